From an optimization exercise on the open Yosys and OpenROAD flow, aimed at small area; shortcuts taken in it are not production practice.
Function was checked by simulation only, so behaviour that the tests miss may differ from the original.
Order is by start time. A run may have started before the one above it ended, and the first run may already hold edits.
The series may have gaps, and a smaller design here may also do less where the tests do not look.
Power and IR drop assume default switching activity.

**flow/design.v**
```verilog
module axis_register #(
    parameter int MODE           = 0,
    parameter int TREADY_RST_VAL = 0,
    parameter int ENABLE_TKEEP   = 1,
    parameter int ENABLE_TLAST   = 1,
    parameter int ENABLE_TID     = 0,
    parameter int ENABLE_TDEST   = 0,
    parameter int ENABLE_TUSER   = 1,
    parameter int TDATA_WIDTH    = 512,
    parameter int TID_WIDTH      = 8,
    parameter int TDEST_WIDTH    = 8,
    parameter int TUSER_WIDTH    = 1
) (
    input  logic                     clk,
    input  logic                     rst,
    output logic                     s_tready,
    input  logic                     s_tvalid,
    input  logic [TDATA_WIDTH-1:0]   s_tdata,
    input  logic [TDATA_WIDTH/8-1:0] s_tkeep,
    input  logic                     s_tlast,
    input  logic [TID_WIDTH-1:0]     s_tid,
    input  logic [TDEST_WIDTH-1:0]   s_tdest,
    input  logic [TUSER_WIDTH-1:0]   s_tuser,
    input  logic                     m_tready,
    output logic                     m_tvalid,
    output logic [TDATA_WIDTH-1:0]   m_tdata,
    output logic [TDATA_WIDTH/8-1:0] m_tkeep,
    output logic                     m_tlast,
    output logic [TID_WIDTH-1:0]     m_tid,
    output logic [TDEST_WIDTH-1:0]   m_tdest,
    output logic [TUSER_WIDTH-1:0]   m_tuser
);
    localparam int KW = TDATA_WIDTH / 8;
    localparam int PW = TDATA_WIDTH + KW + 1 + TID_WIDTH + TDEST_WIDTH + TUSER_WIDTH;
    logic [KW-1:0]          keep_in;
    logic                   last_in;
    logic [TID_WIDTH-1:0]   id_in;
    logic [TDEST_WIDTH-1:0] dest_in;
    logic [TUSER_WIDTH-1:0] user_in;
    logic [PW-1:0]          s_payload;
    logic [PW-1:0]          m_payload;
    assign keep_in   = (ENABLE_TKEEP != 0) ? s_tkeep : '0;
    assign last_in   = (ENABLE_TLAST != 0) ? s_tlast : 1'b0;
    assign id_in     = (ENABLE_TID   != 0) ? s_tid   : '0;
    assign dest_in   = (ENABLE_TDEST != 0) ? s_tdest : '0;
    assign user_in   = (ENABLE_TUSER != 0) ? s_tuser : '0;
    assign s_payload = {s_tdata, keep_in, last_in, id_in, dest_in, user_in};
    assign {m_tdata, m_tkeep, m_tlast, m_tid, m_tdest, m_tuser} = m_payload;
    if (MODE == 0) begin : g_skid
        typedef enum logic [1:0] {EMPTY, ONE, TWO} state_t;
        state_t        state_q, state_d;
        logic          s_tready_q, s_tready_d;
        logic          m_tvalid_q, m_tvalid_d;
        logic [PW-1:0] out_q, out_d;
        logic [PW-1:0] skid_q, skid_d;
        logic          accept;
        assign accept = s_tvalid && s_tready_q;
        always_ff @(posedge clk or posedge rst) begin
            if (rst) begin
                state_q    <= EMPTY;
                s_tready_q <= (TREADY_RST_VAL != 0);
                m_tvalid_q <= 1'b0;
                out_q      <= '0;
                skid_q     <= '0;
            end else begin
                state_q    <= state_d;
                s_tready_q <= s_tready_d;
                m_tvalid_q <= m_tvalid_d;
                out_q      <= out_d;
                skid_q     <= skid_d;
            end
        end
        always_comb begin
            state_d = state_q;
            case (state_q)
                EMPTY: if (accept) state_d = ONE;
                ONE: begin
                    if (accept && !m_tready)      state_d = TWO;
                    else if (!accept && m_tready) state_d = EMPTY;
                end
                TWO:     if (m_tready) state_d = ONE;
                default: state_d = EMPTY;
            endcase
        end
        always_comb begin
            out_d  = out_q;
            skid_d = skid_q;
            case (state_q)
                EMPTY: if (accept) out_d = s_payload;
                ONE: begin
                    if (accept && m_tready)       out_d  = s_payload;
                    else if (accept && !m_tready) skid_d = s_payload;
                end
                TWO:     if (m_tready) out_d = skid_q;
                default: ;
            endcase
            m_tvalid_d = (state_d != EMPTY);
            s_tready_d = (state_d != TWO);
        end
        assign s_tready  = s_tready_q;
        assign m_tvalid  = m_tvalid_q;
        assign m_payload = out_q;
    end else if (MODE == 1) begin : g_simple
        logic          s_tready_q, s_tready_d;
        logic          m_tvalid_q, m_tvalid_d;
        logic [PW-1:0] out_q, out_d;
        logic          accept;
        assign accept = s_tvalid && s_tready_q;
        always_ff @(posedge clk or posedge rst) begin
            if (rst) begin
                s_tready_q <= (TREADY_RST_VAL != 0);
                m_tvalid_q <= 1'b0;
                out_q      <= '0;
            end else begin
                s_tready_q <= s_tready_d;
                m_tvalid_q <= m_tvalid_d;
                out_q      <= out_d;
            end
        end
        always_comb begin
            m_tvalid_d = m_tvalid_q;
            out_d      = out_q;
            if (accept) begin
                m_tvalid_d = 1'b1;
                out_d      = s_payload;
            end else if (m_tready) begin
                m_tvalid_d = 1'b0;
            end
            s_tready_d = !m_tvalid_d;
        end
        assign s_tready  = s_tready_q;
        assign m_tvalid  = m_tvalid_q;
        assign m_payload = out_q;
    end else begin : g_bypass
        logic unused_clk_rst;
        assign unused_clk_rst = clk ^ rst;
        assign s_tready       = m_tready;
        assign m_tvalid       = s_tvalid;
        assign m_payload      = s_payload;
    end
endmodule
```
**flow/run.sh**
```bash
#!/bin/bash
# synth_recipe.tcl (not shown) runs the flow's synth.tcl, then flattens the netlist and writes it again
# the make line also repeats each setting of config.mk as NAME=value (left out here)
make -C /OpenROAD-flow-scripts/flow DESIGN_CONFIG=/design/flow/config.mk WORK_HOME=/design/flow/orfs CLKGATE_MAP_FILE= SYNTH_SCRIPT=/design/flow/synth_recipe.tcl finish
```
**flow/config.mk**
```make
export PLATFORM = sky130hd
export DESIGN_NAME = axis_register
export DESIGN_NICKNAME = axis_register
export VERILOG_FILES = /design/flow/design.v
export SDC_FILE = /design/flow/constraint.sdc
export NUM_CORES = 4
export LEC_CHECK = 0
export CAP_MARGIN = 20
export CORE_AREA = 5 5 415 415
export DIE_AREA = 0 0 420 420
export SLEW_MARGIN = 20
```
**flow/constraint.sdc**
```tcl
create_clock -name core_clock -period 3.0 [get_ports {clk}]
set_input_delay 0.6000 -clock core_clock [delete_from_list [all_inputs] [get_ports {clk}]]
set_output_delay 0.6000 -clock core_clock [all_outputs]
set_load 0.01 [all_outputs]
```
==> implementation parameters, run 1 <==
Parameter                              Value

Worst setup path
  Setup Crit Path Kind    flip-flop to output pin
  Worst path arrival time    just under 2000 ps
  Reg-to-reg critical path endpoint    g_skid.out_q[389]
  Maximum fanout count along the critical path    2
  Highest-delay cell along the critical path    sky130_fd_sc_hd__clkdlybuf4s50_1
  Cell count of the worst reg-to-reg path    7
  Critical Path, Cell by Cell    clkdlybuf4s50_1
  Register-to-register setup slack    610 ps
  Stage delay of the slowest cell on the critical path    680 ps
  Nature of the critical path startpoint    flip-flop
  Worst flop-to-flop path startpoint    g_skid.state_q[1]
  CP required    2400 ps
  Worst path bufs/invs    1
  Critical path capture point type    output pin
  Top cell family by delay on the critical path    buffers and inverters

CTS
  Cell chosen for the clock root    sky130_fd_sc_hd__clkbuf_16
  Hold_buf cts    0
  Setup bufs post-CTS    0
  Clk slew on worst S/H paths    60 ps
  Clock insertion delay at the later pin of the skew report    780 ps
  CTS tree    done
  Quantity of gates resized following cts    0
  Buffer depth of the longest clock path    3
  H-tree levels    4
  Total clock buffers created by CTS    137
  Clock sink count    1,160

Final layout
  Fillcell total    15,900
  Layout Nets    between 5,000 and 6,000
  Share of cells above drive strength 1    18.6%
  Area Growth Syn to Fin    40.5%

Power
  Static Leak    29.0 nW
  Worst-case vdd ir drop    0.580 mV
  Power density relative to cell area    1070 nW/um2

GRT
  Gr usage total    about a fifth
  Global-route wire length before repair    263 mm
  Number of global-route vias before repair    roughly 37,000
  Pin count of the biggest net entering global routing    98
  Antenna violations before repair    63
  Total gr overflow    0

Detailed routing
  Post-route DRC violation count    0
  Remaining number of nets flagged by the antenna check after routing    0
  Routed wirelength normalized by instance count    25.2 um
  WL final    185 mm
  DRC marker count from the first detailed-route iteration    2,863
  Router iterations before antenna repair    6
  Via density    5.05
  Detailed-route via count    37,100

Synthesis
  Number of synthesized flops with an enable pin    0
  Primary FF master, synth    sky130_fd_sc_hd__dfrtp_1
  Syn Std Cell Area    47,800 um2
  Number of register bits inferred by synthesis    around 1,200
  Cells after synthesis    roughly 3,800
  Distinct cell type count of the synthesized netlist    22
  Proportion of synthesized flip-flops having asynchronous set or reset    100%
  Synthesized area divided by synthesized cell count    12.5 um2
  Yosys warnings    1
  Sequential fraction of the synthesis area    about three fifths

Outcome
  Run status    complete, no violations

Timing
  Post-route clock period utilization    84.8%
  Hold Worst Slack    305 ps
  Unrepaired setup endpoints after global routing    no
  Final hold violations    0
  Final setup violating endpoints    0
  Worst Clk Skew    around 32 ps
  Sum of negative setup slack    0 ps
  Setup slack after layout    456 ps
  Worst Tran Pin Value    924 ps
  Shortest clock period the worst path allows after layout    between 2000 and 3000 ps
  Slew Limit Fails    0
  Relative slew slack    38.2%
  Fmax    between 300 and 400 MHz

Place
  Weighted congestion reported at the end of routability-driven placement    0.904
  Dpl ws    around 2.2 ps
  Number of port buffers    1,161
  HPWL after detailed placement    135 mm

Die
  Boundary Pins    around 1,200
  Area of the die    176,000 um2
  Initial standard-cell utilization of the core    between 20% and 30%
  Horizontal die dimension    about 420 um
  Core area    167,000 um2
  Vert. Die Dim    420 um
  Standard-cell rows    150

Worst hold path
  HP Class    input pin to asynchronous set/reset pin

Run
  Maximum Capacitance Violations    0
-- how the worst max path moves through the flow --
stage          cells after the start                 to              start
2_1_floorplan                      1  g_skid.m_tvalid_q                rst
3_3_place_gp                       8  g_skid.out_q[389]           s_tvalid
3_5_place_dp                       8  g_skid.out_q[389]           s_tvalid
4_1_cts                            1       m_tdata[169]  g_skid.out_q[251]
5_1_grt                            1        m_tdata[94]  g_skid.out_q[176]
6_report                           1       m_tdata[456]  g_skid.out_q[538]
-- synth_stat cells, types with 20 or more instances --
cell type / number / share of area (%)
sky130_fd_sc_hd__a21oi_1: 580 / 6.1
sky130_fd_sc_hd__inv_1: 579 / 4.5
sky130_fd_sc_hd__buf_2: 236 / 2.5
sky130_fd_sc_hd__buf_4: 20 / 0.31
sky130_fd_sc_hd__mux2_2: 530 / 12
sky130_fd_sc_hd__o32ai_1: 578 / 11
sky130_fd_sc_hd__dfrtp_1: 1160 / 61
sky130_fd_sc_hd__clkbuf_1: 24 / 0.19
sky130_fd_sc_hd__mux2_1: 49 / 1.2
sky130_fd_sc_hd__buf_6: 52 / 1.2
-- stage by stage --
| step | cell area [um2] | instances | util, % | power [mW] |
|---|---|---|---|---|
| 5_1_grt | 67200 | 7335 | 40.2 | 75.9 |
| 4_1_cts | 67100 | 7314 | 40.1 | 72.8 |
| 6_report | 67200 | 7353 | 40.2 | 72.1 |
| 3_5_place_dp | 62700 | 7080 | 37.5 | 56.0 |
| 2_1_floorplan | 47900 | 3842 | - | 40.6 |
| 3_3_place_gp | 62700 | 7080 | 37.5 | 55.3 |
-- power by group --
part	switching, mW	leakage [nW]	internal (mW)
registers	4.48	13.3	23.5
logic	13.4	13.5	14.3
clock network	6.75	2.16	9.66
total	24.6	29.0	47.5
-- layout make-up --
| type | count | area (um2) | area share (%) |
|---|---|---|---|
| sequential | 1160 | 29000 | 43.2 |
| multi-input combinational | 1767 | 14700 | 21.8 |
| timing repair buffer | 1370 | 14100 | 21.0 |
| clock buffer | 193 | 3940 | 5.86 |
| tap | 2204 | 2760 | 4.10 |
| inverter | 579 | 2180 | 3.24 |
| clock inverter | 41 | 440 | 0.655 |
| antenna | 39 | 97.6 | 0.145 |
-- metal layers --
metal  vias up  share of wire [%]  global-route usage, %
met5         -               0.12                      0
met4        34                3.8                   7.99
met3       321                8.0                   6.14
met2      1333                 47                   31.3
met1     19300                 41                   26.1
li1      16200                  -                      -
-- cell usage in the layout, fill, tap and decap left out, types with 2 or more instances in the layout --
cell type	netlist	final
sky130_fd_sc_hd__o21ai_0	2	2
sky130_fd_sc_hd__clkbuf_16	0	138
sky130_fd_sc_hd__inv_1	579	578
sky130_fd_sc_hd__mux2_1	49	49
sky130_fd_sc_hd__clkbuf_1	24	27
sky130_fd_sc_hd__clkinvlp_4	0	4
sky130_fd_sc_hd__diode_2	0	39
sky130_fd_sc_hd__buf_4	20	136
sky130_fd_sc_hd__clkinv_4	0	2
sky130_fd_sc_hd__clkinv_2	0	20
sky130_fd_sc_hd__inv_6	0	8
sky130_fd_sc_hd__a21oi_1	580	580
sky130_fd_sc_hd__bufinv_16	0	6
sky130_fd_sc_hd__dfrtp_1	1160	1160
sky130_fd_sc_hd__clkdlybuf4s50_1	0	1161
sky130_fd_sc_hd__buf_12	2	73
sky130_fd_sc_hd__or2_2	2	2
sky130_fd_sc_hd__clkbuf_8	0	28
sky130_fd_sc_hd__nand3b_1	2	2
sky130_fd_sc_hd__mux2_2	530	530
sky130_fd_sc_hd__o32ai_1	578	578
sky130_fd_sc_hd__conb_1	1	16
-- tightest hold or removal path, cell delays in order --
cell and delay [ps]:
sky130_fd_sc_hd__clkdlybuf4s50_1 440, sky130_fd_sc_hd__clkinvlp_4 160, sky130_fd_sc_hd__buf_12 220
-- flip-flops by register name, indices dropped and copies added, names as in the netlist --
| name | flops |
|---|---|
| g_skid.state_q | 2 |
| g_skid.skid_q | 578 |
| g_skid.out_q | 578 |
| g_skid.s_tready_q | 1 |
| g_skid.m_tvalid_q | 1 |
-- logic make-up (layout without fill, tap and decap cells) --
group | Yosys count | after routing | synth area share [%]
compound gates | 1161 | 1161 | 16.7
buf+inv | 915 | 2183 | 8.84
flops | 1160 | 1160 | 60.7
mux | 579 | 579 | 13.6
other cells | 1 | 55 | 0.00784
simple gates | 11 | 11 | 0.139
==> run 2, diff against run 1 <==
--- a/flow/design.v
+++ b/flow/design.v
@@ -46,55 +46,30 @@
     assign user_in   = (ENABLE_TUSER != 0) ? s_tuser : '0;
     assign s_payload = {s_tdata, keep_in, last_in, id_in, dest_in, user_in};
-    assign {m_tdata, m_tkeep, m_tlast, m_tid, m_tdest, m_tuser} = m_payload;
+    logic [TID_WIDTH-1:0]   id_out;
+    logic [TDEST_WIDTH-1:0] dest_out;
+    assign {m_tdata, m_tkeep, m_tlast, id_out, dest_out, m_tuser} = m_payload;
+    assign m_tid   = (ENABLE_TID   != 0) ? id_out   : '0;
+    assign m_tdest = (ENABLE_TDEST != 0) ? dest_out : '0;
     if (MODE == 0) begin : g_skid
-        typedef enum logic [1:0] {EMPTY, ONE, TWO} state_t;
-        state_t        state_q, state_d;
         logic          s_tready_q, s_tready_d;
         logic          m_tvalid_q, m_tvalid_d;
-        logic [PW-1:0] out_q, out_d;
-        logic [PW-1:0] skid_q, skid_d;
+        logic [PW-1:0] out_q;
+        logic [PW-1:0] skid_q;
         logic          accept;
         assign accept = s_tvalid && s_tready_q;
+        assign m_tvalid_d = accept || (m_tvalid_q && (!m_tready || !s_tready_q));
+        assign s_tready_d = !m_tvalid_q || m_tready || (s_tready_q && !s_tvalid);
         always_ff @(posedge clk or posedge rst) begin
             if (rst) begin
-                state_q    <= EMPTY;
                 s_tready_q <= (TREADY_RST_VAL != 0);
                 m_tvalid_q <= 1'b0;
-                out_q      <= '0;
-                skid_q     <= '0;
             end else begin
-                state_q    <= state_d;
                 s_tready_q <= s_tready_d;
                 m_tvalid_q <= m_tvalid_d;
-                out_q      <= out_d;
-                skid_q     <= skid_d;
             end
         end
-        always_comb begin
-            state_d = state_q;
-            case (state_q)
-                EMPTY: if (accept) state_d = ONE;
-                ONE: begin
-                    if (accept && !m_tready)      state_d = TWO;
-                    else if (!accept && m_tready) state_d = EMPTY;
-                end
-                TWO:     if (m_tready) state_d = ONE;
-                default: state_d = EMPTY;
-            endcase
-        end
-        always_comb begin
-            out_d  = out_q;
-            skid_d = skid_q;
-            case (state_q)
-                EMPTY: if (accept) out_d = s_payload;
-                ONE: begin
-                    if (accept && m_tready)       out_d  = s_payload;
-                    else if (accept && !m_tready) skid_d = s_payload;
-                end
-                TWO:     if (m_tready) out_d = skid_q;
-                default: ;
-            endcase
-            m_tvalid_d = (state_d != EMPTY);
-            s_tready_d = (state_d != TWO);
+        always_ff @(posedge clk) begin
+            if (!m_tvalid_q || m_tready) out_q <= s_tready_q ? s_payload : skid_q;
+            if (s_tready_q)              skid_q <= s_payload;
         end
         assign s_tready  = s_tready_q;
==> implementation parameters, run 2 <==
Parameter                              Value

Outcome
  Run status    complete, no violations (unchanged)

GRT
  Antenna violations before repair    66 (was 63)
  Gr usage total    13.2% (was 20.1%)
  Pin count of the biggest net entering global routing    69 (was 98)
  Number of global-route vias before repair    20,800 (was 37,100)
  Total gr overflow    0 (unchanged)
  Global-route wire length before repair    163 mm (was 263 mm)

Worst setup path
  Critical path capture point type    output pin (unchanged)
  Top cell family by delay on the critical path    buffers and inverters (unchanged)
  CP required    2400 ps (about the same)
  Reg-to-reg critical path endpoint    g_skid.out_q[139] (was g_skid.out_q[389])
  Cell count of the worst reg-to-reg path    3 (was 7)
  Worst path arrival time    1890 ps (was 1940 ps)
  Maximum fanout count along the critical path    1 (was 2)
  Critical Path, Cell by Cell    clkdlybuf4s50_1 (unchanged)
  Register-to-register setup slack    960 ps (was 610 ps)
  Highest-delay cell along the critical path    sky130_fd_sc_hd__clkdlybuf4s50_1 (unchanged)
  Setup Crit Path Kind    flip-flop to output pin (unchanged)
  Worst flop-to-flop path startpoint    g_skid.s_tready_q (was g_skid.state_q[1])
  Stage delay of the slowest cell on the critical path    630 ps (was 680 ps)
  Worst path bufs/invs    1 (unchanged)
  Nature of the critical path startpoint    flip-flop (unchanged)

Power
  Switch Pwr    9.37 mW (was 24.6 mW)
  Power density relative to cell area    724 nW/um2 (was 1070 nW/um2)
  Gate power share    13.9% (was 38.4%)
  Worst-case vdd ir drop    0.527 mV (was 0.580 mV)
  Reg power frac    48.2% (was 38.8%)
  Sw Share    23.5% (was 34.1%)
  Pint    30.4 mW (was 47.5 mW)
  Part of the power in the clock network    37.9% (was 22.8%)
  Static Leak    20.5 nW (was 29.0 nW)

Place
  Dpl ws    693 ps (was 2.15 ps)
  Weighted congestion reported at the end of routability-driven placement    0.817 (was 0.904)
  HPWL after detailed placement    96.7 mm (was 135 mm)
  DP Cell Count    5,170 (was 7,080)
  Number of port buffers    1,161 (unchanged)

Timing
  Hold Worst Slack    470 ps (was 305 ps)
  Worst Clk Skew    35.9 ps (was 32.3 ps)
  Worst Tran Pin Value    664 ps (was 924 ps)
  Post-route clock period utilization    83.1% (was 84.8%)
  Setup slack after layout    508 ps (was 456 ps)
  Unrepaired setup endpoints after global routing    no (unchanged)
  Fmax    401 MHz (was 393 MHz)
  Final hold violations    0 (unchanged)
  Final setup violating endpoints    0 (unchanged)
  Shortest clock period the worst path allows after layout    2490 ps (was 2540 ps)
  Relative slew slack    55.7% (was 38.2%)
  Slew Limit Fails    0 (unchanged)

Detailed routing
  Detailed-route via count    20,300 (was 37,100)
  DRC marker count from the first detailed-route iteration    1,199 (was 2,863)
  Router iterations before antenna repair    4 (was 6)
  WL final    123 mm (was 185 mm)
  Routed wirelength normalized by instance count    22.7 um (was 25.2 um)
  Via density    3.75 (was 5.05)
  Post-route DRC violation count    0 (unchanged)
  Remaining number of nets flagged by the antenna check after routing    0 (unchanged)

Synthesis
  Main area contributors after synthesis    sky130_fd_sc_hd__edfxtp_1 (48%), sky130_fd_sc_hd__dfxtp_1 (32%), sky130_fd_sc_hd__mux2_2 (15%), sky130_fd_sc_hd__mux2_4 (3.6%), sky130_fd_sc_hd__buf_4 (1.2%) (was sky130_fd_sc_hd__dfrtp_1 (61%), sky130_fd_sc_hd__mux2_2 (12%), sky130_fd_sc_hd__o32ai_1 (11%), sky130_fd_sc_hd__a21oi_1 (6.1%), sky130_fd_sc_hd__inv_1 (4.5%))
  Ranking of synthesized cells by instance count    sky130_fd_sc_hd__dfxtp_1 (578), sky130_fd_sc_hd__edfxtp_1 (578), sky130_fd_sc_hd__mux2_2 (491) (was sky130_fd_sc_hd__dfrtp_1 (1,160), sky130_fd_sc_hd__a21oi_1 (580), sky130_fd_sc_hd__inv_1 (579))
  Syn Std Cell Area    36,500 um2 (was 47,800 um2)
  Sequential fraction of the synthesis area    79.5% (was 60.7%)
  Number of register bits inferred by synthesis    1,158 (was 1,160)
  Number of synthesized flops with an enable pin    578 (was 0)
  Cells after synthesis    1,824 (was 3,827)
  Area leader, netlist    sky130_fd_sc_hd__edfxtp_1 (was sky130_fd_sc_hd__dfrtp_1)
  Yosys warnings    1 (unchanged)
  Synthesized area divided by synthesized cell count    20.0 um2 (was 12.5 um2)
  Area share of the leading cell type in the synthesized netlist    47.6% (was 60.7%)
  Primary FF master, synth    sky130_fd_sc_hd__edfxtp_1 (was sky130_fd_sc_hd__dfrtp_1)
  Proportion of synthesized flip-flops having asynchronous set or reset    0.173% (was 100%)
  Distinct cell type count of the synthesized netlist    14 (was 22)

Die
  Horizontal die dimension    420 um (unchanged)
  Vert. Die Dim    420 um (unchanged)
  Boundary Pins    1,194 (unchanged)
  Standard-cell rows    150 (unchanged)
  Area of the die    176,000 um2 (unchanged)
  Core area    167,000 um2 (unchanged)
  Initial standard-cell utilization of the core    21.8% (was 28.6%)

CTS
  Total clock buffers created by CTS    121 (was 137)
  Clock insertion delay at the later pin of the skew report    730 ps (was 780 ps)
  H-tree levels    3 (was 4)
  Cell chosen for the clock root    sky130_fd_sc_hd__clkbuf_16 (unchanged)
  Buffer depth of the longest clock path    3 (unchanged)
  Clock sink count    1,158 (was 1,160)
  CTS tree    done (unchanged)
  Clk slew on worst S/H paths    60 ps (about the same)
  Setup bufs post-CTS    0 (unchanged)

Final layout
  Regs by FF count    g_skid.out_q (578), g_skid.skid_q (578) (was g_skid.out_q (578), g_skid.skid_q (578), g_skid.state_q (2))
  Commonest non-fill, non-tap cell in the layout    sky130_fd_sc_hd__clkdlybuf4s50_1 (unchanged)
  Share of cells above drive strength 1    25.7% (was 18.6%)
  Top library cells by usage in the layout, fill and taps aside    sky130_fd_sc_hd__clkdlybuf4s50_1 (1,161), sky130_fd_sc_hd__edfxtp_1 (578), sky130_fd_sc_hd__dfxtp_1 (578) (was sky130_fd_sc_hd__clkdlybuf4s50_1 (1,161), sky130_fd_sc_hd__dfrtp_1 (1,160), sky130_fd_sc_hd__a21oi_1 (580))
  Non-filler instance count after layout    5,418 (was 7,353)
  Area Growth Syn to Fin    50.7% (was 40.5%)
  Layout Nets    3,688 (was 5,613)

Worst hold path
  Beginning of the worst hold path    g_skid.skid_q[489]
  Worst Hold Endpoint    g_skid.skid_q[489]
  Cell depth of the worst min-delay path    1
  HP Class    flip-flop to flip-flop (was input pin to asynchronous set/reset pin)

Run
  Maximum Capacitance Violations    0 (unchanged)
==> run 2: changes by cell type in the layout (fill, tap and decap cells not counted), moves of 49 or more <==
cell / change
sky130_fd_sc_hd__a21oi_1: -580
sky130_fd_sc_hd__buf_12: -58
sky130_fd_sc_hd__buf_4: -104
sky130_fd_sc_hd__dfrtp_1: -1159
sky130_fd_sc_hd__dfxtp_1: +578
sky130_fd_sc_hd__edfxtp_1: +578
sky130_fd_sc_hd__inv_1: -576
sky130_fd_sc_hd__mux2_1: -49
sky130_fd_sc_hd__mux2_4: +87
sky130_fd_sc_hd__o32ai_1: -578
==> run 2: metrics by stage <==
step | power (mW) | TNS (ps) | utilization (%) | area (um2)
after floorplan | 21.6 | -1215560 | - | 36500
after global placement | 25.1 | 0 | 30.4 | 50800
after detailed placement | 25.2 | 0 | 30.4 | 50800
after CTS | 40.4 | 0 | 32.8 | 54900
after global routing | 41.4 | 0 | 32.8 | 54900
final | 39.8 | 0 | 32.9 | 54900
==> run 2: how the worst max path moves through the flow <==
| stage | start | endpoint | slack, ps | depth (start not counted) |
|---|---|---|---|---|
| 2_1_floorplan | m_tready | g_skid.out_q[0] | -2100 | 1 |
| 3_3_place_gp | m_tready | g_skid.out_q[135] | 700 | 4 |
| 3_5_place_dp | m_tready | g_skid.out_q[143] | 690 | 4 |
| 4_1_cts | g_skid.out_q[229] | m_tdata[147] | 320 | 1 |
| 5_1_grt | g_skid.s_tready_q | s_tready | 370 | 1 |
| 6_report | g_skid.out_q[167] | m_tdata[85] | 510 | 1 |
==> run 2: power by group through the flow <==
stage               registers (mW)  logic [mW]  clock network [mW]
floorplan                     20.0        1.56                   0
global placement              19.5        5.58                   0
detailed placement            19.5        5.63                   0
global route                  19.3        5.80                16.2
CTS                           19.2        5.66                15.5
finish                        19.2        5.52                15.1
==> run 2: final cells by class <==
cell class                      count  area, um2
Fill cell                       16200     112000
Multi-Input combinational cell    598       6930
Clock buffer                      168       3440
Inverter                            2       7.51
Timing Repair Buffer             1209      12200
Sequential cell                  1158      29000
Antenna cell                       17       42.5
Clock inverter                     62        614
Tap cell                         2204       2760
==> run 2: cells by family after synthesis <==
| group | Yosys count | synth area share, % |
|---|---|---|
| DFF | 1158 | 79.5 |
| muxes | 578 | 18.7 |
| buffers and inverters | 83 | 1.71 |
| and+or+nand+nor | 2 | 0.0275 |
| other | 1 | 0.0103 |
| AOI/OAI and AO/OA | 2 | 0.0446 |
==> run 2: what timing repair did <==
| action | CTS | global route |
|---|---|---|
| resized for setup | 0 | 0 |
| hold endpoints to repair | 2 | 0 |
| hold buffers | 1 | 0 |
==> run 2: metal layers <==
layer	share of wire, %	vias to the layer above	GRT usage [%]
li1	-	9254	-
met5	0.24	-	0
met3	9.0	227	5.21
met1	38	10000	14.8
met2	50	774	22.2
met4	3.4	46	5.43
==> run 3, diff against run 2 <==
==> flow/flow/run.sh (new file) <==
#!/bin/bash
set -euo pipefail
bash standard.sh \
  "BUFFER_PORTS_ARGS=-buffer_cell sky130_fd_sc_hd__buf_1" \
  "CTS_ARGS=-sink_clustering_enable -repair_clock_nets -dont_use_dummy_load" \
  finish > flow_make.log 2>&1
==> flow/standard.sh (new file) <==
#!/bin/bash
# synth_recipe.tcl (not shown) runs the flow's synth.tcl, then flattens the netlist and writes it again
# the make line also repeats each setting of config.mk as NAME=value (left out here)
make -C /OpenROAD-flow-scripts/flow DESIGN_CONFIG=/design/flow/config.mk WORK_HOME=/design/flow/orfs CLKGATE_MAP_FILE= SYNTH_SCRIPT=/design/flow/synth_recipe.tcl "${@:-finish}"
--- a/flow/config.mk
+++ b/flow/config.mk
@@ -7,5 +7,5 @@
 export LEC_CHECK = 0
 export CAP_MARGIN = 20
-export CORE_AREA = 5 5 415 415
-export DIE_AREA = 0 0 420 420
+export CORE_AREA = 5 5 285 285
+export DIE_AREA = 0 0 290 290
 export SLEW_MARGIN = 20
removed: flow/run.sh
==> implementation parameters, run 3 <==
Parameter                              Value

Die
  Standard-cell rows    102 (was 150)
  Horizontal die dimension    290 um (was 420 um)
  Vert. Die Dim    290 um (was 420 um)
  Initial standard-cell utilization of the core    47.0% (was 21.8%)

Synthesis
  Main area contributors after synthesis    sky130_fd_sc_hd__edfxtp_1 (48%), sky130_fd_sc_hd__dfxtp_1 (32%), sky130_fd_sc_hd__mux2_2 (15%), sky130_fd_sc_hd__mux2_4 (3.6%), sky130_fd_sc_hd__buf_4 (1.2%) (unchanged)
  Ranking of synthesized cells by instance count    sky130_fd_sc_hd__dfxtp_1 (578), sky130_fd_sc_hd__edfxtp_1 (578), sky130_fd_sc_hd__mux2_2 (491) (unchanged)
  Syn Std Cell Area    36,500 um2 (unchanged)
  Yosys warnings    1 (unchanged)
  Distinct cell type count of the synthesized netlist    14 (unchanged)
  Number of synthesized flops with an enable pin    578 (unchanged)
  Area share of the leading cell type in the synthesized netlist    47.6% (unchanged)
  Sequential fraction of the synthesis area    79.5% (unchanged)
  Synthesized area divided by synthesized cell count    20.0 um2 (unchanged)
  Area leader, netlist    sky130_fd_sc_hd__edfxtp_1 (unchanged)
  Primary FF master, synth    sky130_fd_sc_hd__edfxtp_1 (unchanged)
  Proportion of synthesized flip-flops having asynchronous set or reset    0.173% (unchanged)
  Number of register bits inferred by synthesis    1,158 (unchanged)
  Cells after synthesis    1,824 (unchanged)

Outcome
  Error that halted the flow    [ERROR PPL-0024] Number of IO pins (1194) exceeds maximum number of available positions (1044). Increase the die perimeter from 1160.00um to 1623.84um.
  Last stage reached    I/O pin placement (3_2_place_iop)
  Run status    aborted with a tool error (was complete, no violations)
[run 3: kinds of logic after synthesis]
kind of cell / Yosys count / share of synthesized area [%]
mux: 578 / 18.7
simple gates: 2 / 0.0275
buf+inv: 83 / 1.71
flops: 1158 / 79.5
other cells: 1 / 0.0103
compound gates: 2 / 0.0446
==> run 4, diff against run 3 <==
--- a/flow/config.mk
+++ b/flow/config.mk
@@ -7,5 +7,5 @@
 export LEC_CHECK = 0
 export CAP_MARGIN = 20
-export CORE_AREA = 5 5 285 285
-export DIE_AREA = 0 0 290 290
+export CORE_AREA = 5 5 415 415
+export DIE_AREA = 0 0 420 420
 export SLEW_MARGIN = 20
==> implementation parameters, run 4 <==
Parameter                              Value

Outcome
  Run status    complete, no violations (was aborted with a tool error)

Timing
  Sum of negative setup slack    0 ps
  Relative slew slack    52.3%
  Slew Limit Fails    0
  Worst Tran Pin Value    715 ps
  Unrepaired setup endpoints after global routing    no
  Shortest clock period the worst path allows after layout    about 2600 ps
  Fmax    about 390 MHz
  Final hold violations    0
  Post-route clock period utilization    around 86%
  Worst Clk Skew    56.3 ps
  Final setup violating endpoints    0

Synthesis
  Area share of the leading cell type in the synthesized netlist    47.6% (unchanged)
  Area leader, netlist    sky130_fd_sc_hd__edfxtp_1 (unchanged)
  Yosys warnings    1 (unchanged)
  Cells after synthesis    1,824 (unchanged)
  Distinct cell type count of the synthesized netlist    14 (unchanged)
  Proportion of synthesized flip-flops having asynchronous set or reset    0.173% (unchanged)
  Sequential fraction of the synthesis area    79.5% (unchanged)
  Synthesized area divided by synthesized cell count    20.0 um2 (unchanged)
  Syn Std Cell Area    36,500 um2 (unchanged)
  Ranking of synthesized cells by instance count    sky130_fd_sc_hd__dfxtp_1 (578), sky130_fd_sc_hd__edfxtp_1 (578), sky130_fd_sc_hd__mux2_2 (491) (unchanged)
  Primary FF master, synth    sky130_fd_sc_hd__edfxtp_1 (unchanged)
  Number of synthesized flops with an enable pin    578 (unchanged)
  Number of register bits inferred by synthesis    1,158 (unchanged)
  Main area contributors after synthesis    sky130_fd_sc_hd__edfxtp_1 (48%), sky130_fd_sc_hd__dfxtp_1 (32%), sky130_fd_sc_hd__mux2_2 (15%), sky130_fd_sc_hd__mux2_4 (3.6%), sky130_fd_sc_hd__buf_4 (1.2%) (unchanged)

Power
  Reg power frac    52.6%
  Worst-case vdd ir drop    0.591 mV
  Switch Pwr    8.75 mW
  Static Leak    17.8 nW
  Power density relative to cell area    around 750 nW/um2
  Gate power share    11.2%
  Part of the power in the clock network    36.2%
  Pint    27.9 mW
  Sw Share    roughly a quarter

Worst setup path
  Register-to-register setup slack    990 ps
  CP required    2400 ps
  Maximum fanout count along the critical path    56
  Worst path arrival time    1990 ps
  Nature of the critical path startpoint    flip-flop
  Critical path capture point type    output pin
  Setup Crit Path Kind    flip-flop to output pin

GRT
  Gr usage total    12.9%
  Number of global-route vias before repair    22,000
  Pin count of the biggest net entering global routing    99
  Antenna violations before repair    53
  Total gr overflow    0
  Global-route wire length before repair    between 150 and 200 mm

Die
  Initial standard-cell utilization of the core    21.8% (was 47.0%)
  Vert. Die Dim    420 um (was 290 um)
  Boundary Pins    1,194
  Horizontal die dimension    420 um (was 290 um)
  Core area    167,000 um2
  Standard-cell rows    150 (was 102)
  Area of the die    176,000 um2

CTS
  Hold_buf cts    194
  Clock sink count    1,158
  Clk slew on worst S/H paths    60 ps
  Buffer depth of the longest clock path    3
  Total clock buffers created by CTS    130
  CTS tree    done
  Clock insertion delay at the later pin of the skew report    760 ps
  H-tree levels    4
  Cell chosen for the clock root    sky130_fd_sc_hd__clkbuf_16
  Quantity of gates resized following cts    0
  Setup bufs post-CTS    0

Detailed routing
  Detailed-route via count    21,200
  Router iterations before antenna repair    5
  WL final    120 mm
  DRC marker count from the first detailed-route iteration    about 1,200
  Remaining number of nets flagged by the antenna check after routing    0
  Post-route DRC violation count    0
  M1 WL    45.6 mm
  Top metal layer carrying routed signals    met5
  Met2 routed WL    58.2 mm
  Via density    ~3.8
  Met3 WL post-DR    10.9 mm
  Routed wirelength normalized by instance count    21.7 um

Final layout
  Final core utilization    29.3%
  Layout Nets    3,894
  Top library cells by usage in the layout, fill and taps aside    sky130_fd_sc_hd__buf_1 (1,161), sky130_fd_sc_hd__edfxtp_1 (578), sky130_fd_sc_hd__dfxtp_1 (578)
  Regs by FF count    g_skid.out_q (578), g_skid.skid_q (578)
  Share of cells above drive strength 1    between 20% and 30%
  Area Growth Syn to Fin    34.2%
  Area used by sequential logic in the layout    29,000 um2
  Combined area of the multi-input logic cells    6930 um2
  Commonest non-fill, non-tap cell in the layout    sky130_fd_sc_hd__buf_1
  Fillcell total    between 15,000 and 20,000

Place
  Number of port buffers    ~1,200
  Weighted congestion reported at the end of routability-driven placement    0.859
  HPWL after detailed placement    93.2 mm

Worst hold path
  HP Class    input pin to flip-flop

Run
  Maximum Capacitance Violations    0
-- run 4: cell counts after synthesis --
No cell type changed its count.
-- run 4: cell families after synthesis --
| family | synth area share (%) |
|---|---|
| AND/OR/NAND/NOR | 0.0275 |
| buffers and inverters | 1.71 |
| AO/OA/AOI/OAI | 0.0446 |
| other | 0.0103 |
| flip-flops | 79.5 |
| multiplexers | 18.7 |
-- run 4: path summary, 6_finish.rpt --
check	end	cells after the start	startpoint
setup reg to reg	g_skid.out_q[504]	2	g_skid.s_tready_q
max in group asynchronous	g_skid.s_tready_q	3	rst
hold / removal	g_skid.skid_q[369]	2	s_tdata[287]
min in group asynchronous	g_skid.m_tvalid_q	3	rst
setup / recovery	s_tready	2	g_skid.s_tready_q
hold reg to reg	g_skid.skid_q[451]	1	g_skid.skid_q[451]
-- run 4: worst max-delay path, stage by stage (launching register included) --
cell and delay [ps]:
sky130_fd_sc_hd__dfrtp_4 680, sky130_fd_sc_hd__buf_12 340, sky130_fd_sc_hd__buf_1 200
-- run 4: per-stage QoR --
step	cell area (um2)	worst slack [ps]	hold slack, ps	cells	total power, mW
2_1_floorplan	36500	-2100	341	1839	21.6
3_3_place_gp	43700	910	452	5174	23.5
3_5_place_dp	43700	890	453	5174	23.6
4_1_cts	48800	231	0.305	5498	37.3
5_1_grt	48900	242	35.2	5515	38.2
6_report	48900	408	107	5533	36.6
-- run 4: power groups by stage --
stage / combinational, mW / sequential [mW] / clock [mW]
floorplan: 1.56 / 20.0 / 0
global placement: 3.92 / 19.5 / 0
detailed placement: 3.99 / 19.6 / 0
CTS: 4.22 / 19.3 / 13.8
global route: 4.40 / 19.4 / 14.4
finish: 4.11 / 19.3 / 13.3
-- run 4: per-layer routing --
metal / vias to the layer above / GRT usage (%)
met5: - / 0.695
met4: 12 / 6.29
met3: 219 / 4.85
met2: 869 / 20.9
met1: 10500 / 14.9
li1: 9598 / -
-- run 4: layout make-up --
type	instances	share of cell area [%]
flip-flops and latches	1158	59.2
multi-input cells	598	14.2
repair buffers	1406	14.1
clock buffers	130	6.65
well taps	2204	5.64
diodes	35	0.179
inverters	2	0.0153
==> run 5, diff against run 4 <==
==> flow/flow/run.sh (replaced) <==
#!/bin/bash
set -euo pipefail
bash standard.sh \
  "PLACE_PINS_ARGS=-min_distance 1 -min_distance_in_tracks" \
  "BUFFER_PORTS_ARGS=-buffer_cell sky130_fd_sc_hd__buf_1" \
  "CTS_ARGS=-sink_clustering_enable -repair_clock_nets -dont_use_dummy_load" \
  finish > flow_make.log 2>&1
--- a/flow/config.mk
+++ b/flow/config.mk
@@ -7,5 +7,5 @@
 export LEC_CHECK = 0
 export CAP_MARGIN = 20
-export CORE_AREA = 5 5 415 415
-export DIE_AREA = 0 0 420 420
+export CORE_AREA = 5 5 295 295
+export DIE_AREA = 0 0 300 300
 export SLEW_MARGIN = 20
==> implementation parameters, run 5 <==
Parameter                              Value

CTS
  Cell chosen for the clock root    sky130_fd_sc_hd__clkbuf_16 (unchanged)
  Setup bufs post-CTS    0 (unchanged)
  Hold_buf cts    1 (was 194)
  Clk slew on worst S/H paths    60 ps (about the same)
  Total clock buffers created by CTS    113 (was 130)
  H-tree levels    3 (was 4)
  Quantity of gates resized following cts    0 (unchanged)
  Clock sink count    1,158 (unchanged)
  Buffer depth of the longest clock path    3 (unchanged)
  CTS tree    done (unchanged)
  Clock insertion delay at the later pin of the skew report    640 ps (was 760 ps)

Final layout
  Regs by FF count    g_skid.out_q (578), g_skid.skid_q (578) (unchanged)
  Non-filler instance count after layout    4,212 (was 5,533)
  Area Growth Syn to Fin    23.7% (was 34.2%)
  Fillcell total    6,965 (was 16,900)
  Top library cells by usage in the layout, fill and taps aside    sky130_fd_sc_hd__buf_1 (1,161), sky130_fd_sc_hd__edfxtp_1 (578), sky130_fd_sc_hd__dfxtp_1 (578) (unchanged)
  Final non-filler cell area    45,100 um2 (was 48,900 um2)
  Share of cells above drive strength 1    23.8% (was 23.1%)
  Commonest non-fill, non-tap cell in the layout    sky130_fd_sc_hd__buf_1 (unchanged)
  Layout Nets    3,670 (was 3,894)

Synthesis
  Main area contributors after synthesis    sky130_fd_sc_hd__edfxtp_1 (48%), sky130_fd_sc_hd__dfxtp_1 (32%), sky130_fd_sc_hd__mux2_2 (15%), sky130_fd_sc_hd__mux2_4 (3.6%), sky130_fd_sc_hd__buf_4 (1.2%) (unchanged)
  Number of register bits inferred by synthesis    1,158 (unchanged)
  Number of synthesized flops with an enable pin    578 (unchanged)
  Ranking of synthesized cells by instance count    sky130_fd_sc_hd__dfxtp_1 (578), sky130_fd_sc_hd__edfxtp_1 (578), sky130_fd_sc_hd__mux2_2 (491) (unchanged)
  Yosys warnings    1 (unchanged)
  Area leader, netlist    sky130_fd_sc_hd__edfxtp_1 (unchanged)
  Synthesized area divided by synthesized cell count    20.0 um2 (unchanged)
  Syn Std Cell Area    36,500 um2 (unchanged)
  Sequential fraction of the synthesis area    79.5% (unchanged)
  Primary FF master, synth    sky130_fd_sc_hd__edfxtp_1 (unchanged)
  Proportion of synthesized flip-flops having asynchronous set or reset    0.173% (unchanged)
  Cells after synthesis    1,824 (unchanged)
  Distinct cell type count of the synthesized netlist    14 (unchanged)
  Area share of the leading cell type in the synthesized netlist    47.6% (unchanged)

Die
  Boundary Pins    1,194 (unchanged)
  Initial standard-cell utilization of the core    43.6% (was 21.8%)
  Core area    83,600 um2 (was 167,000 um2)
  Vert. Die Dim    300 um (was 420 um)
  Area of the die    90,000 um2 (was 176,000 um2)
  Standard-cell rows    106 (was 150)
  Horizontal die dimension    300 um (was 420 um)

Detailed routing
  Routed wirelength normalized by instance count    23.2 um (was 21.7 um)
  Router iterations before antenna repair    5 (unchanged)
  Via density    4.89 (was 3.82)
  WL final    97.7 mm (was 120 mm)
  Remaining number of nets flagged by the antenna check after routing    0 (unchanged)
  Detailed-route via count    20,600 (was 21,200)
  Post-route DRC violation count    0 (unchanged)
  DRC marker count from the first detailed-route iteration    1,236 (was 1,246)

Timing
  Final hold violations    0 (unchanged)
  Shortest clock period the worst path allows after layout    2550 ps (was 2590 ps)
  Unrepaired setup endpoints after global routing    no (unchanged)
  Worst Clk Skew    53.1 ps (was 56.3 ps)
  Slew Limit Fails    0 (unchanged)
  Relative slew slack    48.1% (was 52.3%)
  Fmax    392 MHz (was 386 MHz)
  Final setup violating endpoints    0 (unchanged)
  Post-route clock period utilization    85.0% (was 86.4%)
  Worst Tran Pin Value    779 ps (was 715 ps)

Worst setup path
  Nature of the critical path startpoint    flip-flop (unchanged)
  Worst path arrival time    1950 ps (was 1990 ps)
  Register-to-register setup slack    830 ps (was 990 ps)
  Setup Crit Path Kind    flip-flop to output pin (unchanged)
  Maximum fanout count along the critical path    55 (was 56)
  Critical path capture point type    output pin (unchanged)
  CP required    2400 ps (about the same)

Power
  Part of the power in the clock network    33.9% (was 36.2%)
  Worst-case vdd ir drop    0.507 mV (was 0.591 mV)
  Power density relative to cell area    767 nW/um2 (was 749 nW/um2)
  Switch Pwr    7.92 mW (was 8.75 mW)
  Reg power frac    55.3% (was 52.6%)
  Gate power share    10.8% (was 11.2%)
  Pint    26.7 mW (was 27.9 mW)
  Sw Share    22.9% (was 23.9%)
  Static Leak    16.7 nW (was 17.8 nW)

GRT
  Global-route wire length before repair    138 mm (was 160 mm)
  Antenna violations before repair    83 (was 53)
  Total gr overflow    0 (unchanged)
  Gr usage total    20.5% (was 12.9%)
  Number of global-route vias before repair    21,800 (was 22,000)
  Pin count of the biggest net entering global routing    98 (was 99)

Outcome
  Run status    complete, no violations (unchanged)

Worst hold path
  HP Class    input pin to flip-flop (unchanged)

Place
  DP Cell Count    4,036 (was 5,174)
  HPWL after detailed placement    74.6 mm (was 93.2 mm)
  Weighted congestion reported at the end of routability-driven placement    0.888 (was 0.859)
  Placed cell area    42,100 um2 (was 43,700 um2)
  Number of port buffers    1,161 (unchanged)

Run
  Maximum Capacitance Violations    0 (unchanged)
run 5: stage by stage:
step	hold WS [ps]	setup WS, ps	total power [mW]	util [%]	TNS, ps
5_1_grt	122	313	36.0	54.0	0
3_5_place_dp	445	871	23.2	50.4	0
4_1_cts	109	353	34.9	53.8	0
2_1_floorplan	341	-2100	21.6	-	-1215560
3_3_place_gp	435	895	23.0	50.4	0
6_report	176	450	34.6	54.0	0
run 5: layer usage:
layer	up-vias	wire, um	track usage, %
met4	42	8110	15.4
li1	9164	-	-
met1	9813	32900	21.5
met3	402	13600	11.6
met5	-	287	0
met2	1189	42800	30.5
run 5: kinds of logic (layout without fill, tap and decap cells):
kind of cell	after synthesis	after routing	synth area share, %
flops	1158	1158	79.5
mux	578	578	18.7
buf+inv	83	1314	1.71
compound gates	2	2	0.0446
simple gates	2	2	0.0275
other cells	1	78	0.0103
run 5: worst paths after layout:
check | startpoint | endpoint | cells after the start
hold / removal | s_tdata[2] | g_skid.skid_q[84] | 2
hold reg to reg | g_skid.skid_q[585] | g_skid.skid_q[585] | 1
min in group asynchronous | rst | g_skid.m_tvalid_q | 3
max in group asynchronous | rst | g_skid.s_tready_q | 3
setup / recovery | g_skid.s_tready_q | s_tready | 2
setup reg to reg | g_skid.s_tready_q | g_skid.out_q[369] | 2
run 5: worst max-delay path, stage by stage, from the launching register on:
cell	delay, ps
sky130_fd_sc_hd__dfrtp_4	720
sky130_fd_sc_hd__buf_12	350
sky130_fd_sc_hd__buf_1	200
run 5: cell type report:
| cell class | count | area (um2) | share of cell area, % |
|---|---|---|---|
| timing repair buffer | 1199 | 4870 | 10.8 |
| tap | 1080 | 1350 | 2.99 |
| inverter | 2 | 7.51 | 0.0166 |
| sequential | 1158 | 29000 | 64.2 |
| clock buffer | 113 | 2830 | 6.27 |
| multi-input combinational | 598 | 6930 | 15.4 |
| antenna | 62 | 155 | 0.344 |
run 5: power groups by stage:
stage	Combinational [mW]	Clock (mW)	Sequential (mW)
after floorplan	1.56	0	20.0
after global placement	3.62	0	19.4
after detailed placement	3.74	0	19.5
after CTS	3.75	12.0	19.2
after global routing	3.98	12.7	19.3
final	3.75	11.7	19.1
==> run 6, diff against run 5 <==
==> flow/flow/run.sh (replaced) <==
#!/bin/bash
set -euo pipefail
bash standard.sh \
  "BUFFER_PORTS_ARGS=-buffer_cell sky130_fd_sc_hd__buf_1" \
  "CTS_ARGS=-sink_clustering_enable -repair_clock_nets -dont_use_dummy_load -sink_clustering_size 20 -sink_clustering_max_diameter 60 -buf_list {sky130_fd_sc_hd__clkbuf_8 sky130_fd_sc_hd__clkbuf_16}" \
  finish > flow_make.log 2>&1
--- a/flow/config.mk
+++ b/flow/config.mk
@@ -7,5 +7,5 @@
 export LEC_CHECK = 0
 export CAP_MARGIN = 20
-export CORE_AREA = 5 5 295 295
-export DIE_AREA = 0 0 300 300
+export CORE_AREA = 5 5 415 415
+export DIE_AREA = 0 0 420 420
 export SLEW_MARGIN = 20
==> implementation parameters, run 6 <==
Parameter                              Value

GRT
  Pin count of the biggest net entering global routing    99 (was 98)
  Total gr overflow    0 (unchanged)
  Antenna violations before repair    57 (was 83)
  Number of global-route vias before repair    20,800 (was 21,800)
  Global-route wire length before repair    155 mm (was 138 mm)
  Gr usage total    12.4% (was 20.5%)

CTS
  Clock sink count    1,158 (unchanged)
  Quantity of gates resized following cts    0 (unchanged)
  Clk slew on worst S/H paths    80 ps (was 60 ps)
  Clock insertion delay at the later pin of the skew report    700 ps (was 640 ps)
  Cell chosen for the clock root    sky130_fd_sc_hd__clkbuf_16 (unchanged)
  CTS tree    done (unchanged)
  Buffer depth of the longest clock path    3 (unchanged)
  Total clock buffers created by CTS    94 (was 113)
  Setup bufs post-CTS    0 (unchanged)
  H-tree levels    3 (unchanged)

Synthesis
  Syn Std Cell Area    36,500 um2 (unchanged)
  Primary FF master, synth    sky130_fd_sc_hd__edfxtp_1 (unchanged)
  Distinct cell type count of the synthesized netlist    14 (unchanged)
  Proportion of synthesized flip-flops having asynchronous set or reset    0.173% (unchanged)
  Area leader, netlist    sky130_fd_sc_hd__edfxtp_1 (unchanged)
  Ranking of synthesized cells by instance count    sky130_fd_sc_hd__dfxtp_1 (578), sky130_fd_sc_hd__edfxtp_1 (578), sky130_fd_sc_hd__mux2_2 (491) (unchanged)
  Main area contributors after synthesis    sky130_fd_sc_hd__edfxtp_1 (48%), sky130_fd_sc_hd__dfxtp_1 (32%), sky130_fd_sc_hd__mux2_2 (15%), sky130_fd_sc_hd__mux2_4 (3.6%), sky130_fd_sc_hd__buf_4 (1.2%) (unchanged)
  Number of register bits inferred by synthesis    1,158 (unchanged)
  Sequential fraction of the synthesis area    79.5% (unchanged)
  Yosys warnings    1 (unchanged)
  Cells after synthesis    1,824 (unchanged)
  Synthesized area divided by synthesized cell count    20.0 um2 (unchanged)
  Number of synthesized flops with an enable pin    578 (unchanged)
  Area share of the leading cell type in the synthesized netlist    47.6% (unchanged)

Timing
  Hold Worst Slack    113 ps (was 176 ps)
  Slew Limit Fails    0 (unchanged)
  Relative slew slack    51.7% (was 48.1%)
  Worst Tran Pin Value    725 ps (was 779 ps)
  Unrepaired setup endpoints after global routing    no (unchanged)
  Worst Clk Skew    85.2 ps (was 53.1 ps)
  Shortest clock period the worst path allows after layout    2560 ps (was 2550 ps)
  Sum of negative setup slack    0 ps (unchanged)
  Post-route clock period utilization    85.3% (was 85.0%)
  Final setup violating endpoints    0 (unchanged)
  Final hold violations    0 (unchanged)
  Fmax    391 MHz (was 392 MHz)

Detailed routing
  Via density    3.81 (was 4.89)
  WL final    117 mm (was 97.7 mm)
  Detailed-route via count    20,200 (was 20,600)
  Post-route DRC violation count    0 (unchanged)
  Router iterations before antenna repair    4 (was 5)
  Routed wirelength normalized by instance count    22.1 um (was 23.2 um)
  DRC marker count from the first detailed-route iteration    1,143 (was 1,236)
  Remaining number of nets flagged by the antenna check after routing    0 (unchanged)

Die
  Core area    167,000 um2 (was 83,600 um2)
  Horizontal die dimension    420 um (was 300 um)
  Standard-cell rows    150 (was 106)
  Area of the die    176,000 um2 (was 90,000 um2)
  Initial standard-cell utilization of the core    21.8% (was 43.6%)
  Boundary Pins    1,194 (unchanged)
  Vert. Die Dim    420 um (was 300 um)

Power
  Post-route total power    33.8 mW (was 34.6 mW)
  Part of the power in the clock network    31.6% (was 33.9%)
  Sw Share    24.2% (was 22.9%)
  Gate power share    11.5% (was 10.8%)
  Static Leak    16.5 nW (was 16.7 nW)
  Pint    25.6 mW (was 26.7 mW)
  Power density relative to cell area    733 nW/um2 (was 767 nW/um2)
  Reg power frac    56.9% (was 55.3%)
  Switch Pwr    8.18 mW (was 7.92 mW)
  Worst-case vdd ir drop    0.477 mV (was 0.507 mV)

Outcome
  Run status    complete, no violations (unchanged)

Worst setup path
  Worst path arrival time    1960 ps (was 1950 ps)
  Maximum fanout count along the critical path    56 (was 55)
  Critical path capture point type    output pin (unchanged)
  Cell count of the worst reg-to-reg path    2 (unchanged)
  CP required    2400 ps (about the same)
  Setup Crit Path Kind    flip-flop to output pin (unchanged)
  Register-to-register setup slack    990 ps (was 830 ps)
  Nature of the critical path startpoint    flip-flop (unchanged)
  Reg-to-reg critical path endpoint    g_skid.out_q[504] (was g_skid.out_q[369])
  Worst flop-to-flop path startpoint    g_skid.s_tready_q (unchanged)

Final layout
  Share of cells above drive strength 1    23.6% (was 23.8%)
  Area Growth Syn to Fin    26.5% (was 23.7%)
  Commonest non-fill, non-tap cell in the layout    sky130_fd_sc_hd__buf_1 (unchanged)
  Fillcell total    17,200 (was 6,965)
  Layout Nets    3,669 (was 3,670)
  Top library cells by usage in the layout, fill and taps aside    sky130_fd_sc_hd__buf_1 (1,161), sky130_fd_sc_hd__edfxtp_1 (578), sky130_fd_sc_hd__dfxtp_1 (578) (unchanged)
  Regs by FF count    g_skid.out_q (578), g_skid.skid_q (578) (unchanged)

Place
  Weighted congestion reported at the end of routability-driven placement    0.859 (was 0.888)
  HPWL after detailed placement    93.2 mm (was 74.6 mm)
  Number of port buffers    1,161 (unchanged)

Worst hold path
  Worst Hold Endpoint    g_skid.skid_q[546] (was g_skid.skid_q[84])
  Beginning of the worst hold path    s_tdata[464] (was s_tdata[2])
  Cell depth of the worst min-delay path    2 (unchanged)
  HP Class    input pin to flip-flop (unchanged)

Run
  Maximum Capacitance Violations    0 (unchanged)
[run 6: cell counts after synthesis]
No cell type changed its count.
[run 6: metal layers]
metal  part of all wire, %  routed length [um]  track usage (%)  vias up
met2                    48               56900             20.5      830
met1                    38               44300             14.2     9976
li1                      -                   -                -     9129
met4                   4.3                5010             5.70       22
met3                   9.4               11000             4.89      224
met5                  0.12                 140                0        -
[run 6: area by class of cell]
class | instances | area, um2 | area share [%]
sequential | 1158 | 29000 | 62.8
multi-input combinational | 598 | 6930 | 15.0
timing repair buffer | 1217 | 5030 | 10.9
tap | 2204 | 2760 | 5.98
clock buffer | 94 | 2350 | 5.10
antenna | 25 | 62.6 | 0.136
inverter | 2 | 7.51 | 0.0163
[run 6: power by group through the flow]
stage	sequential, mW	combinational, mW	clock, mW
CTS	19.2	4.01	11.1
detailed placement	19.6	3.99	0
global placement	19.5	3.92	0
finish	19.2	3.89	10.7
global route	19.4	4.17	11.7
floorplan	20.0	1.56	0
[run 6: cells by family after synthesis]
logic type | after synthesis | synth area share, %
AND/OR/NAND/NOR | 2 | 0.0275
other | 1 | 0.0103
multiplexers | 578 | 18.7
AO/OA/AOI/OAI | 2 | 0.0446
flip-flops | 1158 | 79.5
buffers and inverters | 83 | 1.71
[run 6: worst max-delay path: stages (launching register included)]
cell	delay (ps)
sky130_fd_sc_hd__dfrtp_4	670
sky130_fd_sc_hd__buf_12	330
sky130_fd_sc_hd__buf_1	190
[run 6: how the worst max path moves through the flow]
| stage | start | endpoint | slack [ps] | depth (start not counted) |
|---|---|---|---|---|
| after floorplan | m_tready | g_skid.out_q[0] | -2100 | 1 |
| after global placement | m_tready | g_skid.out_q[219] | 910 | 4 |
| after detailed placement | m_tready | g_skid.out_q[225] | 890 | 4 |
| after CTS | g_skid.s_tready_q | s_tready | 250 | 2 |
| after global routing | g_skid.s_tready_q | s_tready | 280 | 2 |
| final | g_skid.s_tready_q | s_tready | 440 | 2 |
[run 6: metrics by stage]
stage                     cells  setup slack [ps]  utilization [%]  area [um2]
after floorplan            1839             -2100                -       36500
after global placement     5174               910             26.1       43700
after detailed placement   5174               890             26.1       43700
after CTS                  5273               247             27.5       46100
after global routing       5279               276             27.6       46100
final                      5298               441             27.6       46100
[run 6: timing repair]
action / 4_1_cts / 5_1_grt
endpoints found under the hold margin: 6 / 0
hold buffers: 5 / 0
setup endpoints to repair: 0 / 0
==> run 7, diff against run 6 <==
==> flow/flow/run.sh (replaced) <==
#!/bin/bash
set -euo pipefail
bash standard.sh \
  "PLACE_PINS_ARGS=-min_distance 1 -min_distance_in_tracks" \
  "BUFFER_PORTS_ARGS=-buffer_cell sky130_fd_sc_hd__buf_1" \
  "CTS_ARGS=-sink_clustering_enable -repair_clock_nets -dont_use_dummy_load -sink_clustering_size 20 -sink_clustering_max_diameter 50 -root_buf sky130_fd_sc_hd__clkbuf_16 -sink_clustering_buffer sky130_fd_sc_hd__clkbuf_8 -buf_list {sky130_fd_sc_hd__clkbuf_4 sky130_fd_sc_hd__clkbuf_8 sky130_fd_sc_hd__clkbuf_16}" \
  RECOVER_POWER=100 \
  finish > flow_make.log 2>&1
--- a/flow/config.mk
+++ b/flow/config.mk
@@ -7,5 +7,5 @@
 export LEC_CHECK = 0
 export CAP_MARGIN = 20
-export CORE_AREA = 5 5 415 415
-export DIE_AREA = 0 0 420 420
+export CORE_AREA = 5 5 295 295
+export DIE_AREA = 0 0 300 300
 export SLEW_MARGIN = 20
==> implementation parameters, run 7 <==
Parameter                              Value

Outcome
  Run status    complete, no violations (unchanged)

Synthesis
  Area share of the leading cell type in the synthesized netlist    47.6% (unchanged)
  Syn Std Cell Area    36,500 um2 (unchanged)
  Post-synthesis compound-gate area fraction    0.0446% (unchanged)
  Number of register bits inferred by synthesis    1,158 (unchanged)
  Proportion of synthesized flip-flops having asynchronous set or reset    0.173% (unchanged)
  Synthesized area divided by synthesized cell count    20.0 um2 (unchanged)
  Area leader, netlist    sky130_fd_sc_hd__edfxtp_1 (unchanged)
  Cells after synthesis    1,824 (unchanged)
  XOR/XNOR share of the synthesized area    0% (unchanged)
  Number of synthesized flops with an enable pin    578 (unchanged)
  Main area contributors after synthesis    sky130_fd_sc_hd__edfxtp_1 (48%), sky130_fd_sc_hd__dfxtp_1 (32%), sky130_fd_sc_hd__mux2_2 (15%), sky130_fd_sc_hd__mux2_4 (3.6%), sky130_fd_sc_hd__buf_4 (1.2%) (unchanged)
  Largest family of logic cells by synthesized area    multiplexers (unchanged)
  Ranking of synthesized cells by instance count    sky130_fd_sc_hd__dfxtp_1 (578), sky130_fd_sc_hd__edfxtp_1 (578), sky130_fd_sc_hd__mux2_2 (491) (unchanged)
  Adder-cell area share of the yosys netlist    0% (unchanged)
  Yosys warnings    1 (unchanged)
  Distinct cell type count of the synthesized netlist    14 (unchanged)
  Post-synthesis share of cell area spent on and, or, nand and nor gates    0.0274% (unchanged)
  Sequential fraction of the synthesis area    79.5% (unchanged)
  Fraction of synthesized area in multiplexers    18.7% (unchanged)
  Primary FF master, synth    sky130_fd_sc_hd__edfxtp_1 (unchanged)

Timing
  Shortest clock period the worst path allows after layout    2640 ps (was 2560 ps)
  Worst Clk Skew    72.4 ps (was 85.2 ps)
  Slew Limit Fails    0 (unchanged)
  Hold Worst Slack    200 ps (was 113 ps)
  Fmax    379 MHz (was 391 MHz)
  Post-route clock period utilization    87.9% (was 85.3%)
  Final setup violating endpoints    0 (unchanged)
  Unrepaired setup endpoints after global routing    no (unchanged)
  Worst Tran Pin Value    1390 ps (was 725 ps)
  Final hold violations    0 (unchanged)
  Relative slew slack    7.27% (was 51.7%)

Place
  Placed cell area    42,100 um2 (was 43,700 um2)
  DP Cell Count    4,036 (was 5,174)
  Number of port buffers    1,161 (unchanged)
  Weighted congestion reported at the end of routability-driven placement    0.888 (was 0.859)
  HPWL after detailed placement    74.6 mm (was 93.2 mm)

Power
  Part of the power in the clock network    26.3% (was 31.6%)
  Gate power share    11.4% (was 11.5%)
  Switch Pwr    7.35 mW (was 8.18 mW)
  Worst-case vdd ir drop    0.395 mV (was 0.477 mV)
  Sw Share    24.0% (was 24.2%)
  Pint    23.3 mW (was 25.6 mW)
  Reg power frac    62.3% (was 56.9%)
  Power density relative to cell area    708 nW/um2 (was 733 nW/um2)
  Static Leak    15.6 nW (was 16.5 nW)

Final layout
  Regs by FF count    g_skid.out_q (578), g_skid.skid_q (578) (unchanged)
  Top library cells by usage in the layout, fill and taps aside    sky130_fd_sc_hd__buf_1 (1,131), sky130_fd_sc_hd__edfxtp_1 (578), sky130_fd_sc_hd__dfxtp_1 (578) (was sky130_fd_sc_hd__buf_1 (1,161), sky130_fd_sc_hd__edfxtp_1 (578), sky130_fd_sc_hd__dfxtp_1 (578))
  Final non-filler cell area    43,300 um2 (was 46,100 um2)
  Commonest non-fill, non-tap cell in the layout    sky130_fd_sc_hd__buf_1 (unchanged)
  Share of cells above drive strength 1    14.9% (was 23.6%)
  Non-filler instance count after layout    4,204 (was 5,298)
  Layout Nets    3,663 (was 3,669)
  Fillcell total    7,264 (was 17,200)
  Area Growth Syn to Fin    18.8% (was 26.5%)

Die
  Horizontal die dimension    300 um (was 420 um)
  Standard-cell rows    106 (was 150)
  Vert. Die Dim    300 um (was 420 um)
  Area of the die    90,000 um2 (was 176,000 um2)
  Boundary Pins    1,194 (unchanged)
  Initial standard-cell utilization of the core    43.6% (was 21.8%)
  Core area    83,600 um2 (was 167,000 um2)

Worst setup path
  Register-to-register setup slack    360 ps (was 990 ps)
  Nature of the critical path startpoint    flip-flop (unchanged)
  Maximum fanout count along the critical path    91 (was 56)
  Critical path capture point type    flip-flop (was output pin)
  CP required    3330 ps (was 2400 ps)
  Setup Crit Path Kind    flip-flop to flip-flop (was flip-flop to output pin)
  Worst path arrival time    2970 ps (was 1960 ps)

Worst hold path
  HP Class    input pin to flip-flop (unchanged)

Detailed routing
  Routed wirelength normalized by instance count    23.1 um (was 22.1 um)
  Via density    4.87 (was 3.81)
  WL final    97.0 mm (was 117 mm)
  Post-route DRC violation count    0 (unchanged)
  DRC marker count from the first detailed-route iteration    1,159 (was 1,143)
  Router iterations before antenna repair    4 (unchanged)
  Remaining number of nets flagged by the antenna check after routing    0 (unchanged)
  Detailed-route via count    20,500 (was 20,200)

CTS
  Buffer depth of the longest clock path    3 (unchanged)
  Clk slew on worst S/H paths    90 ps (was 80 ps)
  Clock insertion delay at the later pin of the skew report    600 ps (was 700 ps)
  Cell chosen for the clock root    sky130_fd_sc_hd__clkbuf_16 (unchanged)
  Clock sink count    1,158 (unchanged)
  Hold_buf cts    1 (was 5)
  Quantity of gates resized following cts    0 (unchanged)
  Setup bufs post-CTS    0 (unchanged)
  CTS tree    done (unchanged)
  H-tree levels    3 (unchanged)
  Total clock buffers created by CTS    106 (was 94)

GRT
  Pin count of the biggest net entering global routing    98 (was 99)
  Total gr overflow    0 (unchanged)
  Gr usage total    20.3% (was 12.4%)
  Antenna violations before repair    87 (was 57)
  Number of global-route vias before repair    21,700 (was 20,800)
  Global-route wire length before repair    137 mm (was 155 mm)

Run
  Maximum Capacitance Violations    0 (unchanged)
-- run 7: cell counts after synthesis --
No cell type changed its count.
-- run 7: cell families (layout without fill, tap and decap cells) --
| family | Yosys count | in the layout |
|---|---|---|
| buffers and inverters | 83 | 1307 |
| flip-flops | 1158 | 1158 |
| multiplexers | 578 | 578 |
| AND/OR/NAND/NOR | 2 | 2 |
| other | 1 | 77 |
| AO/OA/AOI/OAI | 2 | 2 |
-- run 7: power groups by stage --
stage / logic (mW) / registers [mW] / clock network [mW]
floorplan: 1.56 / 20.0 / 0
global placement: 3.62 / 19.4 / 0
detailed placement: 3.74 / 19.5 / 0
CTS: 3.75 / 19.1 / 8.40
global route: 3.75 / 19.3 / 9.02
finish: 3.51 / 19.1 / 8.07
-- run 7: worst paths after layout --
check / depth (start not counted) / from / to
max in group asynchronous: 3 / rst / g_skid.s_tready_q
min in group asynchronous: 3 / rst / g_skid.m_tvalid_q
worst max-delay path: 2 / g_skid.s_tready_q / g_skid.out_q[283]
worst min-delay path: 2 / s_tdata[467] / g_skid.skid_q[549]
worst min register to register: 1 / g_skid.skid_q[27] / g_skid.skid_q[27]
worst max register to register: 2 / g_skid.s_tready_q / g_skid.out_q[283]
-- run 7: metrics by stage --
stage / power, mW / setup WS (ps) / util [%] / setup TNS [ps]
final: 30.7 / 362 / 51.9 / 0
after global routing: 32.0 / 190 / 51.8 / 0
after CTS: 31.3 / 388 / 52.3 / 0
after detailed placement: 23.2 / 871 / 50.4 / 0
after global placement: 23.0 / 895 / 50.4 / 0
after floorplan: 21.6 / -2100 / - / -1215560
-- run 7: per-layer routing --
layer / wire [um] / part of all wire (%) / global-route usage (%) / vias up
met4: 7930 / 8.2 / 15.6 / 48
li1: - / - / - / 9116
met3: 13200 / 14 / 11.9 / 358
met2: 42700 / 44 / 30.0 / 1140
met1: 32900 / 34 / 21.3 / 9821
met5: 300 / 0.31 / 0 / -
-- run 7: layout make-up --
cell class	instances	area (um2)	area share, %
flip-flops and latches	1158	29000	66.9
multi-input cells	598	6600	15.2
repair buffers	1199	4680	10.8
clock buffers	106	1560	3.60
well taps	1080	1350	3.12
diodes	61	153	0.352
inverters	2	7.51	0.0173
-- run 7: worst max-delay path: stages (launching register included) --
cell and delay, ps:
sky130_fd_sc_hd__dfrtp_4 680, sky130_fd_sc_hd__clkbuf_4 1040, sky130_fd_sc_hd__mux2_2 440
==> run 8, diff against run 7 <==
==> flow/flow/run.sh (replaced) <==
#!/bin/bash
set -euo pipefail
bash standard.sh \
  "PLACE_PINS_ARGS=-min_distance 1 -min_distance_in_tracks" \
  "BUFFER_PORTS_ARGS=-buffer_cell sky130_fd_sc_hd__buf_1" \
  "CTS_ARGS=-sink_clustering_enable -repair_clock_nets -dont_use_dummy_load -sink_clustering_size 10 -sink_clustering_max_diameter 40 -root_buf sky130_fd_sc_hd__clkbuf_16 -sink_clustering_buffer sky130_fd_sc_hd__clkbuf_4 -buf_list {sky130_fd_sc_hd__clkbuf_4 sky130_fd_sc_hd__clkbuf_8 sky130_fd_sc_hd__clkbuf_16}" \
  RECOVER_POWER=100 \
  finish > flow_make.log 2>&1
==> implementation parameters, run 8 <==
Parameter                              Value

Outcome
  Run status    complete, no violations (unchanged)

Worst hold path
  Beginning of the worst hold path    s_tdata[337] (was s_tdata[467])
  Cell depth of the worst min-delay path    2 (unchanged)
  Worst Hold Endpoint    g_skid.skid_q[419] (was g_skid.skid_q[549])
  HP Class    input pin to flip-flop (unchanged)

Detailed routing
  Router iterations before antenna repair    5 (was 4)
  DRC marker count from the first detailed-route iteration    1,204 (was 1,159)
  Via density    4.90 (was 4.87)
  Post-route DRC violation count    0 (unchanged)
  WL final    97.5 mm (was 97.0 mm)
  Remaining number of nets flagged by the antenna check after routing    0 (unchanged)
  Detailed-route via count    20,900 (was 20,500)
  Routed wirelength normalized by instance count    22.9 um (was 23.1 um)

CTS
  CTS tree    done (unchanged)
  Quantity of gates resized following cts    0 (unchanged)
  Hold_buf cts    1 (unchanged)
  H-tree levels    4 (was 3)
  Total clock buffers created by CTS    152 (was 106)
  Clock insertion delay at the later pin of the skew report    680 ps (was 600 ps)
  Clock sink count    1,158 (unchanged)
  Cell chosen for the clock root    sky130_fd_sc_hd__clkbuf_16 (unchanged)
  Buffer depth of the longest clock path    3 (unchanged)
  Clk slew on worst S/H paths    100 ps (was 90 ps)
  Setup bufs post-CTS    0 (unchanged)

Worst setup path
  Stage delay of the slowest cell on the critical path    1050 ps (was 1040 ps)
  Reg-to-reg critical path endpoint    g_skid.out_q[270] (was g_skid.out_q[283])
  Setup Crit Path Kind    flip-flop to flip-flop (unchanged)
  Nature of the critical path startpoint    flip-flop (unchanged)
  Worst flop-to-flop path startpoint    g_skid.s_tready_q (unchanged)
  Critical path depth    2 (unchanged)
  Worst path arrival time    3000 ps (was 2970 ps)
  Maximum fanout count along the critical path    91 (unchanged)
  Top cell family by delay on the critical path    buffers and inverters (unchanged)
  Critical path capture point type    flip-flop (unchanged)
  Critical Path, Cell by Cell    clkbuf_4, mux2_2 (unchanged)
  Highest-delay cell along the critical path    sky130_fd_sc_hd__clkbuf_4 (unchanged)
  Worst path bufs/invs    1 (unchanged)
  Register-to-register setup slack    370 ps (was 360 ps)
  CP required    3370 ps (was 3330 ps)
  Cell count of the worst reg-to-reg path    2 (unchanged)

Synthesis
  Number of register bits inferred by synthesis    1,158 (unchanged)
  Synthesized area divided by synthesized cell count    20.0 um2 (unchanged)
  Proportion of synthesized flip-flops having asynchronous set or reset    0.173% (unchanged)
  Ranking of synthesized cells by instance count    sky130_fd_sc_hd__dfxtp_1 (578), sky130_fd_sc_hd__edfxtp_1 (578), sky130_fd_sc_hd__mux2_2 (491) (unchanged)
  Sequential fraction of the synthesis area    79.5% (unchanged)
  Main area contributors after synthesis    sky130_fd_sc_hd__edfxtp_1 (48%), sky130_fd_sc_hd__dfxtp_1 (32%), sky130_fd_sc_hd__mux2_2 (15%), sky130_fd_sc_hd__mux2_4 (3.6%), sky130_fd_sc_hd__buf_4 (1.2%) (unchanged)
  Area leader, netlist    sky130_fd_sc_hd__edfxtp_1 (unchanged)
  Primary FF master, synth    sky130_fd_sc_hd__edfxtp_1 (unchanged)
  Distinct cell type count of the synthesized netlist    14 (unchanged)
  Area share of the leading cell type in the synthesized netlist    47.6% (unchanged)
  Syn Std Cell Area    36,500 um2 (unchanged)
  Yosys warnings    1 (unchanged)
  Cells after synthesis    1,824 (unchanged)
  Number of synthesized flops with an enable pin    578 (unchanged)

Final layout
  Share of cells above drive strength 1    16.1% (was 14.9%)
  Fillcell total    7,301 (was 7,264)
  Layout Nets    3,709 (was 3,663)
  Final core utilization    51.7% (was 51.9%)
  Regs by FF count    g_skid.out_q (578), g_skid.skid_q (578) (unchanged)
  Area Growth Syn to Fin    18.5% (was 18.8%)
  Top library cells by usage in the layout, fill and taps aside    sky130_fd_sc_hd__buf_1 (1,132), sky130_fd_sc_hd__edfxtp_1 (578), sky130_fd_sc_hd__dfxtp_1 (578) (was sky130_fd_sc_hd__buf_1 (1,131), sky130_fd_sc_hd__edfxtp_1 (578), sky130_fd_sc_hd__dfxtp_1 (578))
  Commonest non-fill, non-tap cell in the layout    sky130_fd_sc_hd__buf_1 (unchanged)

GRT
  Global Route met2 Usage    30.1% (was 30.0%)
  Gr usage total    20.7% (was 20.3%)
  GRT Max-Usage Layer    met2 (unchanged)
  Met1 Usage GRT    21.3% (about the same)
  Number of global-route vias before repair    22,100 (was 21,700)
  Global-route wire length before repair    139 mm (was 137 mm)
  Pin count of the biggest net entering global routing    98 (unchanged)
  Antenna violations before repair    88 (was 87)
  Total gr overflow    0 (unchanged)
  Met3 demand-to-capacity share in global routing    13.0% (was 11.9%)

Timing
  Fmax    380 MHz (was 379 MHz)
  Unrepaired setup endpoints after global routing    no (unchanged)
  Final setup violating endpoints    0 (unchanged)
  Setup slack after layout    369 ps (was 362 ps)
  Shortest clock period the worst path allows after layout    2630 ps (was 2640 ps)
  Post-route clock period utilization    87.7% (was 87.9%)
  Slew Limit Fails    0 (unchanged)
  Final hold violations    0 (unchanged)
  Relative slew slack    7.55% (was 7.27%)
  Worst Clk Skew    60.8 ps (was 72.4 ps)
  Worst Tran Pin Value    1390 ps (about the same)

Run
  Maximum Capacitance Violations    0 (unchanged)

Place
  Dpl ws    871 ps (unchanged)
  Number of port buffers    1,161 (unchanged)
  Weighted congestion reported at the end of routability-driven placement    0.888 (unchanged)
  HPWL after detailed placement    74.6 mm (unchanged)

Power
  Static Leak    15.6 nW (about the same)
  Worst-case vdd ir drop    0.431 mV (was 0.395 mV)
  Power density relative to cell area    704 nW/um2 (was 708 nW/um2)

Die
  Vert. Die Dim    300 um (unchanged)
  Horizontal die dimension    300 um (unchanged)
  Core area    83,600 um2 (unchanged)
  Area of the die    90,000 um2 (unchanged)
  Initial standard-cell utilization of the core    43.6% (unchanged)
  Standard-cell rows    106 (unchanged)
  Boundary Pins    1,194 (unchanged)
run 8: cell count changes in the layout (fill, tap and decap cells not counted), moves of 8 or more:
cell	delta
sky130_fd_sc_hd__clkbuf_16	+8
sky130_fd_sc_hd__clkbuf_4	+134
sky130_fd_sc_hd__clkbuf_8	-97
sky130_fd_sc_hd__diode_2	+9
run 8: stage by stage:
step                setup TNS, ps  cells  power, mW  hold WS (ps)  instance area [um2]
floorplan                -1215560   1839       21.6           341                36500
global placement                0   4036       23.0           435                42100
global route                    0   4239       31.9          91.0                43200
finish                          0   4259       30.4           137                43200
CTS                             0   4189       31.1          77.2                43600
detailed placement              0   4036       23.2           445                42100
run 8: cells by family after synthesis:
kind of cell    synth area share [%]
flops                           79.5
other cells                   0.0103
buf+inv                         1.71
compound gates                0.0446
mux                             18.7
simple gates                  0.0275
run 8: worst max-delay path by stage:
stage,from,endpoint
CTS,g_skid.s_tready_q,s_tready
detailed placement,g_skid.s_tready_q,g_skid.out_q[381]
global placement,g_skid.s_tready_q,g_skid.out_q[322]
global route,g_skid.m_tvalid_q,g_skid.out_q[270]
floorplan,m_tready,g_skid.out_q[0]
finish,g_skid.s_tready_q,g_skid.out_q[270]
run 8: per-layer routing:
metal	routed length (um)	vias to the layer above	part of all wire (%)
met5	291	-	0.30
met4	7920	44	8.1
met3	13700	386	14
met2	42800	1239	44
met1	32700	9915	34
li1	-	9290	-
run 8: worst register-to-register path: cells and delay by family (launching register included):
| kind | cells | cell delay [ps] |
|---|---|---|
| multiplexers | 1 | 580 |
| buffers and inverters | 1 | 1070 |
| flip-flops | 1 | 690 |
run 8: where the power goes:
| group | switching [mW] | leakage, nW | internal (mW) |
|---|---|---|---|
| clock | 4.74 | 0.831 | 3.09 |
| sequential | 0.461 | 10.7 | 18.6 |
| combinational | 2.25 | 4.00 | 1.25 |
| total | 7.45 | 15.6 | 23.0 |
run 8: cell type report:
| type | count | area (um2) | share of cell area, % |
|---|---|---|---|
| clock buffers | 152 | 1440 | 3.33 |
| well taps | 1080 | 1350 | 3.13 |
| inverters | 2 | 7.51 | 0.0174 |
| diodes | 70 | 175 | 0.405 |
| flip-flops and latches | 1158 | 29000 | 67.1 |
| repair buffers | 1199 | 4660 | 10.8 |
| multi-input cells | 598 | 6600 | 15.3 |
==> run 9, diff against run 8 <==
--- a/flow/config.mk
+++ b/flow/config.mk
@@ -7,5 +7,6 @@
 export LEC_CHECK = 0
 export CAP_MARGIN = 20
-export CORE_AREA = 5 5 295 295
-export DIE_AREA = 0 0 300 300
+export CORE_AREA = 5 5 255 255
+export DIE_AREA = 0 0 260 260
+export PLACE_DENSITY = 0.8
 export SLEW_MARGIN = 20
==> implementation parameters, run 9 <==
Parameter                              Value

Place
  DP Cell Count    3,802 (was 4,036)
  Weighted congestion reported at the end of routability-driven placement    0.968 (was 0.888)
  HPWL after detailed placement    73.5 mm (was 74.6 mm)
  Number of port buffers    1,161 (unchanged)
  Placed cell area    41,900 um2 (was 42,100 um2)
  Dpl ws    942 ps (was 871 ps)

Die
  Initial standard-cell utilization of the core    59.0% (was 43.6%)
  Horizontal die dimension    260 um (was 300 um)
  Boundary Pins    1,194 (unchanged)
  Area of the die    67,600 um2 (was 90,000 um2)
  Vert. Die Dim    260 um (was 300 um)
  Standard-cell rows    91 (was 106)
  Core area    61,800 um2 (was 83,600 um2)

Worst setup path
  Setup Crit Path Kind    flip-flop to flip-flop (unchanged)
  Maximum fanout count along the critical path    31 (was 91)
  Nature of the critical path startpoint    flip-flop (unchanged)
  Worst flop-to-flop path startpoint    g_skid.m_tvalid_q (was g_skid.s_tready_q)
  Cell count of the worst reg-to-reg path    3 (was 2)
  Worst path arrival time    2930 ps (was 3000 ps)
  Reg-to-reg critical path endpoint    g_skid.out_q[423] (was g_skid.out_q[270])
  Register-to-register setup slack    350 ps (was 370 ps)
  CP required    3280 ps (was 3370 ps)
  Critical path capture point type    flip-flop (unchanged)

CTS
  Setup bufs post-CTS    0 (unchanged)
  Total clock buffers created by CTS    142 (was 152)
  H-tree levels    4 (unchanged)
  Clock sink count    1,158 (unchanged)
  Clock insertion delay at the later pin of the skew report    660 ps (was 680 ps)
  Hold_buf cts    1 (unchanged)
  Clk slew on worst S/H paths    100 ps (about the same)
  CTS tree    done (unchanged)
  Quantity of gates resized following cts    0 (unchanged)
  Buffer depth of the longest clock path    3 (unchanged)
  Cell chosen for the clock root    sky130_fd_sc_hd__clkbuf_16 (unchanged)

GRT
  Global-route wire length before repair    137 mm (was 139 mm)
  Gr usage total    27.5% (was 20.7%)
  Total gr overflow    0 (unchanged)
  Antenna violations before repair    79 (was 88)
  Pin count of the biggest net entering global routing    113 (was 98)
  Number of global-route vias before repair    22,300 (was 22,100)

Synthesis
  Area share of the leading cell type in the synthesized netlist    47.6% (unchanged)
  Main area contributors after synthesis    sky130_fd_sc_hd__edfxtp_1 (48%), sky130_fd_sc_hd__dfxtp_1 (32%), sky130_fd_sc_hd__mux2_2 (15%), sky130_fd_sc_hd__mux2_4 (3.6%), sky130_fd_sc_hd__buf_4 (1.2%) (unchanged)
  Synthesized area divided by synthesized cell count    20.0 um2 (unchanged)
  Ranking of synthesized cells by instance count    sky130_fd_sc_hd__dfxtp_1 (578), sky130_fd_sc_hd__edfxtp_1 (578), sky130_fd_sc_hd__mux2_2 (491) (unchanged)
  Proportion of synthesized flip-flops having asynchronous set or reset    0.173% (unchanged)
  Yosys warnings    1 (unchanged)
  Area leader, netlist    sky130_fd_sc_hd__edfxtp_1 (unchanged)
  Sequential fraction of the synthesis area    79.5% (unchanged)
  Distinct cell type count of the synthesized netlist    14 (unchanged)
  Number of register bits inferred by synthesis    1,158 (unchanged)
  Syn Std Cell Area    36,500 um2 (unchanged)
  Cells after synthesis    1,824 (unchanged)
  Primary FF master, synth    sky130_fd_sc_hd__edfxtp_1 (unchanged)
  Number of synthesized flops with an enable pin    578 (unchanged)

Timing
  Worst Clk Skew    60.7 ps (was 60.8 ps)
  Post-route clock period utilization    88.3% (was 87.7%)
  Sum of negative setup slack    0 ps (unchanged)
  Final hold violations    0 (unchanged)
  Relative slew slack    15.5% (was 7.55%)
  Hold Worst Slack    149 ps (was 137 ps)
  Final setup violating endpoints    0 (unchanged)
  Fmax    378 MHz (was 380 MHz)
  Worst Tran Pin Value    1270 ps (was 1390 ps)
  Unrepaired setup endpoints after global routing    no (unchanged)
  Slew Limit Fails    0 (unchanged)
  Shortest clock period the worst path allows after layout    2650 ps (was 2630 ps)
  Setup slack after layout    352 ps (was 369 ps)

Final layout
  Regs by FF count    g_skid.out_q (578), g_skid.skid_q (578) (unchanged)
  Commonest non-fill, non-tap cell in the layout    sky130_fd_sc_hd__buf_1 (unchanged)
  Final non-filler cell area    42,900 um2 (was 43,200 um2)
  Share of cells above drive strength 1    14.5% (was 16.1%)
  Non-filler instance count after layout    4,003 (was 4,259)
  Area Growth Syn to Fin    17.7% (was 18.5%)
  Top library cells by usage in the layout, fill and taps aside    sky130_fd_sc_hd__buf_1 (1,125), sky130_fd_sc_hd__edfxtp_1 (578), sky130_fd_sc_hd__dfxtp_1 (578) (was sky130_fd_sc_hd__buf_1 (1,132), sky130_fd_sc_hd__edfxtp_1 (578), sky130_fd_sc_hd__dfxtp_1 (578))
  Layout Nets    3,708 (was 3,709)
  Final core utilization    69.4% (was 51.7%)

Detailed routing
  DRC marker count from the first detailed-route iteration    1,540 (was 1,204)
  Post-route DRC violation count    0 (unchanged)
  WL final    96.9 mm (was 97.5 mm)
  Via density    5.30 (was 4.90)
  Router iterations before antenna repair    7 (was 5)
  Remaining number of nets flagged by the antenna check after routing    0 (unchanged)
  Detailed-route via count    21,200 (was 20,900)
  Routed wirelength normalized by instance count    24.2 um (was 22.9 um)

Power
  Static Leak    15.6 nW (about the same)
  Post-route total power    30.2 mW (was 30.4 mW)
  Worst-case vdd ir drop    0.567 mV (was 0.431 mV)
  Power density relative to cell area    705 nW/um2 (was 704 nW/um2)

Run
  Maximum Capacitance Violations    0 (unchanged)

Worst hold path
  Beginning of the worst hold path    s_tdata[496] (was s_tdata[337])
  HP Class    input pin to flip-flop (unchanged)
  Worst Hold Endpoint    g_skid.skid_q[578] (was g_skid.skid_q[419])
  Cell depth of the worst min-delay path    2 (unchanged)

Outcome
  Run status    complete, no violations (unchanged)
[run 9: cell count changes in the layout (fill, tap and decap cells not counted), sizes merged]
cell / previous run / this run
clkbuf: 207 / 208
diode: 70 / 58
buf: 1143 / 1141
[run 9: logic make-up (layout without fill, tap and decap cells)]
group           after synthesis  after routing  share of synthesized area [%]
flops                      1158           1158                           79.5
mux                         578            578                           18.7
compound gates                2              2                         0.0446
other cells                   1             74                         0.0103
buf+inv                      83           1352                           1.71
simple gates                  2              2                         0.0275
[run 9: layer usage]
| metal | routed length, um | part of all wire (%) | GRT usage [%] |
|---|---|---|---|
| met1 | 30500 | 32 | 27.7 |
| met2 | 42700 | 44 | 39.7 |
| met3 | 15200 | 16 | 18.5 |
| met4 | 8080 | 8.3 | 21.5 |
| met5 | 368 | 0.38 | 0.365 |
[run 9: how the worst max path moves through the flow]
stage	start	end	slack, ps	depth (start not counted)
after floorplan	m_tready	g_skid.out_q[0]	-2100	1
after global placement	m_tready	g_skid.out_q[568]	950	3
after detailed placement	m_tready	g_skid.out_q[581]	940	3
after CTS	g_skid.s_tready_q	s_tready	430	2
after global routing	g_skid.m_tvalid_q	g_skid.out_q[423]	220	3
final	g_skid.m_tvalid_q	g_skid.out_q[423]	350	3
[run 9: final cells by class]
cell class	instances	area [um2]
flip-flops and latches	1158	29000
clock buffers	142	1360
fillers	4131	18900
well taps	837	1050
diodes	58	145
repair buffers	1208	4770
inverters	2	7.51
multi-input cells	598	6600
[run 9: critical path, cell delays in order, from the launching register on]
cell,delay (ps)
sky130_fd_sc_hd__dfrtp_1,420
sky130_fd_sc_hd__nand2b_1,890
sky130_fd_sc_hd__buf_12,300
sky130_fd_sc_hd__clkbuf_1,590
[run 9: where the power goes]
part | leakage (nW) | internal, mW | switching [mW] | total, mW
Sequential | 10.7 | 18.6 | 0.502 | 19.1
Clock | 0.785 | 2.94 | 4.65 | 7.58
Combinational | 4.05 | 1.26 | 2.27 | 3.53
Total | 15.6 | 22.8 | 7.42 | 30.2
==> run 10, diff against run 9 <==
==> flow/flow/run.sh (replaced) <==
#!/bin/bash
set -euo pipefail
bash standard.sh \
  "PLACE_PINS_ARGS=-min_distance 1 -min_distance_in_tracks" \
  "BUFFER_PORTS_ARGS=-buffer_cell sky130_fd_sc_hd__buf_1" \
  "CTS_ARGS=-sink_clustering_enable -repair_clock_nets -dont_use_dummy_load -sink_clustering_size 10 -sink_clustering_max_diameter 40 -root_buf sky130_fd_sc_hd__clkbuf_16 -tree_buf sky130_fd_sc_hd__clkbuf_8 -sink_clustering_buffer sky130_fd_sc_hd__clkbuf_4 -buf_list {sky130_fd_sc_hd__clkbuf_4 sky130_fd_sc_hd__clkbuf_8 sky130_fd_sc_hd__clkbuf_16}" \
  RECOVER_POWER=100 \
  finish > flow_make.log 2>&1
--- a/flow/config.mk
+++ b/flow/config.mk
@@ -7,6 +7,5 @@
 export LEC_CHECK = 0
 export CAP_MARGIN = 20
-export CORE_AREA = 5 5 255 255
-export DIE_AREA = 0 0 260 260
-export PLACE_DENSITY = 0.8
+export CORE_AREA = 5 5 295 295
+export DIE_AREA = 0 0 300 300
 export SLEW_MARGIN = 20
==> implementation parameters, run 10 <==
Parameter                              Value

GRT
  Global-route wire length before repair    139 mm (was 137 mm)
  Total gr overflow    0 (unchanged)
  Met3 demand-to-capacity share in global routing    13.1% (was 18.5%)
  Gr usage total    20.7% (was 27.5%)
  Met1 Usage GRT    21.3% (was 27.7%)
  GRT Max-Usage Layer    met2 (unchanged)
  Pin count of the biggest net entering global routing    98 (was 113)
  Global Route met2 Usage    30.1% (was 39.7%)
  Antenna violations before repair    87 (was 79)
  Number of global-route vias before repair    22,100 (was 22,300)

Synthesis
  Yosys warnings    1 (unchanged)
  Area leader, netlist    sky130_fd_sc_hd__edfxtp_1 (unchanged)
  Number of register bits inferred by synthesis    1,158 (unchanged)
  Distinct cell type count of the synthesized netlist    14 (unchanged)
  Ranking of synthesized cells by instance count    sky130_fd_sc_hd__dfxtp_1 (578), sky130_fd_sc_hd__edfxtp_1 (578), sky130_fd_sc_hd__mux2_2 (491) (unchanged)
  Sequential fraction of the synthesis area    79.5% (unchanged)
  Area share of the leading cell type in the synthesized netlist    47.6% (unchanged)
  Main area contributors after synthesis    sky130_fd_sc_hd__edfxtp_1 (48%), sky130_fd_sc_hd__dfxtp_1 (32%), sky130_fd_sc_hd__mux2_2 (15%), sky130_fd_sc_hd__mux2_4 (3.6%), sky130_fd_sc_hd__buf_4 (1.2%) (unchanged)
  Syn Std Cell Area    36,500 um2 (unchanged)
  Synthesized area divided by synthesized cell count    20.0 um2 (unchanged)
  Cells after synthesis    1,824 (unchanged)
  Number of synthesized flops with an enable pin    578 (unchanged)
  Primary FF master, synth    sky130_fd_sc_hd__edfxtp_1 (unchanged)
  Proportion of synthesized flip-flops having asynchronous set or reset    0.173% (unchanged)

CTS
  H-tree levels    4 (unchanged)
  CTS tree    done (unchanged)
  Clock insertion delay at the later pin of the skew report    670 ps (was 660 ps)
  Clock sink count    1,158 (unchanged)
  Hold_buf cts    1 (unchanged)
  Setup bufs post-CTS    0 (unchanged)
  Quantity of gates resized following cts    0 (unchanged)
  Total clock buffers created by CTS    152 (was 142)
  Cell chosen for the clock root    sky130_fd_sc_hd__clkbuf_16 (unchanged)
  Buffer depth of the longest clock path    3 (unchanged)
  Clk slew on worst S/H paths    100 ps (about the same)

Worst setup path
  Maximum fanout count along the critical path    91 (was 31)
  Critical path capture point type    flip-flop (unchanged)
  Worst path arrival time    2990 ps (was 2930 ps)
  Nature of the critical path startpoint    flip-flop (unchanged)
  Stage delay of the slowest cell on the critical path    1040 ps (was 890 ps)
  Setup Crit Path Kind    flip-flop to flip-flop (unchanged)
  Critical Path, Cell by Cell    clkbuf_4, mux2_2 (was nand2b_1, buf_12, clkbuf_1)
  Top cell family by delay on the critical path    buffers and inverters (was simple AND/OR/NAND/NOR gates)
  Worst path bufs/invs    1 (was 2)
  CP required    3340 ps (was 3280 ps)
  Highest-delay cell along the critical path    sky130_fd_sc_hd__clkbuf_4 (was sky130_fd_sc_hd__nand2b_1)

Timing
  Unrepaired setup endpoints after global routing    no (unchanged)
  Shortest clock period the worst path allows after layout    2650 ps (about the same)
  Post-route clock period utilization    88.5% (was 88.3%)
  Final setup violating endpoints    0 (unchanged)
  Final hold violations    0 (unchanged)
  Worst Tran Pin Value    1380 ps (was 1270 ps)
  Relative slew slack    8.07% (was 15.5%)
  Fmax    377 MHz (was 378 MHz)
  Worst Clk Skew    73.9 ps (was 60.7 ps)
  Slew Limit Fails    0 (unchanged)
  Sum of negative setup slack    0 ps (unchanged)

Detailed routing
  Post-route DRC violation count    0 (unchanged)
  Router iterations before antenna repair    5 (was 7)
  Detailed-route via count    20,900 (was 21,200)
  Routed wirelength normalized by instance count    22.9 um (was 24.2 um)
  DRC marker count from the first detailed-route iteration    1,121 (was 1,540)
  WL final    97.7 mm (was 96.9 mm)
  Remaining number of nets flagged by the antenna check after routing    0 (unchanged)
  Via density    4.90 (was 5.30)

Final layout
  Final non-filler cell area    43,000 um2 (was 42,900 um2)
  Share of cells above drive strength 1    16.5% (was 14.5%)
  Regs by FF count    g_skid.out_q (578), g_skid.skid_q (578) (unchanged)
  Fillcell total    7,315 (was 4,131)
  Commonest non-fill, non-tap cell in the layout    sky130_fd_sc_hd__buf_1 (unchanged)
  Area Growth Syn to Fin    18.0% (was 17.7%)
  Top library cells by usage in the layout, fill and taps aside    sky130_fd_sc_hd__buf_1 (1,131), sky130_fd_sc_hd__edfxtp_1 (578), sky130_fd_sc_hd__dfxtp_1 (578) (was sky130_fd_sc_hd__buf_1 (1,125), sky130_fd_sc_hd__edfxtp_1 (578), sky130_fd_sc_hd__dfxtp_1 (578))
  Layout Nets    3,709 (was 3,708)

Die
  Vert. Die Dim    300 um (was 260 um)
  Horizontal die dimension    300 um (was 260 um)
  Standard-cell rows    106 (was 91)
  Core area    83,600 um2 (was 61,800 um2)
  Initial standard-cell utilization of the core    43.6% (was 59.0%)
  Boundary Pins    1,194 (unchanged)
  Area of the die    90,000 um2 (was 67,600 um2)

Power
  Pint    22.5 mW (was 22.8 mW)
  Switch Pwr    7.41 mW (was 7.42 mW)
  Static Leak    15.5 nW (was 15.6 nW)
  Worst-case vdd ir drop    0.414 mV (was 0.567 mV)
  Post-route total power    29.9 mW (was 30.2 mW)
  Reg power frac    63.8% (was 63.2%)
  Gate power share    11.7% (about the same)
  Sw Share    24.7% (was 24.5%)
  Power density relative to cell area    695 nW/um2 (was 705 nW/um2)
  Part of the power in the clock network    24.5% (was 25.1%)

Place
  Weighted congestion reported at the end of routability-driven placement    0.888 (was 0.968)
  Number of port buffers    1,161 (unchanged)
  Placed cell area    42,100 um2 (was 41,900 um2)
  HPWL after detailed placement    74.6 mm (was 73.5 mm)

Run
  Maximum Capacitance Violations    0 (unchanged)

Worst hold path
  HP Class    input pin to flip-flop (unchanged)

Outcome
  Run status    complete, no violations (unchanged)
==> run 10: cell counts after synthesis <==
Identical to the previous run, type by type.
==> run 10: worst paths after layout <==
kind / start / endpoint / slack [ps] / depth (start not counted)
min: s_tdata[116] / g_skid.skid_q[198] / 140 / 2
min in group asynchronous: rst / g_skid.s_tready_q / 350 / 3
max reg2reg: g_skid.s_tready_q / g_skid.out_q[261] / 350 / 2
min reg2reg: g_skid.skid_q[426] / g_skid.skid_q[426] / 460 / 1
max: g_skid.s_tready_q / g_skid.out_q[261] / 350 / 2
max in group asynchronous: rst / g_skid.m_tvalid_q / 2510 / 3
==> run 10: power by group through the flow <==
| stage | clock network, mW | logic [mW] | registers [mW] |
|---|---|---|---|
| 5_1_grt | 8.38 | 3.75 | 19.3 |
| 6_report | 7.33 | 3.51 | 19.1 |
| 4_1_cts | 7.66 | 3.75 | 19.1 |
| 3_3_place_gp | 0 | 3.62 | 19.4 |
| 3_5_place_dp | 0 | 3.74 | 19.5 |
| 2_1_floorplan | 0 | 1.56 | 20.0 |
==> run 10: worst reg2reg max path, cell delays in order (launching register included) <==
cell and delay (ps):
sky130_fd_sc_hd__dfrtp_4 690, sky130_fd_sc_hd__clkbuf_4 1060, sky130_fd_sc_hd__mux2_2 600
==> run 10: logic make-up (layout without fill, tap and decap cells) <==
logic type | after synthesis | count (layout) | synth area share [%]
compound gates | 2 | 2 | 0.0446
flops | 1158 | 1158 | 79.5
mux | 578 | 578 | 18.7
simple gates | 2 | 2 | 0.0275
other cells | 1 | 88 | 0.0103
buf+inv | 83 | 1353 | 1.71
==> run 10: metal layers <==
metal	vias to the layer above	wire length (um)
li1	9287	-
met1	9954	32600
met2	1243	43100
met3	373	13900
met4	40	7770
met5	-	276
==> run 10: metrics by stage <==
step                      util (%)  hold WS [ps]  std cells  setup slack, ps
final                         51.5           145       4261              345
after floorplan                  -           341       1839            -2100
after global routing          51.4          98.6       4238              161
after detailed placement      50.4           445       4036              871
after global placement        50.4           435       4036              895
after CTS                     51.9          83.2       4189              328
==> run 10: area by class of cell <==
class                   instances  area, um2  share of cell area [%]
clock buffers                 152       1260                    2.92
multi-input cells             598       6600                    15.3
well taps                    1080       1350                    3.14
repair buffers               1199       4670                    10.8
flip-flops and latches       1158      29000                    67.3
inverters                       2       7.51                  0.0174
diodes                         72        180                   0.419
==> run 11, diff against run 10 <==
==> flow/flow/run.sh (replaced) <==
#!/bin/bash
set -euo pipefail
bash standard.sh \
  "PLACE_PINS_ARGS=-min_distance 1 -min_distance_in_tracks" \
  "BUFFER_PORTS_ARGS=-buffer_cell sky130_fd_sc_hd__buf_1" \
  "CTS_ARGS=-sink_clustering_enable -repair_clock_nets -dont_use_dummy_load -sink_clustering_size 12 -sink_clustering_max_diameter 30 -root_buf sky130_fd_sc_hd__clkbuf_16 -sink_clustering_buffer sky130_fd_sc_hd__clkbuf_4 -buf_list {sky130_fd_sc_hd__clkbuf_4 sky130_fd_sc_hd__clkbuf_8 sky130_fd_sc_hd__clkbuf_16}" \
  RECOVER_POWER=100 \
  finish > flow_make.log 2>&1
==> implementation parameters, run 11 <==
Parameter                              Value

CTS
  Cell chosen for the clock root    sky130_fd_sc_hd__clkbuf_16 (unchanged)
  Clk slew on worst S/H paths    110 ps (was 100 ps)
  Buffer depth of the longest clock path    3 (unchanged)
  Setup bufs post-CTS    0 (unchanged)
  Total clock buffers created by CTS    201 (was 152)
  CTS tree    done (unchanged)
  Clock insertion delay at the later pin of the skew report    690 ps (was 670 ps)
  H-tree levels    4 (unchanged)
  Clock sink count    1,158 (unchanged)

Final layout
  Combined area of the multi-input logic cells    6600 um2 (unchanged)
  Regs by FF count    g_skid.out_q (578), g_skid.skid_q (578) (unchanged)
  Area Growth Syn to Fin    19.5% (was 18.0%)
  Fillcell total    7,280 (was 7,315)
  Top library cells by usage in the layout, fill and taps aside    sky130_fd_sc_hd__buf_1 (1,132), sky130_fd_sc_hd__edfxtp_1 (578), sky130_fd_sc_hd__dfxtp_1 (578) (was sky130_fd_sc_hd__buf_1 (1,131), sky130_fd_sc_hd__edfxtp_1 (578), sky130_fd_sc_hd__dfxtp_1 (578))
  Non-filler instance count after layout    4,302 (was 4,261)
  Layout Nets    3,758 (was 3,709)
  Area used by sequential logic in the layout    29,000 um2 (unchanged)
  Final non-filler cell area    43,600 um2 (was 43,000 um2)
  Share of cells above drive strength 1    17.5% (was 16.5%)
  Commonest non-fill, non-tap cell in the layout    sky130_fd_sc_hd__buf_1 (unchanged)

Timing
  Slew Limit Fails    0 (unchanged)
  Fmax    382 MHz (was 377 MHz)
  Worst Clk Skew    68.4 ps (was 73.9 ps)
  Setup slack after layout    379 ps (was 345 ps)
  Hold Worst Slack    104 ps (was 145 ps)
  Relative slew slack    9.22% (was 8.07%)
  Post-route clock period utilization    87.4% (was 88.5%)
  Worst Tran Pin Value    1360 ps (was 1380 ps)
  Shortest clock period the worst path allows after layout    2620 ps (was 2650 ps)
  Final setup violating endpoints    0 (unchanged)
  Unrepaired setup endpoints after global routing    no (unchanged)
  Final hold violations    0 (unchanged)

Place
  Weighted congestion reported at the end of routability-driven placement    0.888 (unchanged)
  Dpl ws    871 ps (unchanged)
  DP Cell Count    4,036 (unchanged)
  Number of port buffers    1,161 (unchanged)
  Placed cell area    42,100 um2 (unchanged)
  HPWL after detailed placement    74.6 mm (unchanged)

Synthesis
  Fraction of synthesized area in multiplexers    18.7% (unchanged)
  Area leader, netlist    sky130_fd_sc_hd__edfxtp_1 (unchanged)
  XOR/XNOR share of the synthesized area    0% (unchanged)
  Largest family of logic cells by synthesized area    multiplexers (unchanged)
  Yosys warnings    1 (unchanged)
  Area share of the leading cell type in the synthesized netlist    47.6% (unchanged)
  Primary FF master, synth    sky130_fd_sc_hd__edfxtp_1 (unchanged)
  Number of synthesized flops with an enable pin    578 (unchanged)
  Synthesized area divided by synthesized cell count    20.0 um2 (unchanged)
  Main area contributors after synthesis    sky130_fd_sc_hd__edfxtp_1 (48%), sky130_fd_sc_hd__dfxtp_1 (32%), sky130_fd_sc_hd__mux2_2 (15%), sky130_fd_sc_hd__mux2_4 (3.6%), sky130_fd_sc_hd__buf_4 (1.2%) (unchanged)
  Post-synthesis compound-gate area fraction    0.0446% (unchanged)
  Distinct cell type count of the synthesized netlist    14 (unchanged)
  Syn Std Cell Area    36,500 um2 (unchanged)
  Ranking of synthesized cells by instance count    sky130_fd_sc_hd__dfxtp_1 (578), sky130_fd_sc_hd__edfxtp_1 (578), sky130_fd_sc_hd__mux2_2 (491) (unchanged)
  Adder-cell area share of the yosys netlist    0% (unchanged)
  Proportion of synthesized flip-flops having asynchronous set or reset    0.173% (unchanged)
  Sequential fraction of the synthesis area    79.5% (unchanged)
  Number of register bits inferred by synthesis    1,158 (unchanged)
  Cells after synthesis    1,824 (unchanged)
  Post-synthesis share of cell area spent on and, or, nand and nor gates    0.0274% (unchanged)

Die
  Initial standard-cell utilization of the core    43.6% (unchanged)
  Standard-cell rows    106 (unchanged)
  Boundary Pins    1,194 (unchanged)
  Area of the die    90,000 um2 (unchanged)
  Horizontal die dimension    300 um (unchanged)
  Core area    83,600 um2 (unchanged)
  Vert. Die Dim    300 um (unchanged)

Power
  Part of the power in the clock network    27.9% (was 24.5%)
  Worst-case vdd ir drop    0.470 mV (was 0.414 mV)
  Sw Share    24.3% (was 24.7%)
  Power density relative to cell area    719 nW/um2 (was 695 nW/um2)
  Switch Pwr    7.61 mW (was 7.41 mW)
  Reg power frac    61.0% (was 63.8%)
  Static Leak    15.8 nW (was 15.5 nW)
  Pint    23.7 mW (was 22.5 mW)
  Post-route total power    31.3 mW (was 29.9 mW)
  Gate power share    11.2% (was 11.7%)

Worst setup path
  Worst path arrival time    3010 ps (was 2990 ps)
  Critical Path, Cell by Cell    clkbuf_4, mux2_2 (unchanged)
  Critical Path Sink    g_skid.out_q[283] (was g_skid.out_q[261])
  Register-to-register setup slack    380 ps (was 350 ps)
  Worst flop-to-flop path startpoint    g_skid.s_tready_q (unchanged)
  Cell count of the worst reg-to-reg path    2 (unchanged)
  Launch point of the worst path    g_skid.s_tready_q (unchanged)
  Setup Crit Path Kind    flip-flop to flip-flop (unchanged)
  Nature of the critical path startpoint    flip-flop (unchanged)
  Maximum fanout count along the critical path    91 (unchanged)
  Stage delay of the slowest cell on the critical path    1050 ps (was 1040 ps)
  Critical path capture point type    flip-flop (unchanged)
  CP required    3390 ps (was 3340 ps)
  Highest-delay cell along the critical path    sky130_fd_sc_hd__clkbuf_4 (unchanged)
  Reg-to-reg critical path endpoint    g_skid.out_q[283] (was g_skid.out_q[261])

Detailed routing
  Router iterations before antenna repair    5 (unchanged)
  WL final    97.8 mm (was 97.7 mm)
  Post-route DRC violation count    0 (unchanged)
  Remaining number of nets flagged by the antenna check after routing    0 (unchanged)
  DRC marker count from the first detailed-route iteration    1,124 (was 1,121)
  Detailed-route via count    21,000 (was 20,900)
  Via density    4.88 (was 4.90)
  Routed wirelength normalized by instance count    22.7 um (was 22.9 um)

GRT
  Gr usage total    20.8% (was 20.7%)
  Pin count of the biggest net entering global routing    98 (unchanged)
  Antenna violations before repair    86 (was 87)
  Number of global-route vias before repair    22,500 (was 22,100)
  Total gr overflow    0 (unchanged)
  Global-route wire length before repair    139 mm (about the same)

Worst hold path
  HP Class    input pin to flip-flop (unchanged)

Run
  Maximum Capacitance Violations    0 (unchanged)

Outcome
  Run status    complete, no violations (unchanged)
## run 11: critical path: cells and delay by family, from the launching register on
family	cells	cell delay, ps
buf+inv	1	1050
flops	1	680
mux	1	440
## run 11: area by class of cell
class / instances / area share, %
flip-flops and latches: 1158 / 66.5
multi-input cells: 598 / 15.1
repair buffers: 1199 / 10.7
clock buffers: 201 / 4.15
well taps: 1080 / 3.10
diodes: 64 / 0.368
inverters: 2 / 0.0172
## run 11: cell families after synthesis
kind of cell | Yosys count
flops | 1158
mux | 578
buf+inv | 83
compound gates | 2
simple gates | 2
other cells | 1
## run 11: power groups by stage
stage                     registers [mW]  logic, mW  clock network, mW
after floorplan                     20.0       1.56                  0
after global placement              19.4       3.62                  0
after detailed placement            19.5       3.74                  0
after CTS                           19.1       3.75               9.13
after global routing                19.3       3.75               9.88
final                               19.1       3.50               8.73
## run 11: routing by layer
layer  global-route usage [%]  vias to the layer above  share of wire, %
met3                     13.3                      404                14
li1                         -                     9395                 -
met2                     30.0                     1238                44
met5                        0                        -              0.32
met4                     17.1                       42               8.4
met1                     21.1                     9915                34
## run 11: repair_timing
action                                 4_1_cts  5_1_grt
hold buffers                                 1        0
gates resized for setup                      0        0
endpoints found under the hold margin        2        0
## run 11: worst min path at each step
stage          slack (ps)                  to         start  cells past startpoint
6_report              100  g_skid.skid_q[587]  s_tdata[505]                      2
5_1_grt                60   g_skid.skid_q[74]   s_tkeep[56]                      2
4_1_cts                30  g_skid.skid_q[536]  s_tdata[454]                      2
3_5_place_dp          450   g_skid.m_tvalid_q           rst                      2
3_3_place_gp          440   g_skid.m_tvalid_q           rst                      2
2_1_floorplan         340   g_skid.m_tvalid_q           rst                      1
## run 11: per-stage QoR
stage,setup TNS [ps],util [%]
floorplan,-1215560,-
detailed placement,0,50.4
global placement,0,50.4
global route,0,52.1
CTS,0,52.6
finish,0,52.2
==> run 12, diff against run 11 <==
==> flow/flow/run.sh (replaced) <==
#!/bin/bash
set -euo pipefail
bash standard.sh \
  "PLACE_PINS_ARGS=-min_distance 1 -min_distance_in_tracks" \
  "BUFFER_PORTS_ARGS=-buffer_cell sky130_fd_sc_hd__buf_1" \
  "CTS_ARGS=-sink_clustering_enable -repair_clock_nets -dont_use_dummy_load -sink_clustering_size 40 -sink_clustering_max_diameter 60 -root_buf sky130_fd_sc_hd__clkbuf_16 -tree_buf sky130_fd_sc_hd__clkbuf_8 -sink_clustering_buffer sky130_fd_sc_hd__clkbuf_16 -buf_list {sky130_fd_sc_hd__clkbuf_4 sky130_fd_sc_hd__clkbuf_8 sky130_fd_sc_hd__clkbuf_16}" \
  RECOVER_POWER=100 \
  finish > flow_make.log 2>&1
==> implementation parameters, run 12 <==
Parameter                              Value

Outcome
  Run status    complete, no violations (unchanged)

Synthesis
  Proportion of synthesized flip-flops having asynchronous set or reset    0.173% (unchanged)
  Number of register bits inferred by synthesis    1,158 (unchanged)
  Number of synthesized flops with an enable pin    578 (unchanged)
  Sequential fraction of the synthesis area    79.5% (unchanged)
  Primary FF master, synth    sky130_fd_sc_hd__edfxtp_1 (unchanged)
  Distinct cell type count of the synthesized netlist    14 (unchanged)
  Cells after synthesis    1,824 (unchanged)
  Syn Std Cell Area    36,500 um2 (unchanged)
  Area leader, netlist    sky130_fd_sc_hd__edfxtp_1 (unchanged)
  Area share of the leading cell type in the synthesized netlist    47.6% (unchanged)
  Synthesized area divided by synthesized cell count    20.0 um2 (unchanged)
  Ranking of synthesized cells by instance count    sky130_fd_sc_hd__dfxtp_1 (578), sky130_fd_sc_hd__edfxtp_1 (578), sky130_fd_sc_hd__mux2_2 (491) (unchanged)
  Main area contributors after synthesis    sky130_fd_sc_hd__edfxtp_1 (48%), sky130_fd_sc_hd__dfxtp_1 (32%), sky130_fd_sc_hd__mux2_2 (15%), sky130_fd_sc_hd__mux2_4 (3.6%), sky130_fd_sc_hd__buf_4 (1.2%) (unchanged)
  Yosys warnings    1 (unchanged)

Place
  Weighted congestion reported at the end of routability-driven placement    0.888 (unchanged)
  Number of port buffers    1,161 (unchanged)
  DP Cell Count    4,036 (unchanged)
  HPWL after detailed placement    74.6 mm (unchanged)
  Placed cell area    42,100 um2 (unchanged)
  Dpl ws    871 ps (unchanged)

Final layout
  Area used by sequential logic in the layout    29,000 um2 (unchanged)
  Layout Nets    3,632 (was 3,758)
  Non-filler instance count after layout    4,178 (was 4,302)
  Area Growth Syn to Fin    19.8% (was 19.5%)
  Combined area of the multi-input logic cells    6600 um2 (unchanged)
  Final core utilization    52.3% (was 52.2%)
  Top library cells by usage in the layout, fill and taps aside    sky130_fd_sc_hd__buf_1 (1,132), sky130_fd_sc_hd__edfxtp_1 (578), sky130_fd_sc_hd__dfxtp_1 (578) (unchanged)
  Commonest non-fill, non-tap cell in the layout    sky130_fd_sc_hd__buf_1 (unchanged)
  Regs by FF count    g_skid.out_q (578), g_skid.skid_q (578) (unchanged)
  Fillcell total    7,211 (was 7,280)
  Share of cells above drive strength 1    14.0% (was 17.5%)
  Final non-filler cell area    43,700 um2 (was 43,600 um2)

Die
  Initial standard-cell utilization of the core    43.6% (unchanged)
  Core area    83,600 um2 (unchanged)
  Standard-cell rows    106 (unchanged)
  Horizontal die dimension    300 um (unchanged)
  Boundary Pins    1,194 (unchanged)
  Area of the die    90,000 um2 (unchanged)
  Vert. Die Dim    300 um (unchanged)

Worst setup path
  CP required    3190 ps (was 3390 ps)
  Maximum fanout count along the critical path    64 (was 91)
  Nature of the critical path startpoint    flip-flop (unchanged)
  Critical path capture point type    flip-flop (unchanged)
  Setup Crit Path Kind    flip-flop to flip-flop (unchanged)
  Worst path arrival time    2800 ps (was 3010 ps)

CTS
  Cell chosen for the clock root    sky130_fd_sc_hd__clkbuf_16 (unchanged)
  Clock sink count    1,158 (unchanged)
  Clock insertion delay at the later pin of the skew report    600 ps (was 690 ps)
  Setup bufs post-CTS    0 (unchanged)
  Quantity of gates resized following cts    0 (unchanged)
  Buffer depth of the longest clock path    3 (unchanged)
  Hold_buf cts    1 (unchanged)
  CTS tree    done (unchanged)
  Total clock buffers created by CTS    75 (was 201)
  Clk slew on worst S/H paths    100 ps (was 110 ps)
  H-tree levels    3 (was 4)

Timing
  Sum of negative setup slack    0 ps (unchanged)
  Fmax    382 MHz (about the same)
  Slew Limit Fails    0 (unchanged)
  Final setup violating endpoints    0 (unchanged)
  Worst Tran Pin Value    1360 ps (about the same)
  Unrepaired setup endpoints after global routing    no (unchanged)
  Worst Clk Skew    64.5 ps (was 68.4 ps)
  Shortest clock period the worst path allows after layout    2610 ps (was 2620 ps)
  Setup slack after layout    385 ps (was 379 ps)
  Final hold violations    0 (unchanged)
  Post-route clock period utilization    87.2% (was 87.4%)
  Relative slew slack    9.42% (was 9.22%)

Detailed routing
  Router iterations before antenna repair    5 (unchanged)
  Routed wirelength normalized by instance count    23.1 um (was 22.7 um)
  Post-route DRC violation count    0 (unchanged)
  DRC marker count from the first detailed-route iteration    1,158 (was 1,124)
  WL final    96.6 mm (was 97.8 mm)
  Remaining number of nets flagged by the antenna check after routing    0 (unchanged)
  Detailed-route via count    20,500 (was 21,000)
  Via density    4.90 (was 4.88)

GRT
  Number of global-route vias before repair    21,500 (was 22,500)
  Antenna violations before repair    88 (was 86)
  Pin count of the biggest net entering global routing    98 (unchanged)
  Gr usage total    20.2% (was 20.8%)
  Global-route wire length before repair    137 mm (was 139 mm)
  Total gr overflow    0 (unchanged)

Power
  Pint    24.3 mW (was 23.7 mW)
  Sw Share    23.4% (was 24.3%)
  Part of the power in the clock network    28.8% (was 27.9%)
  Reg power frac    60.2% (was 61.0%)
  Worst-case vdd ir drop    0.569 mV (was 0.470 mV)
  Gate power share    11.0% (was 11.2%)
  Switch Pwr    7.42 mW (was 7.61 mW)
  Static Leak    15.7 nW (was 15.8 nW)
  Power density relative to cell area    727 nW/um2 (was 719 nW/um2)

Worst hold path
  HP Class    input pin to flip-flop (unchanged)

Run
  Maximum Capacitance Violations    0 (unchanged)
[run 12: cell counts after synthesis]
No cell type changed its count.
[run 12: logic make-up after synthesis]
family	count (synthesis)	share of synthesized area, %
buf+inv	83	1.71
other cells	1	0.0103
compound gates	2	0.0446
flops	1158	79.5
mux	578	18.7
simple gates	2	0.0275
[run 12: layout make-up]
class                      count  area share [%]
timing repair buffer        1199            10.7
antenna                       66           0.378
sequential                  1158            66.4
clock buffer                  75            4.30
multi-input combinational    598            15.1
inverter                       2          0.0172
tap                         1080            3.09
[run 12: through the flow]
step	power (mW)	hold slack, ps
after floorplan	21.6	341
final	31.7	191
after CTS	32.3	142
after global placement	23.0	435
after global routing	33.1	144
after detailed placement	23.2	445
[run 12: power groups by stage]
stage	registers, mW	clock network [mW]	logic [mW]
finish	19.1	9.14	3.51
global route	19.3	10.1	3.75
CTS	19.1	9.44	3.75
detailed placement	19.5	0	3.74
global placement	19.4	0	3.62
floorplan	20.0	0	1.56
[run 12: path summary, 6_finish.rpt]
kind	start	to	slack, ps	cells after the start
min	s_tkeep[11]	g_skid.skid_q[29]	190	2
min reg2reg	g_skid.skid_q[415]	g_skid.skid_q[415]	460	1
max in group asynchronous	rst	g_skid.s_tready_q	2470	3
min in group asynchronous	rst	g_skid.m_tvalid_q	400	3
max reg2reg	g_skid.m_tvalid_q	g_skid.out_q[323]	390	3
max	g_skid.m_tvalid_q	g_skid.out_q[323]	390	3
[run 12: layer usage]
layer / up-vias / part of all wire [%] / track usage [%] / wire, um
li1: 9092 / - / - / -
met1: 9805 / 34 / 21.2 / 32500
met2: 1162 / 44 / 30.2 / 42600
met3: 362 / 14 / 11.9 / 13400
met4: 48 / 8.1 / 14.7 / 7780
met5: - / 0.32 / 0 / 311
[run 12: critical path, stage by stage, from the launching register on]
cell                       delay [ps]
sky130_fd_sc_hd__dfrtp_1          410
sky130_fd_sc_hd__nand2b_1         690
sky130_fd_sc_hd__buf_12           280
sky130_fd_sc_hd__clkbuf_4         780
==> run 13, diff against run 12 <==
==> flow/flow/run.sh (replaced) <==
#!/bin/bash
set -euo pipefail
bash standard.sh \
  "PLACE_PINS_ARGS=-min_distance 1 -min_distance_in_tracks" \
  "BUFFER_PORTS_ARGS=-buffer_cell sky130_fd_sc_hd__buf_1" \
  "CTS_ARGS=-sink_clustering_enable -repair_clock_nets -dont_use_dummy_load -sink_clustering_size 20 -sink_clustering_max_diameter 40 -root_buf sky130_fd_sc_hd__clkbuf_16 -tree_buf sky130_fd_sc_hd__clkbuf_8 -sink_clustering_buffer sky130_fd_sc_hd__clkbuf_8 -buf_list {sky130_fd_sc_hd__clkbuf_4 sky130_fd_sc_hd__clkbuf_8 sky130_fd_sc_hd__clkbuf_16}" \
  RECOVER_POWER=100 \
  finish > flow_make.log 2>&1
==> implementation parameters, run 13 <==
Parameter                              Value

Worst setup path
  Stage delay of the slowest cell on the critical path    1040 ps (was 780 ps)
  Critical Path, Cell by Cell    clkbuf_4, mux2_2 (was nand2b_1, buf_12, clkbuf_4)
  Cell count of the worst reg-to-reg path    2 (was 3)
  Worst path arrival time    2950 ps (was 2800 ps)
  Worst path bufs/invs    1 (was 2)
  Setup Crit Path Kind    flip-flop to flip-flop (unchanged)
  Nature of the critical path startpoint    flip-flop (unchanged)
  Critical path depth    2 (was 3)
  Top cell family by delay on the critical path    buffers and inverters (unchanged)
  Reg-to-reg critical path endpoint    g_skid.out_q[231] (was g_skid.out_q[323])
  Highest-delay cell along the critical path    sky130_fd_sc_hd__clkbuf_4 (unchanged)
  Maximum fanout count along the critical path    91 (was 64)
  Register-to-register setup slack    370 ps (was 390 ps)
  Critical path capture point type    flip-flop (unchanged)
  CP required    3320 ps (was 3190 ps)
  Worst flop-to-flop path startpoint    g_skid.s_tready_q (was g_skid.m_tvalid_q)

Synthesis
  Syn Std Cell Area    36,500 um2 (unchanged)
  Synthesized area divided by synthesized cell count    20.0 um2 (unchanged)
  Area leader, netlist    sky130_fd_sc_hd__edfxtp_1 (unchanged)
  Ranking of synthesized cells by instance count    sky130_fd_sc_hd__dfxtp_1 (578), sky130_fd_sc_hd__edfxtp_1 (578), sky130_fd_sc_hd__mux2_2 (491) (unchanged)
  Number of register bits inferred by synthesis    1,158 (unchanged)
  Proportion of synthesized flip-flops having asynchronous set or reset    0.173% (unchanged)
  Distinct cell type count of the synthesized netlist    14 (unchanged)
  Cells after synthesis    1,824 (unchanged)
  Primary FF master, synth    sky130_fd_sc_hd__edfxtp_1 (unchanged)
  Sequential fraction of the synthesis area    79.5% (unchanged)
  Yosys warnings    1 (unchanged)
  Main area contributors after synthesis    sky130_fd_sc_hd__edfxtp_1 (48%), sky130_fd_sc_hd__dfxtp_1 (32%), sky130_fd_sc_hd__mux2_2 (15%), sky130_fd_sc_hd__mux2_4 (3.6%), sky130_fd_sc_hd__buf_4 (1.2%) (unchanged)
  Number of synthesized flops with an enable pin    578 (unchanged)
  Area share of the leading cell type in the synthesized netlist    47.6% (unchanged)

Place
  Number of port buffers    1,161 (unchanged)
  Placed cell area    42,100 um2 (unchanged)
  HPWL after detailed placement    74.6 mm (unchanged)
  Weighted congestion reported at the end of routability-driven placement    0.888 (unchanged)

Final layout
  Area used by sequential logic in the layout    29,000 um2 (unchanged)
  Layout Nets    3,690 (was 3,632)
  Area Growth Syn to Fin    19.6% (was 19.8%)
  Regs by FF count    g_skid.out_q (578), g_skid.skid_q (578) (unchanged)
  Top library cells by usage in the layout, fill and taps aside    sky130_fd_sc_hd__buf_1 (1,131), sky130_fd_sc_hd__edfxtp_1 (578), sky130_fd_sc_hd__dfxtp_1 (578) (was sky130_fd_sc_hd__buf_1 (1,132), sky130_fd_sc_hd__edfxtp_1 (578), sky130_fd_sc_hd__dfxtp_1 (578))
  Final non-filler cell area    43,600 um2 (was 43,700 um2)
  Commonest non-fill, non-tap cell in the layout    sky130_fd_sc_hd__buf_1 (unchanged)
  Combined area of the multi-input logic cells    6600 um2 (unchanged)
  Fillcell total    7,228 (was 7,211)
  Share of cells above drive strength 1    15.5% (was 14.0%)

Power
  Gate power share    11.2% (was 11.0%)
  Reg power frac    60.8% (was 60.2%)
  Pint    23.9 mW (was 24.3 mW)
  Worst-case vdd ir drop    0.475 mV (was 0.569 mV)
  Static Leak    15.7 nW (about the same)
  Switch Pwr    7.54 mW (was 7.42 mW)
  Post-route total power    31.4 mW (was 31.7 mW)
  Power density relative to cell area    720 nW/um2 (was 727 nW/um2)
  Sw Share    24.0% (was 23.4%)
  Part of the power in the clock network    28.0% (was 28.8%)

Timing
  Hold Worst Slack    147 ps (was 191 ps)
  Worst Clk Skew    113 ps (was 64.5 ps)
  Unrepaired setup endpoints after global routing    no (unchanged)
  Shortest clock period the worst path allows after layout    2630 ps (was 2610 ps)
  Final hold violations    0 (unchanged)
  Worst Tran Pin Value    1400 ps (was 1360 ps)
  Final setup violating endpoints    0 (unchanged)
  Slew Limit Fails    0 (unchanged)
  Relative slew slack    6.62% (was 9.42%)
  Post-route clock period utilization    87.6% (was 87.2%)
  Fmax    381 MHz (was 382 MHz)

Detailed routing
  WL final    97.3 mm (was 96.6 mm)
  Router iterations before antenna repair    5 (unchanged)
  DRC marker count from the first detailed-route iteration    1,111 (was 1,158)
  Post-route DRC violation count    0 (unchanged)
  Via density    4.88 (was 4.90)
  Remaining number of nets flagged by the antenna check after routing    0 (unchanged)
  Detailed-route via count    20,700 (was 20,500)
  Routed wirelength normalized by instance count    23.0 um (was 23.1 um)

CTS
  Buffer depth of the longest clock path    3 (unchanged)
  Cell chosen for the clock root    sky130_fd_sc_hd__clkbuf_16 (unchanged)
  Clk slew on worst S/H paths    80 ps (was 100 ps)
  H-tree levels    4 (was 3)
  Clock insertion delay at the later pin of the skew report    680 ps (was 600 ps)
  Total clock buffers created by CTS    133 (was 75)
  Clock sink count    1,158 (unchanged)
  CTS tree    done (unchanged)
  Setup bufs post-CTS    0 (unchanged)

GRT
  GRT Max-Usage Layer    met2 (unchanged)
  Antenna violations before repair    86 (was 88)
  Met3 demand-to-capacity share in global routing    12.7% (was 11.9%)
  Met1 Usage GRT    21.3% (was 21.2%)
  Pin count of the biggest net entering global routing    98 (unchanged)
  Total gr overflow    0 (unchanged)
  Global-route wire length before repair    138 mm (was 137 mm)
  Global Route met2 Usage    29.9% (was 30.2%)
  Gr usage total    20.5% (was 20.2%)
  Number of global-route vias before repair    21,900 (was 21,500)

Worst hold path
  Beginning of the worst hold path    s_tdata[2] (was s_tkeep[11])
  HP Class    input pin to flip-flop (unchanged)
  Worst Hold Endpoint    g_skid.skid_q[84] (was g_skid.skid_q[29])
  Cell depth of the worst min-delay path    2 (unchanged)

Die
  Standard-cell rows    106 (unchanged)
  Horizontal die dimension    300 um (unchanged)
  Vert. Die Dim    300 um (unchanged)
  Core area    83,600 um2 (unchanged)
  Boundary Pins    1,194 (unchanged)
  Initial standard-cell utilization of the core    43.6% (unchanged)
  Area of the die    90,000 um2 (unchanged)

Outcome
  Run status    complete, no violations (unchanged)

Run
  Maximum Capacitance Violations    0 (unchanged)
==> run 13: worst max path at each step <==
stage                                    to  slack, ps               from
after floorplan             g_skid.out_q[0]      -2100           m_tready
after CTS                          s_tready        390  g_skid.s_tready_q
after global placement    g_skid.out_q[322]        900  g_skid.s_tready_q
after detailed placement  g_skid.out_q[381]        870  g_skid.s_tready_q
final                     g_skid.out_q[231]        370  g_skid.s_tready_q
after global routing      g_skid.out_q[425]        230  g_skid.s_tready_q
==> run 13: final cells by class <==
cell class	count	share of cell area, %
sequential	1158	66.4
tap	1080	3.10
clock buffer	133	4.22
antenna	69	0.396
timing repair buffer	1199	10.7
multi-input combinational	598	15.1
inverter	2	0.0172
==> run 13: repair_timing <==
item | CTS | global route
hold buffers | 1 | 0
gates resized for setup | 0 | 0
endpoints found under the hold margin | 2 | 0
==> run 13: cell families after synthesis <==
kind of cell    count (synthesis)  synth area share [%]
mux                           578                  18.7
simple gates                    2                0.0275
buf+inv                        83                  1.71
other cells                     1                0.0103
compound gates                  2                0.0446
flops                        1158                  79.5
==> run 13: per-stage QoR <==
stage                     setup slack (ps)  instances  util [%]  setup TNS [ps]
after floorplan                      -2100       1839         -        -1215560
after global placement                 895       4036      50.4               0
after detailed placement               871       4036      50.4               0
after CTS                              393       4170      52.6               0
after global routing                   235       4218      52.1               0
final                                  373       4239      52.2               0
==> run 13: power groups by stage <==
stage	clock (mW)	sequential, mW	combinational, mW
final	8.80	19.1	3.51
after global routing	9.82	19.3	3.75
after CTS	9.13	19.1	3.75
after detailed placement	0	19.5	3.74
after global placement	0	19.4	3.62
after floorplan	0	20.0	1.56
==> run 13: metal layers <==
layer | vias to the layer above | part of all wire, %
li1 | 9185 | -
met1 | 9845 | 34
met2 | 1239 | 43
met3 | 378 | 14
met4 | 46 | 8.3
met5 | - | 0.31
==> run 14, diff against run 13 <==
--- a/flow/design.v
+++ b/flow/design.v
@@ -46,9 +46,15 @@
     assign user_in   = (ENABLE_TUSER != 0) ? s_tuser : '0;
     assign s_payload = {s_tdata, keep_in, last_in, id_in, dest_in, user_in};
+    logic [KW-1:0]          keep_out;
+    logic                   last_out;
     logic [TID_WIDTH-1:0]   id_out;
     logic [TDEST_WIDTH-1:0] dest_out;
-    assign {m_tdata, m_tkeep, m_tlast, id_out, dest_out, m_tuser} = m_payload;
+    logic [TUSER_WIDTH-1:0] user_out;
+    assign {m_tdata, keep_out, last_out, id_out, dest_out, user_out} = m_payload;
+    assign m_tkeep = (ENABLE_TKEEP != 0) ? keep_out : '0;
+    assign m_tlast = (ENABLE_TLAST != 0) ? last_out : 1'b0;
     assign m_tid   = (ENABLE_TID   != 0) ? id_out   : '0;
     assign m_tdest = (ENABLE_TDEST != 0) ? dest_out : '0;
+    assign m_tuser = (ENABLE_TUSER != 0) ? user_out : '0;
     if (MODE == 0) begin : g_skid
         logic          s_tready_q, s_tready_d;
==> flow/flow/run.sh (replaced) <==
#!/bin/bash
# The standard layout (standard.sh, standard synthesis unchanged) with these changes:
#  - port buffers made of the smallest buffer cell (buf_1);
#  - a clock tree of small leaf buffers (clkbuf_4) over clusters of up to 10 sinks,
#    clkbuf_8 inside the tree and a clkbuf_16 root, without dummy loads;
#  - power recovery after global route, which downsizes cells that have slack.
# Each tool's full output goes to its own log under orfs/logs/; make's output to flow_make.log.
set -euo pipefail
bash standard.sh \
  "PLACE_PINS_ARGS=-min_distance 1 -min_distance_in_tracks" \
  "BUFFER_PORTS_ARGS=-buffer_cell sky130_fd_sc_hd__buf_1" \
  "CTS_ARGS=-sink_clustering_enable -repair_clock_nets -dont_use_dummy_load -sink_clustering_size 10 -sink_clustering_max_diameter 40 -root_buf sky130_fd_sc_hd__clkbuf_16 -tree_buf sky130_fd_sc_hd__clkbuf_8 -sink_clustering_buffer sky130_fd_sc_hd__clkbuf_4 -buf_list {sky130_fd_sc_hd__clkbuf_4 sky130_fd_sc_hd__clkbuf_8 sky130_fd_sc_hd__clkbuf_16}" \
  RECOVER_POWER=100 \
  finish > flow_make.log 2>&1
==> implementation parameters, run 14 <==
Parameter                              Value

Timing
  Slew Limit Fails    0 (unchanged)
  Worst Clk Skew    73.9 ps (was 113 ps)
  Post-route clock period utilization    88.5% (was 87.6%)
  Worst Tran Pin Value    1380 ps (was 1400 ps)
  Final hold violations    0 (unchanged)
  Unrepaired setup endpoints after global routing    no (unchanged)
  Final setup violating endpoints    0 (unchanged)
  Fmax    377 MHz (was 381 MHz)
  Shortest clock period the worst path allows after layout    2650 ps (was 2630 ps)
  Sum of negative setup slack    0 ps (unchanged)
  Relative slew slack    8.07% (was 6.62%)
  Setup slack after layout    345 ps (was 373 ps)

Final layout
  Fillcell total    7,315 (was 7,228)
  Regs by FF count    g_skid.out_q (578), g_skid.skid_q (578) (unchanged)
  Share of cells above drive strength 1    16.5% (was 15.5%)
  Top library cells by usage in the layout, fill and taps aside    sky130_fd_sc_hd__buf_1 (1,131), sky130_fd_sc_hd__edfxtp_1 (578), sky130_fd_sc_hd__dfxtp_1 (578) (unchanged)
  Commonest non-fill, non-tap cell in the layout    sky130_fd_sc_hd__buf_1 (unchanged)
  Layout Nets    3,709 (was 3,690)
  Area Growth Syn to Fin    18.0% (was 19.6%)

Place
  Number of port buffers    1,161 (unchanged)
  HPWL after detailed placement    74.6 mm (unchanged)
  Weighted congestion reported at the end of routability-driven placement    0.888 (unchanged)
  Dpl ws    871 ps (unchanged)

Power
  Part of the power in the clock network    24.5% (was 28.0%)
  Switch Pwr    7.41 mW (was 7.54 mW)
  Worst-case vdd ir drop    0.414 mV (was 0.475 mV)
  Static Leak    15.5 nW (was 15.7 nW)
  Power density relative to cell area    695 nW/um2 (was 720 nW/um2)
  Gate power share    11.7% (was 11.2%)
  Post-route total power    29.9 mW (was 31.4 mW)
  Reg power frac    63.8% (was 60.8%)
  Pint    22.5 mW (was 23.9 mW)
  Sw Share    24.7% (was 24.0%)

GRT
  Pin count of the biggest net entering global routing    98 (unchanged)
  Number of global-route vias before repair    22,100 (was 21,900)
  Gr usage total    20.7% (was 20.5%)
  Global-route wire length before repair    139 mm (was 138 mm)
  Total gr overflow    0 (unchanged)
  Antenna violations before repair    87 (was 86)

Detailed routing
  Detailed-route via count    20,900 (was 20,700)
  Remaining number of nets flagged by the antenna check after routing    0 (unchanged)
  Via density    4.90 (was 4.88)
  DRC marker count from the first detailed-route iteration    1,121 (was 1,111)
  WL final    97.7 mm (was 97.3 mm)
  Router iterations before antenna repair    5 (unchanged)
  Routed wirelength normalized by instance count    22.9 um (was 23.0 um)
  Post-route DRC violation count    0 (unchanged)

Die
  Initial standard-cell utilization of the core    43.6% (unchanged)
  Area of the die    90,000 um2 (unchanged)
  Core area    83,600 um2 (unchanged)
  Standard-cell rows    106 (unchanged)
  Vert. Die Dim    300 um (unchanged)
  Horizontal die dimension    300 um (unchanged)
  Boundary Pins    1,194 (unchanged)

Worst setup path
  Setup Crit Path Kind    flip-flop to flip-flop (unchanged)
  Nature of the critical path startpoint    flip-flop (unchanged)
  Highest-delay cell along the critical path    sky130_fd_sc_hd__clkbuf_4 (unchanged)
  Stage delay of the slowest cell on the critical path    1040 ps (about the same)
  CP required    3340 ps (was 3320 ps)
  Worst path arrival time    2990 ps (was 2950 ps)
  Critical Path, Cell by Cell    clkbuf_4, mux2_2 (unchanged)
  Maximum fanout count along the critical path    91 (unchanged)
  Top cell family by delay on the critical path    buffers and inverters (unchanged)
  Worst path bufs/invs    1 (unchanged)
  Critical path capture point type    flip-flop (unchanged)

Synthesis
  Number of register bits inferred by synthesis    1,158 (unchanged)
  Sequential fraction of the synthesis area    79.5% (unchanged)
  Proportion of synthesized flip-flops having asynchronous set or reset    0.173% (unchanged)
  Ranking of synthesized cells by instance count    sky130_fd_sc_hd__dfxtp_1 (578), sky130_fd_sc_hd__edfxtp_1 (578), sky130_fd_sc_hd__mux2_2 (491) (unchanged)
  Cells after synthesis    1,824 (unchanged)
  Main area contributors after synthesis    sky130_fd_sc_hd__edfxtp_1 (48%), sky130_fd_sc_hd__dfxtp_1 (32%), sky130_fd_sc_hd__mux2_2 (15%), sky130_fd_sc_hd__mux2_4 (3.6%), sky130_fd_sc_hd__buf_4 (1.2%) (unchanged)
  Area leader, netlist    sky130_fd_sc_hd__edfxtp_1 (unchanged)
  Primary FF master, synth    sky130_fd_sc_hd__edfxtp_1 (unchanged)
  Syn Std Cell Area    36,500 um2 (unchanged)
  Number of synthesized flops with an enable pin    578 (unchanged)
  Yosys warnings    1 (unchanged)
  Synthesized area divided by synthesized cell count    20.0 um2 (unchanged)
  Area share of the leading cell type in the synthesized netlist    47.6% (unchanged)
  Distinct cell type count of the synthesized netlist    14 (unchanged)

CTS
  Quantity of gates resized following cts    0 (unchanged)
  Clock insertion delay at the later pin of the skew report    670 ps (was 680 ps)
  Cell chosen for the clock root    sky130_fd_sc_hd__clkbuf_16 (unchanged)
  Clk slew on worst S/H paths    100 ps (was 80 ps)
  H-tree levels    4 (unchanged)
  Total clock buffers created by CTS    152 (was 133)
  CTS tree    done (unchanged)
  Buffer depth of the longest clock path    3 (unchanged)
  Clock sink count    1,158 (unchanged)

Outcome
  Run status    complete, no violations (unchanged)

Worst hold path
  HP Class    input pin to flip-flop (unchanged)

Run
  Maximum Capacitance Violations    0 (unchanged)
-- run 14: through the flow --
stage	hold slack (ps)	area [um2]	cells	utilization, %
final	145	43000	4261	51.5
after detailed placement	445	42100	4036	50.4
after global placement	435	42100	4036	50.4
after floorplan	341	36500	1839	-
after global routing	98.6	43000	4238	51.4
after CTS	83.2	43400	4189	51.9
-- run 14: area by class of cell --
| cell class | count | area [um2] | area share (%) |
|---|---|---|---|
| Tap cell | 1080 | 1350 | 3.14 |
| Timing Repair Buffer | 1199 | 4670 | 10.8 |
| Clock buffer | 152 | 1260 | 2.92 |
| Inverter | 2 | 7.51 | 0.0174 |
| Sequential cell | 1158 | 29000 | 67.3 |
| Multi-Input combinational cell | 598 | 6600 | 15.3 |
| Antenna cell | 72 | 180 | 0.419 |
-- run 14: logic make-up (layout without fill, tap and decap cells) --
group / count (synthesis) / in the layout / synth area share [%]
flip-flops: 1158 / 1158 / 79.5
multiplexers: 578 / 578 / 18.7
buffers and inverters: 83 / 1353 / 1.71
AO/OA/AOI/OAI: 2 / 2 / 0.0446
AND/OR/NAND/NOR: 2 / 2 / 0.0275
other: 1 / 88 / 0.0103
-- run 14: path summary, 6_finish.rpt --
path / from / end / slack [ps] / cells after the start
min in group asynchronous: rst / g_skid.s_tready_q / 350 / 3
worst max-delay path: g_skid.s_tready_q / g_skid.out_q[261] / 350 / 2
worst max register to register: g_skid.s_tready_q / g_skid.out_q[261] / 350 / 2
worst min-delay path: s_tdata[116] / g_skid.skid_q[198] / 140 / 2
worst min register to register: g_skid.skid_q[426] / g_skid.skid_q[426] / 460 / 1
max in group asynchronous: rst / g_skid.m_tvalid_q / 2510 / 3
-- run 14: power groups by stage --
stage	Clock [mW]	Combinational, mW	Sequential, mW
floorplan	0	1.56	20.0
global placement	0	3.62	19.4
detailed placement	0	3.74	19.5
CTS	7.66	3.75	19.1
global route	8.38	3.75	19.3
finish	7.33	3.51	19.1
-- run 14: timing repair --
item / 4_1_cts / 5_1_grt
hold buffers: 1 / 0
hold endpoints to repair: 2 / 0
setup buffers: 0 / 0
-- run 14: metal layers --
layer  share of wire (%)  global-route usage [%]
met4                 8.0                    16.0
met3                  14                    13.1
met2                  44                    30.1
met5                0.28                       0
met1                  33                    21.3
==> run 15, diff against run 14 <==
--- a/flow/config.mk
+++ b/flow/config.mk
@@ -9,3 +9,5 @@
 export CORE_AREA = 5 5 295 295
 export DIE_AREA = 0 0 300 300
+export GPL_ROUTABILITY_DRIVEN = 0
+export GPL_TIMING_DRIVEN = 0
 export SLEW_MARGIN = 20
==> implementation parameters, run 15 <==
Parameter                              Value

CTS
  Cell chosen for the clock root    sky130_fd_sc_hd__clkbuf_16 (unchanged)
  CTS tree    done (unchanged)
  Clock sink count    1,158 (unchanged)
  Quantity of gates resized following cts    0 (unchanged)
  Buffer depth of the longest clock path    3 (unchanged)
  Clk slew on worst S/H paths    100 ps (about the same)
  Clock insertion delay at the later pin of the skew report    630 ps (was 670 ps)
  Total clock buffers created by CTS    152 (unchanged)
  H-tree levels    4 (unchanged)

Timing
  Post-route clock period utilization    85.1% (was 88.5%)
  Unrepaired setup endpoints after global routing    no (unchanged)
  Final setup violating endpoints    0 (unchanged)
  Worst Clk Skew    71.4 ps (was 73.9 ps)
  Hold Worst Slack    165 ps (was 145 ps)
  Slew Limit Fails    0 (unchanged)
  Fmax    392 MHz (was 377 MHz)
  Final hold violations    0 (unchanged)
  Setup slack after layout    448 ps (was 345 ps)
  Worst Tran Pin Value    1060 ps (was 1380 ps)
  Relative slew slack    29.5% (was 8.07%)
  Shortest clock period the worst path allows after layout    2550 ps (was 2650 ps)

GRT
  Number of global-route vias before repair    22,500 (was 22,100)
  Global Route met2 Usage    30.5% (was 30.1%)
  Met3 demand-to-capacity share in global routing    13.8% (was 13.1%)
  Global-route wire length before repair    141 mm (was 139 mm)
  Total gr overflow    0 (unchanged)
  Met1 Usage GRT    21.8% (was 21.3%)
  GRT Max-Usage Layer    met2 (unchanged)
  Antenna violations before repair    91 (was 87)
  Gr usage total    21.2% (was 20.7%)
  Pin count of the biggest net entering global routing    56 (was 98)

Worst setup path
  Top cell family by delay on the critical path    buffers and inverters (unchanged)
  Critical Path, Cell by Cell    nand2b_4, buf_16, buf_12, clkbuf_4 (was clkbuf_4, mux2_2)
  CP required    3240 ps (was 3340 ps)
  Stage delay of the slowest cell on the critical path    650 ps (was 1040 ps)
  Critical path capture point type    flip-flop (unchanged)
  Worst flop-to-flop path startpoint    g_skid.m_tvalid_q (was g_skid.s_tready_q)
  Maximum fanout count along the critical path    53 (was 91)
  Worst path arrival time    2790 ps (was 2990 ps)
  Worst path bufs/invs    3 (was 1)
  Setup Crit Path Kind    flip-flop to flip-flop (unchanged)
  Nature of the critical path startpoint    flip-flop (unchanged)
  Register-to-register setup slack    450 ps (was 350 ps)
  Highest-delay cell along the critical path    sky130_fd_sc_hd__clkbuf_4 (unchanged)
  Cell count of the worst reg-to-reg path    4 (was 2)
  Reg-to-reg critical path endpoint    g_skid.out_q[369] (was g_skid.out_q[261])

Die
  Initial standard-cell utilization of the core    43.6% (unchanged)
  Standard-cell rows    106 (unchanged)
  Vert. Die Dim    300 um (unchanged)
  Core area    83,600 um2 (unchanged)
  Horizontal die dimension    300 um (unchanged)
  Area of the die    90,000 um2 (unchanged)
  Boundary Pins    1,194 (unchanged)

Worst hold path
  Cell depth of the worst min-delay path    2 (unchanged)
  Worst Hold Endpoint    g_skid.skid_q[534] (was g_skid.skid_q[198])
  Beginning of the worst hold path    s_tdata[452] (was s_tdata[116])
  HP Class    input pin to flip-flop (unchanged)

Detailed routing
  Remaining number of nets flagged by the antenna check after routing    0 (unchanged)
  DRC marker count from the first detailed-route iteration    973 (was 1,121)
  Routed wirelength normalized by instance count    23.0 um (was 22.9 um)
  Router iterations before antenna repair    4 (was 5)
  Detailed-route via count    21,100 (was 20,900)
  Post-route DRC violation count    0 (unchanged)
  WL final    99.3 mm (was 97.7 mm)
  Via density    4.89 (was 4.90)

Power
  Power density relative to cell area    689 nW/um2 (was 695 nW/um2)
  Worst-case vdd ir drop    0.367 mV (was 0.414 mV)
  Static Leak    15.8 nW (was 15.5 nW)

Final layout
  Commonest non-fill, non-tap cell in the layout    sky130_fd_sc_hd__buf_1 (unchanged)
  Regs by FF count    g_skid.out_q (578), g_skid.skid_q (578) (unchanged)
  Top library cells by usage in the layout, fill and taps aside    sky130_fd_sc_hd__buf_1 (1,123), sky130_fd_sc_hd__edfxtp_1 (578), sky130_fd_sc_hd__dfxtp_1 (578) (was sky130_fd_sc_hd__buf_1 (1,131), sky130_fd_sc_hd__edfxtp_1 (578), sky130_fd_sc_hd__dfxtp_1 (578))
  Area Growth Syn to Fin    19.4% (was 18.0%)
  Layout Nets    3,766 (was 3,709)
  Final core utilization    52.1% (was 51.5%)
  Share of cells above drive strength 1    16.7% (was 16.5%)

Synthesis
  Number of synthesized flops with an enable pin    578 (unchanged)
  Sequential fraction of the synthesis area    79.5% (unchanged)
  Primary FF master, synth    sky130_fd_sc_hd__edfxtp_1 (unchanged)
  Main area contributors after synthesis    sky130_fd_sc_hd__edfxtp_1 (48%), sky130_fd_sc_hd__dfxtp_1 (32%), sky130_fd_sc_hd__mux2_2 (15%), sky130_fd_sc_hd__mux2_4 (3.6%), sky130_fd_sc_hd__buf_4 (1.2%) (unchanged)
  Proportion of synthesized flip-flops having asynchronous set or reset    0.173% (unchanged)
  Distinct cell type count of the synthesized netlist    14 (unchanged)
  Ranking of synthesized cells by instance count    sky130_fd_sc_hd__dfxtp_1 (578), sky130_fd_sc_hd__edfxtp_1 (578), sky130_fd_sc_hd__mux2_2 (491) (unchanged)
  Yosys warnings    1 (unchanged)
  Area share of the leading cell type in the synthesized netlist    47.6% (unchanged)
  Number of register bits inferred by synthesis    1,158 (unchanged)
  Syn Std Cell Area    36,500 um2 (unchanged)
  Synthesized area divided by synthesized cell count    20.0 um2 (unchanged)
  Area leader, netlist    sky130_fd_sc_hd__edfxtp_1 (unchanged)
  Cells after synthesis    1,824 (unchanged)

Outcome
  Run status    complete, no violations (unchanged)

Place
  Dpl ws    262 ps (was 871 ps)
  Number of port buffers    1,161 (unchanged)
  HPWL after detailed placement    77.5 mm (was 74.6 mm)

Run
  Maximum Capacitance Violations    0 (unchanged)
==> run 15: cell types whose count changed in the layout (fill, tap and decap cells not counted), moves of 2 or more <==
cell                       change
sky130_fd_sc_hd__buf_1         -8
sky130_fd_sc_hd__buf_12        -2
sky130_fd_sc_hd__buf_16        +4
sky130_fd_sc_hd__buf_4        +43
sky130_fd_sc_hd__buf_6        +10
sky130_fd_sc_hd__clkbuf_1     +19
sky130_fd_sc_hd__clkbuf_2      -8
sky130_fd_sc_hd__clkbuf_4      -2
sky130_fd_sc_hd__diode_2       -2
sky130_fd_sc_hd__mux2_1       +28
sky130_fd_sc_hd__mux2_2       -28
==> run 15: final cells by class <==
class	instances	area [um2]
Fill cell	7288	40000
Sequential cell	1158	29000
Multi-Input combinational cell	598	6600
Timing Repair Buffer	1175	4610
Tap cell	1080	1350
Clock buffer	152	1260
Buffer	81	557
Antenna cell	70	175
Inverter	2	7.51
==> run 15: worst max path at each step <==
| stage | startpoint | end | slack, ps | cells after the start |
|---|---|---|---|---|
| after floorplan | m_tready | g_skid.out_q[0] | -2100 | 1 |
| after global placement | m_tready | g_skid.out_q[204] | -4150 | 2 |
| after detailed placement | m_tready | g_skid.out_q[140] | 260 | 6 |
| after CTS | g_skid.m_tvalid_q | g_skid.out_q[173] | 620 | 5 |
| after global routing | g_skid.s_tready_q | g_skid.out_q[186] | 280 | 4 |
| final | g_skid.m_tvalid_q | g_skid.out_q[369] | 450 | 4 |
==> run 15: per-layer routing <==
layer  vias up  share of wire (%)
li1       9414                  -
met1     10000                 34
met2      1206                 43
met3       415                 14
met4        52                8.4
met5         -               0.35
==> run 15: cell families (layout without fill, tap and decap cells) <==
group	after synthesis	in the layout	synth area share [%]
and+or+nand+nor	2	2	0.0275
AOI/OAI and AO/OA	2	2	0.0446
muxes	578	578	18.7
other	1	86	0.0103
buffers and inverters	83	1410	1.71
DFF	1158	1158	79.5
==> run 15: timing repair <==
action	4_1_cts	5_1_grt
hold buffers	1	0
setup buffers	0	0
endpoints found under the hold margin	2	0
==> run 15: where the power goes <==
part / total (mW) / internal [mW] / leakage, nW / switching [mW]
clock: 7.32 / 2.63 / 0.749 / 4.69
combinational: 3.63 / 1.33 / 4.28 / 2.30
sequential: 19.1 / 18.6 / 10.7 / 0.456
total: 30.0 / 22.6 / 15.8 / 7.44
==> run 15: worst register-to-register path, delay by kind of cell, from the launching register on <==
kind | cells | cell delay [ps]
DFF | 1 | 440
and+or+nand+nor | 1 | 400
buffers and inverters | 3 | 1290
==> run 15: stage by stage <==
| stage | instances | total power, mW | instance area (um2) | TNS (ps) |
|---|---|---|---|---|
| after detailed placement | 4093 | 23.3 | 42500 | 0 |
| after CTS | 4246 | 30.7 | 43800 | 0 |
| after global routing | 4292 | 31.5 | 43500 | 0 |
| final | 4316 | 30.0 | 43500 | 0 |
| after global placement | 4080 | 23.2 | 42200 | -2358700 |
| after floorplan | 1839 | 21.6 | 36500 | -1215560 |
==> run 16, diff against run 15 <==
==> flow/flow/run.sh (replaced) <==
#!/bin/bash
# The standard layout (standard.sh, standard synthesis unchanged) with these changes:
#  - port buffers made of the smallest buffer cell (buf_1);
#  - a clock tree of small leaf buffers (clkbuf_4) over clusters of up to 10 sinks (60 um across),
#    clkbuf_8 inside the tree and a clkbuf_16 root, without dummy loads;
#  - power recovery after global route, which downsizes cells that have slack.
# Each tool's full output goes to its own log under orfs/logs/; make's output to flow_make.log.
set -euo pipefail
bash standard.sh \
  "PLACE_PINS_ARGS=-min_distance 1 -min_distance_in_tracks" \
  "BUFFER_PORTS_ARGS=-buffer_cell sky130_fd_sc_hd__buf_1" \
  "CTS_ARGS=-sink_clustering_enable -repair_clock_nets -dont_use_dummy_load -sink_clustering_size 10 -sink_clustering_max_diameter 60 -root_buf sky130_fd_sc_hd__clkbuf_16 -tree_buf sky130_fd_sc_hd__clkbuf_8 -sink_clustering_buffer sky130_fd_sc_hd__clkbuf_4 -buf_list {sky130_fd_sc_hd__clkbuf_4 sky130_fd_sc_hd__clkbuf_8 sky130_fd_sc_hd__clkbuf_16}" \
  RECOVER_POWER=100 \
  finish > flow_make.log 2>&1
--- a/flow/config.mk
+++ b/flow/config.mk
@@ -9,5 +9,3 @@
 export CORE_AREA = 5 5 295 295
 export DIE_AREA = 0 0 300 300
-export GPL_ROUTABILITY_DRIVEN = 0
-export GPL_TIMING_DRIVEN = 0
 export SLEW_MARGIN = 20
==> implementation parameters, run 16 <==
Parameter                              Value

Final layout
  Final core utilization    51.3% (was 52.1%)
  Share of cells above drive strength 1    15.8% (was 16.7%)
  Commonest non-fill, non-tap cell in the layout    sky130_fd_sc_hd__buf_1 (unchanged)
  Layout Nets    3,692 (was 3,766)
  Regs by FF count    g_skid.out_q (578), g_skid.skid_q (578) (unchanged)
  Top library cells by usage in the layout, fill and taps aside    sky130_fd_sc_hd__buf_1 (1,130), sky130_fd_sc_hd__edfxtp_1 (578), sky130_fd_sc_hd__dfxtp_1 (578) (was sky130_fd_sc_hd__buf_1 (1,123), sky130_fd_sc_hd__edfxtp_1 (578), sky130_fd_sc_hd__dfxtp_1 (578))
  Area Growth Syn to Fin    17.6% (was 19.4%)

Synthesis
  Number of synthesized flops with an enable pin    578 (unchanged)
  Main area contributors after synthesis    sky130_fd_sc_hd__edfxtp_1 (48%), sky130_fd_sc_hd__dfxtp_1 (32%), sky130_fd_sc_hd__mux2_2 (15%), sky130_fd_sc_hd__mux2_4 (3.6%), sky130_fd_sc_hd__buf_4 (1.2%) (unchanged)
  Distinct cell type count of the synthesized netlist    14 (unchanged)
  Yosys warnings    1 (unchanged)
  Ranking of synthesized cells by instance count    sky130_fd_sc_hd__dfxtp_1 (578), sky130_fd_sc_hd__edfxtp_1 (578), sky130_fd_sc_hd__mux2_2 (491) (unchanged)
  Proportion of synthesized flip-flops having asynchronous set or reset    0.173% (unchanged)
  Area leader, netlist    sky130_fd_sc_hd__edfxtp_1 (unchanged)
  Synthesized area divided by synthesized cell count    20.0 um2 (unchanged)
  Primary FF master, synth    sky130_fd_sc_hd__edfxtp_1 (unchanged)
  Number of register bits inferred by synthesis    1,158 (unchanged)
  Area share of the leading cell type in the synthesized netlist    47.6% (unchanged)
  Cells after synthesis    1,824 (unchanged)
  Sequential fraction of the synthesis area    79.5% (unchanged)
  Syn Std Cell Area    36,500 um2 (unchanged)

Detailed routing
  Via density    4.89 (about the same)
  Detailed-route via count    20,700 (was 21,100)
  DRC marker count from the first detailed-route iteration    1,089 (was 973)
  Met3 WL post-DR    14.0 mm (was 14.3 mm)
  Remaining number of nets flagged by the antenna check after routing    0 (unchanged)
  M1 WL    32.6 mm (was 33.5 mm)
  Routed wirelength normalized by instance count    23.0 um (about the same)
  Top metal layer carrying routed signals    met5 (unchanged)
  Post-route DRC violation count    0 (unchanged)
  Met2 routed WL    42.5 mm (was 42.8 mm)
  WL final    97.6 mm (was 99.3 mm)
  Router iterations before antenna repair    4 (unchanged)

Worst setup path
  Critical path capture point type    flip-flop (unchanged)
  Reg-to-reg critical path endpoint    g_skid.out_q[283] (was g_skid.out_q[369])
  CP required    3310 ps (was 3240 ps)
  Nature of the critical path startpoint    flip-flop (unchanged)
  Critical Path Sink    g_skid.out_q[283] (was g_skid.out_q[369])
  Worst path arrival time    3030 ps (was 2790 ps)
  Setup Crit Path Kind    flip-flop to flip-flop (unchanged)
  Cell count of the worst reg-to-reg path    2 (was 4)
  Launch point of the worst path    g_skid.s_tready_q (was g_skid.m_tvalid_q)
  Maximum fanout count along the critical path    91 (was 53)
  Register-to-register setup slack    280 ps (was 450 ps)
  Worst flop-to-flop path startpoint    g_skid.s_tready_q (was g_skid.m_tvalid_q)

Die
  Boundary Pins    1,194 (unchanged)
  Standard-cell rows    106 (unchanged)
  Horizontal die dimension    300 um (unchanged)
  Initial standard-cell utilization of the core    43.6% (unchanged)
  Area of the die    90,000 um2 (unchanged)
  Core area    83,600 um2 (unchanged)
  Vert. Die Dim    300 um (unchanged)

Timing
  Final setup violating endpoints    0 (unchanged)
  Relative slew slack    6.80% (was 29.5%)
  Hold Worst Slack    171 ps (was 165 ps)
  Fmax    368 MHz (was 392 MHz)
  Slew Limit Fails    0 (unchanged)
  Worst Tran Pin Value    1400 ps (was 1060 ps)
  Sum of negative setup slack    0 ps (unchanged)
  Post-route clock period utilization    90.6% (was 85.1%)
  Unrepaired setup endpoints after global routing    no (unchanged)
  Final hold violations    0 (unchanged)
  Shortest clock period the worst path allows after layout    2720 ps (was 2550 ps)
  Worst Clk Skew    114 ps (was 71.4 ps)

Worst hold path
  HP Class    input pin to flip-flop (unchanged)
  Cell depth of the worst min-delay path    2 (unchanged)

CTS
  CTS tree    done (unchanged)
  Setup bufs post-CTS    0 (unchanged)
  H-tree levels    4 (unchanged)
  Clock sink count    1,158 (unchanged)
  Total clock buffers created by CTS    135 (was 152)
  Quantity of gates resized following cts    0 (unchanged)
  Clk slew on worst S/H paths    110 ps (was 100 ps)
  Cell chosen for the clock root    sky130_fd_sc_hd__clkbuf_16 (unchanged)
  Buffer depth of the longest clock path    3 (unchanged)
  Clock insertion delay at the later pin of the skew report    640 ps (was 630 ps)

Power
  Gate power share    11.8% (was 12.1%)
  Power density relative to cell area    690 nW/um2 (was 689 nW/um2)
  Static Leak    15.4 nW (was 15.8 nW)
  Reg power frac    64.4% (was 63.5%)
  Sw Share    24.8% (about the same)
  Switch Pwr    7.36 mW (was 7.44 mW)
  Post-route total power    29.6 mW (was 30.0 mW)
  Worst-case vdd ir drop    0.373 mV (was 0.367 mV)
  Part of the power in the clock network    23.7% (was 24.4%)
  Pint    22.3 mW (was 22.6 mW)

GRT
  Gr usage total    20.6% (was 21.2%)
  Number of global-route vias before repair    22,000 (was 22,500)
  Global-route wire length before repair    138 mm (was 141 mm)
  Antenna violations before repair    86 (was 91)
  Total gr overflow    0 (unchanged)
  Pin count of the biggest net entering global routing    98 (was 56)

Place
  Weighted congestion reported at the end of routability-driven placement    0.888
  Number of port buffers    1,161 (unchanged)
  HPWL after detailed placement    74.6 mm (was 77.5 mm)

Run
  Maximum Capacitance Violations    0 (unchanged)

Outcome
  Run status    complete, no violations (unchanged)
==> run 16: what timing repair did <==
| item | in CTS | in global routing |
|---|---|---|
| hold buffers | 1 | 0 |
| setup endpoints to repair | 0 | 0 |
| hold endpoints to repair | 2 | 0 |
==> run 16: layout make-up <==
class / instances / area, um2
clock buffers: 135 / 1130
flip-flops and latches: 1158 / 29000
fillers: 7345 / 40700
diodes: 66 / 165
multi-input cells: 598 / 6600
inverters: 2 / 7.51
well taps: 1080 / 1350
repair buffers: 1199 / 4670
==> run 16: power by group through the flow <==
stage / sequential, mW / combinational (mW) / clock [mW]
after floorplan: 20.0 / 1.56 / 0
after global placement: 19.4 / 3.62 / 0
after detailed placement: 19.5 / 3.74 / 0
after CTS: 19.1 / 3.75 / 7.36
after global routing: 19.3 / 3.74 / 8.02
final: 19.1 / 3.50 / 7.03
==> run 16: worst max-delay path, cell delays in order, from the launching register on <==
cell and delay, ps:
sky130_fd_sc_hd__dfrtp_4 710, sky130_fd_sc_hd__clkbuf_4 1050, sky130_fd_sc_hd__mux2_2 440
==> run 16: metal layers <==
layer	track usage (%)	vias up
met5	0	-
met3	12.9	387
li1	-	9222
met2	30.0	1215
met4	15.9	46
met1	21.2	9874
==> run 16: worst min-delay path by stage <==
stage / startpoint / endpoint / slack (ps)
global route: s_tdata[15] / g_skid.skid_q[97] / 100
CTS: s_tdata[15] / g_skid.skid_q[97] / 100
finish: s_tdata[7] / g_skid.skid_q[89] / 170
global placement: rst / g_skid.m_tvalid_q / 440
detailed placement: rst / g_skid.m_tvalid_q / 450
floorplan: rst / g_skid.m_tvalid_q / 340
==> run 16: cells by family (layout without fill, tap and decap cells) <==
logic type / count (synthesis) / count (layout) / share of synthesized area, %
and+or+nand+nor: 2 / 2 / 0.0275
AOI/OAI and AO/OA: 2 / 2 / 0.0446
muxes: 578 / 578 / 18.7
buffers and inverters: 83 / 1336 / 1.71
DFF: 1158 / 1158 / 79.5
other: 1 / 82 / 0.0103
==> run 16: stage by stage <==
step / instances / instance area [um2] / setup WS, ps
6_report: 4238 / 42900 / 283
4_1_cts: 4172 / 43300 / 330
2_1_floorplan: 1839 / 36500 / -2100
3_3_place_gp: 4036 / 42100 / 895
5_1_grt: 4220 / 42900 / 161
3_5_place_dp: 4036 / 42100 / 871

## what the ideal ports hide
The flow's constraints put no driver on any port. The routed layouts listed below were extracted and timed again, unchanged, in two steps. Step 1: set_driving_cell puts a clkbuf_16 on clk and a buf_2 on each other input, an assumption about the parent block. Step 2, shift: input delay + t, output delay - t, t = (earliest + latest rising clock arrival at the registers) / 2. This alone moves slack from input paths to output paths. Slacks: ideal ports / drivers / drivers and shift; pairs: ideal ports / drivers.
run	shift t [ns]	setup slack, ns	hold slack, ns	latest minus earliest clock arrival (ns)
run 1	0.845	0.456 / 0.378 / -0.118	0.305 / 0.298 / 0.484	0.036 / 0.036
run 2	0.782	0.508 / 0.451 / 0.659	0.470 / 0.440 / 0.470	0.056 / 0.055
run 4	0.779	0.408 / 0.347 / 0.859	0.107 / 0.074 / 0.464	0.087 / 0.087
run 5	0.683	0.450 / 0.392 / 0.832	0.176 / 0.148 / 0.467	0.065 / 0.065
run 6	0.726	0.441 / 0.381 / 0.827	0.113 / 0.090 / 0.465	0.103 / 0.103
run 7	0.635	0.362 / 0.362 / -0.012	0.200 / 0.172 / 0.460	0.091 / 0.091
run 8	0.717	0.369 / 0.369 / -0.042	0.137 / 0.107 / 0.457	0.077 / 0.078
run 9	0.697	0.352 / 0.352 / -0.011	0.149 / 0.130 / 0.460	0.072 / 0.073
run 10	0.694	0.345 / 0.345 / -0.054	0.145 / 0.121 / 0.458	0.101 / 0.101
run 11	0.729	0.379 / 0.379 / -0.002	0.104 / 0.070 / 0.455	0.104 / 0.105
run 12	0.646	0.385 / 0.385 / 0.004	0.191 / 0.169 / 0.459	0.097 / 0.098
run 13	0.669	0.373 / 0.373 / -0.024	0.147 / 0.129 / 0.454	0.143 / 0.143
run 14	0.694	0.345 / 0.345 / -0.054	0.145 / 0.121 / 0.458	0.101 / 0.101
run 15	0.666	0.448 / 0.448 / 0.046	0.165 / 0.132 / 0.452	0.095 / 0.096
run 16	0.651	0.283 / 0.283 / -0.017	0.171 / 0.147 / 0.463	0.130 / 0.130
With both steps, setup timing fails in 9 of these runs, where it was met with ideal ports. For run 1, which loses most, drivers alone change the setup slack by -0.078 ns; drivers and shift together by -0.574 ns.
